What follows belongs to an exercise in optimizing a design on an open flow for small area, a short achievable clock period and few clock cycles per item; a production flow would make more cautious choices.
Where RTL was checked, it was by simulation tests only, not by an equivalence proof against the original.
Runs are listed by start time; runs that overlapped did not see each other's results, and the first one shown may already differ from the original design.
The series may have gaps, and a smaller design here may also do less where the tests do not look.
For runs 2 to 7 and 17, only the layout was checked, not whether the RTL still works.

==> design.v <==
module sobel_stream #(
    parameter int WIDTH = 128,
    parameter int DEPTH = 128,
    parameter int PIX_W = 8
) (
    input  logic             ClkPort,
    input  logic             Reset,
    input  logic [PIX_W-1:0] threshold,
    input  logic             in_valid,
    output logic             in_ready,
    input  logic [PIX_W-1:0] in_pixel,
    output logic             out_valid,
    input  logic             out_ready,
    output logic             out_edge,
    output logic             out_first,
    output logic             out_last
);
    localparam int CW = $clog2(WIDTH);
    localparam int RW = $clog2(DEPTH);
    localparam int GW = PIX_W + 3;
    localparam logic [CW-1:0] COL_LAST = CW'(WIDTH - 1);
    localparam logic [RW-1:0] ROW_LAST = RW'(DEPTH - 1);
    localparam logic [1:0] S_FILL  = 2'd0;
    localparam logic [1:0] S_RUN   = 2'd1;
    localparam logic [1:0] S_FLUSH = 2'd2;
    logic [1:0]       state;
    logic [CW-1:0]    in_col, c_col;
    logic [RW-1:0]    in_row, c_row;
    logic [PIX_W-1:0] thr_q;
    logic [PIX_W-1:0] line0 [WIDTH];
    logic [PIX_W-1:0] line1 [WIDTH];
    logic [PIX_W-1:0] win [3][2];
    logic [PIX_W-1:0]        top_px, mid_px;
    logic signed [GW-1:0]    gx_p0, gy_p0;
    logic [GW-1:0]           mag_p0;
    logic                    border, edge_p0;
    logic                    accept, slot_free, in_last, load, flush_done;
    function automatic logic signed [GW-1:0] grad(input logic [PIX_W-1:0] a, b, c, d, e, f);
        logic signed [GW-1:0] pos, neg;
        pos = $signed({3'b000, a}) + $signed({2'b00, b, 1'b0}) + $signed({3'b000, c});
        neg = $signed({3'b000, d}) + $signed({2'b00, e, 1'b0}) + $signed({3'b000, f});
        grad = pos - neg;
    endfunction
    function automatic logic [GW-1:0] abs_sum(input logic signed [GW-1:0] x, y);
        logic [GW-1:0] ax, ay;
        ax = x[GW-1] ? $unsigned(-x) : $unsigned(x);
        ay = y[GW-1] ? $unsigned(-y) : $unsigned(y);
        abs_sum = ax + ay;
    endfunction
    assign top_px  = line1[in_col];
    assign mid_px  = line0[in_col];
    assign gx_p0   = grad(top_px, mid_px, in_pixel, win[0][0], win[1][0], win[2][0]);
    assign gy_p0   = grad(win[2][0], win[2][1], in_pixel, win[0][0], win[0][1], top_px);
    assign mag_p0  = abs_sum(gx_p0, gy_p0);
    assign border  = (c_row == '0) || (c_row == ROW_LAST) || (c_col == '0) || (c_col == COL_LAST);
    assign edge_p0 = !border && (mag_p0 > {3'b000, thr_q});
    assign slot_free  = !out_valid || out_ready;
    assign accept     = in_valid && in_ready;
    assign in_last    = (in_row == ROW_LAST) && (in_col == COL_LAST);
    assign flush_done = (state == S_FLUSH) && out_valid && out_last && out_ready;
    assign load       = ((state == S_RUN) && accept) ||
                        ((state == S_FLUSH) && slot_free && !(out_valid && out_last));
    always_comb begin
        in_ready = 1'b0;
        case (state)
            S_FILL:  in_ready = 1'b1;
            S_RUN:   in_ready = slot_free;
            default: in_ready = 1'b0;
        endcase
    end
    always_ff @(posedge ClkPort) begin
        if (accept) begin
            line0[in_col] <= in_pixel;
            line1[in_col] <= mid_px;
            for (int r = 0; r < 3; r++) win[r][0] <= win[r][1];
            win[0][1] <= top_px;
            win[1][1] <= mid_px;
            win[2][1] <= in_pixel;
        end
    end
    always_ff @(posedge ClkPort or posedge Reset) begin
        if (Reset) begin
            state     <= S_FILL;
            in_col    <= '0;
            in_row    <= '0;
            c_col     <= '0;
            c_row     <= '0;
            thr_q     <= '0;
            out_valid <= 1'b0;
            out_edge  <= 1'b0;
            out_first <= 1'b0;
            out_last  <= 1'b0;
        end else begin
            if (accept) begin
                if (state == S_FILL && in_row == '0 && in_col == '0) thr_q <= threshold;
                if (in_col == COL_LAST) begin
                    in_col <= '0;
                    in_row <= (in_row == ROW_LAST) ? '0 : in_row + 1'b1;
                end else begin
                    in_col <= in_col + 1'b1;
                end
            end
            case (state)
                S_FILL:  if (accept && in_row == RW'(1) && in_col == '0) state <= S_RUN;
                S_RUN:   if (accept && in_last) state <= S_FLUSH;
                S_FLUSH: if (flush_done) state <= S_FILL;
                default: state <= S_FILL;
            endcase
            if (load) begin
                out_valid <= 1'b1;
                out_edge  <= edge_p0;
                out_first <= (c_row == '0) && (c_col == '0);
                out_last  <= (c_row == ROW_LAST) && (c_col == COL_LAST);
                if (c_col == COL_LAST) begin
                    c_col <= '0;
                    c_row <= (c_row == ROW_LAST) ? '0 : c_row + 1'b1;
                end else begin
                    c_col <= c_col + 1'b1;
                end
            end else if (out_ready) begin
                out_valid <= 1'b0;
            end
        end
    end
endmodule
==> run.sh <==
#!/bin/bash
# synth_recipe.tcl (not shown) runs the flow's synth.tcl, then flattens the netlist and writes it again
# the make line also repeats each setting of config.mk as NAME=value (left out here)
make -C /OpenROAD-flow-scripts/flow DESIGN_CONFIG=/design/flow/config.mk WORK_HOME=/design/flow/orfs CLKGATE_MAP_FILE= SYNTH_SCRIPT=/design/flow/synth_recipe.tcl finish
==> config.mk <==
export PLATFORM = sky130hd
export DESIGN_NAME = sobel_stream
export DESIGN_NICKNAME = sobel_stream
export VERILOG_FILES = /design/flow/design.v
export SDC_FILE = /design/flow/constraint.sdc
export NUM_CORES = 4
export LEC_CHECK = 0
export CAP_MARGIN = 20
export CORE_MARGIN = 2
export CORE_UTILIZATION = 40
export SLEW_MARGIN = 20
==> constraint.sdc <==
create_clock -name core_clock -period 9.0 [get_ports {ClkPort}]
set_input_delay 1.8000 -clock core_clock [delete_from_list [all_inputs] [get_ports {ClkPort}]]
set_output_delay 1.8000 -clock core_clock [all_outputs]
set_load 0.01 [all_outputs]
==> results of run 1 <==
placed cells by master (no fill, tap or decap), types with 14 or more instances in the layout:
cell type,synthesis,layout
o221ai_1,17,15
bufinv_16,0,16
a221oi_1,255,249
nor2_1,359,332
clkinv_2,0,33
nand2_1,197,196
a22oi_1,54,54
nand3_1,28,25
inv_1,115,113
clkbuf_1,108,49
o21ai_0,174,169
ha_1,53,51
nor3_1,27,24
nor2_4,0,14
clkdlybuf4s50_1,0,16
a221o_1,64,63
o22ai_1,80,80
dfrtp_1,42,36
a222oi_1,19,19
clkinv_1,0,61
clkbuf_16,0,215
mux4_2,101,101
nor2_2,1,14
a22o_1,26,26
buf_12,0,55
a21oi_1,211,208
edfxtp_1,2096,2096
xnor2_1,34,34
buf_4,56,512
mux2i_1,278,278
and3_1,18,18
mux2_2,220,219
fa_1,63,62
cell type report:
cell class | count | share of cell area, %
antenna | 4 | 0.00995
clock buffer | 264 | 5.53
clock inverter | 130 | 1.15
inverter | 118 | 0.453
multi-input combinational | 2505 | 20.6
sequential | 2138 | 63.6
tap | 2838 | 3.53
timing repair buffer | 586 | 5.11
final timing paths:
path | end | depth (start not counted) | start
max in group asynchronous | in_col[0]$_DFFE_PP0P_ | 3 | Reset
max | out_edge$_DFFE_PP0P_ | 37 | in_col[2]$_DFFE_PP0P_
max reg2reg | out_edge$_DFFE_PP0P_ | 37 | in_col[2]$_DFFE_PP0P_
min in group asynchronous | c_col[4]$_DFFE_PP0P_ | 2 | Reset
min reg2reg | win[2][1]$_DFFE_PP_ | 0 | win[3][1]$_DFFE_PP_
min | win[2][1]$_DFFE_PP_ | 0 | win[3][1]$_DFFE_PP_
state kept, by name, indices dropped and copies added, names as in the netlist:
register   cells
win           48
out_valid      1
line1       1024
c_col          7
out_first      1
out_last       1
in_col         7
thr_q          8
c_row          7
out_edge       1
state          2
line0       1024
in_row         7
routing by layer:
| metal | vias to the layer above | global-route usage, % |
|---|---|---|
| met3 | 582 | 6.70 |
| met1 | 27040 | 35.1 |
| met2 | 3349 | 38.4 |
| met4 | 2 | 10.8 |
| li1 | 21311 | - |
| met5 | - | 0 |
per-stage QoR:
step           setup TNS (ns)  std cells  util (%)  area [um2]  worst slack [ns]
6_report                    0       8583      46.9      101000             0.359
5_1_grt              -0.00306       8580      46.9      101000          -0.00306
4_1_cts                     0       8573      46.8      100000            0.0824
3_5_place_dp           -0.110       8179      43.7       93800            -0.110
3_3_place_gp          -0.0581       8176      43.7       93700           -0.0581
2_1_floorplan           -1.54       5070         -       86600             -1.54
critical path: cells and delay by family, from the launching register on:
family	cells	cell delay (ns)
adders and majority gates	6	2.38
AOI/OAI and AO/OA	13	2.34
buffers and inverters	9	1.49
and+or+nand+nor	6	1.08
DFF	1	0.56
muxes	2	0.54
xor gates and xnor gates	1	0.14
what timing repair did:
item,CTS,global route
endpoints found under the setup margin,1,1
pin swaps,0,1
setup buffers,0,5
gates cloned,0,0
gates resized for setup,1,19
logic make-up after synthesis:
logic type,count (synthesis),synth area share [%]
AOI/OAI and AO/OA,1036,8.57
xor gates and xnor gates,47,0.476
adders and majority gates,116,2.23
buffers and inverters,427,2.42
DFF,2138,74.1
muxes,603,8.78
and+or+nand+nor,703,3.47
==> metrics.yaml, run 1 <==
worst_setup_path:
  setup.worst_path.start_class: "register"
  cp_max_fo: 26
  crit_top_cell: "buf_4"
  cp.arrival_ns: 9.42
  cp-end-kind: "register"
  reg2reg_setup_slack_ns: 0.36
  worst_ep_required_time_ns: 9.78
  crit_type: "reg2reg"
  crit_slowest_cell: "dfrtp_4"
  crit_path_max_incr_delay_ns: 0.56
synth:
  synth_edf_count: 2096
  yosys.area.top_type: "edfxtp_1"
  avgSynthCellArea_um2: 17.0
  synthTopCellsByArea: "edfxtp_1 (73%), mux2i_1 (3.2%), mux2_2 (2.9%), mux4_2 (2.6%), a221oi_1 (2.6%)"
  async_flop_share_pct: 1.96
  yosys.area.top_type_share_pct: 72.8
  synth_ff_type: "edfxtp_1"
  post-synth-top-count-cell: "edfxtp_1"
  synthesis.area_mm2: 0.0864
  synth_cell_types: 82
  postSynthCellCount: 5070
  seq_area_frac_synth_pct: 74.1
  ys_warn_count: 2
  synth_commonest_cells: "edfxtp_1 (2,096), nor2_1 (359), mux2i_1 (278)"
  ys_ff_latch: 2138
  syn_nets: 5206
detailed_routing:
  dr.first_iter.drc_count: 7887
  wl_met2_mm: 126
  drc: 0
  wl_per_cell_um: 33.0
  wl_mm: 283
  dr.pass1.iters: 6
  wl_met1_mm: 110
  route.met3.wl_mm: 33.5
  antenna_left: 0
  routed_via_density: 6.09
  top_layer_used: "met5"
  num_vias: 52284
finish:
  seqCellArea_mm2: 0.0640
  fillers: 18057
  drive_gt1_share_pct: 22.1
  nets: 5697
  multi_input_area_mm2: 0.0207
  area.growth.synth_to_final_pct: 16.5
global_routing:
  grt-ovfl-total: 0
  grt_pass1_vias: 50237
  antenna_found_initial: 13
  grt_max_degree: 130
  grt.total_usage_pct: 25.5
  grt_pass1_wl_mm: 396
worst_hold_path:
  hold_class: "reg2reg"
timing:
  final_max_slew_viol_count: 0
  worst_pin_slew_ns: 1.16
  maxSlewHeadroom_pct: 22.8
  whs_ns: 0.420
  post-route-period-util_pct: 96.0
  finalClockSkew_ns: 0.0647
  min_period_ns: 8.64
  max_freq_mhz: 116
  final-hold-violation-count: 0
  setup_viol: 0
clock_network:
  cts.htree.levels: 4
  cts.path.max_buffers: 3
  cts.root.buffer_cell: "clkbuf_16"
  numCtsBuffers: 212
  cts_sinks: 2138
  clk_pin_slew_ns: 0.06
  cts_tree: "done"
  cts_hold_buf: 0
  insertion_delay_ns: 0.89
placement:
  gp_congestion: 0.988
  io_buffer_count: 24
  post-dp-hpwl_mm: 178
floorplanning:
  ioPinCount: 25
  die_area_mm2: 0.220
  core-area_mm2: 0.215
  die_h_um: 469
  row_count: 170
  die_w_um: 469
  initial_core_util_pct: 40.3
flow_run:
  drv_cap: 0
run_status:
  status: "timing/DRC/antenna clean"
Testbench counts, summed over its fixed seeds: cycles 264,224, pixels 262,144.
Power of run 1 is not shown: default switching activity piles up to over one toggle a cycle in this logic, so the estimate is an artifact.
==> run 2, diff against run 1 <==
==> design.v (replaced) <==
module sobel_stream #(
    parameter int WIDTH = 128,
    parameter int DEPTH = 128,
    parameter int PIX_W = 8
) (
    input  logic             ClkPort,
    input  logic             Reset,
    input  logic [PIX_W-1:0] threshold,
    input  logic             in_valid,
    output logic             in_ready,
    input  logic [PIX_W-1:0] in_pixel,
    output logic             out_valid,
    input  logic             out_ready,
    output logic             out_edge,
    output logic             out_first,
    output logic             out_last
);
    localparam int CW  = $clog2(WIDTH);
    localparam int RW  = $clog2(DEPTH);
    localparam int LW  = CW + 2;
    localparam int CAP = 9;                  
    localparam int OW  = $clog2(CAP + 1);
    localparam int FD  = CAP - 1;            
    localparam int FW  = $clog2(FD);
    localparam logic [CW-1:0] COL_LAST = CW'(WIDTH - 1);
    localparam logic [RW-1:0] ROW_LAST = RW'(DEPTH - 1);
    localparam logic [LW-1:0] LAG_RUN  = LW'(WIDTH + 1);
    logic             acc, cons, hv, h0, in_first;
    logic [PIX_W-1:0] pix_q, thr_q;
    assign acc = in_valid && in_ready;
    always_ff @(posedge ClkPort) begin
        if (acc) pix_q <= in_pixel;
        if (acc && in_first) thr_q <= threshold;
    end
    logic [PIX_W*WIDTH-1:0] ra, rb;
    logic [PIX_W-1:0]       ta, tb;
    assign ta = ra[PIX_W*WIDTH-1 -: PIX_W];
    assign tb = rb[PIX_W*WIDTH-1 -: PIX_W];
    always_ff @(posedge ClkPort) begin
        ra <= {ra[PIX_W*(WIDTH-1)-1:0], cons ? pix_q : ta};
        rb <= {rb[PIX_W*(WIDTH-1)-1:0], cons ? ta : tb};
    end
    logic [RW-1:0] g_row;
    logic [CW-1:0] g_col;
    logic [LW-1:0] lag, lag_nx;
    logic [CW-1:0] dph, dph_nx;
    logic [OW-1:0] ocnt, ocnt_nx;
    logic          g_border, emit, emit_int, room, xfer;
    logic [1:0]    kind;
    logic          g_last_nx;
    assign g_border = (g_row == '0) || (g_row == ROW_LAST) || (g_col == '0) || (g_col == COL_LAST);
    assign room     = (ocnt != OW'(CAP));
    assign cons     = hv && room && (h0 || dph == '0);
    assign emit     = g_border ? (cons || (room && lag != '0)) : (cons && lag == LAG_RUN);
    assign emit_int = emit && !g_border;
    assign kind = !g_border ? 2'b01 :
                  (g_row == '0 && g_col == '0) ? 2'b10 :
                  (g_row == ROW_LAST && g_col == COL_LAST) ? 2'b11 : 2'b00;
    assign xfer    = out_valid && out_ready;
    assign lag_nx  = lag + LW'(cons) - LW'(emit);
    assign ocnt_nx = ocnt + OW'(emit) - OW'(xfer);
    assign dph_nx  = (cons && h0) ? '0 : dph - CW'(1) + CW'(cons);
    assign g_last_nx = (lag_nx == LAG_RUN) &&
                       (emit ? (g_row == RW'(DEPTH - 2) && g_col == CW'(WIDTH - 3))
                             : (g_row == RW'(DEPTH - 2) && g_col == CW'(WIDTH - 2)));
    logic in_first_nx, hv_nx, h0_nx, in_ready_nx;
    assign in_first_nx = acc ? (in_first ? 1'b0 : g_last_nx) : in_first;
    assign hv_nx       = acc || (hv && !cons);
    assign h0_nx       = acc ? in_first : h0;
    assign in_ready_nx = in_first_nx ? (in_first && !hv_nx && !emit_int)
                                     : (!hv_nx || ((h0_nx || dph_nx == '0) && ocnt_nx != OW'(CAP)));
    always_ff @(posedge ClkPort or posedge Reset) begin
        if (Reset) begin
            in_ready <= 1'b1;
            in_first <= 1'b1;
            hv       <= 1'b0;
            h0       <= 1'b0;
            g_row    <= '0;
            g_col    <= '0;
            lag      <= '0;
            dph      <= '0;
            ocnt     <= '0;
        end else begin
            in_ready <= in_ready_nx;
            in_first <= in_first_nx;
            hv       <= hv_nx;
            h0       <= h0_nx;
            lag      <= lag_nx;
            dph      <= dph_nx;
            ocnt     <= ocnt_nx;
            if (emit) begin
                if (g_col == COL_LAST) begin
                    g_col <= '0;
                    g_row <= (g_row == ROW_LAST) ? '0 : g_row + 1'b1;
                end else begin
                    g_col <= g_col + 1'b1;
                end
            end
        end
    end
    logic [9:0]        v_c, v1, vm, vl;
    logic signed [8:0] d_c, d1, dm, dl;
    logic              s1_e, s1_c;
    logic [1:0]        s1_k;
    assign v_c = {2'b00, tb} + {1'b0, ta, 1'b0} + {2'b00, pix_q};
    assign d_c = $signed({1'b0, pix_q}) - $signed({1'b0, tb});
    always_ff @(posedge ClkPort) begin
        v1   <= v_c;
        d1   <= d_c;
        s1_k <= kind;
        if (s1_c) begin
            vm <= v1;
            vl <= vm;
            dm <= d1;
            dl <= dm;
        end
    end
    logic signed [10:0] gx, gy, gx_q, gy_q;
    logic               s2_e;
    logic [1:0]         s2_k;
    assign gx = $signed({1'b0, v1}) - $signed({1'b0, vl});
    assign gy = 11'(dl) + (11'(dm) <<< 1) + 11'(d1);
    always_ff @(posedge ClkPort) begin
        gx_q <= gx;
        gy_q <= gy;
        s2_k <= s1_k;
    end
    always_ff @(posedge ClkPort or posedge Reset) begin
        if (Reset) begin
            s1_e <= 1'b0;
            s1_c <= 1'b0;
            s2_e <= 1'b0;
        end else begin
            s1_e <= emit;
            s1_c <= cons;
            s2_e <= s1_e;
        end
    end
    logic [9:0]  ax, ay;
    logic [12:0] msum;
    logic        edge_c;
    logic [1:0]  res;
    assign ax     = gx_q[9:0] ^ {10{gx_q[10]}};
    assign ay     = gy_q[9:0] ^ {10{gy_q[10]}};
    assign msum   = {3'b000, ax} + {3'b000, ay} + {5'b01111, ~thr_q} + 13'(gx_q[10]) + 13'(gy_q[10]);
    assign edge_c = msum[12];
    assign res    = (s2_k == 2'b01) ? {1'b0, edge_c} : s2_k;
    logic [1:0]    fifo [FD];
    logic [FW-1:0] wp, rp;
    logic [FW:0]   fcnt;
    logic       take, pop, push;
    logic [1:0] head;
    assign take = !out_valid || out_ready;
    assign pop  = take && (fcnt != '0);
    assign push = s2_e && !(take && fcnt == '0);
    assign head = (fcnt != '0) ? fifo[rp] : res;
    always_ff @(posedge ClkPort) begin
        if (push) fifo[wp] <= res;
        if (take) begin
            out_edge  <= (head == 2'b01);
            out_first <= (head == 2'b10);
            out_last  <= (head == 2'b11);
        end
    end
    always_ff @(posedge ClkPort or posedge Reset) begin
        if (Reset) begin
            out_valid <= 1'b0;
            wp        <= '0;
            rp        <= '0;
            fcnt      <= '0;
        end else begin
            if (take) out_valid <= (fcnt != '0) || s2_e;
            if (push) wp <= wp + 1'b1;
            if (pop)  rp <= rp + 1'b1;
            fcnt <= fcnt + (FW+1)'(push) - (FW+1)'(pop);
        end
    end
endmodule
==> run 2 against run 1 <==
Clock skew is 0.025 ns lower. Routed wire length is 80% lower. Largest cell class unchanged. Maximum frequency is 71% higher. Setup slack better by 3.6 ns. Non-clock buffer count is 560 lower. Worst hold slack worse by 0.12 ns. Register-to-register slack better by 3.6 ns. Sequential cell count is 76 higher. Critical path depth is 20 lower. Critical path type unchanged. Global-route usage is 16 points lower.
==> metrics.yaml, run 2 <==
floorplanning:
  row_count: 129  # was 170
  die_w_um: 356  # was 469 um
  initial_core_util_pct: 40.2  # was 40.3%
  die_area_mm2: 0.127  # was 0.220 mm2
  die_h_um: 356  # was 469 um
  ioPinCount: 25  # unchanged
  core-area_mm2: 0.123  # was 0.215 mm2
worst_setup_path:
  worst_ep_required_time_ns: 9.66  # was 9.78 ns
  path_cells: "nor4_1 > a21oi_1 > or2_1 > inv_2 > o32ai_2 > inv_1 > ha_1 > inv_1 > ha_1 > inv_1 > fa_1 > inv_1 > or4_1 > or4_1 > or3_1 > nor3_2 > a31o_1"
  cp_num_buf_inv: 5  # was 9
  cp-end-kind: "register"  # unchanged
  cp.arrival_ns: 5.72  # was 9.42 ns
  cp_max_fo: 24  # was 26
  crit_path_max_incr_delay_ns: 0.53  # was 0.56 ns
  crit_family: "simple AND/OR/NAND/NOR gates"  # was adder cells
  crit_type: "reg2reg"  # unchanged
  crit_slowest_cell: "or4_1"  # was dfrtp_4
  setup.worst_path.start_class: "register"  # unchanged
  crit_top_cell: "inv_1"  # was buf_4
clock_network:
  cts.root.buffer_cell: "clkbuf_16"  # unchanged
  cts_sinks: 2214  # was 2,138
  cts_hold_buf: 0  # unchanged
  post_cts_buffers: 0  # unchanged
  numCtsBuffers: 194  # was 212
  cts.path.max_buffers: 3  # unchanged
  clk_pin_slew_ns: 0.07  # was 0.06 ns
  cts.repair.resized: 0  # was 1
  cts.htree.levels: 4  # unchanged
  cts_tree: "done"  # unchanged
  insertion_delay_ns: 0.75  # was 0.89 ns
timing:
  maxSlewHeadroom_pct: 43.7  # was 22.8%
  finalClockSkew_ns: 0.0397  # was 0.0647 ns
  min_period_ns: 5.06  # was 8.64 ns
  rsz0062_at_grt: "no"
  final-hold-violation-count: 0  # unchanged
  setup_tns_ns: 0  # unchanged
  post-route-period-util_pct: 56.3  # was 96.0%
  final_max_slew_viol_count: 0  # unchanged
  setup_viol: 0  # unchanged
  worst_pin_slew_ns: 0.845  # was 1.16 ns
  max_freq_mhz: 198  # was 116 MHz
synth:
  seq_area_frac_synth_pct: 91.3  # was 74.1%
  post-synth-top-count-cell: "dfxtp_1"  # was edfxtp_1
  synth_edf_count: 71  # was 2,096
  synth_cell_types: 56  # was 82
  ys_warn_count: 1  # was 2
  synth_ff_type: "dfxtp_1"  # was edfxtp_1
  yosys.area.top_type: "dfxtp_1"  # was edfxtp_1
  syn_nets: 2913  # was 5,206
  synthTopCellsByArea: "dfxtp_1 (84%), edfxtp_1 (4.3%), dfrtp_1 (2.5%), ha_1 (2.0%), fa_1 (1.2%)"  # was edfxtp_1 (73%), mux2i_1 (3.2%), mux2_2 (2.9%), mux4_2 (2.6%), a221oi_1 (2.6%)
  avgSynthCellArea_um2: 17.8  # was 17.0 um2
  synthesis.area_mm2: 0.0496  # was 0.0864 mm2
  async_flop_share_pct: 2.35  # was 1.96%
  yosys.area.top_type_share_pct: 84.3  # was 72.8%
  ys_ff_latch: 2214  # was 2,138
  synth_commonest_cells: "dfxtp_1 (2,091), inv_1 (89), ha_1 (81)"  # was edfxtp_1 (2,096), nor2_1 (359), mux2i_1 (278)
  postSynthCellCount: 2782  # was 5,070
finish:
  nets: 3126  # was 5,697
  top_regs: "ra: 1024 flops, rb: 1024 flops, fifo: 16 flops"  # was line0: 1024 flops, line1: 1024 flops, win: 48 flops
  drive_gt1_share_pct: 10.5  # was 22.1%
  final_cell_mix: "dfxtp_1 (2,091), clkbuf_16 (198), inv_1 (88)"  # was edfxtp_1 (2,096), buf_4 (512), nor2_1 (332)
  fillers: 10321  # was 18,057
  diodes: 0  # was 4
  area.growth.synth_to_final_pct: 17.5  # was 16.5%
  final_common_cell: "dfxtp_1"  # was edfxtp_1
detailed_routing:
  wl_per_cell_um: 11.5  # was 33.0 um
  dr.first_iter.drc_count: 748  # was 7,887
  antenna_left: 0  # unchanged
  wl_mm: 55.2  # was 283 mm
  dr.pass1.iters: 5  # was 6
  routed_via_density: 3.79  # was 6.09
  drc: 0  # unchanged
  num_vias: 18141  # was 52,284
worst_hold_path:
  hold_class: "reg2reg"  # unchanged
flow_run:
  drv_cap: 0  # unchanged
placement:
  io_buffer_count: 24  # unchanged
  gp_congestion: 0.727  # was 0.988
  post-dp-hpwl_mm: 28.2  # was 178 mm
global_routing:
  grt.total_usage_pct: 9.07  # was 25.5%
  grt_pass1_wl_mm: 94.0  # was 396 mm
  grt_pass1_vias: 18653  # was 50,237
  antenna_found_initial: 1  # was 13
  grt_max_degree: 53  # was 130
  grt-ovfl-total: 0  # unchanged
run_status:
  status: "timing/DRC/antenna clean"  # unchanged
## run 2: cell types whose count changed in the layout (fill, tap and decap cells not counted), moves of 79 or more
| cell | delta |
|---|---|
| o22ai_1 | -79 |
| mux2_2 | -208 |
| mux4_2 | -97 |
| edfxtp_1 | -2025 |
| buf_4 | -510 |
| a21oi_1 | -180 |
| mux2i_1 | -276 |
| dfxtp_1 | +2091 |
| a221oi_1 | -248 |
| nand2_1 | -154 |
| nor2_1 | -298 |
| o21ai_0 | -135 |
## run 2: metrics by stage
step	hold slack, ns	worst slack [ns]	utilization, %	area [um2]	instances
floorplan	0.310	4.79	-	49600	2782
global placement	0.310	3.91	42.0	51900	4436
detailed placement	0.312	3.86	42.0	51900	4436
CTS	0.291	3.79	47.2	58300	4785
global route	0.299	3.42	47.2	58300	4785
finish	0.295	3.94	47.2	58300	4785
## run 2: worst paths after layout
kind                                      end  slack [ns]              from  cells after the start
max in group asynchronous    dph[2]$_DFF_PP0_        6.93             Reset                      3
min                           ra[833]$_DFF_P_        0.30   ra[825]$_DFF_P_                      0
min reg2reg                   ra[833]$_DFF_P_        0.30   ra[825]$_DFF_P_                      0
min in group asynchronous   ocnt[1]$_DFF_PP0_        1.58             Reset                      3
max                        in_first$_DFF_PP1_        3.94  dph[5]$_DFF_PP0_                     17
max reg2reg                in_first$_DFF_PP1_        3.94  dph[5]$_DFF_PP0_                     17
## run 2: logic make-up (layout without fill, tap and decap cells)
| kind of cell | Yosys count | after routing | share of synthesized area, % |
|---|---|---|---|
| AOI/OAI and AO/OA | 109 | 109 | 1.39 |
| DFF | 2214 | 2214 | 91.3 |
| and+or+nand+nor | 161 | 161 | 1.62 |
| xor gates and xnor gates | 71 | 71 | 1.25 |
| buffers and inverters | 99 | 465 | 0.756 |
| muxes | 17 | 17 | 0.471 |
| adders and majority gates | 111 | 111 | 3.25 |
## run 2: per-layer routing
metal  vias up  wire (um)  GRT usage [%]  part of all wire [%]
met2       244      20900           11.9                    38
met4         0       1750           4.47                   3.2
li1       9280          -              -                     -
met5         -          0              0                     0
met3       134       2580           2.72                   4.7
met1      8483      30000           13.4                    54
## run 2: worst reg2reg max path, stage by stage, from the launching register on
cell     delay [ns]
dfrtp_1        0.41
nor4_1         0.45
a21oi_1        0.14
or2_1          0.36
inv_2          0.37
o32ai_2        0.27
inv_1          0.22
ha_1           0.26
inv_1          0.05
ha_1           0.16
inv_1          0.06
fa_1           0.47
inv_1          0.05
or4_1          0.53
or4_1          0.49
or3_1          0.34
nor3_2         0.18
a31o_1         0.17
## run 2: cell type report
type | count | area [um2] | share of cell area, %
clock inverter | 60 | 678 | 1.16
timing repair buffer | 26 | 255 | 0.438
sequential | 2214 | 45300 | 77.6
multi-input combinational | 469 | 3960 | 6.79
clock buffer | 289 | 5760 | 9.87
inverter | 90 | 338 | 0.579
tap | 1637 | 2050 | 3.51
Power of run 2 is not shown: the default activity estimate is doubtful for this run.
==> run 3, diff against run 2 <==
--- a/design.v
+++ b/design.v
@@ -19,3 +19,3 @@
     localparam int RW  = $clog2(DEPTH);
-    localparam int LW  = CW + 2;
+    localparam int LW  = CW + 1;
     localparam int CAP = 9;                  
@@ -26,3 +26,2 @@
     localparam logic [RW-1:0] ROW_LAST = RW'(DEPTH - 1);
-    localparam logic [LW-1:0] LAG_RUN  = LW'(WIDTH + 1);
     logic             acc, cons, hv, h0, in_first;
@@ -42,27 +41,44 @@
     end
+    logic [CW-1:0] dph;
+    logic          z0, z1;
+    logic [LW-1:0] lag;
+    logic          l0, l128, l129;
     logic [RW-1:0] g_row;
     logic [CW-1:0] g_col;
-    logic [LW-1:0] lag, lag_nx;
-    logic [CW-1:0] dph, dph_nx;
-    logic [OW-1:0] ocnt, ocnt_nx;
-    logic          g_border, emit, emit_int, room, xfer;
-    logic [1:0]    kind;
-    logic          g_last_nx;
-    assign g_border = (g_row == '0) || (g_row == ROW_LAST) || (g_col == '0) || (g_col == COL_LAST);
-    assign room     = (ocnt != OW'(CAP));
-    assign cons     = hv && room && (h0 || dph == '0);
-    assign emit     = g_border ? (cons || (room && lag != '0)) : (cons && lag == LAG_RUN);
-    assign emit_int = emit && !g_border;
-    assign kind = !g_border ? 2'b01 :
-                  (g_row == '0 && g_col == '0) ? 2'b10 :
-                  (g_row == ROW_LAST && g_col == COL_LAST) ? 2'b11 : 2'b00;
-    assign xfer    = out_valid && out_ready;
-    assign lag_nx  = lag + LW'(cons) - LW'(emit);
+    logic          gb, ga, gz;
+    logic [1:0]    gk;                       
+    logic [OW-1:0] ocnt;
+    logic          rm;
+    logic emit, emit_int, xfer, inc, dec;
+    assign cons     = hv && rm && (h0 || z0);
+    assign emit     = gb ? (cons || (rm && !l0)) : (cons && l129);
+    assign emit_int = !gb && cons && l129;
+    assign xfer     = out_valid && out_ready;
+    assign inc      = cons && !emit;
+    assign dec      = emit && !cons;
+    logic [RW-1:0] n_row;
+    logic [CW-1:0] n_col;
+    logic          n_b;
+    logic [1:0]    n_k;
+    assign n_col = g_col + 1'b1;
+    assign n_row = (g_col == COL_LAST) ? ((g_row == ROW_LAST) ? '0 : g_row + 1'b1) : g_row;
+    assign n_b   = (g_col >= CW'(WIDTH - 2)) || (g_row == '0) || (g_row == ROW_LAST);
+    assign n_k   = !n_b ? 2'b01 :
+                   (g_row == ROW_LAST && g_col == COL_LAST) ? 2'b10 :
+                   (g_row == ROW_LAST && g_col == CW'(WIDTH - 2)) ? 2'b11 : 2'b00;
+    logic l0_nx, l128_nx, l129_nx, z0_nx, z1_nx, rm_nx, ga_nx, gz_nx, g_last_nx;
+    logic [OW-1:0] ocnt_nx;
+    assign l0_nx   = inc ? 1'b0 : dec ? (lag == LW'(1)) : l0;
+    assign l128_nx = inc ? (lag == LW'(WIDTH - 1)) : dec ? l129 : l128;
+    assign l129_nx = inc ? l128 : dec ? 1'b0 : l129;
+    assign z0_nx   = cons || z1;
+    assign z1_nx   = !cons && (dph == CW'(2));
     assign ocnt_nx = ocnt + OW'(emit) - OW'(xfer);
-    assign dph_nx  = (cons && h0) ? '0 : dph - CW'(1) + CW'(cons);
-    assign g_last_nx = (lag_nx == LAG_RUN) &&
-                       (emit ? (g_row == RW'(DEPTH - 2) && g_col == CW'(WIDTH - 3))
-                             : (g_row == RW'(DEPTH - 2) && g_col == CW'(WIDTH - 2)));
+    assign rm_nx   = !(((ocnt == OW'(CAP)) && (emit || !xfer)) ||
+                       ((ocnt == OW'(CAP - 1)) && emit && !xfer));
+    assign ga_nx   = emit ? (g_row == RW'(DEPTH - 2) && g_col == CW'(WIDTH - 4)) : ga;
+    assign gz_nx   = emit ? ga : gz;
+    assign g_last_nx = l129_nx && (emit ? ga : gz);
     logic in_first_nx, hv_nx, h0_nx, in_ready_nx;
-    assign in_first_nx = acc ? (in_first ? 1'b0 : g_last_nx) : in_first;
+    assign in_first_nx = acc ? (!in_first && g_last_nx) : in_first;
     assign hv_nx       = acc || (hv && !cons);
@@ -70,6 +86,6 @@
     assign in_ready_nx = in_first_nx ? (in_first && !hv_nx && !emit_int)
-                                     : (!hv_nx || ((h0_nx || dph_nx == '0) && ocnt_nx != OW'(CAP)));
+                                     : (!hv_nx || ((h0_nx || z0_nx) && rm_nx));
     always_ff @(posedge ClkPort or posedge Reset) begin
         if (Reset) begin
-            in_ready <= 1'b1;
+            in_ready <= 1'b0;
             in_first <= 1'b1;
@@ -77,7 +93,17 @@
             h0       <= 1'b0;
+            dph      <= '0;
+            z0       <= 1'b1;
+            z1       <= 1'b0;
+            lag      <= '0;
+            l0       <= 1'b1;
+            l128     <= 1'b0;
+            l129     <= 1'b0;
             g_row    <= '0;
             g_col    <= '0;
-            lag      <= '0;
-            dph      <= '0;
+            gb       <= 1'b1;
+            gk       <= 2'b10;
+            ga       <= 1'b0;
+            gz       <= 1'b0;
             ocnt     <= '0;
+            rm       <= 1'b1;
         end else begin
@@ -87,12 +113,18 @@
             h0       <= h0_nx;
-            lag      <= lag_nx;
-            dph      <= dph_nx;
+            dph      <= cons ? '0 : dph - 1'b1;
+            z0       <= z0_nx;
+            z1       <= z1_nx;
+            lag      <= lag + LW'(inc) - LW'(dec);
+            l0       <= l0_nx;
+            l128     <= l128_nx;
+            l129     <= l129_nx;
             ocnt     <= ocnt_nx;
+            rm       <= rm_nx;
+            ga       <= ga_nx;
+            gz       <= gz_nx;
             if (emit) begin
-                if (g_col == COL_LAST) begin
-                    g_col <= '0;
-                    g_row <= (g_row == ROW_LAST) ? '0 : g_row + 1'b1;
-                end else begin
-                    g_col <= g_col + 1'b1;
-                end
+                g_row <= n_row;
+                g_col <= n_col;
+                gb    <= n_b;
+                gk    <= n_k;
             end
@@ -109,3 +141,3 @@
         d1   <= d_c;
-        s1_k <= kind;
+        s1_k <= gk;
         if (s1_c) begin
@@ -138,11 +170,17 @@
     end
-    logic [9:0]  ax, ay;
-    logic [12:0] msum;
+    logic [11:0] xa, ya, ka, cs_s, cs_c, pg, pp;
     logic        edge_c;
     logic [1:0]  res;
-    assign ax     = gx_q[9:0] ^ {10{gx_q[10]}};
-    assign ay     = gy_q[9:0] ^ {10{gy_q[10]}};
-    assign msum   = {3'b000, ax} + {3'b000, ay} + {5'b01111, ~thr_q} + 13'(gx_q[10]) + 13'(gy_q[10]);
-    assign edge_c = msum[12];
-    assign res    = (s2_k == 2'b01) ? {1'b0, edge_c} : s2_k;
+    assign xa   = {2'b00, gx_q[9:0] ^ {10{gx_q[10]}}};
+    assign ya   = {2'b00, gy_q[9:0] ^ {10{gy_q[10]}}};
+    assign ka   = {4'b1111, ~thr_q};
+    assign cs_s = xa ^ ya ^ ka;
+    assign cs_c = {(xa[10:0] & ya[10:0]) | (xa[10:0] & ka[10:0]) | (ya[10:0] & ka[10:0]), gx_q[10]};
+    assign pg   = cs_s & cs_c;
+    assign pp   = cs_s | cs_c;
+    always_comb begin
+        edge_c = gy_q[10];
+        for (int i = 0; i < 12; i++) edge_c = pg[i] | (pp[i] & edge_c);
+    end
+    assign res = (s2_k == 2'b01) ? {1'b0, edge_c} : s2_k;
     logic [1:0]    fifo [FD];
@@ -150,4 +188,4 @@
     logic [FW:0]   fcnt;
-    logic       take, pop, push;
-    logic [1:0] head;
+    logic          take, pop, push;
+    logic [1:0]    head;
     assign take = !out_valid || out_ready;
==> run 3 against run 2 <==
Still clean. Sequential cell count up 10. Non-clock buffer count unchanged. Critical path depth down 3. Highest routed layer unchanged.
==> metrics.yaml, run 3 <==
worst_setup_path:
  crit_top_cell: "inv_1"  # unchanged
  cp_num_buf_inv: 3  # was 5
  crit_family: "adder cells"  # was simple AND/OR/NAND/NOR gates
  reg2reg_setup_slack_ns: 5.20  # was 3.94 ns
  crit_path_max_incr_delay_ns: 0.77  # was 0.53 ns
  cp-startpoint: "z0$_DFF_PP1_"  # was dph[5]$_DFF_PP0_
  crit_slowest_cell: "inv_1"  # was or4_1
  rr_worst_depth: 14  # was 17
  r2r_start: "z0$_DFF_PP1_"  # was dph[5]$_DFF_PP0_
  path_cells: "o21a_1 > nand2_1 > inv_1 > ha_1 > inv_1 > ha_1 > inv_1 > fa_1 > nand2b_1 > a21oi_1 > o21ai_0 > a21oi_1 > nor2_1 > xnor2_1"  # was nor4_1 > a21oi_1 > or2_1 > inv_2 > o32ai_2 > inv_1 > ha_1 > inv_1 > ha_1 > inv_1 > fa_1 > inv_1 > or4_1 > or4_1 > or3_1 > nor3_2 > a31o_1
  path_depth: 14  # was 17
  timing.rr.end: "lag[6]$_DFF_PP0_"  # was in_first$_DFF_PP1_
  cp-end-kind: "register"  # unchanged
  cp_max_fo: 30  # was 24
  worst_ep_required_time_ns: 9.66  # about the same
  crit_type: "reg2reg"  # unchanged
  setup.worst_path.start_class: "register"  # unchanged
  cp.arrival_ns: 4.46  # was 5.72 ns
  cp-endpoint: "lag[6]$_DFF_PP0_"  # was in_first$_DFF_PP1_
timing:
  post-route-period-util_pct: 42.2  # was 56.3%
  max_freq_mhz: 263  # was 198 MHz
  final_max_slew_viol_count: 0  # unchanged
  rsz0062_at_grt: "no"  # unchanged
  worst_pin_slew_ns: 0.834  # was 0.845 ns
  min_period_ns: 3.80  # was 5.06 ns
  finalClockSkew_ns: 0.0333  # was 0.0397 ns
  final-hold-violation-count: 0  # unchanged
  setup_viol: 0  # unchanged
  maxSlewHeadroom_pct: 44.3  # was 43.7%
  setup_tns_ns: 0  # unchanged
finish:
  drive_gt1_share_pct: 10.8  # was 10.5%
  diodes: 0  # unchanged
  nets: 3152  # was 3,126
  final_common_cell: "dfxtp_1"  # unchanged
  top_regs: "ra: 1024 flops, rb: 1024 flops, fifo: 16 flops"  # unchanged
  area.growth.synth_to_final_pct: 18.1  # was 17.5%
  fillers: 10452  # was 10,321
  final_cell_mix: "dfxtp_1 (2,091), clkbuf_16 (203), inv_1 (86)"  # was dfxtp_1 (2,091), clkbuf_16 (198), inv_1 (88)
synth:
  synth_edf_count: 71  # unchanged
  postSynthCellCount: 2810  # was 2,782
  ys_warn_count: 1  # unchanged
  synth_cell_types: 62  # was 56
  syn_nets: 2935  # was 2,913
  yosys.area.top_type_share_pct: 84.0  # was 84.3%
  seq_area_frac_synth_pct: 91.4  # was 91.3%
  synthesis.area_mm2: 0.0499  # was 0.0496 mm2
  yosys.area.top_type: "dfxtp_1"  # unchanged
  synth_commonest_cells: "dfxtp_1 (2,091), inv_1 (87), ha_1 (74)"  # was dfxtp_1 (2,091), inv_1 (89), ha_1 (81)
  synth_ff_type: "dfxtp_1"  # unchanged
  synthTopCellsByArea: "dfxtp_1 (84%), edfxtp_1 (4.3%), dfrtp_1 (2.8%), ha_1 (1.9%), fa_1 (1.2%)"  # was dfxtp_1 (84%), edfxtp_1 (4.3%), dfrtp_1 (2.5%), ha_1 (2.0%), fa_1 (1.2%)
  ys_ff_latch: 2224  # was 2,214
  async_flop_share_pct: 2.79  # was 2.35%
  avgSynthCellArea_um2: 17.7  # was 17.8 um2
  post-synth-top-count-cell: "dfxtp_1"  # unchanged
worst_hold_path:
  holdCritStartpoint: "rb[586]$_DFF_P_"  # was ra[825]$_DFF_P_
  hold_class: "reg2reg"  # unchanged
clock_network:
  insertion_delay_ns: 0.77  # was 0.75 ns
  numCtsBuffers: 199  # was 194
  clk_pin_slew_ns: 0.06  # was 0.07 ns
  cts_tree: "done"  # unchanged
  cts.repair.resized: 0  # unchanged
  cts.htree.levels: 4  # unchanged
  cts_sinks: 2224  # was 2,214
  cts.root.buffer_cell: "clkbuf_16"  # unchanged
  cts.path.max_buffers: 3  # unchanged
  post_cts_buffers: 0  # unchanged
  cts_hold_buf: 0  # unchanged
global_routing:
  antenna_found_initial: 0  # was 1
  grt-ovfl-total: 0  # unchanged
  grt.total_usage_pct: 8.92  # was 9.07%
  grt_pass1_vias: 18600  # was 18,653
  grt_max_degree: 63  # was 53
  grt_pass1_wl_mm: 92.5  # was 94.0 mm
floorplanning:
  die_h_um: 357  # was 356 um
  die_w_um: 357  # was 356 um
  ioPinCount: 25  # unchanged
  row_count: 129  # unchanged
  die_area_mm2: 0.127  # about the same
  core-area_mm2: 0.124  # was 0.123 mm2
  initial_core_util_pct: 40.3  # was 40.2%
placement:
  post-dp-hpwl_mm: 27.3  # was 28.2 mm
  io_buffer_count: 24  # unchanged
  gp_congestion: 0.716  # was 0.727
detailed_routing:
  wl_per_cell_um: 11.2  # was 11.5 um
  num_vias: 18357  # was 18,141
  drc: 0  # unchanged
  dr.first_iter.drc_count: 774  # was 748
  dr.pass1.iters: 4  # was 5
  routed_via_density: 3.81  # was 3.79
  wl_mm: 54.2  # was 55.2 mm
  antenna_left: 0  # unchanged
run_status:
  status: "timing/DRC/antenna clean"  # unchanged
flow_run:
  drv_cap: 0  # unchanged
run 3: changes by cell type after synthesis, sizes merged, moves of 6 or more:
| cell | before | now |
|---|---|---|
| a21o | 18 | 10 |
| dfrtp | 50 | 56 |
| ha | 81 | 74 |
| mux2 | 11 | 3 |
| nand2 | 42 | 72 |
| nand3 | 17 | 6 |
| nor2 | 34 | 40 |
| nor2b | 9 | 18 |
| o21a | 0 | 6 |
| o21ai | 34 | 40 |
| xnor2 | 38 | 47 |
| xor2 | 33 | 26 |
run 3: worst min-delay path by stage:
stage                  endpoint  slack, ns  cells after the start
4_1_cts         ra[484]$_DFF_P_       0.30                      0
6_report        rb[594]$_DFF_P_       0.30                      0
3_3_place_gp   ra[1022]$_DFF_P_       0.31                      0
2_1_floorplan  ra[1000]$_DFF_P_       0.31                      0
3_5_place_dp    ra[120]$_DFF_P_       0.31                      0
5_1_grt         ra[484]$_DFF_P_       0.32                      0
run 3: layout make-up:
type                            instances  area (um2)  share of cell area [%]
Tap cell                             1637        2050                    3.48
Timing Repair Buffer                   26         255                   0.433
Multi-Input combinational cell        488        3930                    6.68
Inverter                               88         330                   0.561
Clock inverter                         70         877                    1.49
Sequential cell                      2224       45600                    77.4
Clock buffer                          290        5890                    10.0
run 3: cells by family after synthesis:
| logic type | synth area share, % |
|---|---|
| DFF | 91.4 |
| and+or+nand+nor | 1.76 |
| AOI/OAI and AO/OA | 1.47 |
| adders and majority gates | 3.10 |
| buffers and inverters | 0.743 |
| xor gates and xnor gates | 1.28 |
| muxes | 0.269 |
run 3: worst reg2reg max path, stage by stage (launching register included):
cell and delay (ns):
dfstp_2 0.55, o21a_1 0.14, nand2_1 0.34, inv_1 0.77
ha_1 0.40, inv_1 0.08, ha_1 0.16, inv_1 0.06
fa_1 0.41, nand2b_1 0.16, a21oi_1 0.18, o21ai_0 0.10
a21oi_1 0.17, nor2_1 0.07, xnor2_1 0.12
run 3: stage by stage:
stage               instances  util (%)  instance area [um2]  hold WS, ns  setup WS (ns)
finish                   4823      47.6                58900        0.300           5.20
global route             4823      47.6                58900        0.318           4.84
CTS                      4823      47.6                58900        0.303           5.14
detailed placement       4463      42.2                52100        0.312           4.74
global placement         4463      42.2                52100        0.310           4.76
floorplan                2810         -                49900        0.310           5.60
run 3: routing by layer:
| layer | vias up | wire [um] | GRT usage (%) |
|---|---|---|---|
| li1 | 9337 | - | - |
| met1 | 8630 | 29600 | 13.0 |
| met2 | 240 | 20100 | 11.5 |
| met3 | 150 | 2620 | 3.06 |
| met4 | 0 | 1890 | 4.80 |
| met5 | - | 0 | 0 |
Power of run 3 is not shown: the default activity estimate is doubtful for this run.
==> run 4, diff against run 3 <==
--- a/config.mk
+++ b/config.mk
@@ -7,2 +7,3 @@
 export LEC_CHECK = 0
+export ABC_CLOCK_PERIOD_IN_PS = 3000
 export CAP_MARGIN = 20
@@ -10,2 +11,3 @@
 export CORE_UTILIZATION = 40
+export SETUP_SLACK_MARGIN = 5
 export SLEW_MARGIN = 20
==> run 4 against run 3 <==
Final cell count about the same. Global-route usage unchanged. Cell area about the same. Setup slack better by 0.16 ns. Sequential share of layout area about the same. Routed wire length up 0.34%. Synthesized area unchanged. Synthesized cell count unchanged.
==> metrics.yaml, run 4 <==
run_status:
  status: "timing/DRC/antenna clean"  # unchanged
synth:
  synth_commonest_cells: "dfxtp_1 (2,091), inv_1 (87), ha_1 (74)"  # unchanged
  post-synth-top-count-cell: "dfxtp_1"  # unchanged
  yosys.area.top_type_share_pct: 84.0  # unchanged
  synth_ff_type: "dfxtp_1"  # unchanged
  ys_warn_count: 1  # unchanged
  async_flop_share_pct: 2.79  # unchanged
  synthesis.area_mm2: 0.0499  # unchanged
  ys_ff_latch: 2224  # unchanged
  synth_cell_types: 62  # unchanged
  seq_area_frac_synth_pct: 91.4  # unchanged
  postSynthCellCount: 2810  # unchanged
  syn_nets: 2935  # unchanged
  synthTopCellsByArea: "dfxtp_1 (84%), edfxtp_1 (4.3%), dfrtp_1 (2.8%), ha_1 (1.9%), fa_1 (1.2%)"  # unchanged
  avgSynthCellArea_um2: 17.7  # unchanged
  yosys.area.top_type: "dfxtp_1"  # unchanged
  synth_edf_count: 71  # unchanged
finish:
  area.growth.synth_to_final_pct: 18.1  # about the same
  seqCellArea_mm2: 0.0456  # unchanged
  multi_input_area_mm2: 0.00393  # unchanged
  drive_gt1_share_pct: 10.8  # about the same
  nets: 3153  # was 3,152
  top_regs: "ra: 1024 flops, rb: 1024 flops, fifo: 16 flops"  # unchanged
  final_cell_mix: "dfxtp_1 (2,091), clkbuf_16 (203), inv_1 (85)"  # was dfxtp_1 (2,091), clkbuf_16 (203), inv_1 (86)
  diodes: 0  # unchanged
  final_common_cell: "dfxtp_1"  # unchanged
  finish.utilization_pct: 47.6  # about the same
  fillers: 10452  # unchanged
global_routing:
  grt_pass1_wl_mm: 92.5  # unchanged
  grt_pass1_vias: 18600  # unchanged
  antenna_found_initial: 0  # unchanged
  grt_max_degree: 63  # unchanged
  grt-ovfl-total: 0  # unchanged
  grt.total_usage_pct: 8.92  # unchanged
floorplanning:
  initial_core_util_pct: 40.3  # unchanged
  core-area_mm2: 0.124  # unchanged
  row_count: 129  # unchanged
  ioPinCount: 25  # unchanged
  die_h_um: 357  # unchanged
  die_area_mm2: 0.127  # unchanged
  die_w_um: 357  # unchanged
detailed_routing:
  antenna_left: 0  # unchanged
  wl_mm: 54.4  # was 54.2 mm
  dr.first_iter.drc_count: 800  # was 774
  wl_per_cell_um: 11.3  # was 11.2 um
  drc: 0  # unchanged
  top_layer_used: "met4"  # unchanged
  wl_met1_mm: 29.6  # about the same
  wl_met2_mm: 20.2  # was 20.1 mm
  num_vias: 18351  # was 18,357
  dr.pass1.iters: 4  # unchanged
  route.met3.wl_mm: 2.65  # was 2.62 mm
  routed_via_density: 3.80  # was 3.81
worst_setup_path:
  timing.rr.end: "lag[6]$_DFF_PP0_"  # unchanged
  path_cells: "o21a_1 > nand2_1 > clkinvlp_4 > ha_1 > inv_1 > ha_1 > inv_1 > fa_1 > nand2b_1 > a21oi_1 > o21ai_0 > a21oi_1 > nor2_1 > xnor2_1"  # was o21a_1 > nand2_1 > inv_1 > ha_1 > inv_1 > ha_1 > inv_1 > fa_1 > nand2b_1 > a21oi_1 > o21ai_0 > a21oi_1 > nor2_1 > xnor2_1
  r2r_start: "h0$_DFF_PP0_"  # was z0$_DFF_PP1_
  cp-startpoint: "h0$_DFF_PP0_"  # was z0$_DFF_PP1_
  worst_ep_required_time_ns: 9.66  # about the same
  cp-end-kind: "register"  # unchanged
  setup.worst_path.start_class: "register"  # unchanged
  reg2reg_setup_slack_ns: 5.36  # was 5.20 ns
  crit_slowest_cell: "nand2_1"  # was inv_1
  cp_num_buf_inv: 3  # unchanged
  crit_path_max_incr_delay_ns: 0.50  # was 0.77 ns
  crit_family: "adder cells"  # unchanged
  cp.arrival_ns: 4.30  # was 4.46 ns
  cp_max_fo: 17  # was 30
  path_depth: 14  # unchanged
  cp-endpoint: "lag[6]$_DFF_PP0_"  # unchanged
  crit_type: "reg2reg"  # unchanged
  rr_worst_depth: 14  # unchanged
clock_network:
  insertion_delay_ns: 0.78  # was 0.77 ns
  clk_pin_slew_ns: 0.06  # about the same
  cts.root.buffer_cell: "clkbuf_16"  # unchanged
  cts_hold_buf: 0  # unchanged
  cts_tree: "done"  # unchanged
  numCtsBuffers: 199  # unchanged
  cts.path.max_buffers: 3  # unchanged
  cts_sinks: 2224  # unchanged
  cts.htree.levels: 4  # unchanged
  post_cts_buffers: 0  # unchanged
  cts.repair.resized: 0  # unchanged
timing:
  final-hold-violation-count: 0  # unchanged
  post-route-period-util_pct: 40.4  # was 42.2%
  min_period_ns: 3.64  # was 3.80 ns
  final_max_slew_viol_count: 0  # unchanged
  maxSlewHeadroom_pct: 45.2  # was 44.3%
  finalClockSkew_ns: 0.0338  # was 0.0333 ns
  setup_viol: 0  # unchanged
  worst_pin_slew_ns: 0.822  # was 0.834 ns
  max_freq_mhz: 275  # was 263 MHz
  rsz0062_at_grt: "no"  # unchanged
  setup_tns_ns: 0  # unchanged
placement:
  gp_congestion: 0.716  # unchanged
  io_buffer_count: 24  # unchanged
  post-dp-hpwl_mm: 27.3  # unchanged
flow_run:
  drv_cap: 0  # unchanged
worst_hold_path:
  hold_class: "reg2reg"  # unchanged
[run 4: cell counts after synthesis]
No cell type changed its count.
[run 4: layer usage]
layer  vias up  global-route usage (%)
met5         -                       0
met4         0                    4.80
li1       9336                       -
met3       150                    3.06
met1      8623                    13.0
met2       242                    11.5
[run 4: final cells by class]
| cell class | count | share of cell area, % |
|---|---|---|
| inverters | 88 | 0.567 |
| repair inverters | 1 | 0.00850 |
| well taps | 1637 | 3.48 |
| repair buffers | 26 | 0.433 |
| flip-flops and latches | 2224 | 77.4 |
| clock buffers | 290 | 10.0 |
| multi-input cells | 488 | 6.68 |
| clock inverters | 70 | 1.49 |
[run 4: worst min path at each step]
stage / start / end / slack (ns) / cells past startpoint
4_1_cts: ra[476]$_DFF_P_ / ra[484]$_DFF_P_ / 0.30 / 0
3_3_place_gp: ra[1014]$_DFF_P_ / ra[1022]$_DFF_P_ / 0.31 / 0
6_report: rb[586]$_DFF_P_ / rb[594]$_DFF_P_ / 0.30 / 0
5_1_grt: ra[476]$_DFF_P_ / ra[484]$_DFF_P_ / 0.32 / 0
2_1_floorplan: ra[992]$_DFF_P_ / ra[1000]$_DFF_P_ / 0.31 / 0
3_5_place_dp: ra[112]$_DFF_P_ / ra[120]$_DFF_P_ / 0.31 / 0
[run 4: cell families after synthesis]
logic type,after synthesis,share of synthesized area (%)
compound gates,116,1.47
xor+xnor,73,1.28
fa+ha+maj,105,3.10
buf+inv,98,0.743
flops,2224,91.4
mux,8,0.269
simple gates,186,1.76
[run 4: metrics by stage]
stage,std cells,hold slack [ns],cell area (um2),setup slack [ns]
after floorplan,2810,0.310,49900,5.60
after global placement,4463,0.310,52100,4.76
after detailed placement,4463,0.312,52100,4.74
after CTS,4823,0.303,58900,5.14
after global routing,4824,0.318,58900,5.02
final,4824,0.300,58900,5.36
[run 4: worst register-to-register path, cell delays in order, from the launching register on]
cell and delay, ns:
dfrtp_1 0.41, o21a_1 0.19, nand2_1 0.50, clkinvlp_4 0.49
ha_1 0.45, inv_1 0.08, ha_1 0.16, inv_1 0.06
fa_1 0.41, nand2b_1 0.16, a21oi_1 0.18, o21ai_0 0.10
a21oi_1 0.17, nor2_1 0.07, xnor2_1 0.12
Power of run 4 is not shown: the default activity estimate is doubtful for this run.
==> run 5, diff against run 4 <==
--- a/design.v
+++ b/design.v
@@ -50,7 +50,7 @@
     logic [OW-1:0] ocnt;
-    logic          rm;
+    logic          rm, cp, eb, ei;
     logic emit, emit_int, xfer, inc, dec;
-    assign cons     = hv && rm && (h0 || z0);
-    assign emit     = gb ? (cons || (rm && !l0)) : (cons && l129);
-    assign emit_int = !gb && cons && l129;
+    assign cons     = hv && cp;
+    assign emit     = eb || (cons && (gb || ei));
+    assign emit_int = cons && ei;
     assign xfer     = out_valid && out_ready;
@@ -68,4 +68,6 @@
                    (g_row == ROW_LAST && g_col == CW'(WIDTH - 2)) ? 2'b11 : 2'b00;
-    logic l0_nx, l128_nx, l129_nx, z0_nx, z1_nx, rm_nx, ga_nx, gz_nx, g_last_nx;
+    logic          l0_nx, l128_nx, l129_nx, z0_nx, z1_nx, rm_nx, ga_nx, gz_nx, gb_nx, g_last_nx;
+    logic [LW-1:0] lag_nx;
     logic [OW-1:0] ocnt_nx;
+    assign lag_nx  = inc ? lag + 1'b1 : dec ? lag - 1'b1 : lag;
     assign l0_nx   = inc ? 1'b0 : dec ? (lag == LW'(1)) : l0;
@@ -75,5 +77,6 @@
     assign z1_nx   = !cons && (dph == CW'(2));
-    assign ocnt_nx = ocnt + OW'(emit) - OW'(xfer);
+    assign ocnt_nx = (emit && !xfer) ? ocnt + 1'b1 : (xfer && !emit) ? ocnt - 1'b1 : ocnt;
     assign rm_nx   = !(((ocnt == OW'(CAP)) && (emit || !xfer)) ||
                        ((ocnt == OW'(CAP - 1)) && emit && !xfer));
+    assign gb_nx   = emit ? n_b : gb;
     assign ga_nx   = emit ? (g_row == RW'(DEPTH - 2) && g_col == CW'(WIDTH - 4)) : ga;
@@ -81,3 +84,3 @@
     assign g_last_nx = l129_nx && (emit ? ga : gz);
-    logic in_first_nx, hv_nx, h0_nx, in_ready_nx;
+    logic in_first_nx, hv_nx, h0_nx, cp_nx, in_ready_nx;
     assign in_first_nx = acc ? (!in_first && g_last_nx) : in_first;
@@ -85,4 +88,4 @@
     assign h0_nx       = acc ? in_first : h0;
-    assign in_ready_nx = in_first_nx ? (in_first && !hv_nx && !emit_int)
-                                     : (!hv_nx || ((h0_nx || z0_nx) && rm_nx));
+    assign cp_nx       = rm_nx && (h0_nx || z0_nx);
+    assign in_ready_nx = in_first_nx ? (in_first && !hv_nx && !emit_int) : (!hv_nx || cp_nx);
     always_ff @(posedge ClkPort or posedge Reset) begin
@@ -108,2 +111,5 @@
             rm       <= 1'b1;
+            cp       <= 1'b1;
+            eb       <= 1'b0;
+            ei       <= 1'b0;
         end else begin
@@ -116,3 +122,3 @@
             z1       <= z1_nx;
-            lag      <= lag + LW'(inc) - LW'(dec);
+            lag      <= lag_nx;
             l0       <= l0_nx;
@@ -122,2 +128,6 @@
             rm       <= rm_nx;
+            cp       <= cp_nx;
+            eb       <= gb_nx && rm_nx && !l0_nx;
+            ei       <= !gb_nx && l129_nx;
+            gb       <= gb_nx;
             ga       <= ga_nx;
@@ -127,3 +137,2 @@
                 g_col <= n_col;
-                gb    <= n_b;
                 gk    <= n_k;
@@ -187,3 +196,4 @@
     logic [FW-1:0] wp, rp;
-    logic [FW:0]   fcnt;
+    logic [FW:0]   fcnt, fcnt_nx;
+    logic          fne;                      
     logic          take, pop, push;
@@ -191,5 +201,6 @@
     assign take = !out_valid || out_ready;
-    assign pop  = take && (fcnt != '0);
-    assign push = s2_e && !(take && fcnt == '0);
-    assign head = (fcnt != '0) ? fifo[rp] : res;
+    assign pop     = take && fne;
+    assign push    = s2_e && !(take && !fne);
+    assign head    = fne ? fifo[rp] : res;
+    assign fcnt_nx = (push && !pop) ? fcnt + 1'b1 : (pop && !push) ? fcnt - 1'b1 : fcnt;
     always_ff @(posedge ClkPort) begin
@@ -208,7 +219,9 @@
             fcnt      <= '0;
+            fne       <= 1'b0;
         end else begin
-            if (take) out_valid <= (fcnt != '0) || s2_e;
+            if (take) out_valid <= fne || s2_e;
             if (push) wp <= wp + 1'b1;
             if (pop)  rp <= rp + 1'b1;
-            fcnt <= fcnt + (FW+1)'(push) - (FW+1)'(pop);
+            fcnt <= fcnt_nx;
+            fne  <= (fcnt_nx != '0);
         end
==> run 5 against run 4 <==
Cell area up 0.14%. Largest cell class unchanged. Final cell count is 0.19% higher. First-iteration DRC count grew 13%. Highest routed layer unchanged. Register-to-register slack better by 0.56 ns. Non-clock buffer count grew 1. Synthesized area barely moved. Synthesized cell count about the same. Critical path depth fell by 8. Worst hold slack improved by 0.011 ns. Sequential share of layout area hardly changed. Global-route usage grew 0.12 points.
==> metrics.yaml, run 5 <==
run_status:
  status: "timing/DRC/antenna clean"  # unchanged
clock_network:
  insertion_delay_ns: 0.77  # was 0.78 ns
  post_cts_buffers: 0  # unchanged
  cts.root.buffer_cell: "clkbuf_16"  # unchanged
  numCtsBuffers: 197  # was 199
  cts_tree: "done"  # unchanged
  cts_sinks: 2226  # was 2,224
  cts.htree.levels: 4  # unchanged
  cts_hold_buf: 0  # unchanged
  clk_pin_slew_ns: 0.06  # about the same
  cts.path.max_buffers: 3  # unchanged
  cts.repair.resized: 0  # unchanged
finish:
  drive_gt1_share_pct: 11.1  # was 10.8%
  area.growth.synth_to_final_pct: 18.2  # was 18.1%
  top_regs: "ra: 1024 flops, rb: 1024 flops, fifo: 16 flops"  # unchanged
  nets: 3133  # was 3,153
  final_common_cell: "dfxtp_1"  # unchanged
  final_cell_mix: "dfxtp_1 (2,091), clkbuf_16 (200), nand2_1 (73)"  # was dfxtp_1 (2,091), clkbuf_16 (203), inv_1 (85)
  fillers: 10265  # was 10,452
floorplanning:
  initial_core_util_pct: 40.3  # about the same
  die_w_um: 357  # about the same
  row_count: 129  # unchanged
  die_area_mm2: 0.128  # was 0.127 mm2
  ioPinCount: 25  # unchanged
  die_h_um: 357  # about the same
  core-area_mm2: 0.124  # about the same
global_routing:
  grt_max_degree: 65  # was 63
  grt_pass1_wl_mm: 94.0  # was 92.5 mm
  antenna_found_initial: 0  # unchanged
  grt.total_usage_pct: 9.04  # was 8.92%
  grt-ovfl-total: 0  # unchanged
  grt_pass1_vias: 18522  # was 18,600
detailed_routing:
  antenna_left: 0  # unchanged
  drc: 0  # unchanged
  dr.pass1.iters: 6  # was 4
  wl_per_cell_um: 11.4  # was 11.3 um
  routed_via_density: 3.82  # was 3.80
  wl_mm: 55.2  # was 54.4 mm
  dr.first_iter.drc_count: 907  # was 800
  num_vias: 18481  # was 18,351
worst_setup_path:
  cp-end-kind: "register"  # unchanged
  worst_ep_required_time_ns: 9.44  # was 9.66 ns
  cp_max_fo: 11  # was 17
  setup.worst_path.start_class: "primary input"  # was register
  reg2reg_setup_slack_ns: 5.92  # was 5.36 ns
  cp.arrival_ns: 4.03  # was 4.30 ns
  crit_type: "in2reg"  # was reg2reg
timing:
  post-route-period-util_pct: 39.9  # was 40.4%
  min_period_ns: 3.59  # was 3.64 ns
  max_freq_mhz: 279  # was 275 MHz
  rsz0062_at_grt: "no"  # unchanged
  final-hold-violation-count: 0  # unchanged
  final_max_slew_viol_count: 0  # unchanged
  whs_ns: 0.311  # was 0.300 ns
  maxSlewHeadroom_pct: 38.6  # was 45.2%
  finalClockSkew_ns: 0.0210  # was 0.0338 ns
  worst_pin_slew_ns: 0.897  # was 0.822 ns
  setup_viol: 0  # unchanged
  setup_tns_ns: 0  # unchanged
synth:
  avgSynthCellArea_um2: 17.7  # about the same
  synthTopCellsByArea: "dfxtp_1 (84%), edfxtp_1 (4.3%), dfrtp_1 (3.0%), ha_1 (1.5%), fa_1 (1.2%)"  # was dfxtp_1 (84%), edfxtp_1 (4.3%), dfrtp_1 (2.8%), ha_1 (1.9%), fa_1 (1.2%)
  async_flop_share_pct: 2.88  # was 2.79%
  yosys.area.top_type: "dfxtp_1"  # unchanged
  ys_ff_latch: 2226  # was 2,224
  ys_warn_count: 1  # unchanged
  postSynthCellCount: 2812  # was 2,810
  post-synth-top-count-cell: "dfxtp_1"  # unchanged
  synth_edf_count: 71  # unchanged
  syn_nets: 2919  # was 2,935
  yosys.area.top_type_share_pct: 83.9  # was 84.0%
  synth_ff_type: "dfxtp_1"  # unchanged
  synthesis.area_mm2: 0.0499  # about the same
  synth_commonest_cells: "dfxtp_1 (2,091), nand2_1 (73), edfxtp_1 (71)"  # was dfxtp_1 (2,091), inv_1 (87), ha_1 (74)
  seq_area_frac_synth_pct: 91.4  # about the same
  synth_cell_types: 68  # was 62
placement:
  post-dp-hpwl_mm: 27.4  # was 27.3 mm
  io_buffer_count: 24  # unchanged
  gp_congestion: 0.746  # was 0.716
worst_hold_path:
  hold_class: "reg2reg"  # unchanged
flow_run:
  drv_cap: 0  # unchanged
run 5: through the flow:
| step | util (%) | cell area, um2 | instances | worst slack (ns) |
|---|---|---|---|---|
| detailed placement | 42.1 | 52100 | 4464 | 4.67 |
| floorplan | - | 49900 | 2812 | 5.61 |
| global placement | 42.1 | 52100 | 4464 | 4.73 |
| finish | 47.6 | 59000 | 4833 | 5.41 |
| CTS | 47.6 | 59000 | 4831 | 5.38 |
| global route | 47.6 | 59000 | 4831 | 5.14 |
run 5: worst max-delay path: stages:
cell	delay (ns)
clkdlybuf4s50_1	0.44
nor2b_1	0.57
inv_1	0.26
a21boi_0	0.44
nand2b_1	0.21
nor3_1	0.30
run 5: final timing paths:
check,end,startpoint,cells past startpoint
setup / recovery,fifo[0][1]$_DFFE_PP_,out_ready,6
hold / removal,rb[573]$_DFF_P_,rb[565]$_DFF_P_,0
setup reg to reg,out_first$_DFFE_PN_,gx_q[10]$_DFF_P_,7
hold reg to reg,rb[573]$_DFF_P_,rb[565]$_DFF_P_,0
max in group asynchronous,ocnt[3]$_DFFE_PP0P_,Reset,3
min in group asynchronous,wp[0]$_DFFE_PP0P_,Reset,3
run 5: cell type report:
| type | count | area, um2 | share of cell area [%] |
|---|---|---|---|
| antenna | 2 | 5.00 | 0.00849 |
| clock buffer | 278 | 5710 | 9.68 |
| clock inverter | 89 | 1110 | 1.88 |
| inverter | 65 | 244 | 0.414 |
| multi-input combinational | 509 | 3990 | 6.77 |
| sequential | 2226 | 45600 | 77.3 |
| tap | 1637 | 2050 | 3.47 |
| timing repair buffer | 27 | 263 | 0.446 |
run 5: kinds of logic (layout without fill, tap and decap cells):
| group | after synthesis | count (layout) | share of synthesized area, % |
|---|---|---|---|
| flip-flops | 2226 | 2226 | 91.4 |
| AND/OR/NAND/NOR | 213 | 213 | 2.04 |
| AO/OA/AOI/OAI | 121 | 121 | 1.63 |
| adder cells (fa/ha/maj) | 88 | 88 | 2.64 |
| buffers and inverters | 77 | 459 | 0.584 |
| XOR/XNOR | 74 | 74 | 1.30 |
| multiplexers | 13 | 13 | 0.391 |
| other | 0 | 2 | 0 |
run 5: per-layer routing:
metal / GRT usage [%] / wire length (um) / vias to the layer above
li1: - / - / 9438
met1: 13.6 / 30400 / 8630
met2: 11.3 / 20200 / 262
met3: 2.99 / 2830 / 151
met4: 4.60 / 1760 / 0
met5: 0 / 0 / -
Power of run 5 is not shown: the default activity estimate is doubtful for this run.
==> run 6, diff against run 5 <==
--- a/design.v
+++ b/design.v
@@ -84,2 +84,7 @@
     assign g_last_nx = l129_nx && (emit ? ga : gz);
+    always_ff @(posedge ClkPort) begin
+        dph <= cons ? '0 : dph - 1'b1;
+        z0  <= z0_nx;
+        z1  <= z1_nx;
+    end
     logic in_first_nx, hv_nx, h0_nx, cp_nx, in_ready_nx;
@@ -96,5 +101,2 @@
             h0       <= 1'b0;
-            dph      <= '0;
-            z0       <= 1'b1;
-            z1       <= 1'b0;
             lag      <= '0;
@@ -119,5 +121,2 @@
             h0       <= h0_nx;
-            dph      <= cons ? '0 : dph - 1'b1;
-            z0       <= z0_nx;
-            z1       <= z1_nx;
             lag      <= lag_nx;
@@ -206,3 +205,3 @@
     always_ff @(posedge ClkPort) begin
-        if (push) fifo[wp] <= res;
+        if (s2_e) fifo[wp] <= res;           
         if (take) begin
--- a/config.mk
+++ b/config.mk
@@ -10,3 +10,6 @@
 export CORE_MARGIN = 2
-export CORE_UTILIZATION = 40
+export CORE_UTILIZATION = 65
+export CTS_CLUSTER_DIAMETER = 40
+export CTS_CLUSTER_SIZE = 24
+export PLACE_DENSITY = 0.75
 export SETUP_SLACK_MARGIN = 5
==> run 6 against run 5 <==
Still clean on timing, DRC and antenna. Non-clock buffer count is 1 lower. Global-route usage is 9.5 points higher. Die area is 38% lower. Critical path depth is 5 lower. Sequential cell count stayed put. First-iteration DRC count is 27% higher. Register-to-register slack worse by 0.26 ns. Cell area is 4.4% lower.
==> metrics.yaml, run 6 <==
detailed_routing:
  routed_via_density: 4.55  # was 3.82
  route.met3.wl_mm: 2.56  # was 2.83 mm
  wl_per_cell_um: 17.0  # was 11.4 um
  top_layer_used: "met4"  # unchanged
  drc: 0  # unchanged
  wl_mm: 69.9  # was 55.2 mm
  antenna_left: 0  # unchanged
  dr.first_iter.drc_count: 1154  # was 907
  dr.pass1.iters: 5  # was 6
  wl_met1_mm: 31.5  # was 30.4 mm
  wl_met2_mm: 34.4  # was 20.2 mm
  num_vias: 18702  # was 18,481
clock_network:
  cts.repair.resized: 0  # unchanged
  post_cts_buffers: 0  # unchanged
  cts_sinks: 2226  # unchanged
  cts_tree: "done"  # unchanged
  cts.htree.levels: 4  # unchanged
  insertion_delay_ns: 0.73  # was 0.77 ns
  cts.root.buffer_cell: "clkbuf_16"  # unchanged
  numCtsBuffers: 146  # was 197
  cts.path.max_buffers: 3  # unchanged
  cts_hold_buf: 0  # unchanged
  clk_pin_slew_ns: 0.09  # was 0.06 ns
floorplanning:
  initial_core_util_pct: 65.6  # was 40.3%
  row_count: 101  # was 129
  core-area_mm2: 0.0759  # was 0.124 mm2
  die_area_mm2: 0.0788  # was 0.128 mm2
  die_h_um: 281  # was 357 um
  ioPinCount: 25  # unchanged
  die_w_um: 281  # was 357 um
timing:
  rsz0062_at_grt: "no"  # unchanged
  maxSlewHeadroom_pct: 50.8  # was 38.6%
  min_period_ns: 3.43  # was 3.59 ns
  setup_tns_ns: 0  # unchanged
  whs_ns: 0.303  # was 0.311 ns
  setup_viol: 0  # unchanged
  worst_pin_slew_ns: 0.737  # was 0.897 ns
  finalClockSkew_ns: 0.0315  # was 0.0210 ns
  post-route-period-util_pct: 38.1  # was 39.9%
  final-hold-violation-count: 0  # unchanged
  max_freq_mhz: 292  # was 279 MHz
  final_max_slew_viol_count: 0  # unchanged
synth:
  seq_area_frac_synth_pct: 91.5  # was 91.4%
  async_flop_share_pct: 2.52  # was 2.88%
  post-synth-top-count-cell: "dfxtp_1"  # unchanged
  synth_edf_count: 71  # unchanged
  synthTopCellsByArea: "dfxtp_1 (84%), edfxtp_1 (4.3%), dfrtp_1 (2.6%), ha_1 (1.5%), fa_1 (1.2%)"  # was dfxtp_1 (84%), edfxtp_1 (4.3%), dfrtp_1 (3.0%), ha_1 (1.5%), fa_1 (1.2%)
  synthesis.area_mm2: 0.0498  # was 0.0499 mm2
  ys_warn_count: 1  # unchanged
  yosys.area.top_type_share_pct: 84.4  # was 83.9%
  avgSynthCellArea_um2: 17.7  # about the same
  postSynthCellCount: 2809  # was 2,812
  yosys.area.top_type: "dfxtp_1"  # unchanged
  synth_cell_types: 71  # was 68
  synth_ff_type: "dfxtp_1"  # unchanged
  syn_nets: 2916  # was 2,919
  synth_commonest_cells: "dfxtp_1 (2,099), nand2_1 (77), edfxtp_1 (71)"  # was dfxtp_1 (2,091), nand2_1 (73), edfxtp_1 (71)
  ys_ff_latch: 2226  # unchanged
placement:
  post-dp-hpwl_mm: 32.2  # was 27.4 mm
  gp_congestion: 0.763  # was 0.746
  io_buffer_count: 24  # unchanged
worst_setup_path:
  crit_family: "buffers and inverters"  # was simple AND/OR/NAND/NOR gates
  r2r_start: "cp$_DFF_PP1_"  # was gx_q[10]$_DFF_P_
  crit_type: "reg2out"  # was in2reg
  setup.worst_path.start_class: "register"  # was primary input
  timing.rr.end: "in_ready$_DFF_PP0_"  # was out_first$_DFFE_PN_
  cp.arrival_ns: 1.63  # was 4.03 ns
  reg2reg_setup_slack_ns: 5.66  # was 5.92 ns
  path_cells: "clkdlybuf4s50_1"  # was clkdlybuf4s50_1 > nor2b_1 > inv_1 > a21boi_0 > nand2b_1 > nor3_1
  crit_path_max_incr_delay_ns: 0.55  # was 0.57 ns
  cp_num_buf_inv: 1  # was 2
  rr_worst_depth: 8  # was 7
  worst_ep_required_time_ns: 7.20  # was 9.44 ns
  cp_max_fo: 3  # was 11
  crit_slowest_cell: "clkdlybuf4s50_1"  # was nor2b_1
  cp-end-kind: "output pin"  # was register
global_routing:
  grt_max_degree: 57  # was 65
  grt.total_usage_pct: 18.6  # was 9.04%
  grt_pass1_vias: 20321  # was 18,522
  antenna_found_initial: 1  # was 0
  grt_pass1_wl_mm: 112  # was 94.0 mm
  grt-ovfl-total: 0  # unchanged
finish:
  nets: 3077  # was 3,133
  final_common_cell: "dfxtp_1"  # unchanged
  final_cell_mix: "dfxtp_1 (2,099), clkbuf_16 (151), nand2_1 (77)"  # was dfxtp_1 (2,091), clkbuf_16 (200), nand2_1 (73)
  fillers: 4032  # was 10,265
  area.growth.synth_to_final_pct: 13.2  # was 18.2%
  drive_gt1_share_pct: 9.15  # was 11.1%
  top_regs: "ra: 1024 flops, rb: 1024 flops, fifo: 16 flops"  # unchanged
worst_hold_path:
  hold_depth: 0  # unchanged
  holdCritStartpoint: "ra[56]$_DFF_P_"  # was rb[565]$_DFF_P_
  min_to: "ra[64]$_DFF_P_"  # was rb[573]$_DFF_P_
  hold_class: "reg2reg"  # unchanged
run_status:
  status: "timing/DRC/antenna clean"  # unchanged
flow_run:
  drv_cap: 0  # unchanged
-- run 6: changes by cell type in the layout (fill, tap and decap cells not counted), sizes merged, moves of 8 or more --
cell	previous run	this run
dfxtp	2091	2099
clkinv	51	27
clkbuf	278	172
bufinv	18	10
dfrtp	59	51
xor2	20	28
inv	80	119
-- run 6: worst max path at each step --
stage,from,to,slack (ns),cells after the start
floorplan,Reset,eb$_DFF_PP0_,5.84,1
global placement,out_ready,ocnt[3]$_DFFE_PP0P_,5.08,10
detailed placement,out_ready,ocnt[3]$_DFFE_PP0P_,5.12,10
CTS,in_ready$_DFF_PP0_,in_ready,5.51,1
global route,cp$_DFF_PP1_,in_ready$_DFF_PP0_,5.36,8
finish,in_ready$_DFF_PP0_,in_ready,5.57,1
-- run 6: metal layers --
metal / vias up / global-route usage (%)
li1: 9251 / -
met1: 9036 / 24.3
met2: 299 / 31.0
met3: 116 / 4.02
met4: 0 / 6.07
met5: - / 0
-- run 6: kinds of logic after synthesis --
kind of cell	share of synthesized area, %
flops	91.5
simple gates	2.10
compound gates	1.42
fa+ha+maj	2.64
buf+inv	0.646
xor+xnor	1.35
mux	0.352
-- run 6: metrics by stage --
step | utilization, % | setup slack (ns) | cells | area, um2
after CTS | 74.2 | 5.51 | 4113 | 56400
after global routing | 74.2 | 5.36 | 4113 | 56400
after detailed placement | 67.5 | 5.12 | 3852 | 51300
after global placement | 67.5 | 5.08 | 3852 | 51300
final | 74.2 | 5.57 | 4114 | 56400
after floorplan | - | 5.84 | 2809 | 49800
-- run 6: area by class of cell --
cell class	count	area (um2)	area share, %
Tap cell	1030	1290	2.29
Inverter	72	270	0.479
Clock inverter	89	1100	1.96
Antenna cell	1	2.50	0.00444
Timing Repair Buffer	26	255	0.453
Sequential cell	2226	45600	80.8
Multi-Input combinational cell	498	3920	6.95
Clock buffer	172	3980	7.06
Power of run 6 is not shown: the default activity estimate is doubtful for this run.
==> run 7, diff against run 6 <==
--- a/config.mk
+++ b/config.mk
@@ -11,4 +11,4 @@
 export CORE_UTILIZATION = 65
-export CTS_CLUSTER_DIAMETER = 40
-export CTS_CLUSTER_SIZE = 24
+export CTS_CLUSTER_DIAMETER = 50
+export CTS_CLUSTER_SIZE = 30
 export PLACE_DENSITY = 0.75
==> run 7 against run 6 <==
Worst hold slack improved by 0.0023 ns. Highest routed layer is now met5. Maximum frequency increased by 0.56%. Final cell count decreased by 0.83%. Synthesized area unchanged. Still clean.
==> metrics.yaml, run 7 <==
clock_network:
  clk_pin_slew_ns: 0.10  # was 0.09 ns
  insertion_delay_ns: 0.71  # was 0.73 ns
  numCtsBuffers: 121  # was 146
  cts.htree.levels: 3  # was 4
  cts_tree: "done"  # unchanged
  post_cts_buffers: 0  # unchanged
  cts_sinks: 2226  # unchanged
  cts.root.buffer_cell: "clkbuf_16"  # unchanged
  cts.path.max_buffers: 3  # unchanged
  cts_hold_buf: 0  # unchanged
  cts.repair.resized: 0  # unchanged
worst_setup_path:
  crit_family: "buffers and inverters"  # unchanged
  path_depth: 1  # unchanged
  setup.worst_path.start_class: "register"  # unchanged
  crit_path_max_incr_delay_ns: 0.55  # about the same
  cp-end-kind: "output pin"  # unchanged
  crit_type: "reg2out"  # unchanged
  cp_max_fo: 3  # unchanged
  cp.arrival_ns: 1.61  # was 1.63 ns
  rr_worst_depth: 11  # was 8
  cp_num_buf_inv: 1  # unchanged
  crit_slowest_cell: "clkdlybuf4s50_1"  # unchanged
  path_cells: "clkdlybuf4s50_1"  # unchanged
  worst_ep_required_time_ns: 7.20  # about the same
detailed_routing:
  num_vias: 18464  # was 18,702
  antenna_left: 0  # unchanged
  routed_via_density: 4.53  # was 4.55
  drc: 0  # unchanged
  dr.pass1.iters: 5  # unchanged
  wl_mm: 68.7  # was 69.9 mm
  dr.first_iter.drc_count: 1052  # was 1,154
  wl_per_cell_um: 16.8  # was 17.0 um
timing:
  rsz0062_at_grt: "no"  # unchanged
  maxSlewHeadroom_pct: 51.3  # was 50.8%
  post-route-period-util_pct: 37.9  # was 38.1%
  setup_viol: 0  # unchanged
  final-hold-violation-count: 0  # unchanged
  final_max_slew_viol_count: 0  # unchanged
  worst_pin_slew_ns: 0.725  # was 0.737 ns
  min_period_ns: 3.41  # was 3.43 ns
  max_freq_mhz: 293  # was 292 MHz
  finalClockSkew_ns: 0.0456  # was 0.0315 ns
  setup_tns_ns: 0  # unchanged
worst_hold_path:
  hold_class: "reg2reg"  # unchanged
  hold_depth: 0  # unchanged
global_routing:
  grt.total_usage_pct: 18.2  # was 18.6%
  grt_pass1_vias: 20021  # was 20,321
  grt_pass1_wl_mm: 111  # was 112 mm
  antenna_found_initial: 2  # was 1
  grt-ovfl-total: 0  # unchanged
  grt_max_degree: 57  # unchanged
floorplanning:
  die_area_mm2: 0.0788  # unchanged
  die_h_um: 281  # unchanged
  initial_core_util_pct: 65.6  # unchanged
  row_count: 101  # unchanged
  ioPinCount: 25  # unchanged
  die_w_um: 281  # unchanged
  core-area_mm2: 0.0759  # unchanged
placement:
  post-dp-hpwl_mm: 32.2  # unchanged
  gp_congestion: 0.763  # unchanged
  io_buffer_count: 24  # unchanged
synth:
  async_flop_share_pct: 2.52  # unchanged
  ys_warn_count: 1  # unchanged
  seq_area_frac_synth_pct: 91.5  # unchanged
  synthTopCellsByArea: "dfxtp_1 (84%), edfxtp_1 (4.3%), dfrtp_1 (2.6%), ha_1 (1.5%), fa_1 (1.2%)"  # unchanged
  synthesis.area_mm2: 0.0498  # unchanged
  synth_edf_count: 71  # unchanged
  yosys.area.top_type_share_pct: 84.4  # unchanged
  postSynthCellCount: 2809  # unchanged
  synth_commonest_cells: "dfxtp_1 (2,099), nand2_1 (77), edfxtp_1 (71)"  # unchanged
  avgSynthCellArea_um2: 17.7  # unchanged
  synth_cell_types: 71  # unchanged
  post-synth-top-count-cell: "dfxtp_1"  # unchanged
  yosys.area.top_type: "dfxtp_1"  # unchanged
  syn_nets: 2916  # unchanged
  synth_ff_type: "dfxtp_1"  # unchanged
  ys_ff_latch: 2226  # unchanged
finish:
  seqCellArea_mm2: 0.0456  # unchanged
  top_regs: "ra: 1024 flops, rb: 1024 flops, fifo: 16 flops"  # unchanged
  final_cell_mix: "dfxtp_1 (2,099), clkbuf_16 (123), nand2_1 (77)"  # was dfxtp_1 (2,099), clkbuf_16 (151), nand2_1 (77)
  fillers: 4130  # was 4,032
  diodes: 0  # was 1
  area.growth.synth_to_final_pct: 12.2  # was 13.2%
  multi_input_area_mm2: 0.00392  # unchanged
  nets: 3052  # was 3,077
  final_common_cell: "dfxtp_1"  # unchanged
  drive_gt1_share_pct: 8.26  # was 9.15%
flow_run:
  drv_cap: 0  # unchanged
run_status:
  status: "timing/DRC/antenna clean"  # unchanged
==> run 7: cell counts after synthesis <==
Identical to the previous run, type by type.
==> run 7: worst paths after layout <==
| kind | start | to | slack [ns] |
|---|---|---|---|
| max reg2reg | cp$_DFF_PP1_ | ocnt[3]$_DFFE_PP0P_ | 5.67 |
| max | in_ready$_DFF_PP0_ | in_ready | 5.59 |
| min reg2reg | ra[319]$_DFF_P_ | ra[327]$_DFF_P_ | 0.31 |
| max in group asynchronous | Reset | s1_c$_DFF_PP0_ | 6.87 |
| min in group asynchronous | Reset | wp[0]$_DFFE_PP0P_ | 1.64 |
| min | ra[319]$_DFF_P_ | ra[327]$_DFF_P_ | 0.31 |
==> run 7: metrics by stage <==
step	util [%]	worst slack (ns)	cell area, um2	std cells	hold slack, ns
after floorplan	-	5.84	49800	2809	0.310
after global placement	67.5	5.08	51300	3852	0.310
after detailed placement	67.5	5.12	51300	3852	0.312
after CTS	73.6	5.54	55900	4080	0.301
after global routing	73.6	5.35	55900	4080	0.299
final	73.6	5.59	55900	4080	0.306
==> run 7: per-layer routing <==
layer  GRT usage (%)  part of all wire [%]
met2            31.1                    50
met1            24.3                    45
met5               0                 0.019
met3            2.76                   2.9
met4            5.51                   2.3
==> run 7: layout make-up <==
cell class,count,share of cell area (%)
Inverter,72,0.484
Timing Repair Buffer,26,0.457
Clock buffer,134,5.69
Sequential cell,2226,81.5
Tap cell,1030,2.31
Clock inverter,94,2.55
Multi-Input combinational cell,498,7.01
==> run 7: cells by family (layout without fill, tap and decap cells) <==
logic type | Yosys count | count (layout) | synth area share (%)
compound gates | 108 | 108 | 1.42
xor+xnor | 77 | 77 | 1.35
fa+ha+maj | 88 | 88 | 2.64
buf+inv | 85 | 326 | 0.646
simple gates | 213 | 213 | 2.10
mux | 12 | 12 | 0.352
flops | 2226 | 2226 | 91.5
Power of run 7 is not shown: the default activity estimate is doubtful for this run.
==> run 8, diff against run 7 <==
--- a/design.v
+++ b/design.v
@@ -20,3 +20,3 @@
     localparam int LW  = CW + 1;
-    localparam int CAP = 9;                  
+    localparam int CAP = 5;                  
     localparam int OW  = $clog2(CAP + 1);
==> run 8 against run 7 <==
Die area decreased by 0.97%. Sequential cell count decreased by 12. Via count decreased by 1.6%. Worst hold slack improved by 0.010 ns. Global-route usage increased by 0.22 points. Synthesized cell count decreased by 1.5%. Critical path type unchanged. First-iteration DRC count decreased by 4.1%. Clock skew increased by 0.0040 ns.
==> metrics.yaml, run 8 <==
synth:
  postSynthCellCount: 2766  # was 2,809
  synthAdderAreaFrac_pct: 2.67  # was 2.64%
  yosys.area.top_type_share_pct: 85.2  # was 84.4%
  yosys.area.top_type: "dfxtp_1"  # unchanged
  synthesis.area_mm2: 0.0493  # was 0.0498 mm2
  synthMuxAreaShare_pct: 0.320  # was 0.352%
  avgSynthCellArea_um2: 17.8  # was 17.7 um2
  synth_commonest_cells: "dfxtp_1 (2,099), inv_1 (69), edfxtp_1 (63)"  # was dfxtp_1 (2,099), nand2_1 (77), edfxtp_1 (71)
  ys_ff_latch: 2214  # was 2,226
  async_flop_share_pct: 2.35  # was 2.52%
  synth_compound_area_share_pct: 1.52  # was 1.42%
  post-synth-top-count-cell: "dfxtp_1"  # unchanged
  synth-simple-area-share_pct: 1.89  # was 2.10%
  synth_comb_area_leader: "adder cells"  # unchanged
  synth_cell_types: 70  # was 71
  ys_warn_count: 1  # unchanged
  yosys.area_share.xor_xnor_pct: 1.28  # was 1.35%
  seq_area_frac_synth_pct: 91.7  # was 91.5%
  syn_nets: 2873  # was 2,916
  synth_edf_count: 63  # was 71
  synthTopCellsByArea: "dfxtp_1 (85%), edfxtp_1 (3.8%), dfrtp_1 (2.4%), ha_1 (1.5%), fa_1 (1.2%)"  # was dfxtp_1 (84%), edfxtp_1 (4.3%), dfrtp_1 (2.6%), ha_1 (1.5%), fa_1 (1.2%)
  synth_ff_type: "dfxtp_1"  # unchanged
detailed_routing:
  routed_via_density: 4.58  # was 4.53
  dr.first_iter.drc_count: 1009  # was 1,052
  wl_per_cell_um: 17.4  # was 16.8 um
  antenna_left: 0  # unchanged
  num_vias: 18160  # was 18,464
  dr.pass1.iters: 5  # unchanged
  wl_mm: 68.9  # was 68.7 mm
  drc: 0  # unchanged
timing:
  min_period_ns: 3.40  # was 3.41 ns
  finalClockSkew_ns: 0.0496  # was 0.0456 ns
  worst_pin_slew_ns: 1.01  # was 0.725 ns
  post-route-period-util_pct: 37.8  # was 37.9%
  setup_viol: 0  # unchanged
  final-hold-violation-count: 0  # unchanged
  rsz0062_at_grt: "no"  # unchanged
  maxSlewHeadroom_pct: 31.6  # was 51.3%
  final_max_slew_viol_count: 0  # unchanged
  setup_tns_ns: 0  # unchanged
  max_freq_mhz: 294  # was 293 MHz
clock_network:
  cts.repair.resized: 0  # unchanged
  clk_pin_slew_ns: 0.10  # about the same
  cts.path.max_buffers: 3  # unchanged
  cts.root.buffer_cell: "clkbuf_16"  # unchanged
  insertion_delay_ns: 0.71  # about the same
  cts_tree: "done"  # unchanged
  numCtsBuffers: 114  # was 121
  cts.htree.levels: 3  # unchanged
  cts_sinks: 2214  # was 2,226
  cts_hold_buf: 0  # unchanged
  post_cts_buffers: 0  # unchanged
floorplanning:
  ioPinCount: 25  # unchanged
  die_h_um: 279  # was 281 um
  die_area_mm2: 0.0781  # was 0.0788 mm2
  row_count: 100  # was 101
  die_w_um: 279  # was 281 um
  initial_core_util_pct: 65.9  # was 65.6%
  core-area_mm2: 0.0748  # was 0.0759 mm2
placement:
  post-dp-hpwl_mm: 33.1  # was 32.2 mm
  io_buffer_count: 24  # unchanged
  place_area_mm2: 0.0507  # was 0.0513 mm2
  gp_congestion: 0.744  # was 0.763
  dp.cells: 3749  # was 3,852
finish:
  final_common_cell: "dfxtp_1"  # unchanged
  top_regs: "ra: 1024 flops, rb: 1024 flops, gy_q: 11 flops"  # was ra: 1024 flops, rb: 1024 flops, fifo: 16 flops
  area.growth.synth_to_final_pct: 11.2  # was 12.2%
  seqCellArea_mm2: 0.0452  # was 0.0456 mm2
  nets: 3003  # was 3,052
  fin_area_mm2: 0.0548  # was 0.0559 mm2
  drive_gt1_share_pct: 7.92  # was 8.26%
  multi_input_area_mm2: 0.00379  # was 0.00392 mm2
  final_cell_mix: "dfxtp_1 (2,099), clkbuf_16 (116), inv_1 (68)"  # was dfxtp_1 (2,099), clkbuf_16 (123), nand2_1 (77)
  fillers: 4129  # was 4,130
  final_cells: 3964  # was 4,080
worst_setup_path:
  crit_slowest_cell: "clkdlybuf4s50_1"  # unchanged
  worst_ep_required_time_ns: 7.20  # about the same
  cp.arrival_ns: 1.60  # was 1.61 ns
  rr_worst_depth: 7  # was 11
  crit_type: "reg2out"  # unchanged
  crit_path_max_incr_delay_ns: 0.55  # about the same
  cp_max_fo: 4  # was 3
  path_depth: 1  # unchanged
  cp_num_buf_inv: 1  # unchanged
  path_cells: "clkdlybuf4s50_1"  # unchanged
  setup.worst_path.start_class: "register"  # unchanged
  crit_family: "buffers and inverters"  # unchanged
  cp-end-kind: "output pin"  # unchanged
run_status:
  status: "timing/DRC/antenna clean"  # unchanged
global_routing:
  grt-ovfl-total: 0  # unchanged
  grt_pass1_vias: 19988  # was 20,021
  grt_max_degree: 53  # was 57
  grt.total_usage_pct: 18.4  # was 18.2%
  antenna_found_initial: 2  # unchanged
  grt_pass1_wl_mm: 112  # was 111 mm
flow_run:
  drv_cap: 0  # unchanged
worst_hold_path:
  hold_class: "reg2reg"  # unchanged
  hold_depth: 0  # unchanged
==> run 8: cell types whose count changed in the layout (fill, tap and decap cells not counted), moves of 7 or more <==
cell and change:
edfxtp_1 -8, bufinv_16 -11, inv_12 -9, clkbuf_16 -7, inv_8 +11, nor2_1 -8, nand2_1 -15
==> run 8: per-layer routing <==
| layer | up-vias | track usage, % | share of wire, % |
|---|---|---|---|
| met2 | 250 | 30.8 | 49 |
| met1 | 8747 | 25.0 | 46 |
| li1 | 9043 | - | - |
| met3 | 120 | 2.74 | 2.8 |
| met4 | 0 | 6.17 | 2.8 |
| met5 | - | 0 | 0 |
==> run 8: logic make-up after synthesis <==
kind of cell    Yosys count
compound gates          111
xor+xnor                 72
fa+ha+maj                88
buf+inv                  81
flops                  2214
mux                      12
simple gates            188
==> run 8: area by class of cell <==
cell class / count / share of cell area (%)
Timing Repair Buffer: 25 / 0.452
Inverter: 70 / 0.481
Multi-Input combinational cell: 471 / 6.90
Antenna cell: 2 / 0.00913
Sequential cell: 2214 / 82.5
Tap cell: 969 / 2.21
Clock buffer: 123 / 5.41
Clock inverter: 90 / 2.08
==> run 8: stage by stage <==
stage	hold WS [ns]	util, %	worst slack [ns]
after CTS	0.315	73.3	5.56
after floorplan	0.310	-	5.95
final	0.316	73.3	5.60
after global routing	0.320	73.3	5.54
after detailed placement	0.312	67.8	5.29
after global placement	0.310	67.8	5.38
==> run 8: final timing paths <==
path,slack [ns],end,from
worst max-delay path,5.60,out_valid,out_valid$_DFFE_PP0N_
worst min-delay path,0.32,rb[307]$_DFF_P_,rb[299]$_DFF_P_
worst min register to register,0.32,rb[307]$_DFF_P_,rb[299]$_DFF_P_
min in group asynchronous,1.61,fcnt[1]$_DFF_PP0_,Reset
worst max register to register,5.75,out_edge$_DFFE_PN_,gy_q[10]$_DFF_P_
max in group asynchronous,6.84,s1_c$_DFF_PP0_,Reset
Testbench counts for the RTL of run 8, summed over its fixed seeds: cycles 263,224, pixels 262,144.
Power of run 8 is not shown: the default activity estimate is doubtful for this run.
==> run 9, diff against run 8 <==
==> flow/run.sh (new file) <==
#!/bin/bash
# Standard layout, with the standard synthesis run on its own first, then the rest of the
# flow with a larger setup repair margin and plain buffers on the ports.
set -euo pipefail
bash standard.sh synth > synth.log 2>&1
bash standard.sh SETUP_SLACK_MARGIN=6 "BUFFER_PORTS_ARGS=-buffer_cell sky130_fd_sc_hd__buf_2" finish > layout.log 2>&1
==> standard.sh (new file) <==
#!/bin/bash
# synth_recipe.tcl (not shown) runs the flow's synth.tcl, then flattens the netlist and writes it again
# the make line also repeats each setting of config.mk as NAME=value (left out here)
make -C /OpenROAD-flow-scripts/flow DESIGN_CONFIG=/design/flow/config.mk WORK_HOME=/design/flow/orfs CLKGATE_MAP_FILE= SYNTH_SCRIPT=/design/flow/synth_recipe.tcl "${@:-finish}"
removed: run.sh
==> run 9 against run 8 <==
Still clean on timing, DRC and antenna. Synthesized area unchanged. Final cell count rose by 0.25%. Core utilization is 0.24 points higher. Die area unchanged. Clock skew is 0.0042 ns lower. Sequential cell count did not move. Cell area grew 0.32%. Count of clock-buffer cells in the layout is 2 higher. Global-route usage is essentially flat. First-iteration DRC count is 6.4% higher. Critical endpoint unchanged. Largest cell class unchanged.
==> metrics.yaml, run 9 <==
global_routing:
  grt_pass1_vias: 19856  # was 19,988
  busiest_layer: "met2"  # unchanged
  grt_max_degree: 53  # unchanged
  grt_pass1_wl_mm: 112  # about the same
  grt_use_met2_pct: 30.9  # was 30.8%
  grt.total_usage_pct: 18.4  # about the same
  use_met1_pct: 25.1  # was 25.0%
  antenna_found_initial: 1  # was 2
  grt-ovfl-total: 0  # unchanged
  gr-usage-met3_pct: 2.80  # was 2.74%
floorplanning:
  ioPinCount: 25  # unchanged
  die_area_mm2: 0.0781  # unchanged
  row_count: 100  # unchanged
  core-area_mm2: 0.0748  # unchanged
  die_w_um: 279  # unchanged
  die_h_um: 279  # unchanged
  initial_core_util_pct: 65.9  # unchanged
worst_setup_path:
  crit_path_max_incr_delay_ns: 0.40  # was 0.55 ns
  worst_ep_required_time_ns: 7.20  # about the same
  crit_type: "reg2out"  # unchanged
  cp-end-kind: "output pin"  # unchanged
  cp.arrival_ns: 1.22  # was 1.60 ns
  rr_worst_depth: 7  # unchanged
  cp_num_buf_inv: 1  # unchanged
  path_depth: 1  # unchanged
  path_cells: "buf_2"  # was clkdlybuf4s50_1
  crit_family: "flip-flops"  # was buffers and inverters
  cp_max_fo: 2  # was 4
  setup.worst_path.start_class: "register"  # unchanged
  crit_slowest_cell: "dfrtp_1"  # was clkdlybuf4s50_1
synth:
  synth_ff_type: "dfxtp_1"  # unchanged
  synth-simple-area-share_pct: 1.89  # unchanged
  ys_ff_latch: 2214  # unchanged
  synthTopCellsByArea: "dfxtp_1 (85%), edfxtp_1 (3.8%), dfrtp_1 (2.4%), ha_1 (1.5%), fa_1 (1.2%)"  # unchanged
  post-synth-top-count-cell: "dfxtp_1"  # unchanged
  synthesis.area_mm2: 0.0493  # unchanged
  synth_cell_types: 70  # unchanged
  yosys.area_share.xor_xnor_pct: 1.28  # unchanged
  synthAdderAreaFrac_pct: 2.67  # unchanged
  syn_nets: 2873  # unchanged
  avgSynthCellArea_um2: 17.8  # unchanged
  seq_area_frac_synth_pct: 91.7  # unchanged
  postSynthCellCount: 2766  # unchanged
  synth_compound_area_share_pct: 1.52  # unchanged
  yosys.area.top_type: "dfxtp_1"  # unchanged
  synth_comb_area_leader: "adder cells"  # unchanged
  async_flop_share_pct: 2.35  # unchanged
  synth_commonest_cells: "dfxtp_1 (2,099), inv_1 (69), edfxtp_1 (63)"  # unchanged
  synth_edf_count: 63  # unchanged
  yosys.area.top_type_share_pct: 85.2  # unchanged
  ys_warn_count: 1  # unchanged
  synthMuxAreaShare_pct: 0.320  # unchanged
clock_network:
  cts_sinks: 2214  # unchanged
  insertion_delay_ns: 0.70  # was 0.71 ns
  clk_pin_slew_ns: 0.09  # was 0.10 ns
  cts.htree.levels: 3  # unchanged
  cts.root.buffer_cell: "clkbuf_16"  # unchanged
  cts_tree: "done"  # unchanged
  cts.path.max_buffers: 3  # unchanged
  numCtsBuffers: 117  # was 114
timing:
  final_max_slew_viol_count: 0  # unchanged
  post-route-period-util_pct: 33.6  # was 37.8%
  maxSlewHeadroom_pct: 30.7  # was 31.6%
  min_period_ns: 3.02  # was 3.40 ns
  worst_pin_slew_ns: 1.03  # was 1.01 ns
  setup_tns_ns: 0  # unchanged
  rsz0062_at_grt: "yes"  # was no
  setup_slack_ns: 5.98  # was 5.60 ns
  final-hold-violation-count: 0  # unchanged
  finalClockSkew_ns: 0.0453  # was 0.0496 ns
  max_freq_mhz: 331  # was 294 MHz
  setup_viol: 0  # unchanged
detailed_routing:
  routed_via_density: 4.56  # was 4.58
  drc: 0  # unchanged
  dr.first_iter.drc_count: 1074  # was 1,009
  wl_mm: 68.9  # about the same
  antenna_left: 0  # unchanged
  wl_per_cell_um: 17.3  # was 17.4 um
  dr.pass1.iters: 6  # was 5
  num_vias: 18140  # was 18,160
finish:
  finish.utilization_pct: 73.5  # was 73.3%
  final_cell_mix: "dfxtp_1 (2,098), clkbuf_16 (120), inv_1 (68)"  # was dfxtp_1 (2,099), clkbuf_16 (116), inv_1 (68)
  area.growth.synth_to_final_pct: 11.6  # was 11.2%
  final_common_cell: "dfxtp_1"  # unchanged
  final_cells: 3974  # was 3,964
  diodes: 0  # was 2
  nets: 3010  # was 3,003
  drive_gt1_share_pct: 9.28  # was 7.92%
  top_regs: "ra: 1024 flops, rb: 1024 flops, gy_q: 11 flops"  # unchanged
placement:
  post-dp-hpwl_mm: 32.8  # was 33.1 mm
  gp_congestion: 0.750  # was 0.744
  dp.cells: 3749  # unchanged
  io_buffer_count: 24  # unchanged
  dpl_worst_slack_ns: 5.71  # was 5.29 ns
worst_hold_path:
  hold_class: "reg2reg"  # unchanged
  hold_depth: 0  # unchanged
flow_run:
  drv_cap: 0  # unchanged
run_status:
  status: "timing/DRC/antenna clean"  # unchanged
-- run 9: cell counts after synthesis --
No cell type changed its count.
-- run 9: cell families (layout without fill, tap and decap cells) --
group | count (synthesis) | count (layout)
buf+inv | 81 | 320
mux | 12 | 12
xor+xnor | 72 | 72
fa+ha+maj | 88 | 88
compound gates | 111 | 111
simple gates | 188 | 188
flops | 2214 | 2214
-- run 9: timing repair --
| action | in CTS | in global routing |
|---|---|---|
| setup buffers | 2 | 1 |
| hold buffers | 0 | 0 |
| setup endpoints to repair | 10 | 10 |
| gates resized for setup | 1 | 2 |
-- run 9: final timing paths --
| kind | startpoint | end | slack (ns) |
|---|---|---|---|
| hold / removal | rb[43]$_DFF_P_ | rb[51]$_DFF_P_ | 0.31 |
| setup reg to reg | gy_q[10]$_DFF_P_ | out_edge$_DFFE_PN_ | 6.12 |
| hold reg to reg | rb[43]$_DFF_P_ | rb[51]$_DFF_P_ | 0.31 |
| min in group asynchronous | Reset | fne$_DFF_PP0_ | 1.17 |
| setup / recovery | out_valid$_DFFE_PP0N_ | out_valid | 5.98 |
| max in group asynchronous | Reset | gk[1]$_DFFE_PP1N_ | 7.22 |
-- run 9: per-layer routing --
layer / vias to the layer above / routed length, um
li1: 9052 / -
met2: 213 / 33500
met4: 0 / 1500
met5: - / 0
met3: 105 / 1940
met1: 8770 / 31900
-- run 9: stage by stage --
stage / area, um2 / hold slack, ns
6_report: 55000 / 0.311
5_1_grt: 55000 / 0.311
4_1_cts: 55000 / 0.298
3_5_place_dp: 50600 / 0.312
3_3_place_gp: 50600 / 0.310
2_1_floorplan: 49300 / 0.310
-- run 9: cell type report --
type	instances	area [um2]
clock inverter	96	1290
timing repair buffer	29	170
sequential	2214	45200
inverter	70	267
fill	4126	19800
tap	969	1210
clock buffer	125	3050
multi-input combinational	471	3800
Power of run 9 is not shown: the default activity estimate is doubtful for this run.
==> run 10, diff against run 9 <==
==> flow/run.sh (replaced) <==
#!/bin/bash
# Standard layout, with the standard synthesis run on its own first, then the rest of the
# flow with a larger setup repair margin, plain buffers on the ports and no dummy clock loads.
set -euo pipefail
bash standard.sh synth > synth.log 2>&1
bash standard.sh SETUP_SLACK_MARGIN=6.3 \
  "BUFFER_PORTS_ARGS=-buffer_cell sky130_fd_sc_hd__buf_2" \
  "CTS_ARGS=-sink_clustering_enable -repair_clock_nets -sink_clustering_size 30 -sink_clustering_max_diameter 50 -dont_use_dummy_load" \
  finish > layout.log 2>&1
--- a/config.mk
+++ b/config.mk
@@ -10,7 +10,4 @@
 export CORE_MARGIN = 2
-export CORE_UTILIZATION = 65
-export CTS_CLUSTER_DIAMETER = 50
-export CTS_CLUSTER_SIZE = 30
-export PLACE_DENSITY = 0.75
-export SETUP_SLACK_MARGIN = 5
+export CORE_UTILIZATION = 80
+export PLACE_DENSITY = 0.88
 export SLEW_MARGIN = 20
==> run 10 against run 9 <==
The flow now stops in clock tree synthesis. Synthesized cell count stayed put. Synthesized area stayed put.
==> metrics.yaml, run 10 <==
placement:
  post-dp-hpwl_mm: 56.0  # was 32.8 mm
  place_area_mm2: 0.0505  # was 0.0506 mm2
  io_buffer_count: 24  # unchanged
  gp_congestion: 0.827  # was 0.750
  dpl_worst_slack_ns: 5.65  # was 5.71 ns
  dp.cells: 3570  # was 3,749
floorplanning:
  initial_core_util_pct: 80.4  # was 65.9%
  row_count: 91  # was 100
  die_h_um: 252  # was 279 um
  ioPinCount: 25  # unchanged
  die_w_um: 252  # was 279 um
synth:
  avgSynthCellArea_um2: 17.8  # unchanged
  yosys.area_share.xor_xnor_pct: 1.28  # unchanged
  ys_ff_latch: 2214  # unchanged
  synth_compound_area_share_pct: 1.52  # unchanged
  seq_area_frac_synth_pct: 91.7  # unchanged
  synth_ff_type: "dfxtp_1"  # unchanged
  post-synth-top-count-cell: "dfxtp_1"  # unchanged
  synthesis.area_mm2: 0.0493  # unchanged
  synth-simple-area-share_pct: 1.89  # unchanged
  async_flop_share_pct: 2.35  # unchanged
  yosys.area.top_type_share_pct: 85.2  # unchanged
  synthMuxAreaShare_pct: 0.320  # unchanged
  synth_comb_area_leader: "adder cells"  # unchanged
  postSynthCellCount: 2766  # unchanged
  synth_cell_types: 70  # unchanged
  ys_warn_count: 1  # unchanged
  synthTopCellsByArea: "dfxtp_1 (85%), edfxtp_1 (3.8%), dfrtp_1 (2.4%), ha_1 (1.5%), fa_1 (1.2%)"  # unchanged
  synth_edf_count: 63  # unchanged
  synth_commonest_cells: "dfxtp_1 (2,099), inv_1 (69), edfxtp_1 (63)"  # unchanged
  yosys.area.top_type: "dfxtp_1"  # unchanged
  syn_nets: 2873  # unchanged
  synthAdderAreaFrac_pct: 2.67  # unchanged
run_status:
  status: "aborted with a tool error"  # was timing/DRC/antenna clean
  haltStage: "clock tree synthesis"
  error_line: "[ERROR DPL-0033] detailed placement checks failed during check placement."
clock_network:
  cts.htree.levels: 3  # unchanged
  post_cts_buffers: 12  # was 2
  cts.path.max_buffers: 3  # unchanged
  cts_sinks: 2214  # unchanged
  cts.root.buffer_cell: "clkbuf_16"  # unchanged
  cts_hold_buf: 0  # unchanged
  cts.repair.resized: 62  # was 1
  numCtsBuffers: 114  # was 117
[run 10: cell families after synthesis]
kind of cell / after synthesis
compound gates: 111
xor+xnor: 72
fa+ha+maj: 88
buf+inv: 81
flops: 2214
mux: 12
simple gates: 188
[run 10: stage by stage]
step / util, % / hold slack (ns)
after floorplan: - / 0.310
after detailed placement: 82.2 / 0.312
after global placement: 82.2 / 0.310
[run 10: worst max-delay path by stage]
stage / start / end / slack [ns] / depth (start not counted)
floorplan: out_ready / ocnt[2]$_DFFE_PP0P_ / 6.04 / 8
global placement: out_ready / ocnt[2]$_DFFE_PP0P_ / 5.81 / 9
detailed placement: pix_q[1]$_DFFE_PP_ / v1[7]$_DFF_P_ / 5.65 / 9
==> run 11, diff against run 10 <==
--- a/config.mk
+++ b/config.mk
@@ -10,4 +10,4 @@
 export CORE_MARGIN = 2
-export CORE_UTILIZATION = 80
-export PLACE_DENSITY = 0.88
+export CORE_UTILIZATION = 65
+export PLACE_DENSITY = 0.75
 export SLEW_MARGIN = 20
==> run 11 against run 10 <==
The run now finishes clean. Synthesized cell count stayed put. Synthesized area stayed put.
==> metrics.yaml, run 11 <==
placement:
  io_buffer_count: 24  # unchanged
  gp_congestion: 0.766  # was 0.827
  post-dp-hpwl_mm: 31.9  # was 56.0 mm
clock_network:
  cts.htree.levels: 3  # unchanged
  numCtsBuffers: 116  # was 114
  cts_sinks: 2214  # unchanged
  cts.path.max_buffers: 3  # unchanged
  cts_hold_buf: 0  # unchanged
  cts_tree: "done"
  insertion_delay_ns: 0.70
  cts.root.buffer_cell: "clkbuf_16"  # unchanged
  clk_pin_slew_ns: 0.10
detailed_routing:
  dr.pass1.iters: 4
  antenna_left: 0
  wl_mm: 66.7
  num_vias: 17982
  wl_per_cell_um: 17.2
  routed_via_density: 4.65
  drc: 0
  dr.first_iter.drc_count: 831
timing:
  whs_ns: 0.268
  post-route-period-util_pct: 33.0
  maxSlewHeadroom_pct: 38.6
  final-hold-violation-count: 0
  max_freq_mhz: 337
  setup_tns_ns: 0
  final_max_slew_viol_count: 0
  min_period_ns: 2.97
  rsz0062_at_grt: "yes"
  finalClockSkew_ns: 0.112
  worst_pin_slew_ns: 0.913
  setup_viol: 0
synth:
  synth_ff_type: "dfxtp_1"  # unchanged
  synth_commonest_cells: "dfxtp_1 (2,099), inv_1 (69), edfxtp_1 (63)"  # unchanged
  synth_cell_types: 70  # unchanged
  synthTopCellsByArea: "dfxtp_1 (85%), edfxtp_1 (3.8%), dfrtp_1 (2.4%), ha_1 (1.5%), fa_1 (1.2%)"  # unchanged
  ys_warn_count: 1  # unchanged
  syn_nets: 2873  # unchanged
  synth_edf_count: 63  # unchanged
  seq_area_frac_synth_pct: 91.7  # unchanged
  async_flop_share_pct: 2.35  # unchanged
  post-synth-top-count-cell: "dfxtp_1"  # unchanged
  ys_ff_latch: 2214  # unchanged
  postSynthCellCount: 2766  # unchanged
  synthesis.area_mm2: 0.0493  # unchanged
  avgSynthCellArea_um2: 17.8  # unchanged
  yosys.area.top_type_share_pct: 85.2  # unchanged
  yosys.area.top_type: "dfxtp_1"  # unchanged
finish:
  drive_gt1_share_pct: 6.52
  fillers: 4258
  top_regs: "ra: 1024 flops, rb: 1024 flops, gy_q: 11 flops"
  multi_input_area_mm2: 0.00387
  final_cell_mix: "dfxtp_1 (2,097), clkbuf_16 (116), inv_1 (65)"
  final_common_cell: "dfxtp_1"
  seqCellArea_mm2: 0.0452
  area.growth.synth_to_final_pct: 8.80
  nets: 3009
run_status:
  status: "timing/DRC/antenna clean"  # was aborted with a tool error
worst_setup_path:
  cp_max_fo: 2
  cp-end-kind: "output pin"
  setup.worst_path.start_class: "register"
  cp.arrival_ns: 1.17
  crit_type: "reg2out"
  crit_family: "flip-flops"
  crit_slowest_cell: "dfrtp_1"
  crit_path_max_incr_delay_ns: 0.39
  worst_ep_required_time_ns: 7.20
  path_cells: "buf_2"
  cp_num_buf_inv: 1
floorplanning:
  ioPinCount: 25  # unchanged
  die_w_um: 279  # was 252 um
  initial_core_util_pct: 65.9  # was 80.4%
  die_area_mm2: 0.0781
  core-area_mm2: 0.0748
  die_h_um: 279  # was 252 um
  row_count: 100  # was 91
global_routing:
  antenna_found_initial: 0
  grt-ovfl-total: 0
  grt_pass1_wl_mm: 108
  grt_pass1_vias: 19585
  grt.total_usage_pct: 17.7
  grt_max_degree: 53
flow_run:
  drv_cap: 0
worst_hold_path:
  hold_class: "reg2reg"
## run 11: worst paths after layout
path                                             from                  to  slack (ns)  depth (start not counted)
worst max-delay path            out_valid$_DFFE_PP0N_           out_valid        6.03                          1
worst min-delay path                    rb[3]$_DFF_P_      rb[11]$_DFF_P_        0.27                          0
worst max register to register       gx_q[10]$_DFF_P_  out_edge$_DFFE_PN_        6.45                          7
worst min register to register          rb[3]$_DFF_P_      rb[11]$_DFF_P_        0.27                          0
max in group asynchronous                       Reset   gk[1]$_DFFE_PP1N_        7.21                          3
min in group asynchronous                       Reset   fcnt[0]$_DFF_PP0_        1.17                          2
## run 11: cell families after synthesis
group           Yosys count  share of synthesized area (%)
flops                  2214                           91.7
mux                      12                          0.320
xor+xnor                 72                           1.28
compound gates          111                           1.52
simple gates            188                           1.89
fa+ha+maj                88                           2.67
buf+inv                  81                          0.619
## run 11: routing by layer
metal	share of wire [%]	global-route usage (%)	wire (um)
met5	0	0	0
met4	2.3	4.94	1550
met3	3.0	2.98	2030
met2	49	30.2	32600
met1	46	23.8	30500
## run 11: layout make-up
cell class | count | share of cell area (%)
Antenna cell | 1 | 0.00466
Multi-Input combinational cell | 471 | 7.22
Sequential cell | 2214 | 84.3
Inverter | 70 | 0.497
Clock buffer | 116 | 5.41
Tap cell | 969 | 2.26
Timing Repair Buffer | 29 | 0.317
## run 11: repair_timing
action | CTS | global route
setup buffers | 2 | 1
gates resized for setup | 3 | 5
endpoints found under the setup margin | 10 | 12
## run 11: through the flow
step	instances	setup slack, ns	cell area [um2]	util, %
after floorplan	2766	6.04	49400	-
after global placement	3749	5.81	50700	67.7
after detailed placement	3749	5.77	50700	67.7
after CTS	3867	5.97	53600	71.6
after global routing	3869	5.97	53700	71.7
final	3870	6.03	53700	71.7
Power of run 11 is not shown: the default activity estimate is doubtful for this run.
==> run 12, diff against run 11 <==
--- a/config.mk
+++ b/config.mk
@@ -7,3 +7,3 @@
 export LEC_CHECK = 0
-export ABC_CLOCK_PERIOD_IN_PS = 3000
+export ABC_AREA = 1
 export CAP_MARGIN = 20
==> run 12 against run 11 <==
Still clean. Via count increased by 0.81%. Critical path depth unchanged. Final cell count increased by 2.3%. Die area about the same. Sequential cell count unchanged. Register-to-register slack about the same.
==> metrics.yaml, run 12 <==
run_status:
  status: "timing/DRC/antenna clean"  # unchanged
synth:
  post-synth-top-count-cell: "dfxtp_1"  # unchanged
  postSynthCellCount: 2850  # was 2,766
  syn_nets: 2957  # was 2,873
  ys_warn_count: 1  # unchanged
  avgSynthCellArea_um2: 17.3  # was 17.8 um2
  async_flop_share_pct: 2.35  # unchanged
  yosys.area.top_type_share_pct: 85.2  # about the same
  synthTopCellsByArea: "dfxtp_1 (85%), edfxtp_1 (3.8%), dfrtp_1 (2.4%), ha_1 (1.5%), fa_1 (1.2%)"  # unchanged
  synth_commonest_cells: "dfxtp_1 (2,099), inv_1 (123), nand2_1 (117)"  # was dfxtp_1 (2,099), inv_1 (69), edfxtp_1 (63)
  seq_area_frac_synth_pct: 91.7  # about the same
  synth_edf_count: 63  # unchanged
  yosys.area.top_type: "dfxtp_1"  # unchanged
  synth_cell_types: 52  # was 70
  synth_ff_type: "dfxtp_1"  # unchanged
  ys_ff_latch: 2214  # unchanged
  synthesis.area_mm2: 0.0493  # about the same
global_routing:
  gr-usage-met3_pct: 2.99  # was 2.98%
  busiest_layer: "met2"  # unchanged
  grt-ovfl-total: 0  # unchanged
  use_met1_pct: 24.4  # was 23.8%
  grt_pass1_vias: 19575  # was 19,585
  grt.total_usage_pct: 17.5  # was 17.7%
  grt_use_met2_pct: 28.3  # was 30.2%
  grt_max_degree: 53  # unchanged
  grt_pass1_wl_mm: 107  # was 108 mm
  antenna_found_initial: 1  # was 0
floorplanning:
  row_count: 101  # was 100
  die_w_um: 280  # was 279 um
  die_h_um: 280  # was 279 um
  die_area_mm2: 0.0781  # about the same
  initial_core_util_pct: 65.3  # was 65.9%
  core-area_mm2: 0.0756  # was 0.0748 mm2
  ioPinCount: 25  # unchanged
flow_run:
  drv_cap: 0  # unchanged
detailed_routing:
  routed_via_density: 4.58  # was 4.65
  wl_mm: 66.1  # was 66.7 mm
  antenna_left: 0  # unchanged
  drc: 0  # unchanged
  dr.pass1.iters: 5  # was 4
  dr.first_iter.drc_count: 1060  # was 831
  wl_per_cell_um: 16.7  # was 17.2 um
  num_vias: 18127  # was 17,982
finish:
  nets: 3090  # was 3,009
  fin_area_mm2: 0.0536  # was 0.0537 mm2
  area.growth.synth_to_final_pct: 8.68  # was 8.80%
  final_common_cell: "dfxtp_1"  # unchanged
  drive_gt1_share_pct: 6.04  # was 6.52%
  finish.utilization_pct: 71.0  # was 71.7%
  final_cell_mix: "dfxtp_1 (2,097), inv_1 (121), nand2_1 (116), clkbuf_16 (116), edfxtp_1 (63)"  # was dfxtp_1 (2,097), clkbuf_16 (116), inv_1 (65)
  top_regs: "ra: 1024 flops, rb: 1024 flops, gy_q: 11 flops"  # unchanged
  diodes: 0  # was 1
timing:
  rsz0062_at_grt: "yes"  # unchanged
  setup_viol: 0  # unchanged
  worst_pin_slew_ns: 0.832  # was 0.913 ns
  setup_tns_ns: 0  # unchanged
  final_max_slew_viol_count: 0  # unchanged
  post-route-period-util_pct: 33.2  # was 33.0%
  finalClockSkew_ns: 0.0948  # was 0.112 ns
  min_period_ns: 2.99  # was 2.97 ns
  max_freq_mhz: 335  # was 337 MHz
  final-hold-violation-count: 0  # unchanged
  maxSlewHeadroom_pct: 44.4  # was 38.6%
clock_network:
  cts.htree.levels: 3  # unchanged
  cts.path.max_buffers: 3  # unchanged
  clk_pin_slew_ns: 0.10  # about the same
  numCtsBuffers: 116  # unchanged
  insertion_delay_ns: 0.69  # was 0.70 ns
  cts_sinks: 2214  # unchanged
  cts_tree: "done"  # unchanged
  cts.root.buffer_cell: "clkbuf_16"  # unchanged
placement:
  gp_congestion: 0.770  # was 0.766
  post-dp-hpwl_mm: 31.4  # was 31.9 mm
  place_area_mm2: 0.0507  # about the same
  io_buffer_count: 24  # unchanged
worst_setup_path:
  crit_type: "reg2out"  # unchanged
  cp_num_buf_inv: 1  # unchanged
  setup.worst_path.start_class: "register"  # unchanged
  cp-end-kind: "output pin"  # unchanged
  cp-startpoint: "in_ready$_DFF_PP0_"  # was out_valid$_DFFE_PP0N_
  path_cells: "buf_2"  # unchanged
  worst_ep_required_time_ns: 7.20  # about the same
  cp.arrival_ns: 1.19  # was 1.17 ns
  crit_slowest_cell: "dfrtp_1"  # unchanged
  crit_family: "flip-flops"  # unchanged
  cp_max_fo: 2  # unchanged
  crit_path_max_incr_delay_ns: 0.41  # was 0.39 ns
  r2r_start: "pix_q[1]$_DFFE_PP_"  # was gx_q[10]$_DFF_P_
worst_hold_path:
  hold_class: "reg2reg"  # unchanged
  holdCritStartpoint: "ra[897]$_DFF_P_"  # was rb[3]$_DFF_P_
[run 12: cell count changes in the layout (fill, tap and decap cells not counted), moves of 6 or more]
| cell | delta |
|---|---|
| xnor2_1 | -25 |
| nand3_1 | +6 |
| nor2b_1 | -13 |
| mux2_2 | -6 |
| nand2_1 | +54 |
| a21oi_1 | +26 |
| inv_1 | +56 |
| o21ai_0 | +19 |
| xor2_1 | +26 |
| o21a_1 | -7 |
[run 12: area by class of cell]
cell class | instances | area, um2
Inverter | 126 | 487
Multi-Input combinational cell | 498 | 3630
Timing Repair Buffer | 27 | 149
Sequential cell | 2214 | 45200
Clock buffer | 116 | 2900
Fill cell | 4469 | 22000
Tap cell | 978 | 1220
[run 12: routing by layer]
layer	wire length [um]	share of wire [%]
met4	1720	2.6
met3	1960	3.0
met2	31200	47
met5	13	0.020
met1	31200	47
[run 12: final timing paths]
path	cells after the start	slack (ns)	endpoint
setup reg to reg	10	6.44	v1[9]$_DFF_P_
hold reg to reg	0	0.25	ra[905]$_DFF_P_
hold / removal	0	0.25	ra[905]$_DFF_P_
setup / recovery	1	6.01	in_ready
max in group asynchronous	3	7.12	lag[7]$_DFFE_PP0P_
min in group asynchronous	3	1.34	lag[1]$_DFFE_PP0P_
[run 12: what timing repair did]
item,4_1_cts,5_1_grt
hold buffers,0,0
setup buffers,1,0
endpoints found under the hold margin,0,0
endpoints found under the setup margin,11,16
gates resized for setup,4,7
[run 12: through the flow]
stage                     instances  worst slack, ns  hold WS (ns)
after global placement         3842             5.95         0.310
final                          3959             6.01         0.254
after floorplan                2850             6.22         0.310
after global routing           3959             5.98         0.255
after detailed placement       3842             5.92         0.312
after CTS                      3959             5.97         0.259
[run 12: cell families after synthesis]
group / Yosys count / share of synthesized area, %
simple gates: 211 / 1.87
buf+inv: 138 / 1.08
compound gates: 127 / 1.45
xor+xnor: 73 / 1.30
flops: 2214 / 91.7
fa+ha+maj: 87 / 2.65
Power of run 12 is not shown: the default activity estimate is doubtful for this run.
==> run 13, diff against run 12 <==
--- a/flow/run.sh
+++ b/flow/run.sh
@@ -7,3 +7,3 @@
   "BUFFER_PORTS_ARGS=-buffer_cell sky130_fd_sc_hd__buf_2" \
-  "CTS_ARGS=-sink_clustering_enable -repair_clock_nets -sink_clustering_size 30 -sink_clustering_max_diameter 50 -dont_use_dummy_load" \
+  "CTS_ARGS=-sink_clustering_enable -repair_clock_nets -sink_clustering_size 18 -sink_clustering_max_diameter 40 -dont_use_dummy_load -buf_list sky130_fd_sc_hd__clkbuf_8 -root_buf sky130_fd_sc_hd__clkbuf_16" \
   finish > layout.log 2>&1
--- a/config.mk
+++ b/config.mk
@@ -7,3 +7,3 @@
 export LEC_CHECK = 0
-export ABC_AREA = 1
+export ABC_CLOCK_PERIOD_IN_PS = 3000
 export CAP_MARGIN = 20
==> run 13 against run 12 <==
Sequential cell count stayed put. Clock skew is 0.024 ns lower. Setup slack better by 0.0022 ns. Critical endpoint is now out_valid. Cell area is 1.1% lower. Via count is 1.3% lower. First-iteration DRC count is 15% lower. Worst hold slack better by 0.027 ns. Routed wire length is 11% lower. Die area hardly changed. Critical path type unchanged. Final cell count is 1.0% lower. Still clean.
==> metrics.yaml, run 13 <==
floorplanning:
  die_h_um: 279  # was 280 um
  row_count: 100  # was 101
  die_area_mm2: 0.0781  # about the same
  ioPinCount: 25  # unchanged
  initial_core_util_pct: 65.9  # was 65.3%
  die_w_um: 279  # was 280 um
  core-area_mm2: 0.0748  # was 0.0756 mm2
detailed_routing:
  routed_via_density: 4.57  # was 4.58
  wl_per_cell_um: 15.1  # was 16.7 um
  drc: 0  # unchanged
  dr.pass1.iters: 4  # was 5
  dr.first_iter.drc_count: 897  # was 1,060
  num_vias: 17889  # was 18,127
  wl_mm: 59.1  # was 66.1 mm
  antenna_left: 0  # unchanged
worst_setup_path:
  setup.worst_path.start_class: "register"  # unchanged
  crit_type: "reg2out"  # unchanged
  worst_ep_required_time_ns: 7.20  # about the same
  crit_family: "flip-flops"  # unchanged
  cp-end-kind: "output pin"  # unchanged
  crit_path_max_incr_delay_ns: 0.39  # was 0.41 ns
  rr_worst_depth: 7  # was 10
  reg2reg_setup_slack_ns: 6.39  # was 6.44 ns
  path_cells: "buf_2"  # unchanged
  path_depth: 1  # unchanged
  cp_max_fo: 2  # unchanged
  cp.arrival_ns: 1.19  # about the same
  crit_slowest_cell: "dfrtp_1"  # unchanged
  cp_num_buf_inv: 1  # unchanged
synth:
  yosys.area.top_type: "dfxtp_1"  # unchanged
  yosys.area.top_type_share_pct: 85.2  # about the same
  synth_commonest_cells: "dfxtp_1 (2,099), inv_1 (69), edfxtp_1 (63)"  # was dfxtp_1 (2,099), inv_1 (123), nand2_1 (117)
  syn_nets: 2873  # was 2,957
  synth_cell_types: 70  # was 52
  synth_edf_count: 63  # unchanged
  post-synth-top-count-cell: "dfxtp_1"  # unchanged
  postSynthCellCount: 2766  # was 2,850
  synth_ff_type: "dfxtp_1"  # unchanged
  ys_warn_count: 1  # unchanged
  ys_ff_latch: 2214  # unchanged
  avgSynthCellArea_um2: 17.8  # was 17.3 um2
  synthTopCellsByArea: "dfxtp_1 (85%), edfxtp_1 (3.8%), dfrtp_1 (2.4%), ha_1 (1.5%), fa_1 (1.2%)"  # unchanged
  seq_area_frac_synth_pct: 91.7  # about the same
  synthesis.area_mm2: 0.0493  # about the same
  async_flop_share_pct: 2.35  # unchanged
timing:
  post-route-period-util_pct: 33.2  # about the same
  max_freq_mhz: 335  # about the same
  final-hold-violation-count: 0  # unchanged
  setup_slack_ns: 6.01  # about the same
  worst_pin_slew_ns: 0.930  # was 0.832 ns
  setup_tns_ns: 0  # unchanged
  finalClockSkew_ns: 0.0712  # was 0.0948 ns
  maxSlewHeadroom_pct: 37.4  # was 44.4%
  min_period_ns: 2.99  # about the same
  setup_viol: 0  # unchanged
  final_max_slew_viol_count: 0  # unchanged
  rsz0062_at_grt: "yes"  # unchanged
clock_network:
  numCtsBuffers: 165  # was 116
  insertion_delay_ns: 0.65  # was 0.69 ns
  cts.root.buffer_cell: "clkbuf_16"  # unchanged
  clk_pin_slew_ns: 0.11  # was 0.10 ns
  cts.path.max_buffers: 3  # unchanged
  cts.htree.levels: 4  # was 3
  cts_sinks: 2214  # unchanged
  cts_tree: "done"  # unchanged
  cts_hold_buf: 0  # unchanged
finish:
  top_regs: "ra: 1024 flops, rb: 1024 flops, gy_q: 11 flops"  # unchanged
  area.growth.synth_to_final_pct: 7.53  # was 8.68%
  fillers: 4342  # was 4,469
  nets: 3058  # was 3,090
  fin_area_mm2: 0.0530  # was 0.0536 mm2
  drive_gt1_share_pct: 8.04  # was 6.04%
  final_common_cell: "dfxtp_1"  # unchanged
  final_cell_mix: "dfxtp_1 (2,097), clkbuf_8 (164), inv_1 (65)"  # was dfxtp_1 (2,097), inv_1 (121), nand2_1 (116), clkbuf_16 (116), edfxtp_1 (63)
  final_cells: 3918  # was 3,959
  diodes: 0  # unchanged
placement:
  place_area_mm2: 0.0507  # about the same
  io_buffer_count: 24  # unchanged
  gp_congestion: 0.766  # was 0.770
  dpl_worst_slack_ns: 5.77  # was 5.92 ns
  post-dp-hpwl_mm: 31.9  # was 31.4 mm
  dp.cells: 3749  # was 3,842
global_routing:
  grt_pass1_vias: 19076  # was 19,575
  grt_pass1_wl_mm: 98.0  # was 107 mm
  grt-ovfl-total: 0  # unchanged
  antenna_found_initial: 0  # was 1
  grt.total_usage_pct: 15.8  # was 17.5%
  grt_max_degree: 53  # unchanged
run_status:
  status: "timing/DRC/antenna clean"  # unchanged
worst_hold_path:
  hold_class: "reg2reg"  # unchanged
  hold_depth: 0  # unchanged
flow_run:
  drv_cap: 0  # unchanged
[run 13: cell types whose count changed after synthesis, sizes merged, moves of 7 or more]
cell / previous run / this run
xnor2: 23 / 48
o21a: 1 / 8
nand3: 18 / 11
o21ai: 58 / 33
inv: 125 / 70
nor2b: 0 / 14
a21oi: 44 / 19
nor2: 49 / 40
nand2: 120 / 63
xor2: 50 / 24
mux2: 0 / 7
[run 13: area by class of cell]
| type | count | area, um2 | share of cell area (%) |
|---|---|---|---|
| multi-input combinational | 471 | 3860 | 7.29 |
| sequential | 2214 | 45200 | 85.3 |
| clock buffer | 165 | 2280 | 4.30 |
| tap | 969 | 1210 | 2.29 |
| timing repair buffer | 29 | 170 | 0.321 |
| inverter | 70 | 267 | 0.503 |
[run 13: final timing paths]
check,startpoint,to
max,out_valid$_DFFE_PP0N_,out_valid
min,ra[810]$_DFF_P_,ra[818]$_DFF_P_
max reg2reg,gx_q[10]$_DFF_P_,out_edge$_DFFE_PN_
min reg2reg,ra[810]$_DFF_P_,ra[818]$_DFF_P_
max in group asynchronous,Reset,gk[1]$_DFFE_PP1N_
min in group asynchronous,Reset,fne$_DFF_PP0_
[run 13: routing by layer]
metal / vias to the layer above / global-route usage (%) / wire, um
met2: 245 / 24.2 / 26100
li1: 8998 / - / -
met4: 0 / 6.60 / 1730
met5: - / 0 / 0
met3: 143 / 3.69 / 2260
met1: 8503 / 22.1 / 29000
[run 13: through the flow]
stage / utilization [%] / hold slack (ns)
2_1_floorplan: - / 0.310
3_3_place_gp: 67.7 / 0.310
3_5_place_dp: 67.7 / 0.312
4_1_cts: 70.8 / 0.269
5_1_grt: 70.9 / 0.276
6_report: 70.9 / 0.281
[run 13: timing repair]
item | CTS | global route
setup buffers | 2 | 1
resized for setup | 4 | 3
hold endpoints to repair | 0 | 0
endpoints found under the setup margin | 10 | 8
[run 13: kinds of logic after synthesis]
kind of cell    count (synthesis)  synth area share [%]
compound gates                111                  1.52
buf+inv                        81                 0.619
simple gates                  188                  1.89
fa+ha+maj                      88                  2.67
xor+xnor                       72                  1.28
mux                            12                 0.320
flops                        2214                  91.7
Power of run 13 is not shown: the default activity estimate is doubtful for this run.
==> run 14, diff against run 13 <==
--- a/design.v
+++ b/design.v
@@ -28,3 +28,4 @@
     logic [PIX_W-1:0] pix_q, thr_q;
-    assign acc = in_valid && in_ready;
+    logic in_ready_n, out_valid_n;
+    assign acc = in_valid && !in_ready_n;
     always_ff @(posedge ClkPort) begin
@@ -55,3 +56,3 @@
     assign emit_int = cons && ei;
-    assign xfer     = out_valid && out_ready;
+    assign xfer     = !out_valid_n && out_ready;
     assign inc      = cons && !emit;
@@ -85,2 +86,3 @@
     always_ff @(posedge ClkPort) begin
+        h0  <= h0_nx;
         dph <= cons ? '0 : dph - 1'b1;
@@ -98,5 +100,5 @@
             in_ready <= 1'b0;
+            in_ready_n <= 1'b1;
             in_first <= 1'b1;
             hv       <= 1'b0;
-            h0       <= 1'b0;
             lag      <= '0;
@@ -118,5 +120,5 @@
             in_ready <= in_ready_nx;
+            in_ready_n <= !in_ready_nx;
             in_first <= in_first_nx;
             hv       <= hv_nx;
-            h0       <= h0_nx;
             lag      <= lag_nx;
@@ -199,3 +201,3 @@
     logic [1:0]    head;
-    assign take = !out_valid || out_ready;
+    assign take = out_valid_n || out_ready;
     assign pop     = take && fne;
@@ -215,2 +217,3 @@
             out_valid <= 1'b0;
+            out_valid_n <= 1'b1;
             wp        <= '0;
@@ -220,3 +223,6 @@
         end else begin
-            if (take) out_valid <= fne || s2_e;
+            if (take) begin
+                out_valid   <= fne || s2_e;
+                out_valid_n <= !(fne || s2_e);
+            end
             if (push) wp <= wp + 1'b1;
--- a/flow/run.sh
+++ b/flow/run.sh
@@ -7,3 +7,3 @@
   "BUFFER_PORTS_ARGS=-buffer_cell sky130_fd_sc_hd__buf_2" \
-  "CTS_ARGS=-sink_clustering_enable -repair_clock_nets -sink_clustering_size 18 -sink_clustering_max_diameter 40 -dont_use_dummy_load -buf_list sky130_fd_sc_hd__clkbuf_8 -root_buf sky130_fd_sc_hd__clkbuf_16" \
+  "CTS_ARGS=-sink_clustering_enable -repair_clock_nets -sink_clustering_size 22 -sink_clustering_max_diameter 45 -dont_use_dummy_load -buf_list sky130_fd_sc_hd__clkbuf_8 -root_buf sky130_fd_sc_hd__clkbuf_16" \
   finish > layout.log 2>&1
==> run 14 against run 13 <==
Still clean. Synthesized area about the same. Cell area down 0.36%. Global-route usage is 0.067 points higher. Maximum frequency up 0.30%. Core utilization down 0.26 points. Clock skew is 0.027 ns higher. Register-to-register slack worse by 0.13 ns. Critical path type unchanged. Largest cell class unchanged.
==> metrics.yaml, run 14 <==
timing:
  worst_pin_slew_ns: 0.690  # was 0.930 ns
  setup_viol: 0  # unchanged
  post-route-period-util_pct: 33.1  # was 33.2%
  final-hold-violation-count: 0  # unchanged
  setup_tns_ns: 0  # unchanged
  finalClockSkew_ns: 0.0983  # was 0.0712 ns
  max_freq_mhz: 336  # was 335 MHz
  rsz0062_at_grt: "yes"  # unchanged
  maxSlewHeadroom_pct: 54.0  # was 37.4%
  min_period_ns: 2.98  # was 2.99 ns
  final_max_slew_viol_count: 0  # unchanged
floorplanning:
  row_count: 100  # unchanged
  die_w_um: 279  # about the same
  die_area_mm2: 0.0781  # about the same
  die_h_um: 279  # about the same
  initial_core_util_pct: 65.9  # about the same
  core-area_mm2: 0.0748  # unchanged
  ioPinCount: 25  # unchanged
clock_network:
  cts_tree: "done"  # unchanged
  cts_hold_buf: 0  # unchanged
  cts_sinks: 2216  # was 2,214
  cts.htree.levels: 4  # unchanged
  numCtsBuffers: 141  # was 165
  cts.path.max_buffers: 3  # unchanged
  cts.root.buffer_cell: "clkbuf_16"  # unchanged
  clk_pin_slew_ns: 0.12  # was 0.11 ns
  insertion_delay_ns: 0.66  # was 0.65 ns
detailed_routing:
  wl_met1_mm: 29.5  # was 29.0 mm
  wl_mm: 59.1  # about the same
  routed_via_density: 4.50  # was 4.57
  wl_met2_mm: 25.8  # was 26.1 mm
  num_vias: 17592  # was 17,889
  antenna_left: 0  # unchanged
  drc: 0  # unchanged
  dr.first_iter.drc_count: 834  # was 897
  route.met3.wl_mm: 2.37  # was 2.26 mm
  top_layer_used: "met4"  # unchanged
  dr.pass1.iters: 4  # unchanged
  wl_per_cell_um: 15.1  # about the same
global_routing:
  grt.total_usage_pct: 15.9  # was 15.8%
  grt_pass1_wl_mm: 97.9  # was 98.0 mm
  grt-ovfl-total: 0  # unchanged
  antenna_found_initial: 3  # was 0
  grt_max_degree: 54  # was 53
  grt_pass1_vias: 18813  # was 19,076
finish:
  fin_area_mm2: 0.0528  # was 0.0530 mm2
  diodes: 0  # unchanged
  area.growth.synth_to_final_pct: 7.16  # was 7.53%
  final_cells: 3905  # was 3,918
  final_cell_mix: "dfxtp_1 (2,098), clkbuf_8 (140), inv_1 (71)"  # was dfxtp_1 (2,097), clkbuf_8 (164), inv_1 (65)
  final_common_cell: "dfxtp_1"  # unchanged
  top_regs: "ra: 1024 flops, rb: 1024 flops, gy_q: 11 flops"  # unchanged
  nets: 3045  # was 3,058
  drive_gt1_share_pct: 7.70  # was 8.04%
worst_setup_path:
  cp_num_buf_inv: 1  # unchanged
  cp-end-kind: "output pin"  # unchanged
  cp.arrival_ns: 1.18  # was 1.19 ns
  setup.worst_path.start_class: "register"  # unchanged
  worst_ep_required_time_ns: 7.20  # about the same
  crit_slowest_cell: "edfxtp_1"  # was dfrtp_1
  crit_family: "flip-flops"  # unchanged
  cp_max_fo: 1  # was 2
  crit_path_max_incr_delay_ns: 0.38  # was 0.39 ns
  path_cells: "buf_2"  # unchanged
  crit_type: "reg2out"  # unchanged
synth:
  yosys.area.top_type: "dfxtp_1"  # unchanged
  yosys.area.top_type_share_pct: 85.3  # was 85.2%
  avgSynthCellArea_um2: 17.8  # about the same
  synth_edf_count: 63  # unchanged
  synth_ff_type: "dfxtp_1"  # unchanged
  async_flop_share_pct: 2.39  # was 2.35%
  postSynthCellCount: 2770  # was 2,766
  synthesis.area_mm2: 0.0493  # about the same
  post-synth-top-count-cell: "dfxtp_1"  # unchanged
  seq_area_frac_synth_pct: 91.8  # was 91.7%
  syn_nets: 2877  # was 2,873
  synthTopCellsByArea: "dfxtp_1 (85%), edfxtp_1 (3.8%), dfrtp_1 (2.3%), ha_1 (1.5%), fa_1 (1.2%)"  # was dfxtp_1 (85%), edfxtp_1 (3.8%), dfrtp_1 (2.4%), ha_1 (1.5%), fa_1 (1.2%)
  ys_ff_latch: 2216  # was 2,214
  synth_cell_types: 68  # was 70
  ys_warn_count: 1  # unchanged
  synth_commonest_cells: "dfxtp_1 (2,100), inv_1 (76), edfxtp_1 (63), nand2_1 (63), ha_1 (58)"  # was dfxtp_1 (2,099), inv_1 (69), edfxtp_1 (63)
placement:
  io_buffer_count: 24  # unchanged
  place_area_mm2: 0.0506  # was 0.0507 mm2
  dp.cells: 3754  # was 3,749
  post-dp-hpwl_mm: 32.5  # was 31.9 mm
  gp_congestion: 0.770  # was 0.766
flow_run:
  drv_cap: 0  # unchanged
run_status:
  status: "timing/DRC/antenna clean"  # unchanged
worst_hold_path:
  hold_class: "reg2reg"  # unchanged
-- run 14: changes by cell type in the layout (fill, tap and decap cells not counted), sizes merged, moves of 6 or more --
| cell | previous run | this run |
|---|---|---|
| a21oi | 19 | 27 |
| buf | 29 | 35 |
| clkbuf | 165 | 142 |
| inv | 69 | 76 |
| o21a | 8 | 1 |
-- run 14: per-layer routing --
| layer | up-vias | track usage (%) |
|---|---|---|
| met3 | 128 | 3.81 |
| met2 | 232 | 24.0 |
| met1 | 8289 | 22.7 |
| li1 | 8943 | - |
| met5 | - | 0 |
| met4 | 0 | 5.85 |
-- run 14: kinds of logic after synthesis --
family	count (synthesis)	synth area share, %
AOI/OAI and AO/OA	107	1.37
buffers and inverters	89	0.721
adders and majority gates	88	2.67
DFF	2216	91.8
xor gates and xnor gates	76	1.35
and+or+nand+nor	185	1.83
muxes	9	0.241
-- run 14: layout make-up --
type	count	area (um2)
Fill cell	4412	22000
Tap cell	969	1210
Sequential cell	2216	45300
Multi-Input combinational cell	465	3870
Timing Repair Buffer	36	211
Inverter	78	314
Clock buffer	141	1950
-- run 14: stage by stage --
| step | hold WS, ns | util [%] | setup WS (ns) |
|---|---|---|---|
| after floorplan | 0.310 | - | 6.02 |
| after global placement | 0.310 | 67.7 | 5.81 |
| after detailed placement | 0.312 | 67.7 | 5.76 |
| after CTS | 0.278 | 70.4 | 5.96 |
| after global routing | 0.277 | 70.6 | 5.96 |
| final | 0.272 | 70.6 | 6.02 |
-- run 14: final timing paths --
path | start | to | slack (ns) | cells past startpoint
max in group asynchronous | Reset | g_col[1]$_DFFE_PP0N_ | 7.10 | 3
hold / removal | ra[475]$_DFF_P_ | ra[483]$_DFF_P_ | 0.27 | 0
min in group asynchronous | Reset | g_row[0]$_DFFE_PP0P_ | 1.35 | 3
setup reg to reg | gx_q[10]$_DFF_P_ | fifo[0][0]$_DFFE_PP_ | 6.26 | 9
hold reg to reg | ra[475]$_DFF_P_ | ra[483]$_DFF_P_ | 0.27 | 0
setup / recovery | out_edge$_DFFE_PN_ | out_edge | 6.02 | 1
-- run 14: timing repair --
action,CTS,global route
endpoints found under the setup margin,15,15
gates cloned,0,0
pin swaps,2,15
setup buffers,3,7
resized for setup,9,21
Testbench counts for the RTL of run 14, summed over its fixed seeds: cycles 263,224, pixels 262,144.
Power of run 14 is not shown: the default activity estimate is doubtful for this run.
==> run 15, diff against run 14 <==
--- a/flow/run.sh
+++ b/flow/run.sh
@@ -7,3 +7,3 @@
   "BUFFER_PORTS_ARGS=-buffer_cell sky130_fd_sc_hd__buf_2" \
-  "CTS_ARGS=-sink_clustering_enable -repair_clock_nets -sink_clustering_size 22 -sink_clustering_max_diameter 45 -dont_use_dummy_load -buf_list sky130_fd_sc_hd__clkbuf_8 -root_buf sky130_fd_sc_hd__clkbuf_16" \
+  "CTS_ARGS=-sink_clustering_enable -repair_clock_nets -sink_clustering_size 20 -sink_clustering_max_diameter 42 -dont_use_dummy_load -buf_list sky130_fd_sc_hd__clkbuf_8 -root_buf sky130_fd_sc_hd__clkbuf_16" \
   finish > layout.log 2>&1
==> run 15 against run 14 <==
Sequential cell count is the same. Core utilization grew 0.21 points. Register-to-register slack gained 0.08 ns. Worst hold slack lost 0.018 ns. Final cell count grew 0.41%. Critical path depth is the same. Sequential share of layout area shrank 0.26 points. Highest routed layer unchanged.
==> metrics.yaml, run 15 <==
finish:
  multi_input_area_mm2: 0.00381  # was 0.00387 mm2
  seqCellArea_mm2: 0.0453  # unchanged
  drive_gt1_share_pct: 7.99  # was 7.70%
  fillers: 4452  # was 4,412
  final_common_cell: "dfxtp_1"  # unchanged
  final_cell_mix: "dfxtp_1 (2,098), clkbuf_8 (154), inv_1 (71)"  # was dfxtp_1 (2,098), clkbuf_8 (140), inv_1 (71)
  nets: 3061  # was 3,045
  top_regs: "ra: 1024 flops, rb: 1024 flops, gy_q: 11 flops"  # unchanged
  diodes: 0  # unchanged
  area.growth.synth_to_final_pct: 7.48  # was 7.16%
timing:
  final_max_slew_viol_count: 0  # unchanged
  final-hold-violation-count: 0  # unchanged
  whs_ns: 0.254  # was 0.272 ns
  maxSlewHeadroom_pct: 51.5  # was 54.0%
  setup_viol: 0  # unchanged
  finalClockSkew_ns: 0.0693  # was 0.0983 ns
  post-route-period-util_pct: 33.2  # was 33.1%
  worst_pin_slew_ns: 0.720  # was 0.690 ns
  min_period_ns: 2.99  # was 2.98 ns
  setup_slack_ns: 6.01  # was 6.02 ns
  rsz0062_at_grt: "yes"  # unchanged
  max_freq_mhz: 334  # was 336 MHz
  setup_tns_ns: 0  # unchanged
synth:
  synth_edf_count: 63  # unchanged
  yosys.area.top_type_share_pct: 85.3  # unchanged
  synth_commonest_cells: "dfxtp_1 (2,100), inv_1 (76), edfxtp_1 (63), nand2_1 (63), ha_1 (58)"  # unchanged
  ys_warn_count: 1  # unchanged
  seq_area_frac_synth_pct: 91.8  # unchanged
  ys_ff_latch: 2216  # unchanged
  avgSynthCellArea_um2: 17.8  # unchanged
  synthesis.area_mm2: 0.0493  # unchanged
  synth_ff_type: "dfxtp_1"  # unchanged
  yosys.area.top_type: "dfxtp_1"  # unchanged
  synth_cell_types: 68  # unchanged
  postSynthCellCount: 2770  # unchanged
  async_flop_share_pct: 2.39  # unchanged
  post-synth-top-count-cell: "dfxtp_1"  # unchanged
  synthTopCellsByArea: "dfxtp_1 (85%), edfxtp_1 (3.8%), dfrtp_1 (2.3%), ha_1 (1.5%), fa_1 (1.2%)"  # unchanged
  syn_nets: 2877  # unchanged
worst_setup_path:
  cp_max_fo: 1  # unchanged
  crit_family: "flip-flops"  # unchanged
  cp.arrival_ns: 1.19  # was 1.18 ns
  cp-end-kind: "output pin"  # unchanged
  crit_type: "reg2out"  # unchanged
  cp_num_buf_inv: 1  # unchanged
  path_cells: "buf_2"  # unchanged
  crit_slowest_cell: "edfxtp_1"  # unchanged
  worst_ep_required_time_ns: 7.20  # about the same
  setup.worst_path.start_class: "register"  # unchanged
  crit_path_max_incr_delay_ns: 0.38  # about the same
clock_network:
  cts.htree.levels: 4  # unchanged
  cts.path.max_buffers: 3  # unchanged
  cts_hold_buf: 0  # unchanged
  clk_pin_slew_ns: 0.10  # was 0.12 ns
  cts.root.buffer_cell: "clkbuf_16"  # unchanged
  cts_sinks: 2216  # unchanged
  cts_tree: "done"  # unchanged
  insertion_delay_ns: 0.66  # about the same
  numCtsBuffers: 155  # was 141
detailed_routing:
  num_vias: 17597  # was 17,592
  wl_mm: 57.4  # was 59.1 mm
  antenna_left: 0  # unchanged
  dr.pass1.iters: 5  # was 4
  drc: 0  # unchanged
  routed_via_density: 4.49  # was 4.50
  wl_per_cell_um: 14.6  # was 15.1 um
  dr.first_iter.drc_count: 813  # was 834
floorplanning:
  row_count: 100  # unchanged
  die_h_um: 279  # unchanged
  ioPinCount: 25  # unchanged
  die_w_um: 279  # unchanged
  initial_core_util_pct: 65.9  # unchanged
  core-area_mm2: 0.0748  # unchanged
  die_area_mm2: 0.0781  # unchanged
global_routing:
  grt-ovfl-total: 0  # unchanged
  antenna_found_initial: 3  # unchanged
  grt_pass1_vias: 18589  # was 18,813
  grt.total_usage_pct: 15.4  # was 15.9%
  grt_pass1_wl_mm: 95.6  # was 97.9 mm
  grt_max_degree: 54  # unchanged
placement:
  post-dp-hpwl_mm: 32.5  # unchanged
  dpl_worst_slack_ns: 5.76  # unchanged
  gp_congestion: 0.770  # unchanged
  io_buffer_count: 24  # unchanged
run_status:
  status: "timing/DRC/antenna clean"  # unchanged
worst_hold_path:
  hold_class: "reg2reg"  # unchanged
flow_run:
  drv_cap: 0  # unchanged
-- run 15: cell counts after synthesis --
No cell type changed its count.
-- run 15: final timing paths --
kind,from,end,slack (ns),depth (start not counted)
min reg2reg,ra[456]$_DFF_P_,ra[464]$_DFF_P_,0.25,0
max,out_edge$_DFFE_PN_,out_edge,6.01,1
min in group asynchronous,Reset,rp[1]$_DFFE_PP0P_,1.34,3
min,ra[456]$_DFF_P_,ra[464]$_DFF_P_,0.25,0
max reg2reg,gx_q[10]$_DFF_P_,fifo[0][0]$_DFFE_PP_,6.34,9
max in group asynchronous,Reset,g_col[1]$_DFFE_PP0N_,7.11,3
-- run 15: area by class of cell --
| type | instances | share of cell area, % |
|---|---|---|
| Clock buffer | 155 | 4.05 |
| Sequential cell | 2216 | 85.4 |
| Inverter | 78 | 0.593 |
| Multi-Input combinational cell | 465 | 7.20 |
| Tap cell | 969 | 2.29 |
| Timing Repair Buffer | 38 | 0.432 |
-- run 15: cells by family after synthesis --
logic type	synth area share, %
DFF	91.8
and+or+nand+nor	1.83
AOI/OAI and AO/OA	1.37
buffers and inverters	0.721
adders and majority gates	2.67
xor gates and xnor gates	1.35
muxes	0.241
-- run 15: routing by layer --
| layer | global-route usage, % | routed length [um] | vias to the layer above |
|---|---|---|---|
| li1 | - | - | 8969 |
| met1 | 22.2 | 28900 | 8246 |
| met2 | 22.8 | 24600 | 249 |
| met3 | 4.03 | 2360 | 133 |
| met4 | 5.85 | 1540 | 0 |
| met5 | 0 | 0 | - |
-- run 15: repair_timing --
item	in CTS	in global routing
pin swaps	0	8
resized for setup	9	16
setup buffers	1	11
setup endpoints to repair	16	15
-- run 15: stage by stage --
stage               std cells  area [um2]  util [%]
floorplan                2770       49400         -
global placement         3754       50600      67.7
detailed placement       3754       50600      67.7
CTS                      3910       52800      70.6
global route             3921       53000      70.8
finish                   3921       53000      70.8
Power of run 15 is not shown: the default activity estimate is doubtful for this run.
==> run 16, diff against run 15 <==
--- a/config.mk
+++ b/config.mk
@@ -10,4 +10,4 @@
 export CORE_MARGIN = 2
-export CORE_UTILIZATION = 65
-export PLACE_DENSITY = 0.75
+export CORE_UTILIZATION = 70
+export PLACE_DENSITY = 0.8
 export SLEW_MARGIN = 20
==> run 16 against run 15 <==
Still clean. First-iteration DRC count decreased by 2.8%. Cell area decreased by 0.32%. Register-to-register slack about the same. Routed wire length increased by 7.5%. Global-route usage increased by 2.3 points. Setup slack improved by 0.0021 ns. Critical path depth unchanged. Die area decreased by 7.0%. Synthesized area unchanged. Critical path type unchanged.
==> metrics.yaml, run 16 <==
run_status:
  status: "timing/DRC/antenna clean"  # unchanged
synth:
  ys_ff_latch: 2216  # unchanged
  synth_ff_type: "dfxtp_1"  # unchanged
  synth_edf_count: 63  # unchanged
  postSynthCellCount: 2770  # unchanged
  synth_commonest_cells: "dfxtp_1 (2,100), inv_1 (76), edfxtp_1 (63), nand2_1 (63), ha_1 (58)"  # unchanged
  avgSynthCellArea_um2: 17.8  # unchanged
  yosys.area.top_type: "dfxtp_1"  # unchanged
  seq_area_frac_synth_pct: 91.8  # unchanged
  syn_nets: 2877  # unchanged
  synthTopCellsByArea: "dfxtp_1 (85%), edfxtp_1 (3.8%), dfrtp_1 (2.3%), ha_1 (1.5%), fa_1 (1.2%)"  # unchanged
  synthesis.area_mm2: 0.0493  # unchanged
  synth_cell_types: 68  # unchanged
  yosys.area.top_type_share_pct: 85.3  # unchanged
  post-synth-top-count-cell: "dfxtp_1"  # unchanged
  async_flop_share_pct: 2.39  # unchanged
  ys_warn_count: 1  # unchanged
placement:
  post-dp-hpwl_mm: 35.0  # was 32.5 mm
  dp.cells: 3724  # was 3,754
  place_area_mm2: 0.0506  # about the same
  gp_congestion: 0.788  # was 0.770
  io_buffer_count: 24  # unchanged
clock_network:
  cts_tree: "done"  # unchanged
  cts.htree.levels: 4  # unchanged
  cts_sinks: 2216  # unchanged
  cts.path.max_buffers: 3  # unchanged
  clk_pin_slew_ns: 0.11  # was 0.10 ns
  insertion_delay_ns: 0.69  # was 0.66 ns
  numCtsBuffers: 148  # was 155
  cts.root.buffer_cell: "clkbuf_16"  # unchanged
timing:
  min_period_ns: 2.99  # about the same
  maxSlewHeadroom_pct: 70.2  # was 51.5%
  rsz0062_at_grt: "yes"  # unchanged
  worst_pin_slew_ns: 0.442  # was 0.720 ns
  setup_tns_ns: 0  # unchanged
  final-hold-violation-count: 0  # unchanged
  whs_ns: 0.277  # was 0.254 ns
  finalClockSkew_ns: 0.0810  # was 0.0693 ns
  post-route-period-util_pct: 33.2  # about the same
  final_max_slew_viol_count: 0  # unchanged
  max_freq_mhz: 334  # about the same
  setup_viol: 0  # unchanged
global_routing:
  antenna_found_initial: 1  # was 3
  grt_pass1_vias: 19030  # was 18,589
  grt-ovfl-total: 0  # unchanged
  grt_max_degree: 54  # unchanged
  grt.total_usage_pct: 17.7  # was 15.4%
  grt_pass1_wl_mm: 101  # was 95.6 mm
finish:
  drive_gt1_share_pct: 7.62  # was 7.99%
  area.growth.synth_to_final_pct: 7.14  # was 7.48%
  fin_area_mm2: 0.0528  # was 0.0530 mm2
  top_regs: "ra: 1024 flops, rb: 1024 flops, gy_q: 11 flops"  # unchanged
  final_cell_mix: "dfxtp_1 (2,098), clkbuf_8 (147), inv_1 (71)"  # was dfxtp_1 (2,098), clkbuf_8 (154), inv_1 (71)
  nets: 3050  # was 3,061
  final_cells: 3882  # was 3,921
  final_common_cell: "dfxtp_1"  # unchanged
floorplanning:
  row_count: 97  # was 100
  core-area_mm2: 0.0699  # was 0.0748 mm2
  die_h_um: 269  # was 279 um
  ioPinCount: 25  # unchanged
  initial_core_util_pct: 70.5  # was 65.9%
  die_w_um: 269  # was 279 um
  die_area_mm2: 0.0726  # was 0.0781 mm2
worst_setup_path:
  setup.worst_path.start_class: "register"  # unchanged
  worst_ep_required_time_ns: 7.20  # about the same
  cp-end-kind: "output pin"  # unchanged
  cp-startpoint: "out_first$_DFFE_PN_"  # was out_edge$_DFFE_PN_
  crit_family: "flip-flops"  # unchanged
  crit_type: "reg2out"  # unchanged
  crit_path_max_incr_delay_ns: 0.37  # was 0.38 ns
  r2r_start: "gx_q[10]$_DFF_P_"  # unchanged
  cp.arrival_ns: 1.19  # about the same
  cp_num_buf_inv: 1  # unchanged
  cp_max_fo: 1  # unchanged
  crit_slowest_cell: "edfxtp_1"  # unchanged
  path_cells: "buf_2"  # unchanged
detailed_routing:
  dr.first_iter.drc_count: 790  # was 813
  dr.pass1.iters: 4  # was 5
  routed_via_density: 4.57  # was 4.49
  wl_mm: 61.7  # was 57.4 mm
  wl_per_cell_um: 15.9  # was 14.6 um
  drc: 0  # unchanged
  antenna_left: 0  # unchanged
  num_vias: 17725  # was 17,597
worst_hold_path:
  holdCritStartpoint: "ra[466]$_DFF_P_"  # was ra[456]$_DFF_P_
  hold_class: "reg2reg"  # unchanged
flow_run:
  drv_cap: 0  # unchanged
## run 16: cell count changes in the layout (fill, tap and decap cells not counted), sizes merged
cell	change
buf	-4
diode	+1
clkbuf	-7
## run 16: kinds of logic (layout without fill, tap and decap cells)
family,after synthesis,count (layout),share of synthesized area (%)
xor+xnor,76,76,1.35
compound gates,107,107,1.37
mux,9,9,0.241
simple gates,185,185,1.83
fa+ha+maj,88,88,2.67
flops,2216,2216,91.8
buf+inv,89,260,0.721
other cells,0,1,0
## run 16: worst paths after layout
kind / endpoint / slack, ns / cells past startpoint
min in group asynchronous: fne$_DFF_PP0_ / 1.12 / 2
min: ra[474]$_DFF_P_ / 0.28 / 0
max in group asynchronous: l0$_DFF_PP1_ / 7.22 / 3
max: out_first / 6.01 / 1
min reg2reg: ra[474]$_DFF_P_ / 0.28 / 0
max reg2reg: fifo[1][0]$_DFFE_PP_ / 6.33 / 9
## run 16: through the flow
stage | utilization [%] | setup WS, ns
after floorplan | - | 6.02
after global placement | 72.4 | 5.81
after detailed placement | 72.4 | 5.79
after CTS | 75.4 | 5.93
after global routing | 75.6 | 5.93
final | 75.6 | 6.01
## run 16: layout make-up
type	count	area, um2
diodes	1	2.50
clock buffers	148	2050
fillers	3695	17100
inverters	78	317
multi-input cells	465	3790
flip-flops and latches	2216	45300
well taps	940	1180
repair buffers	34	215
## run 16: metal layers
metal	GRT usage, %	share of wire, %	up-vias
met2	27.9	46	225
met5	0	0	-
met3	3.75	3.2	127
met4	6.30	2.4	0
li1	-	-	8954
met1	24.7	48	8419
## run 16: repair_timing
| item | 4_1_cts | 5_1_grt |
|---|---|---|
| resized for setup | 7 | 12 |
| setup buffers | 1 | 7 |
| pin swaps | 1 | 7 |
| hold buffers | 0 | 0 |
| setup endpoints to repair | 18 | 16 |
Power of run 16 is not shown: the default activity estimate is doubtful for this run.
==> run 17, diff against run 16 <==
--- a/design.v
+++ b/design.v
@@ -152,8 +152,6 @@
         s1_k <= gk;
-        if (s1_c) begin
-            vm <= v1;
-            vl <= vm;
-            dm <= d1;
-            dl <= dm;
-        end
+        vm   <= s1_c ? v1 : vl;
+        vl   <= vm;
+        dm   <= s1_c ? d1 : dl;
+        dl   <= dm;
     end
==> run 17 against run 16 <==
Largest cell class unchanged. Maximum frequency is 0.58% higher. Register-to-register slack improved by 0.21 ns. Worst hold slack worse by 0.015 ns. Synthesized cell count grew 1.6%. Cell area shrank 0.33%. Sequential share of layout area decreased by 0.30 points. Highest routed layer unchanged. Clock skew rose by 0.018 ns. Sequential cell count increased by 3. Final cell count increased by 0.75%. Routed wire length up 1.1%.
==> metrics.yaml, run 17 <==
placement:
  dpl_worst_slack_ns: 5.72  # was 5.79 ns
  gp_congestion: 0.771  # was 0.788
  post-dp-hpwl_mm: 35.9  # was 35.0 mm
  io_buffer_count: 24  # unchanged
finish:
  final_common_cell: "dfxtp_1"  # unchanged
  fillers: 3675  # was 3,695
  nets: 3080  # was 3,050
  drive_gt1_share_pct: 7.54  # was 7.62%
  area.growth.synth_to_final_pct: 6.75  # was 7.14%
  diodes: 0  # was 1
  final_cell_mix: "dfxtp_1 (2,137), clkbuf_8 (148), inv_1 (68)"  # was dfxtp_1 (2,098), clkbuf_8 (147), inv_1 (71)
  top_regs: "ra: 1024 flops, rb: 1024 flops"  # was ra: 1024 flops, rb: 1024 flops, gy_q: 11 flops
  finish.utilization_pct: 75.3  # was 75.6%
timing:
  maxSlewHeadroom_pct: 34.7  # was 70.2%
  setup_viol: 0  # unchanged
  finalClockSkew_ns: 0.0994  # was 0.0810 ns
  min_period_ns: 2.97  # was 2.99 ns
  setup_tns_ns: 0  # unchanged
  final-hold-violation-count: 0  # unchanged
  rsz0062_at_grt: "yes"  # unchanged
  setup_slack_ns: 6.03  # was 6.01 ns
  post-route-period-util_pct: 33.0  # was 33.2%
  worst_pin_slew_ns: 0.980  # was 0.442 ns
  whs_ns: 0.262  # was 0.277 ns
  max_freq_mhz: 336  # was 334 MHz
  final_max_slew_viol_count: 0  # unchanged
synth:
  synth_cell_types: 67  # was 68
  postSynthCellCount: 2814  # was 2,770
  ys_warn_count: 1  # unchanged
  synthesis.area_mm2: 0.0493  # about the same
  synth_edf_count: 27  # was 63
  avgSynthCellArea_um2: 17.5  # was 17.8 um2
  async_flop_share_pct: 2.39  # about the same
  seq_area_frac_synth_pct: 91.2  # was 91.8%
  synth_commonest_cells: "dfxtp_1 (2,139), inv_1 (71), nand2_1 (65)"  # was dfxtp_1 (2,100), inv_1 (76), edfxtp_1 (63), nand2_1 (63), ha_1 (58)
  yosys.area.top_type_share_pct: 86.8  # was 85.3%
  yosys.area.top_type: "dfxtp_1"  # unchanged
  synthTopCellsByArea: "dfxtp_1 (87%), dfrtp_1 (2.3%), edfxtp_1 (1.6%), ha_1 (1.5%), fa_1 (1.2%)"  # was dfxtp_1 (85%), edfxtp_1 (3.8%), dfrtp_1 (2.3%), ha_1 (1.5%), fa_1 (1.2%)
  post-synth-top-count-cell: "dfxtp_1"  # unchanged
  ys_ff_latch: 2219  # was 2,216
  synth_ff_type: "dfxtp_1"  # unchanged
  syn_nets: 2921  # was 2,877
clock_network:
  cts.path.max_buffers: 3  # unchanged
  numCtsBuffers: 149  # was 148
  cts.htree.levels: 4  # unchanged
  cts_hold_buf: 0  # unchanged
  cts.root.buffer_cell: "clkbuf_16"  # unchanged
  cts_tree: "done"  # unchanged
  cts.repair.resized: 0  # was 7
  cts_sinks: 2219  # was 2,216
  clk_pin_slew_ns: 0.11  # about the same
  post_cts_buffers: 0  # was 1
  insertion_delay_ns: 0.68  # was 0.69 ns
worst_hold_path:
  hold_class: "reg2reg"  # unchanged
  hold_depth: 0  # unchanged
worst_setup_path:
  crit_path_max_incr_delay_ns: 0.37  # about the same
  crit_slowest_cell: "edfxtp_1"  # unchanged
  setup.worst_path.start_class: "register"  # unchanged
  cp.arrival_ns: 1.17  # was 1.19 ns
  cp_num_buf_inv: 1  # unchanged
  crit_type: "reg2out"  # unchanged
  path_cells: "buf_2"  # unchanged
  reg2reg_setup_slack_ns: 6.54  # was 6.33 ns
  crit_family: "flip-flops"  # unchanged
  rr_worst_depth: 8  # was 9
  cp_max_fo: 1  # unchanged
  path_depth: 1  # unchanged
  cp-end-kind: "output pin"  # unchanged
  worst_ep_required_time_ns: 7.20  # about the same
floorplanning:
  row_count: 97  # unchanged
  initial_core_util_pct: 70.5  # about the same
  core-area_mm2: 0.0699  # unchanged
  die_w_um: 269  # about the same
  ioPinCount: 25  # unchanged
  die_area_mm2: 0.0726  # about the same
  die_h_um: 269  # about the same
detailed_routing:
  wl_mm: 62.4  # was 61.7 mm
  num_vias: 18084  # was 17,725
  drc: 0  # unchanged
  dr.first_iter.drc_count: 936  # was 790
  dr.pass1.iters: 5  # was 4
  wl_per_cell_um: 16.0  # was 15.9 um
  antenna_left: 0  # unchanged
  routed_via_density: 4.62  # was 4.57
global_routing:
  grt_max_degree: 36  # was 54
  grt_pass1_vias: 19487  # was 19,030
  grt-ovfl-total: 0  # unchanged
  antenna_found_initial: 0  # was 1
  grt.total_usage_pct: 18.0  # was 17.7%
  grt_pass1_wl_mm: 103  # was 101 mm
flow_run:
  drv_cap: 0  # unchanged
run_status:
  status: "timing/DRC/antenna clean"  # unchanged
run 17: per-stage QoR:
stage,instance area (um2),instances
detailed placement,50600,3762
global placement,50600,3761
global route,52600,3911
floorplan,49300,2814
finish,52600,3911
CTS,52600,3911
run 17: metal layers:
metal	global-route usage, %	wire length (um)	part of all wire, %
met5	0	0	0
met4	6.52	1560	2.5
met3	3.95	2380	3.8
met2	28.7	29100	47
met1	24.6	29300	47
run 17: path summary, 6_finish.rpt:
check | endpoint | startpoint
worst max-delay path | out_last | out_last$_DFFE_PN_
worst min-delay path | ra[224]$_DFF_P_ | ra[216]$_DFF_P_
worst max register to register | in_ready_n$_DFF_PP1_ | cp$_DFF_PP1_
worst min register to register | ra[224]$_DFF_P_ | ra[216]$_DFF_P_
max in group asynchronous | l0$_DFF_PP1_ | Reset
min in group asynchronous | g_row[1]$_DFFE_PP0P_ | Reset
run 17: final cells by class:
cell class	instances	area [um2]	share of cell area (%)
tap	940	1180	2.23
sequential	2219	45000	85.4
multi-input combinational	506	4020	7.63
inverter	72	279	0.530
clock buffer	149	2060	3.92
timing repair buffer	25	140	0.266
run 17: kinds of logic (layout without fill, tap and decap cells):
logic type	Yosys count	after routing	share of synthesized area [%]
AO/OA/AOI/OAI	123	123	1.60
buffers and inverters	89	246	0.723
XOR/XNOR	72	72	1.28
adder cells (fa/ha/maj)	87	87	2.65
flip-flops	2219	2219	91.2
AND/OR/NAND/NOR	203	203	2.02
multiplexers	21	21	0.540
Power of run 17 is not shown: the default activity estimate is doubtful for this run.
==> run 18, diff against run 17 <==
--- a/design.v
+++ b/design.v
@@ -199,2 +199,3 @@
     logic [1:0]    head;
+    logic          oe_n, of_n, ol_n;
     assign take = out_valid_n || out_ready;
@@ -206,6 +207,9 @@
         if (s2_e) fifo[wp] <= res;           
+        out_edge  <= take ? (head == 2'b01) : !oe_n;
+        out_first <= take ? (head == 2'b10) : !of_n;
+        out_last  <= take ? (head == 2'b11) : !ol_n;
         if (take) begin
-            out_edge  <= (head == 2'b01);
-            out_first <= (head == 2'b10);
-            out_last  <= (head == 2'b11);
+            oe_n <= !(head == 2'b01);
+            of_n <= !(head == 2'b10);
+            ol_n <= !(head == 2'b11);
         end
==> run 18 against run 17 <==
Setup slack gained 0.029 ns. Register-to-register slack worse by 0.05 ns. Critical path depth is the same. Count of clock-buffer cells in the layout increased by 1. Clock skew down 0.0087 ns. Synthesized cell count rose by 0.28%. Highest routed layer unchanged.
==> metrics.yaml, run 18 <==
floorplanning:
  ioPinCount: 25  # unchanged
  initial_core_util_pct: 70.6  # was 70.5%
  die_area_mm2: 0.0727  # was 0.0726 mm2
  die_w_um: 270  # was 269 um
  core-area_mm2: 0.0699  # unchanged
  die_h_um: 270  # was 269 um
  row_count: 97  # unchanged
detailed_routing:
  dr.pass1.iters: 4  # was 5
  antenna_left: 0  # unchanged
  wl_mm: 69.8  # was 62.4 mm
  drc: 0  # unchanged
  num_vias: 18258  # was 18,084
  routed_via_density: 4.66  # was 4.62
  wl_per_cell_um: 17.8  # was 16.0 um
  dr.first_iter.drc_count: 822  # was 936
synth:
  ys_warn_count: 1  # unchanged
  async_flop_share_pct: 2.39  # about the same
  postSynthCellCount: 2822  # was 2,814
  synthesis.area_mm2: 0.0494  # was 0.0493 mm2
  synth_cell_types: 68  # was 67
  synth_ff_type: "dfxtp_1"  # unchanged
  post-synth-top-count-cell: "dfxtp_1"  # unchanged
  synth_commonest_cells: "dfxtp_1 (2,142), inv_1 (67), nand2_1 (63)"  # was dfxtp_1 (2,139), inv_1 (71), nand2_1 (65)
  synth_edf_count: 27  # unchanged
  syn_nets: 2929  # was 2,921
  seq_area_frac_synth_pct: 91.2  # about the same
  ys_ff_latch: 2222  # was 2,219
  synthTopCellsByArea: "dfxtp_1 (87%), dfrtp_1 (2.3%), edfxtp_1 (1.6%), ha_1 (1.5%), fa_1 (1.2%)"  # unchanged
  yosys.area.top_type: "dfxtp_1"  # unchanged
  avgSynthCellArea_um2: 17.5  # about the same
  yosys.area.top_type_share_pct: 86.8  # about the same
timing:
  maxSlewHeadroom_pct: 32.1  # was 34.7%
  rsz0062_at_grt: "yes"  # unchanged
  finalClockSkew_ns: 0.0907  # was 0.0994 ns
  post-route-period-util_pct: 32.7  # was 33.0%
  final-hold-violation-count: 0  # unchanged
  setup_viol: 0  # unchanged
  setup_tns_ns: 0  # unchanged
  worst_pin_slew_ns: 1.01  # was 0.980 ns
  final_max_slew_viol_count: 0  # unchanged
  min_period_ns: 2.94  # was 2.97 ns
  max_freq_mhz: 340  # was 336 MHz
finish:
  top_regs: "ra: 1024 flops, rb: 1024 flops"  # unchanged
  final_cell_mix: "dfxtp_1 (2,137), clkbuf_8 (149), inv_1 (64)"  # was dfxtp_1 (2,137), clkbuf_8 (148), inv_1 (68)
  seqCellArea_mm2: 0.0450  # about the same
  multi_input_area_mm2: 0.00406  # was 0.00402 mm2
  fillers: 3577  # was 3,675
  nets: 3091  # was 3,080
  diodes: 0  # unchanged
  area.growth.synth_to_final_pct: 6.96  # was 6.75%
  final_common_cell: "dfxtp_1"  # unchanged
  drive_gt1_share_pct: 7.65  # was 7.54%
clock_network:
  clk_pin_slew_ns: 0.12  # was 0.11 ns
  insertion_delay_ns: 0.68  # about the same
  cts_sinks: 2222  # was 2,219
  numCtsBuffers: 150  # was 149
  post_cts_buffers: 0  # unchanged
  cts_hold_buf: 0  # unchanged
  cts.root.buffer_cell: "clkbuf_16"  # unchanged
  cts_tree: "done"  # unchanged
  cts.path.max_buffers: 3  # unchanged
  cts.htree.levels: 4  # unchanged
global_routing:
  grt_pass1_wl_mm: 114  # was 103 mm
  grt.total_usage_pct: 20.2  # was 18.0%
  grt_pass1_vias: 20515  # was 19,487
  grt-ovfl-total: 0  # unchanged
  antenna_found_initial: 0  # unchanged
  grt_max_degree: 31  # was 36
worst_setup_path:
  path_cells: "buf_2"  # unchanged
  crit_path_max_incr_delay_ns: 0.38  # was 0.37 ns
  cp.arrival_ns: 1.14  # was 1.17 ns
  setup.worst_path.start_class: "register"  # unchanged
  crit_type: "reg2out"  # unchanged
  worst_ep_required_time_ns: 7.20  # about the same
  cp-end-kind: "output pin"  # unchanged
  cp_max_fo: 2  # was 1
  crit_slowest_cell: "dfrtp_1"  # was edfxtp_1
  cp_num_buf_inv: 1  # unchanged
  crit_family: "flip-flops"  # unchanged
placement:
  post-dp-hpwl_mm: 38.0  # was 35.9 mm
  io_buffer_count: 24  # unchanged
  gp_congestion: 0.788  # was 0.771
run_status:
  status: "timing/DRC/antenna clean"  # unchanged
worst_hold_path:
  hold_class: "reg2reg"  # unchanged
flow_run:
  drv_cap: 0  # unchanged
## run 18: cell count changes after synthesis, sizes merged, moves of 3 or more
cell    change
and2        -3
a22oi       +3
xnor2       +8
or3         -3
o21a        -5
nand2b      +3
nor2        +4
nor2b       +9
dfxtp       +3
xor2        -6
o21bai      -3
inv         -4
## run 18: cell families after synthesis
kind of cell / count (synthesis) / synth area share, %
flops: 2222 / 91.2
simple gates: 213 / 2.09
compound gates: 120 / 1.55
fa+ha+maj: 87 / 2.65
buf+inv: 86 / 0.677
xor+xnor: 74 / 1.31
mux: 20 / 0.525
## run 18: path summary, 6_finish.rpt
kind                                 endpoint  slack [ns]  cells past startpoint                  start
min in group asynchronous    l128$_DFFE_PP0P_        1.12                      2                  Reset
max in group asynchronous  in_first$_DFF_PP1_        7.12                      4                  Reset
hold / removal                rb[395]$_DFF_P_        0.29                      0        rb[387]$_DFF_P_
setup / recovery                    out_valid        6.06                      1  out_valid$_DFFE_PP0N_
setup reg to reg             out_last$_DFF_P_        6.49                      7       gx_q[10]$_DFF_P_
hold reg to reg               rb[395]$_DFF_P_        0.29                      0        rb[387]$_DFF_P_
## run 18: stage by stage
step           area (um2)  util [%]  instances  hold WS, ns  setup slack, ns
2_1_floorplan       49400         -       2822        0.310             6.03
4_1_cts             52800      75.5       3922        0.273             5.99
3_5_place_dp        50700      72.5       3772        0.312             5.73
6_report            52800      75.5       3922        0.290             6.06
3_3_place_gp        50700      72.5       3770        0.310             5.75
5_1_grt             52800      75.5       3922        0.262             5.99
## run 18: metal layers
metal | global-route usage (%) | part of all wire (%)
met4 | 8.29 | 3.0
met5 | 0 | 0
met1 | 25.4 | 43
met2 | 34.7 | 50
met3 | 3.73 | 3.5
## run 18: area by class of cell
class,instances,area share (%)
Timing Repair Buffer,27,0.381
Clock buffer,150,3.93
Sequential cell,2222,85.3
Multi-Input combinational cell,514,7.68
Inverter,69,0.512
Tap cell,940,2.23
## run 18: repair_timing
| item | in CTS | in global routing |
|---|---|---|
| gates resized for setup | 4 | 5 |
| pin swaps | 0 | 1 |
| endpoints found under the setup margin | 7 | 7 |
Testbench counts for the RTL of run 18, summed over its fixed seeds: cycles 263,224, pixels 262,144.
Power of run 18 is not shown: the default activity estimate is doubtful for this run.
==> run 19, diff against run 18 <==
==> flow/run.sh (replaced) <==
#!/bin/bash
# Standard layout, with the standard synthesis run on its own first, then the rest of the
# flow with a larger setup repair margin, plain buffers on the ports and a clock tree of
# clkbuf_16 trunk buffers and clkbuf_8 leaf buffers without dummy loads.
set -euo pipefail
bash standard.sh synth > synth.log 2>&1
bash standard.sh SETUP_SLACK_MARGIN=6.3 \
  "BUFFER_PORTS_ARGS=-buffer_cell sky130_fd_sc_hd__buf_2" \
  "CTS_ARGS=-sink_clustering_enable -repair_clock_nets -sink_clustering_size 20 -sink_clustering_max_diameter 42 -dont_use_dummy_load -buf_list {sky130_fd_sc_hd__clkbuf_8 sky130_fd_sc_hd__clkbuf_16} -root_buf sky130_fd_sc_hd__clkbuf_16 -tree_buf sky130_fd_sc_hd__clkbuf_16 -sink_clustering_buffer sky130_fd_sc_hd__clkbuf_8" \
  finish > layout.log 2>&1
==> run 19 against run 18 <==
Via count grew 0.36%. Synthesized area is the same. Global-route usage grew 0.15 points. Routed wire length grew 0.77%. Still clean on timing, DRC and antenna. Largest cell class unchanged. Sequential share of layout area shrank 0.29 points. Setup slack lost 0.037 ns. Non-clock buffer count is the same. Cell area grew 0.34%. Highest routed layer unchanged.
==> metrics.yaml, run 19 <==
worst_setup_path:
  crit_path_max_incr_delay_ns: 0.38  # about the same
  crit_type: "reg2out"  # unchanged
  crit_family: "flip-flops"  # unchanged
  path_cells: "buf_2"  # unchanged
  crit_slowest_cell: "dfrtp_1"  # unchanged
  cp.arrival_ns: 1.18  # was 1.14 ns
  cp_num_buf_inv: 1  # unchanged
  setup.worst_path.start_class: "register"  # unchanged
  cp_max_fo: 2  # unchanged
  worst_ep_required_time_ns: 7.20  # about the same
  cp-end-kind: "output pin"  # unchanged
detailed_routing:
  drc: 0  # unchanged
  antenna_left: 0  # unchanged
  routed_via_density: 4.67  # was 4.66
  wl_mm: 70.3  # was 69.8 mm
  dr.first_iter.drc_count: 821  # was 822
  wl_per_cell_um: 17.9  # was 17.8 um
  num_vias: 18323  # was 18,258
  dr.pass1.iters: 5  # was 4
synth:
  post-synth-top-count-cell: "dfxtp_1"  # unchanged
  synth_commonest_cells: "dfxtp_1 (2,142), inv_1 (67), nand2_1 (63)"  # unchanged
  synth_edf_count: 27  # unchanged
  ys_warn_count: 1  # unchanged
  synth_ff_type: "dfxtp_1"  # unchanged
  synthTopCellsByArea: "dfxtp_1 (87%), dfrtp_1 (2.3%), edfxtp_1 (1.6%), ha_1 (1.5%), fa_1 (1.2%)"  # unchanged
  yosys.area.top_type: "dfxtp_1"  # unchanged
  async_flop_share_pct: 2.39  # unchanged
  ys_ff_latch: 2222  # unchanged
  yosys.area.top_type_share_pct: 86.8  # unchanged
  postSynthCellCount: 2822  # unchanged
  synthesis.area_mm2: 0.0494  # unchanged
  seq_area_frac_synth_pct: 91.2  # unchanged
  syn_nets: 2929  # unchanged
  avgSynthCellArea_um2: 17.5  # unchanged
  synth_cell_types: 68  # unchanged
finish:
  final_cell_mix: "dfxtp_1 (2,137), clkbuf_8 (133), inv_1 (64)"  # was dfxtp_1 (2,137), clkbuf_8 (149), inv_1 (64)
  area.growth.synth_to_final_pct: 7.33  # was 6.96%
  diodes: 0  # unchanged
  top_regs: "ra: 1024 flops, rb: 1024 flops"  # unchanged
  seqCellArea_mm2: 0.0450  # unchanged
  nets: 3091  # unchanged
  drive_gt1_share_pct: 7.65  # unchanged
  fillers: 3551  # was 3,577
  final_common_cell: "dfxtp_1"  # unchanged
  multi_input_area_mm2: 0.00406  # unchanged
timing:
  finalClockSkew_ns: 0.0805  # was 0.0907 ns
  final_max_slew_viol_count: 0  # unchanged
  post-route-period-util_pct: 33.1  # was 32.7%
  worst_pin_slew_ns: 1.00  # was 1.01 ns
  final-hold-violation-count: 0  # unchanged
  setup_viol: 0  # unchanged
  whs_ns: 0.295  # was 0.290 ns
  min_period_ns: 2.98  # was 2.94 ns
  rsz0062_at_grt: "yes"  # unchanged
  setup_tns_ns: 0  # unchanged
  max_freq_mhz: 336  # was 340 MHz
  maxSlewHeadroom_pct: 32.4  # was 32.1%
floorplanning:
  ioPinCount: 25  # unchanged
  initial_core_util_pct: 70.6  # unchanged
  row_count: 97  # unchanged
  die_area_mm2: 0.0727  # unchanged
  die_h_um: 270  # unchanged
  die_w_um: 270  # unchanged
  core-area_mm2: 0.0699  # unchanged
global_routing:
  grt_max_degree: 31  # unchanged
  grt-ovfl-total: 0  # unchanged
  grt.total_usage_pct: 20.3  # was 20.2%
  grt_pass1_vias: 20613  # was 20,515
  grt_pass1_wl_mm: 114  # about the same
  antenna_found_initial: 0  # unchanged
clock_network:
  cts.htree.levels: 4  # unchanged
  cts_tree: "done"  # unchanged
  numCtsBuffers: 150  # unchanged
  cts.path.max_buffers: 3  # unchanged
  post_cts_buffers: 0  # unchanged
  cts.root.buffer_cell: "clkbuf_16"  # unchanged
  clk_pin_slew_ns: 0.11  # was 0.12 ns
  insertion_delay_ns: 0.72  # was 0.68 ns
  cts_sinks: 2222  # unchanged
  cts_hold_buf: 0  # unchanged
flow_run:
  drv_cap: 0  # unchanged
worst_hold_path:
  hold_class: "reg2reg"  # unchanged
placement:
  io_buffer_count: 24  # unchanged
  gp_congestion: 0.788  # unchanged
  post-dp-hpwl_mm: 38.0  # unchanged
run_status:
  status: "timing/DRC/antenna clean"  # unchanged
==> run 19: cell types whose count changed in the layout (fill, tap and decap cells not counted) <==
cell | before | now
clkbuf_16 | 1 | 17
clkbuf_8 | 149 | 133
==> run 19: routing by layer <==
| layer | share of wire, % | wire, um | GRT usage [%] | vias up |
|---|---|---|---|---|
| met5 | 0 | 0 | 0 | - |
| met1 | 43 | 30500 | 25.8 | 8820 |
| met4 | 2.4 | 1710 | 7.78 | 0 |
| met2 | 51 | 35800 | 35.1 | 278 |
| li1 | - | - | - | 9102 |
| met3 | 3.3 | 2340 | 3.71 | 123 |
==> run 19: through the flow <==
| stage | area [um2] | setup WS, ns | utilization, % | instances |
|---|---|---|---|---|
| 3_3_place_gp | 50700 | 5.75 | 72.5 | 3770 |
| 3_5_place_dp | 50700 | 5.73 | 72.5 | 3772 |
| 4_1_cts | 53000 | 5.96 | 75.8 | 3922 |
| 6_report | 53000 | 6.02 | 75.8 | 3922 |
| 5_1_grt | 53000 | 5.96 | 75.8 | 3922 |
| 2_1_floorplan | 49400 | 6.03 | - | 2822 |
==> run 19: cell type report <==
cell class,count,area share [%]
inverter,69,0.510
tap,940,2.22
sequential,2222,85.0
clock buffer,150,4.26
timing repair buffer,27,0.380
multi-input combinational,514,7.65
==> run 19: kinds of logic (layout without fill, tap and decap cells) <==
| logic type | count (synthesis) | count (layout) | share of synthesized area, % |
|---|---|---|---|
| compound gates | 120 | 120 | 1.55 |
| simple gates | 213 | 213 | 2.09 |
| flops | 2222 | 2222 | 91.2 |
| buf+inv | 86 | 246 | 0.677 |
| xor+xnor | 74 | 74 | 1.31 |
| fa+ha+maj | 87 | 87 | 2.65 |
| mux | 20 | 20 | 0.525 |
==> run 19: timing repair <==
item | CTS | global route
pin swaps | 0 | 1
resized for setup | 4 | 5
hold endpoints to repair | 0 | 0
setup endpoints to repair | 7 | 7
==> run 19: final timing paths <==
path                                        from                 end  slack, ns  cells past startpoint
setup / recovery           out_valid$_DFFE_PP0N_           out_valid       6.02                      1
hold / removal                   ra[133]$_DFF_P_     ra[141]$_DFF_P_       0.30                      0
setup reg to reg                gx_q[10]$_DFF_P_    out_last$_DFF_P_       6.49                      7
hold reg to reg                  ra[133]$_DFF_P_     ra[141]$_DFF_P_       0.30                      0
max in group asynchronous                  Reset  in_first$_DFF_PP1_       7.17                      4
min in group asynchronous                  Reset    l128$_DFFE_PP0P_       1.09                      2
Power of run 19 is not shown: the default activity estimate is doubtful for this run.
==> run 20, diff against run 19 <==
--- a/design.v
+++ b/design.v
@@ -86,2 +86,5 @@
     always_ff @(posedge ClkPort) begin
+        in_ready <= !Reset && in_ready_nx;
+    end
+    always_ff @(posedge ClkPort) begin
         h0  <= h0_nx;
@@ -99,3 +102,2 @@
         if (Reset) begin
-            in_ready <= 1'b0;
             in_ready_n <= 1'b1;
@@ -119,3 +121,2 @@
         end else begin
-            in_ready <= in_ready_nx;
             in_ready_n <= !in_ready_nx;
@@ -225,6 +226,4 @@
         end else begin
-            if (take) begin
-                out_valid   <= fne || s2_e;
-                out_valid_n <= !(fne || s2_e);
-            end
+            out_valid   <= !take || fne || s2_e;
+            out_valid_n <= take && !(fne || s2_e);
             if (push) wp <= wp + 1'b1;
==> flow/run.sh (replaced) <==
#!/bin/bash
# Standard layout, with the standard synthesis run on its own first, then the rest of the
# flow with a larger setup repair margin, plain buffers on the ports and no dummy clock loads.
set -euo pipefail
bash standard.sh synth > synth.log 2>&1
bash standard.sh SETUP_SLACK_MARGIN=6.3 \
  "BUFFER_PORTS_ARGS=-buffer_cell sky130_fd_sc_hd__buf_2" \
  "CTS_ARGS=-sink_clustering_enable -repair_clock_nets -sink_clustering_size 24 -sink_clustering_max_diameter 45 -dont_use_dummy_load -buf_list {sky130_fd_sc_hd__clkbuf_8 sky130_fd_sc_hd__clkbuf_16} -root_buf sky130_fd_sc_hd__clkbuf_16" \
  finish > layout.log 2>&1
==> run 20 against run 19 <==
Sequential cell count stayed put. Final cell count is 0.18% higher. Critical path type unchanged. Critical endpoint unchanged. Maximum frequency is 0.76% higher. Largest cell class unchanged.
==> metrics.yaml, run 20 <==
run_status:
  status: "timing/DRC/antenna clean"  # unchanged
clock_network:
  insertion_delay_ns: 0.74  # was 0.72 ns
  cts_tree: "done"  # unchanged
  cts.path.max_buffers: 3  # unchanged
  numCtsBuffers: 138  # was 150
  cts.root.buffer_cell: "clkbuf_16"  # unchanged
  cts_sinks: 2222  # unchanged
  clk_pin_slew_ns: 0.09  # was 0.11 ns
  cts.htree.levels: 4  # unchanged
finish:
  top_regs: "ra: 1024 flops, rb: 1024 flops"  # unchanged
  nets: 3097  # was 3,091
  drive_gt1_share_pct: 8.90  # was 7.65%
  final_cell_mix: "dfxtp_1 (2,139), clkbuf_16 (138), nand2_1 (78)"  # was dfxtp_1 (2,137), clkbuf_8 (133), inv_1 (64)
  final_common_cell: "dfxtp_1"  # unchanged
  area.growth.synth_to_final_pct: 10.3  # was 7.33%
worst_setup_path:
  setup.worst_path.start_class: "register"  # unchanged
  path_cells: "buf_2"  # unchanged
  worst_ep_required_time_ns: 7.20  # about the same
  cp-end-kind: "output pin"  # unchanged
  cp_num_buf_inv: 1  # unchanged
  crit_slowest_cell: "dfrtp_1"  # unchanged
  crit_family: "flip-flops"  # unchanged
  crit_path_max_incr_delay_ns: 0.35  # was 0.38 ns
  crit_type: "reg2out"  # unchanged
  cp_max_fo: 1  # was 2
  cp.arrival_ns: 1.16  # was 1.18 ns
timing:
  setup_tns_ns: 0  # unchanged
  post-route-period-util_pct: 32.9  # was 33.1%
  max_freq_mhz: 338  # was 336 MHz
  setup_viol: 0  # unchanged
  rsz0062_at_grt: "yes"  # unchanged
  maxSlewHeadroom_pct: 29.1  # was 32.4%
  finalClockSkew_ns: 0.0777  # was 0.0805 ns
  final_max_slew_viol_count: 0  # unchanged
  final-hold-violation-count: 0  # unchanged
  min_period_ns: 2.96  # was 2.98 ns
  worst_pin_slew_ns: 1.06  # was 1.00 ns
synth:
  yosys.area.top_type_share_pct: 86.9  # was 86.8%
  yosys.area.top_type: "dfxtp_1"  # unchanged
  synth_cell_types: 69  # was 68
  synth_commonest_cells: "dfxtp_1 (2,143), nand2_1 (79), inv_1 (76)"  # was dfxtp_1 (2,142), inv_1 (67), nand2_1 (63)
  ys_ff_latch: 2222  # unchanged
  synthTopCellsByArea: "dfxtp_1 (87%), dfrtp_1 (2.3%), edfxtp_1 (1.6%), ha_1 (1.5%), fa_1 (1.2%)"  # unchanged
  synth_edf_count: 27  # unchanged
  async_flop_share_pct: 2.34  # was 2.39%
  ys_warn_count: 1  # unchanged
  synthesis.area_mm2: 0.0494  # about the same
  seq_area_frac_synth_pct: 91.2  # about the same
  post-synth-top-count-cell: "dfxtp_1"  # unchanged
  synth_ff_type: "dfxtp_1"  # unchanged
  postSynthCellCount: 2825  # was 2,822
  syn_nets: 2932  # was 2,929
  avgSynthCellArea_um2: 17.5  # about the same
detailed_routing:
  routed_via_density: 4.98  # was 4.67
  antenna_left: 0  # unchanged
  dr.pass1.iters: 5  # unchanged
  dr.first_iter.drc_count: 1553  # was 821
  wl_mm: 85.6  # was 70.3 mm
  wl_per_cell_um: 21.8  # was 17.9 um
  num_vias: 19572  # was 18,323
  drc: 0  # unchanged
flow_run:
  drv_cap: 0  # unchanged
floorplanning:
  row_count: 97  # unchanged
  die_area_mm2: 0.0727  # about the same
  core-area_mm2: 0.0699  # unchanged
  ioPinCount: 25  # unchanged
  die_w_um: 270  # about the same
  initial_core_util_pct: 70.6  # about the same
  die_h_um: 270  # about the same
global_routing:
  antenna_found_initial: 8  # was 0
  grt_max_degree: 34  # was 31
  grt-ovfl-total: 0  # unchanged
  grt_pass1_wl_mm: 134  # was 114 mm
  grt.total_usage_pct: 24.3  # was 20.3%
  grt_pass1_vias: 21588  # was 20,613
placement:
  gp_congestion: 0.799  # was 0.788
  io_buffer_count: 24  # unchanged
  post-dp-hpwl_mm: 38.0  # about the same
worst_hold_path:
  hold_class: "reg2reg"  # unchanged
## run 20: cell count changes in the layout (fill, tap and decap cells not counted), sizes merged, moves of 4 or more
cell / delta
nand2: +17
clkbuf: -12
buf: +11
nand3: -11
nor2: -11
inv: +10
a21boi: +6
mux2i: +4
## run 20: worst paths after layout
path / from / to / slack (ns) / cells past startpoint
setup / recovery: out_valid$_DFF_PP0_ / out_valid / 6.04 / 1
hold / removal: ra[649]$_DFF_P_ / ra[657]$_DFF_P_ / 0.28 / 0
setup reg to reg: pix_q[2]$_DFFE_PP_ / v1[8]$_DFF_P_ / 6.11 / 8
hold reg to reg: ra[649]$_DFF_P_ / ra[657]$_DFF_P_ / 0.28 / 0
max in group asynchronous: Reset / out_valid_n$_DFF_PP1_ / 7.28 / 3
min in group asynchronous: Reset / lag[1]$_DFFE_PP0P_ / 1.13 / 2
## run 20: timing repair
item / in CTS / in global routing
hold buffers: 0 / 0
gates resized for setup: 13 / 47
pin swaps: 3 / 19
setup endpoints to repair: 17 / 22
endpoints found under the hold margin: 0 / 0
setup buffers: 3 / 10
## run 20: final cells by class
class	count	area, um2
flip-flops and latches	2222	45000
fillers	3403	15500
multi-input cells	512	4240
clock buffers	138	3450
well taps	940	1180
inverters	78	297
repair buffers	38	254
diodes	1	2.50
## run 20: layer usage
layer	track usage, %	wire length, um
met3	5.04	4310
met1	31.7	35700
met2	40.0	41900
met5	0	11
met4	10.6	3660
## run 20: kinds of logic (layout without fill, tap and decap cells)
logic type	count (synthesis)	in the layout	synth area share (%)
flip-flops	2222	2222	91.2
AND/OR/NAND/NOR	210	210	2.13
AO/OA/AOI/OAI	121	121	1.54
buffers and inverters	91	254	0.692
adder cells (fa/ha/maj)	88	88	2.67
XOR/XNOR	72	72	1.28
multiplexers	21	21	0.504
other	0	1	0
## run 20: metrics by stage
step	cell area, um2	cells	util [%]	worst slack [ns]	hold slack (ns)
after detailed placement	50700	3777	72.5	5.70	0.312
after floorplan	49400	2825	-	6.00	0.310
after global placement	50700	3776	72.5	5.76	0.310
final	54500	3929	77.9	6.04	0.275
after CTS	54200	3918	77.5	6.00	0.280
after global routing	54400	3928	77.9	5.99	0.275
Testbench counts for the RTL of run 20, summed over its fixed seeds: cycles 263,224, pixels 262,144.
Power of run 20 is not shown: the default activity estimate is doubtful for this run.
==> run 21, diff against run 20 <==
--- a/flow/run.sh
+++ b/flow/run.sh
@@ -7,3 +7,3 @@
   "BUFFER_PORTS_ARGS=-buffer_cell sky130_fd_sc_hd__buf_2" \
-  "CTS_ARGS=-sink_clustering_enable -repair_clock_nets -sink_clustering_size 24 -sink_clustering_max_diameter 45 -dont_use_dummy_load -buf_list {sky130_fd_sc_hd__clkbuf_8 sky130_fd_sc_hd__clkbuf_16} -root_buf sky130_fd_sc_hd__clkbuf_16" \
+  "CTS_ARGS=-sink_clustering_enable -repair_clock_nets -sink_clustering_size 16 -sink_clustering_max_diameter 36 -dont_use_dummy_load -buf_list sky130_fd_sc_hd__clkbuf_8 -root_buf sky130_fd_sc_hd__clkbuf_16" \
   finish > layout.log 2>&1
==> run 21 against run 20 <==
Still clean on timing, DRC and antenna. Maximum frequency rose by 1.3%. Routed wire length decreased by 17%. Via count down 4.3%. Core utilization down 1.5 points. Sequential cell count unchanged. Synthesized cell count unchanged. Final cell count is 0.92% higher. First-iteration DRC count shrank 44%. Synthesized area is the same.
==> metrics.yaml, run 21 <==
run_status:
  status: "timing/DRC/antenna clean"  # unchanged
clock_network:
  cts_tree: "done"  # unchanged
  cts.htree.levels: 4  # unchanged
  cts.path.max_buffers: 3  # unchanged
  clk_pin_slew_ns: 0.09  # about the same
  numCtsBuffers: 185  # was 138
  cts.root.buffer_cell: "clkbuf_16"  # unchanged
  cts_hold_buf: 0  # unchanged
  cts_sinks: 2222  # unchanged
  insertion_delay_ns: 0.71  # was 0.74 ns
synth:
  yosys.area.top_type_share_pct: 86.9  # unchanged
  postSynthCellCount: 2825  # unchanged
  ys_warn_count: 1  # unchanged
  async_flop_share_pct: 2.34  # unchanged
  synthTopCellsByArea: "dfxtp_1 (87%), dfrtp_1 (2.3%), edfxtp_1 (1.6%), ha_1 (1.5%), fa_1 (1.2%)"  # unchanged
  synth_edf_count: 27  # unchanged
  synth_cell_types: 69  # unchanged
  avgSynthCellArea_um2: 17.5  # unchanged
  ys_ff_latch: 2222  # unchanged
  syn_nets: 2932  # unchanged
  post-synth-top-count-cell: "dfxtp_1"  # unchanged
  yosys.area.top_type: "dfxtp_1"  # unchanged
  seq_area_frac_synth_pct: 91.2  # unchanged
  synthesis.area_mm2: 0.0494  # unchanged
  synth_commonest_cells: "dfxtp_1 (2,143), nand2_1 (79), inv_1 (76)"  # unchanged
  synth_ff_type: "dfxtp_1"  # unchanged
worst_setup_path:
  worst_ep_required_time_ns: 7.20  # about the same
  crit_family: "flip-flops"  # unchanged
  cp.arrival_ns: 1.12  # was 1.16 ns
  cp_max_fo: 1  # unchanged
  crit_type: "reg2out"  # unchanged
  cp-end-kind: "output pin"  # unchanged
  crit_slowest_cell: "dfrtp_1"  # unchanged
  cp_num_buf_inv: 1  # unchanged
  setup.worst_path.start_class: "register"  # unchanged
  crit_path_max_incr_delay_ns: 0.34  # was 0.35 ns
  path_cells: "buf_2"  # unchanged
  reg2reg_setup_slack_ns: 6.40  # was 6.11 ns
finish:
  final_cell_mix: "dfxtp_1 (2,139), clkbuf_8 (184), nand2_1 (79)"  # was dfxtp_1 (2,139), clkbuf_16 (138), nand2_1 (78)
  final_common_cell: "dfxtp_1"  # unchanged
  area.growth.synth_to_final_pct: 8.14  # was 10.3%
  diodes: 0  # was 1
  nets: 3134  # was 3,097
  top_regs: "ra: 1024 flops, rb: 1024 flops"  # unchanged
  drive_gt1_share_pct: 9.26  # was 8.90%
  fillers: 3442  # was 3,403
floorplanning:
  die_w_um: 270  # unchanged
  die_area_mm2: 0.0727  # unchanged
  row_count: 97  # unchanged
  core-area_mm2: 0.0699  # unchanged
  initial_core_util_pct: 70.6  # unchanged
  die_h_um: 270  # unchanged
  ioPinCount: 25  # unchanged
timing:
  post-route-period-util_pct: 32.4  # was 32.9%
  finalClockSkew_ns: 0.116  # was 0.0777 ns
  setup_viol: 0  # unchanged
  max_freq_mhz: 343  # was 338 MHz
  min_period_ns: 2.92  # was 2.96 ns
  maxSlewHeadroom_pct: 28.5  # was 29.1%
  final_max_slew_viol_count: 0  # unchanged
  worst_pin_slew_ns: 1.07  # was 1.06 ns
  rsz0062_at_grt: "yes"  # unchanged
  setup_tns_ns: 0  # unchanged
  final-hold-violation-count: 0  # unchanged
global_routing:
  grt_pass1_wl_mm: 115  # was 134 mm
  antenna_found_initial: 4  # was 8
  grt_max_degree: 34  # unchanged
  grt-ovfl-total: 0  # unchanged
  grt_pass1_vias: 20837  # was 21,588
  grt.total_usage_pct: 20.4  # was 24.3%
worst_hold_path:
  hold_class: "reg2reg"  # unchanged
detailed_routing:
  drc: 0  # unchanged
  dr.first_iter.drc_count: 863  # was 1,553
  antenna_left: 0  # unchanged
  dr.pass1.iters: 5  # unchanged
  wl_per_cell_um: 18.0  # was 21.8 um
  wl_mm: 71.2  # was 85.6 mm
  routed_via_density: 4.73  # was 4.98
  num_vias: 18735  # was 19,572
flow_run:
  drv_cap: 0  # unchanged
placement:
  post-dp-hpwl_mm: 38.0  # unchanged
  io_buffer_count: 24  # unchanged
  gp_congestion: 0.799  # unchanged
-- run 21: cell count changes in the layout (fill, tap and decap cells not counted), moves of 4 or more --
cell and change:
clkbuf_8 +184, a21oi_1 +4, fa_2 -5, a21oi_2 -4
buf_4 -11, clkbuf_16 -137, fa_1 +5
-- run 21: worst paths after layout --
kind | start | endpoint | depth (start not counted)
min reg2reg | ra[83]$_DFF_P_ | ra[91]$_DFF_P_ | 0
min | ra[83]$_DFF_P_ | ra[91]$_DFF_P_ | 0
max reg2reg | gx_q[10]$_DFF_P_ | oe_n$_DFFE_PN_ | 9
min in group asynchronous | Reset | lag[1]$_DFFE_PP0P_ | 2
max in group asynchronous | Reset | out_valid_n$_DFF_PP1_ | 3
max | out_valid$_DFF_PP0_ | out_valid | 1
-- run 21: final cells by class --
class                   count  area, um2  area share (%)
multi-input cells         512       4140            7.75
flip-flops and latches   2222      45000            84.3
repair buffers             28        191           0.359
clock buffers             185       2560            4.79
inverters                  78        297           0.555
well taps                 940       1180            2.20
-- run 21: layer usage --
layer / global-route usage [%] / part of all wire, %
met4: 7.72 / 2.8
met5: 0 / 0.014
met1: 26.6 / 44
met2: 33.8 / 49
met3: 4.74 / 4.0
-- run 21: logic make-up after synthesis --
logic type	Yosys count	share of synthesized area [%]
compound gates	121	1.54
xor+xnor	72	1.28
fa+ha+maj	88	2.67
buf+inv	91	0.692
flops	2222	91.2
mux	21	0.504
simple gates	210	2.13
-- run 21: metrics by stage --
stage | cell area, um2 | util [%] | hold slack [ns] | setup slack (ns) | std cells
floorplan | 49400 | - | 0.310 | 6.00 | 2825
global placement | 50700 | 72.5 | 0.310 | 5.76 | 3776
detailed placement | 50700 | 72.5 | 0.312 | 5.70 | 3777
CTS | 53200 | 76.2 | 0.239 | 6.01 | 3962
global route | 53400 | 76.4 | 0.247 | 6.01 | 3965
finish | 53400 | 76.4 | 0.237 | 6.08 | 3965
-- run 21: repair_timing --
| item | 4_1_cts | 5_1_grt |
|---|---|---|
| endpoints found under the setup margin | 12 | 16 |
| hold endpoints to repair | 0 | 0 |
| pin swaps | 0 | 3 |
| setup buffers | 0 | 3 |
| gates resized for setup | 7 | 25 |
Power of run 21 is not shown: the default activity estimate is doubtful for this run.
==> run 22, diff against run 21 <==
--- a/flow/run.sh
+++ b/flow/run.sh
@@ -7,3 +7,3 @@
   "BUFFER_PORTS_ARGS=-buffer_cell sky130_fd_sc_hd__buf_2" \
-  "CTS_ARGS=-sink_clustering_enable -repair_clock_nets -sink_clustering_size 16 -sink_clustering_max_diameter 36 -dont_use_dummy_load -buf_list sky130_fd_sc_hd__clkbuf_8 -root_buf sky130_fd_sc_hd__clkbuf_16" \
+  "CTS_ARGS=-sink_clustering_enable -repair_clock_nets -sink_clustering_size 20 -sink_clustering_max_diameter 42 -dont_use_dummy_load -buf_list sky130_fd_sc_hd__clkbuf_8 -root_buf sky130_fd_sc_hd__clkbuf_16" \
   finish > layout.log 2>&1
==> run 22 against run 21 <==
Critical path type unchanged. Setup slack improved by 0.0086 ns. Cell area decreased by 0.89%. Largest cell class unchanged. Critical path depth unchanged. Synthesized cell count unchanged. Sequential cell count unchanged. Via count decreased by 2.8%. Synthesized area unchanged. Non-clock buffer count unchanged. Global-route usage decreased by 2.1 points. Still clean.
==> metrics.yaml, run 22 <==
run_status:
  status: "timing/DRC/antenna clean"  # unchanged
synth:
  yosys.area.top_type_share_pct: 86.9  # unchanged
  avgSynthCellArea_um2: 17.5  # unchanged
  postSynthCellCount: 2825  # unchanged
  synth_edf_count: 27  # unchanged
  yosys.area.top_type: "dfxtp_1"  # unchanged
  async_flop_share_pct: 2.34  # unchanged
  synth_ff_type: "dfxtp_1"  # unchanged
  syn_nets: 2932  # unchanged
  synth_cell_types: 69  # unchanged
  ys_ff_latch: 2222  # unchanged
  ys_warn_count: 1  # unchanged
  seq_area_frac_synth_pct: 91.2  # unchanged
  synthTopCellsByArea: "dfxtp_1 (87%), dfrtp_1 (2.3%), edfxtp_1 (1.6%), ha_1 (1.5%), fa_1 (1.2%)"  # unchanged
  synth_commonest_cells: "dfxtp_1 (2,143), nand2_1 (79), inv_1 (76)"  # unchanged
  synthesis.area_mm2: 0.0494  # unchanged
  post-synth-top-count-cell: "dfxtp_1"  # unchanged
clock_network:
  insertion_delay_ns: 0.69  # was 0.71 ns
  clk_pin_slew_ns: 0.10  # was 0.09 ns
  cts_sinks: 2222  # unchanged
  cts.path.max_buffers: 3  # unchanged
  cts_tree: "done"  # unchanged
  cts.root.buffer_cell: "clkbuf_16"  # unchanged
  cts.htree.levels: 4  # unchanged
  numCtsBuffers: 152  # was 185
  cts_hold_buf: 0  # unchanged
global_routing:
  antenna_found_initial: 7  # was 4
  grt_pass1_vias: 19656  # was 20,837
  grt_max_degree: 34  # unchanged
  grt_pass1_wl_mm: 105  # was 115 mm
  grt.total_usage_pct: 18.3  # was 20.4%
  grt-ovfl-total: 0  # unchanged
placement:
  post-dp-hpwl_mm: 38.0  # unchanged
  io_buffer_count: 24  # unchanged
  gp_congestion: 0.799  # unchanged
  dp.cells: 3777  # unchanged
finish:
  diodes: 0  # unchanged
  final_cells: 3932  # was 3,965
  nets: 3101  # was 3,134
  final_common_cell: "dfxtp_1"  # unchanged
  drive_gt1_share_pct: 8.16  # was 9.26%
  top_regs: "ra: 1024 flops, rb: 1024 flops"  # unchanged
  final_cell_mix: "dfxtp_1 (2,139), clkbuf_8 (151), nand2_1 (79)"  # was dfxtp_1 (2,139), clkbuf_8 (184), nand2_1 (79)
  area.growth.synth_to_final_pct: 7.18  # was 8.14%
timing:
  max_freq_mhz: 344  # was 343 MHz
  post-route-period-util_pct: 32.3  # was 32.4%
  final_max_slew_viol_count: 0  # unchanged
  worst_pin_slew_ns: 1.01  # was 1.07 ns
  final-hold-violation-count: 0  # unchanged
  maxSlewHeadroom_pct: 32.3  # was 28.5%
  setup_tns_ns: 0  # unchanged
  setup_viol: 0  # unchanged
  min_period_ns: 2.91  # was 2.92 ns
  rsz0062_at_grt: "yes"  # unchanged
  finalClockSkew_ns: 0.106  # was 0.116 ns
worst_setup_path:
  cp-end-kind: "output pin"  # unchanged
  cp_num_buf_inv: 1  # unchanged
  crit_path_max_incr_delay_ns: 0.35  # was 0.34 ns
  setup.worst_path.start_class: "register"  # unchanged
  cp.arrival_ns: 1.11  # was 1.12 ns
  cp_max_fo: 1  # unchanged
  path_cells: "buf_2"  # unchanged
  crit_family: "flip-flops"  # unchanged
  worst_ep_required_time_ns: 7.20  # about the same
  crit_type: "reg2out"  # unchanged
  crit_slowest_cell: "dfrtp_1"  # unchanged
detailed_routing:
  wl_per_cell_um: 16.3  # was 18.0 um
  antenna_left: 0  # unchanged
  wl_mm: 64.0  # was 71.2 mm
  num_vias: 18204  # was 18,735
  dr.first_iter.drc_count: 892  # was 863
  drc: 0  # unchanged
  routed_via_density: 4.63  # was 4.73
  dr.pass1.iters: 5  # unchanged
flow_run:
  drv_cap: 0  # unchanged
floorplanning:
  core-area_mm2: 0.0699  # unchanged
  ioPinCount: 25  # unchanged
  row_count: 97  # unchanged
  die_h_um: 270  # unchanged
  initial_core_util_pct: 70.6  # unchanged
  die_w_um: 270  # unchanged
  die_area_mm2: 0.0727  # unchanged
worst_hold_path:
  hold_class: "reg2reg"  # unchanged
run 22: final timing paths:
check,slack [ns],startpoint,to,depth (start not counted)
worst max-delay path,6.09,out_valid$_DFF_PP0_,out_valid,1
worst min-delay path,0.26,ra[83]$_DFF_P_,ra[91]$_DFF_P_,0
worst min register to register,0.26,ra[83]$_DFF_P_,ra[91]$_DFF_P_,0
worst max register to register,6.35,gx_q[10]$_DFF_P_,oe_n$_DFFE_PN_,9
max in group asynchronous,7.23,Reset,gk[1]$_DFFE_PP1N_,3
min in group asynchronous,1.17,Reset,l129$_DFF_PP0_,2
run 22: timing repair:
item                       CTS  global route
gates cloned                 0             0
gates resized for setup      7            20
setup endpoints to repair   12            16
setup buffers                0             3
pin swaps                    1             4
run 22: metrics by stage:
stage          util [%]  worst slack (ns)  area (um2)  hold slack [ns]
3_3_place_gp       72.5              5.76       50700            0.310
2_1_floorplan         -              6.00       49400            0.310
6_report           75.7              6.09       52900            0.258
5_1_grt            75.7              6.03       52900            0.259
3_5_place_dp       72.5              5.70       50700            0.312
4_1_cts            75.5              6.02       52800            0.256
run 22: kinds of logic (layout without fill, tap and decap cells):
| group | after synthesis | after routing | share of synthesized area (%) |
|---|---|---|---|
| xor+xnor | 72 | 72 | 1.28 |
| flops | 2222 | 2222 | 91.2 |
| compound gates | 121 | 121 | 1.54 |
| simple gates | 210 | 210 | 2.13 |
| buf+inv | 91 | 258 | 0.692 |
| fa+ha+maj | 88 | 88 | 2.67 |
| mux | 21 | 21 | 0.504 |
run 22: final cells by class:
class,instances,area [um2]
Sequential cell,2222,45000
Fill cell,3596,17000
Multi-Input combinational cell,512,4130
Clock buffer,152,2100
Tap cell,940,1180
Inverter,78,297
Timing Repair Buffer,28,188
run 22: layer usage:
metal / wire length [um] / GRT usage (%) / vias to the layer above
met5: 27 / 0 / -
met4: 2210 / 8.52 / 4
met3: 2590 / 3.85 / 173
met2: 29200 / 28.3 / 339
met1: 29900 / 25.3 / 8570
li1: - / - / 9118
Power of run 22 is not shown: the default activity estimate is doubtful for this run.
==> run 23, diff against run 22 <==
--- a/flow/run.sh
+++ b/flow/run.sh
@@ -7,3 +7,3 @@
   "BUFFER_PORTS_ARGS=-buffer_cell sky130_fd_sc_hd__buf_2" \
-  "CTS_ARGS=-sink_clustering_enable -repair_clock_nets -sink_clustering_size 20 -sink_clustering_max_diameter 42 -dont_use_dummy_load -buf_list sky130_fd_sc_hd__clkbuf_8 -root_buf sky130_fd_sc_hd__clkbuf_16" \
+  "CTS_ARGS=-sink_clustering_enable -repair_clock_nets -sink_clustering_size 20 -sink_clustering_max_diameter 42 -dont_use_dummy_load -sink_buffer_max_cap_derate 0.7 -buf_list sky130_fd_sc_hd__clkbuf_8 -root_buf sky130_fd_sc_hd__clkbuf_16" \
   finish > layout.log 2>&1
==> run 23 against run 22 <==
Still clean. Count of clock-buffer cells in the layout did not move. Non-clock buffer count did not move. Die area did not move. Global-route usage did not move. Critical path depth did not move. Core utilization did not move. Final cell count did not move. Highest routed layer unchanged.
==> metrics.yaml, run 23 <==
worst_setup_path:
  crit_path_max_incr_delay_ns: 0.35  # about the same
  crit_slowest_cell: "dfrtp_1"  # unchanged
  crit_family: "flip-flops"  # unchanged
  path_cells: "buf_2"  # unchanged
  worst_ep_required_time_ns: 7.20  # about the same
  cp_num_buf_inv: 1  # unchanged
  cp.arrival_ns: 1.11  # about the same
  cp_max_fo: 1  # unchanged
  r2r_start: "gx_q[10]$_DFF_P_"  # unchanged
  setup.worst_path.start_class: "register"  # unchanged
  timing.rr.end: "oe_n$_DFFE_PN_"  # unchanged
  reg2reg_setup_slack_ns: 6.35  # about the same
  rr_worst_depth: 9  # unchanged
  cp-end-kind: "output pin"  # unchanged
  crit_type: "reg2out"  # unchanged
synth:
  syn_nets: 2932  # unchanged
  ys_warn_count: 1  # unchanged
  synth_cell_types: 69  # unchanged
  synthTopCellsByArea: "dfxtp_1 (87%), dfrtp_1 (2.3%), edfxtp_1 (1.6%), ha_1 (1.5%), fa_1 (1.2%)"  # unchanged
  synth_edf_count: 27  # unchanged
  seq_area_frac_synth_pct: 91.2  # unchanged
  synthesis.area_mm2: 0.0494  # unchanged
  async_flop_share_pct: 2.34  # unchanged
  yosys.area.top_type_share_pct: 86.9  # unchanged
  synth_ff_type: "dfxtp_1"  # unchanged
  postSynthCellCount: 2825  # unchanged
  yosys.area.top_type: "dfxtp_1"  # unchanged
  ys_ff_latch: 2222  # unchanged
  post-synth-top-count-cell: "dfxtp_1"  # unchanged
  synth_commonest_cells: "dfxtp_1 (2,143), nand2_1 (79), inv_1 (76)"  # unchanged
  avgSynthCellArea_um2: 17.5  # unchanged
timing:
  min_period_ns: 2.91  # unchanged
  final_max_slew_viol_count: 0  # unchanged
  setup_viol: 0  # unchanged
  setup_tns_ns: 0  # unchanged
  maxSlewHeadroom_pct: 32.3  # unchanged
  post-route-period-util_pct: 32.3  # unchanged
  max_freq_mhz: 344  # unchanged
  finalClockSkew_ns: 0.106  # unchanged
  final-hold-violation-count: 0  # unchanged
  worst_pin_slew_ns: 1.01  # unchanged
  rsz0062_at_grt: "yes"  # unchanged
detailed_routing:
  dr.pass1.iters: 5  # unchanged
  antenna_left: 0  # unchanged
  routed_via_density: 4.63  # unchanged
  wl_mm: 64.0  # unchanged
  drc: 0  # unchanged
  wl_per_cell_um: 16.3  # unchanged
  num_vias: 18204  # unchanged
  dr.first_iter.drc_count: 892  # unchanged
floorplanning:
  ioPinCount: 25  # unchanged
  row_count: 97  # unchanged
  initial_core_util_pct: 70.6  # unchanged
  die_area_mm2: 0.0727  # unchanged
  die_w_um: 270  # unchanged
  core-area_mm2: 0.0699  # unchanged
  die_h_um: 270  # unchanged
global_routing:
  grt.total_usage_pct: 18.3  # unchanged
  grt_pass1_wl_mm: 105  # unchanged
  grt-ovfl-total: 0  # unchanged
  grt_max_degree: 34  # unchanged
  antenna_found_initial: 7  # unchanged
  grt_pass1_vias: 19656  # unchanged
worst_hold_path:
  holdCritStartpoint: "ra[83]$_DFF_P_"  # unchanged
  hold_depth: 0  # unchanged
  min_to: "ra[91]$_DFF_P_"  # unchanged
  hold_class: "reg2reg"  # unchanged
flow_run:
  drv_cap: 0  # unchanged
finish:
  final_cell_mix: "dfxtp_1 (2,139), clkbuf_8 (151), nand2_1 (79)"  # unchanged
  area.growth.synth_to_final_pct: 7.18  # unchanged
  drive_gt1_share_pct: 8.16  # unchanged
  diodes: 0  # unchanged
  final_common_cell: "dfxtp_1"  # unchanged
  top_regs: "ra: 1024 flops, rb: 1024 flops"  # unchanged
  nets: 3101  # unchanged
clock_network:
  cts_hold_buf: 0  # unchanged
  cts_sinks: 2222  # unchanged
  cts.path.max_buffers: 3  # unchanged
  cts_tree: "done"  # unchanged
  insertion_delay_ns: 0.69  # about the same
  clk_pin_slew_ns: 0.10  # about the same
  cts.htree.levels: 4  # unchanged
  cts.root.buffer_cell: "clkbuf_16"  # unchanged
  numCtsBuffers: 152  # unchanged
placement:
  gp_congestion: 0.799  # unchanged
  io_buffer_count: 24  # unchanged
  post-dp-hpwl_mm: 38.0  # unchanged
run_status:
  status: "timing/DRC/antenna clean"  # unchanged
run 23: cell counts after synthesis:
No cell type changed its count.
run 23: final cells by class:
cell class	instances	area, um2
tap	940	1180
timing repair buffer	28	188
inverter	78	297
multi-input combinational	512	4130
sequential	2222	45000
clock buffer	152	2100
fill	3596	17000
run 23: worst max-delay path by stage:
| stage | startpoint | end | cells past startpoint |
|---|---|---|---|
| final | out_valid$_DFF_PP0_ | out_valid | 1 |
| after global routing | out_valid$_DFF_PP0_ | out_valid | 1 |
| after CTS | out_valid$_DFF_PP0_ | out_valid | 1 |
| after detailed placement | out_ready | fne$_DFF_PP0_ | 8 |
| after global placement | out_ready | ocnt[2]$_DFFE_PP0P_ | 9 |
| after floorplan | out_ready | ocnt[2]$_DFFE_PP0P_ | 8 |
run 23: cell families after synthesis:
| family | count (synthesis) | share of synthesized area, % |
|---|---|---|
| AO/OA/AOI/OAI | 121 | 1.54 |
| XOR/XNOR | 72 | 1.28 |
| adder cells (fa/ha/maj) | 88 | 2.67 |
| buffers and inverters | 91 | 0.692 |
| flip-flops | 2222 | 91.2 |
| multiplexers | 21 | 0.504 |
| AND/OR/NAND/NOR | 210 | 2.13 |
run 23: per-layer routing:
layer	up-vias	track usage, %	share of wire (%)
li1	9118	-	-
met1	8570	25.3	47
met2	339	28.3	46
met3	173	3.85	4.0
met4	4	8.52	3.5
met5	-	0	0.042
run 23: repair_timing:
| item | in CTS | in global routing |
|---|---|---|
| endpoints found under the setup margin | 12 | 16 |
| cloned | 0 | 0 |
| resized for setup | 7 | 20 |
| pin swaps | 1 | 4 |
| setup buffers | 0 | 3 |
run 23: through the flow:
stage	setup slack, ns	std cells	hold slack [ns]	utilization (%)	instance area, um2
5_1_grt	6.03	3932	0.259	75.7	52900
3_5_place_dp	5.70	3777	0.312	72.5	50700
3_3_place_gp	5.76	3776	0.310	72.5	50700
2_1_floorplan	6.00	2825	0.310	-	49400
6_report	6.09	3932	0.258	75.7	52900
4_1_cts	6.02	3929	0.256	75.5	52800
Power of run 23 is not shown: the default activity estimate is doubtful for this run.

-- separate check: timing with driven ports --
In the flow no input, the clock included, has a driving cell. The finished layouts below were timed again as built, in two steps. Step 1 assumes that a clkbuf_16 drives the clock port and a buf_2 every other input. Step 2 also shifts input and output timing later by t, the mid clock arrival at the registers, as if the neighbouring blocks saw the same clock. Three values: ideal, step 1, step 2; two values: the first two.
| run | shift t [ns] | setup slack, ns | hold slack, ns |
|---|---|---|---|
| run 1 | 0.948 | 0.359 / 0.359 / 0.359 | 0.420 / 0.420 / 0.420 |
| run 2 | 0.802 | 3.937 / 3.937 / 3.937 | 0.295 / 0.295 / 0.295 |
| run 3 | 0.827 | 5.198 / 5.198 / 4.733 | 0.300 / 0.300 / 0.300 |
| run 4 | 0.827 | 5.362 / 5.362 / 4.733 | 0.300 / 0.300 / 0.300 |
| run 5 | 0.822 | 5.412 / 5.407 / 4.628 | 0.311 / 0.311 / 0.311 |
| run 6 | 0.780 | 5.570 / 5.510 / 5.095 | 0.303 / 0.303 / 0.303 |
| run 7 | 0.742 | 5.589 / 5.530 / 5.094 | 0.306 / 0.306 / 0.306 |
| run 8 | 0.751 | 5.596 / 5.527 / 5.248 | 0.316 / 0.316 / 0.316 |
| run 9 | 0.738 | 5.978 / 5.919 / 5.680 | 0.311 / 0.311 / 0.311 |
| run 11 | 0.713 | 6.031 / 5.966 / 5.784 | 0.268 / 0.268 / 0.268 |
| run 12 | 0.706 | 6.012 / 5.951 / 5.871 | 0.254 / 0.254 / 0.254 |
| run 13 | 0.704 | 6.014 / 5.952 / 5.797 | 0.281 / 0.281 / 0.281 |
| run 14 | 0.692 | 6.023 / 5.960 / 5.750 | 0.272 / 0.272 / 0.272 |
| run 15 | 0.705 | 6.008 / 5.944 / 5.750 | 0.254 / 0.254 / 0.254 |
| run 16 | 0.709 | 6.010 / 5.947 / 5.779 | 0.277 / 0.277 / 0.277 |
| run 17 | 0.701 | 6.027 / 5.962 / 5.726 | 0.262 / 0.262 / 0.262 |
| run 18 | 0.722 | 6.056 / 5.989 / 5.704 | 0.290 / 0.290 / 0.290 |
| run 19 | 0.752 | 6.019 / 5.952 / 5.715 | 0.295 / 0.295 / 0.295 |
| run 20 | 0.762 | 6.042 / 5.973 / 5.726 | 0.275 / 0.275 / 0.275 |
| run 21 | 0.731 | 6.081 / 6.013 / 5.720 | 0.237 / 0.237 / 0.237 |
| run 22 | 0.711 | 6.089 / 6.024 / 5.721 | 0.258 / 0.258 / 0.258 |
| run 23 | 0.711 | 6.089 / 6.024 / 5.721 | 0.258 / 0.258 / 0.258 |
After both steps setup and hold are still met in every run listed. For run 5, which loses most, drivers alone change the setup slack by -0.005 ns; drivers and shift together by -0.784 ns.
